What follows belongs to an exercise in optimizing a design on an open flow for small area and a short achievable clock period; a production flow would make more cautious choices. At most, simulation tests tie the RTL to the original design; equivalence was not proved. Runs are listed by start time; runs that overlapped did not see each other's results, and the first one shown may already differ from the original design. Some runs may be left out. An edit can pass the tests and still lose a function that they never use. The RTL of runs 2 to 6 and 9 was laid out without a check of its function. Power is estimated from default activity; no workload was simulated.

<file path="config.mk">
export PLATFORM = sky130hd
export DESIGN_NAME = memory_mc_top
export DESIGN_NICKNAME = memory_mc_top
export VERILOG_FILES = /design/flow/design.v
export SDC_FILE = /design/flow/constraint.sdc
export NUM_CORES = 4
export LEC_CHECK = 0
export CAP_MARGIN = 20
export CORE_MARGIN = 2
export CORE_UTILIZATION = 40
export SETUP_SLACK_MARGIN = 1.0
export SLEW_MARGIN = 20
</file>
<file path="constraint.sdc">
create_clock -name core_clock -period 5.5 [get_ports {clk}]
set_input_delay 1.1000 -clock core_clock [delete_from_list [all_inputs] [get_ports {clk}]]
set_output_delay 1.1000 -clock core_clock [all_outputs]
set_load 0.01 [all_outputs]
</file>
<file path="design.v">
module memory_mc #(
  parameter int unsigned WIDTH      = 32,
  parameter int unsigned DEPTH      = 64,
  parameter int unsigned ADDR_WIDTH = 6,
  parameter int unsigned NUM_CH     = 2,
  parameter int unsigned RD_LAT     = 1
) (
  input  logic                         clk,
  input  logic                         res,
  input  logic [NUM_CH-1:0]            ch_valid,
  output logic [NUM_CH-1:0]            ch_ready,
  input  logic [NUM_CH-1:0]            ch_wr_rd,
  input  logic [NUM_CH*ADDR_WIDTH-1:0] ch_addr,
  input  logic [NUM_CH*WIDTH-1:0]      ch_wdata,
  input  logic [NUM_CH*WIDTH/8-1:0]    ch_wstrb,
  output logic [NUM_CH*WIDTH-1:0]      ch_rdata,
  output logic [NUM_CH-1:0]            ch_rvalid,
  output logic [NUM_CH-1:0]            ch_err
);
  localparam int unsigned NumBytes = WIDTH / 8;
  localparam int unsigned ChW      = (NUM_CH > 1) ? $clog2(NUM_CH) : 1;
  localparam int unsigned IdxW     = (DEPTH > 1) ? $clog2(DEPTH) : 1;
  logic [ChW-1:0] ptr_q, ptr_d;
  logic [ChW-1:0] gnt_idx;
  logic           acc;
  always_comb begin
    acc     = 1'b0;
    gnt_idx = '0;
    for (int unsigned k = 0; k < NUM_CH; k++) begin
      if (!acc && ch_valid[ChW'((32'(ptr_q) + k) % NUM_CH)]) begin
        acc     = 1'b1;
        gnt_idx = ChW'((32'(ptr_q) + k) % NUM_CH);
      end
    end
    acc = acc & res;
  end
  always_comb begin
    ch_ready = '0;
    for (int unsigned i = 0; i < NUM_CH; i++) begin
      ch_ready[i] = acc && (gnt_idx == ChW'(i));
    end
  end
  always_comb begin
    ptr_d = ptr_q;
    if (acc) begin
      ptr_d = (gnt_idx == ChW'(NUM_CH - 1)) ? '0 : gnt_idx + ChW'(1);
    end
  end
  logic [ADDR_WIDTH-1:0] sel_addr;
  logic [WIDTH-1:0]      sel_wdata;
  logic [NumBytes-1:0]   sel_wstrb;
  logic                  sel_wr;
  logic                  in_range;
  logic [IdxW-1:0]       mem_idx;
  assign sel_addr  = ch_addr[32'(gnt_idx)*ADDR_WIDTH +: ADDR_WIDTH];
  assign sel_wdata = ch_wdata[32'(gnt_idx)*WIDTH +: WIDTH];
  assign sel_wstrb = ch_wstrb[32'(gnt_idx)*NumBytes +: NumBytes];
  assign sel_wr    = ch_wr_rd[gnt_idx];
  assign in_range  = 32'(sel_addr) < DEPTH;
  assign mem_idx   = sel_addr[IdxW-1:0];
  logic [WIDTH-1:0] mem_q [DEPTH];
  always_ff @(posedge clk) begin
    if (acc && sel_wr && in_range) begin
      for (int unsigned b = 0; b < NumBytes; b++) begin
        if (sel_wstrb[b]) begin
          mem_q[mem_idx][8*b +: 8] <= sel_wdata[8*b +: 8];
        end
      end
    end
  end
  logic             n_vld, n_err;
  logic [WIDTH-1:0] n_data;
  assign n_vld  = acc & ~sel_wr;
  assign n_err  = ~in_range;
  assign n_data = (n_vld && in_range) ? mem_q[mem_idx] : '0;
  logic             l_vld, l_err;
  logic [ChW-1:0]   l_ch;
  logic [WIDTH-1:0] l_data;
  if (RD_LAT > 1) begin : g_stage
    logic             s_vld_q, s_vld_d, s_err_q, s_err_d;
    logic [ChW-1:0]   s_ch_q, s_ch_d;
    logic [WIDTH-1:0] s_data_q, s_data_d;
    always_comb begin
      s_vld_d  = n_vld;
      s_err_d  = n_err;
      s_ch_d   = gnt_idx;
      s_data_d = n_data;
    end
    always_ff @(posedge clk or negedge res) begin
      if (!res) begin
        s_vld_q  <= 1'b0;
        s_err_q  <= 1'b0;
        s_ch_q   <= '0;
        s_data_q <= '0;
      end else begin
        s_vld_q  <= s_vld_d;
        s_err_q  <= s_err_d;
        s_ch_q   <= s_ch_d;
        s_data_q <= s_data_d;
      end
    end
    assign l_vld  = s_vld_q;
    assign l_err  = s_err_q;
    assign l_ch   = s_ch_q;
    assign l_data = s_data_q;
  end else begin : g_no_stage
    assign l_vld  = n_vld;
    assign l_err  = n_err;
    assign l_ch   = gnt_idx;
    assign l_data = n_data;
  end
  logic [NUM_CH-1:0]       rvalid_q, rvalid_d, err_q, err_d;
  logic [NUM_CH*WIDTH-1:0] rdata_q, rdata_d;
  always_comb begin
    rvalid_d = '0;
    err_d    = '0;
    rdata_d  = rdata_q;
    for (int unsigned i = 0; i < NUM_CH; i++) begin
      if (l_vld && (l_ch == ChW'(i))) begin
        rvalid_d[i]                = 1'b1;
        err_d[i]                   = l_err;
        rdata_d[i*WIDTH +: WIDTH]  = l_data;
      end
    end
    if (acc && sel_wr && !in_range) begin
      err_d[gnt_idx] = 1'b1;
    end
  end
  always_ff @(posedge clk or negedge res) begin
    if (!res) begin
      ptr_q    <= '0;
      rvalid_q <= '0;
      err_q    <= '0;
      rdata_q  <= '0;
    end else begin
      ptr_q    <= ptr_d;
      rvalid_q <= rvalid_d;
      err_q    <= err_d;
      rdata_q  <= rdata_d;
    end
  end
  assign ch_rvalid = rvalid_q;
  assign ch_err    = err_q;
  assign ch_rdata  = rdata_q;
endmodule
module memory_mc_top (
  input  logic         clk,
  input  logic         res,
  input  logic [3:0]   ch_valid,
  output logic [3:0]   ch_ready,
  input  logic [3:0]   ch_wr_rd,
  input  logic [27:0]  ch_addr,
  input  logic [127:0] ch_wdata,
  input  logic [15:0]  ch_wstrb,
  output logic [127:0] ch_rdata,
  output logic [3:0]   ch_rvalid,
  output logic [3:0]   ch_err
);
  memory_mc #(
    .WIDTH     (32),
    .DEPTH     (64),
    .ADDR_WIDTH(7),
    .NUM_CH    (4),
    .RD_LAT    (1)
  ) u_mc (
    .clk      (clk),
    .res      (res),
    .ch_valid (ch_valid),
    .ch_ready (ch_ready),
    .ch_wr_rd (ch_wr_rd),
    .ch_addr  (ch_addr),
    .ch_wdata (ch_wdata),
    .ch_wstrb (ch_wstrb),
    .ch_rdata (ch_rdata),
    .ch_rvalid(ch_rvalid),
    .ch_err   (ch_err)
  );
endmodule
</file>
<file path="run.sh">
#!/bin/bash
# synth_recipe.tcl (not shown) runs the flow's synth.tcl, then flattens the netlist and writes it again
# the make line also repeats each setting of config.mk as NAME=value (left out here)
make -C /OpenROAD-flow-scripts/flow DESIGN_CONFIG=/design/flow/config.mk WORK_HOME=/design/flow/orfs CLKGATE_MAP_FILE= SYNTH_SCRIPT=/design/flow/synth_recipe.tcl finish
</file>
==> results of run 1 <==
-- cells in the mapped netlist, drive strengths merged (57+ instances only) --
master	n
nor3	297
dfrtp	138
o22ai	236
and3	143
edfxtp	2048
o21ai	133
clkbuf	193
a211oi	99
buf	271
nor2	177
mux2i	106
a21oi	111
nand2	687
o221ai	117
mux2	198
mux4	57
nand3	120
a31oi	186
-- routing by layer --
metal / wire length (um) / vias up / global-route usage
met5: 131 / - / 0.00216
met4: 20900 / 10 / 0.159
met3: 41800 / 815 / 0.0699
met2: 146000 / 4706 / 0.435
met1: 123000 / 31400 / 0.391
li1: - / 25000 / -
-- final cells by class --
cell class              count  share of cell area
diodes                      8            0.000183
clock buffers             274              0.0526
clock inverters           135              0.0113
inverters                  12            0.000435
multi-input cells        3094               0.195
flip-flops and latches   2186               0.594
well taps                2854              0.0326
repair buffers           1311               0.114
-- cell families (layout without fill, tap and decap cells) --
family | count (synthesis) | in the layout | share of synthesized area
other cells | 0 | 8 | 0
buf+inv | 476 | 1732 | 0.0255
simple gates | 1513 | 1513 | 0.0793
compound gates | 1213 | 1213 | 0.0977
mux | 361 | 361 | 0.0524
flops | 2186 | 2186 | 0.744
fa+ha+maj | 7 | 7 | 0.00100
-- per-stage QoR --
stage	setup slack [ns]	hold slack, ns	utilization
after floorplan	0.854	0.511	-
after global placement	-1.05	0.467	0.468
after detailed placement	-0.757	0.474	0.468
after CTS	0.944	0.0263	0.503
after global routing	0.956	0.0484	0.504
final	0.919	0.0803	0.504
-- how the worst max path moves through the flow --
stage | start | endpoint | slack [ns]
6_report | ch_valid[3] | u_mc.rdata_q[36] | 0.92
5_1_grt | ch_valid[3] | u_mc.rdata_q[100] | 0.96
4_1_cts | u_mc.ptr_q[0] | u_mc.rdata_q[70] | 0.94
3_5_place_dp | ch_valid[0] | u_mc.rdata_q[36] | -0.76
3_3_place_gp | ch_valid[0] | u_mc.rdata_q[102] | -1.05
2_1_floorplan | ch_valid[1] | u_mc.rdata_q[42] | 0.85
-- where the power goes --
group	leakage, nW	internal [mW]	total (mW)	switching [mW]
combinational	14.0	8.08	24.4	16.4
sequential	20.3	20.9	21.2	0.279
clock	3.40	8.29	14.7	6.42
-- flip-flops by register name, indices dropped and copies added (netlist names) --
| register | count |
|---|---|
| u_mc.err_q | 4 |
| u_mc.rdata_q | 128 |
| u_mc.ptr_q | 2 |
| u_mc.rvalid_q | 4 |
| u_mc.mem_q | 2048 |
-- what timing repair did --
| item | in CTS | in global routing |
|---|---|---|
| pin swaps | 9 | 4 |
| gates resized for setup | 51 | 39 |
| setup buffers | 11 | 13 |
| endpoints found under the setup margin | 135 | 65 |
| cloned | 4 | 1 |
-- critical path, delay by kind of cell --
kind | cells | cell delay, ns
simple gates | 7 | 1.90
compound gates | 2 | 0.46
buf+inv | 8 | 1.74
mux | 1 | 0.15
-- cell usage in the layout, fill, tap and decap left out, types with 109 or more instances in the layout --
cell type,instances
sky130_fd_sc_hd__and3_1,138
sky130_fd_sc_hd__clkdlybuf4s50_1,315
sky130_fd_sc_hd__a31oi_1,149
sky130_fd_sc_hd__nor3_1,287
sky130_fd_sc_hd__nand2_1,676
sky130_fd_sc_hd__dfrtp_1,136
sky130_fd_sc_hd__a21oi_1,109
sky130_fd_sc_hd__o221ai_1,117
sky130_fd_sc_hd__buf_12,129
sky130_fd_sc_hd__o22ai_1,232
sky130_fd_sc_hd__nor2_1,165
sky130_fd_sc_hd__buf_4,840
sky130_fd_sc_hd__clkbuf_16,219
sky130_fd_sc_hd__edfxtp_1,2048
sky130_fd_sc_hd__mux2_2,198
sky130_fd_sc_hd__o21ai_0,127
==> flow_summary.json, run 1 <==
{
  "run_status": "timing/DRC/antenna clean",
  "max_freq_mhz": 218,
  "instances_no_fill": 9874,
  "via_to_cell_ratio": 6.27,
  "drt.antenna.violating_nets": 0,
  "drt_wl_total_mm": 331,
  "worst-slew-pin-transition_ns": 1.06,
  "hold_class": "in -> async",
  "timing.critical_path.arrival_ns": 5.38,
  "critical_path_class": "in -> reg",
  "prevailing_post_synth_register_cell": "sky130_fd_sc_hd__edfxtp_1",
  "clk_latency_ns": 0.88,
  "number_of_enable_type_register_cells_in_the_synthesized_netlist": 2048,
  "floorplan.die.height_um": 471,
  "cpMaxStageDelayCell": "sky130_fd_sc_hd__nor4_4",
  "maxSlewViolCount": 0,
  "finalSetupTns_ns": 0,
  "firstDrtPassIters": 7,
  "yosys_warnings": 1,
  "tritoncts": "built",
  "ys_async_sr_fraction": 0.0631,
  "drc": 0,
  "yosys.cell_types.count": 83,
  "pin_count": 322,
  "grt_use_total": 0.291,
  "synthesis.area_per_instance_um2": 15.2,
  "finClkSkew_ns": 0.0353,
  "initial_antenna_violation_count": 21,
  "placed_cells_incl_taps": 9428,
  "proportion_of_layout_cells_with_a_drive_suffix_above_1": 0.243,
  "power_per_cell_area_nw_per_um2": 551,
  "synth_area_um2": 87300,
  "worstSetupStartpointType": "input pin",
  "flow.area_growth_from_synthesis_pct": 25.3,
  "dr.first_iter.drc_count": 10100,
  "tritoncts_num_sinks": 2186,
  "grt_pass1_wl_mm": 459,
  "cts_buffers": 217,
  "finalCriticalPeriod_ns": 4.58,
  "relSlewSlack": 0.291,
  "synth.largest_area_cell": "sky130_fd_sc_hd__edfxtp_1",
  "ys_seq_elements": 2186,
  "htree_num_levels": 4,
  "drt-wirelength-per-cell_um": 33.5,
  "dr_total_vias": 61900,
  "endpoint_of_the_lowest_slack_register_to_register_path": "u_mc.rdata_q[36]",
  "clock_tree.buffer_depth": 3,
  "crit_required_ns": 6.30,
  "top_area_cell_type_share_of_the_netlist_area": 0.705,
  "grt_setup_unrepaired": "true",
  "timing.critical_path.cells": "clkdlybuf4s50_1, inv_1, o211ai_4, buf_4, and3_4, nor3_4, nor2_4, buf_12, buf_4, buf_6, buf_16, nand2_1, a311oi_2, nor3_2, or4_1, nor4_4, buf_4, mux2_2",
  "critical_path.endpoint_type": "register",
  "yosysSeqAreaShare": 0.744,
  "cellLeakagePower_nw": 37.6,
  "timing_hold_violations_final": 0,
  "worst_ir_drop_vdd_mv": 0.436,
  "number_of_global_route_vias_before_repair": 59100,
  "cts.hold.buffers_added": 0,
  "max_cap_viol_count": 0,
  "finalSetupViolations": 0,
  "critPathMaxStageDelay_ns": 0.63,
  "globalplace.congestion": 0.938,
  "num-fill-cells": 18300,
  "regToRegSetupSlack_ns": 0.92,
  "grt_start_max_net_pins": 137,
  "clk_root_buffer_cell": "sky130_fd_sc_hd__clkbuf_16",
  "die_w_um": 471,
  "total_number_of_nets_in_the_final_design": 7011,
  "worst_r2r_path_depth": 17,
  "clk_transition_reported_paths_ns": 0.06,
  "post_layout_inst_area_um2": 109000,
  "io_buffers": 321,
  "biggest_area_contributors_in_the_synthesized_netlist": "sky130_fd_sc_hd__edfxtp_1 70%, sky130_fd_sc_hd__dfrtp_1 4.0%, sky130_fd_sc_hd__nand2_1 3.0%",
  "core_region_area_um2": 217000,
  "cp_common_cell": "sky130_fd_sc_hd__buf_4",
  "placed_cell_areas_um2": 102000,
  "layout_worst_path_cycle_share": 0.833,
  "global_route.overflow_total": 0,
  "place_hpwl_mm": 216,
  "fin_total_pwr_mw": 60.3,
  "multiInputGateArea_um2": 21300,
  "placementRows": 171,
  "die_area_um2": 222000,
  "sequential_cell_area_um2": 65000,
  "timing.critical_path.fanout_max": 12,
  "start_util": 0.402,
  "r2r_start": "u_mc.ptr_q[1]",
  "syn-instance-count": 5756
}
==> run 2: changes to the inputs <==
==> design.v (replaced) <==
module memory_mc #(
  parameter int unsigned WIDTH      = 32,
  parameter int unsigned DEPTH      = 64,
  parameter int unsigned ADDR_WIDTH = 7,
  parameter int unsigned NUM_CH     = 4,
  parameter int unsigned RD_LAT     = 1
) (
  input  logic                         clk,
  input  logic                         res,
  input  logic [NUM_CH-1:0]            ch_valid,
  output logic [NUM_CH-1:0]            ch_ready,
  input  logic [NUM_CH-1:0]            ch_wr_rd,
  input  logic [NUM_CH*ADDR_WIDTH-1:0] ch_addr,
  input  logic [NUM_CH*WIDTH-1:0]      ch_wdata,
  input  logic [NUM_CH*WIDTH/8-1:0]    ch_wstrb,
  output logic [NUM_CH*WIDTH-1:0]      ch_rdata,
  output logic [NUM_CH-1:0]            ch_rvalid,
  output logic [NUM_CH-1:0]            ch_err
);
  localparam int unsigned NumBytes = WIDTH / 8;
  localparam int unsigned IdxW     = $clog2(DEPTH);
  localparam int unsigned LoW      = IdxW / 2;
  localparam int unsigned HiW      = IdxW - LoW;
  localparam int unsigned NLo      = 1 << LoW;
  localparam int unsigned NHi      = 1 << HiW;
  logic [NUM_CH-1:0] ptr_q;    
  logic [NUM_CH-1:0] gnt;      
  logic [NUM_CH-1:0] rdy;
  always_comb begin
    for (int i = 0; i < NUM_CH; i++) begin
      logic term, none;
      term = 1'b0;
      none = 1'b1;
      for (int k = 0; k < NUM_CH; k++) begin
        term = term | (ptr_q[(i - k + NUM_CH) % NUM_CH] & none);
        none = none & ~ch_valid[(i - k - 1 + NUM_CH) % NUM_CH];
      end
      gnt[i] = ch_valid[i] & term;
    end
  end
  assign rdy      = gnt & {NUM_CH{res}};
  assign ch_ready = rdy;
  always_ff @(posedge clk or negedge res) begin
    if (!res) begin
      ptr_q <= NUM_CH'(1);
    end else if (|ch_valid) begin
      for (int i = 0; i < NUM_CH; i++) ptr_q[(i + 1) % NUM_CH] <= gnt[i];
    end
  end
  logic [NLo-1:0]      lo_dec [NUM_CH];
  logic [NHi-1:0]      hi_dec [NUM_CH];
  logic [NUM_CH-1:0]   oor;           
  always_comb begin
    for (int i = 0; i < NUM_CH; i++) begin
      logic [ADDR_WIDTH-1:0] a;
      a         = ch_addr[i*ADDR_WIDTH +: ADDR_WIDTH];
      oor[i]    = (32'(a) >= DEPTH);
      lo_dec[i] = NLo'(1) << a[LoW-1:0];
      hi_dec[i] = NHi'(1) << a[IdxW-1:LoW];
    end
  end
  logic [NLo-1:0]      lo_sel;
  logic [NHi-1:0]      hi_rd;
  logic [NHi-1:0]      hi_wr;
  logic [NumBytes-1:0] strb_sel;
  logic [WIDTH-1:0]    wdata_sel;
  always_comb begin
    lo_sel    = '0;
    hi_rd     = '0;
    hi_wr     = '0;
    strb_sel  = '0;
    wdata_sel = '0;
    for (int i = 0; i < NUM_CH; i++) begin
      lo_sel    = lo_sel    | (lo_dec[i] & {NLo{gnt[i]}});
      hi_rd     = hi_rd     | (hi_dec[i] & {NHi{gnt[i]}});
      hi_wr     = hi_wr     | (hi_dec[i] & {NHi{rdy[i] & ch_wr_rd[i] & ~oor[i]}});
      strb_sel  = strb_sel  | (ch_wstrb[i*NumBytes +: NumBytes] & {NumBytes{gnt[i]}});
      wdata_sel = wdata_sel | (ch_wdata[i*WIDTH +: WIDTH] & {WIDTH{gnt[i]}});
    end
  end
  logic [WIDTH-1:0] mem_q [DEPTH];
  always_ff @(posedge clk) begin
    for (int w = 0; w < DEPTH; w++) begin
      for (int b = 0; b < NumBytes; b++) begin
        if (hi_wr[w / NLo] && lo_sel[w % NLo] && strb_sel[b]) begin
          mem_q[w][8*b +: 8] <= wdata_sel[8*b +: 8];
        end
      end
    end
  end
  logic [WIDTH-1:0] rd_word;
  logic [WIDTH-1:0] rd_grp [NHi];
  always_comb begin
    rd_word = '0;
    for (int h = 0; h < NHi; h++) begin
      rd_grp[h] = '0;
      for (int l = 0; l < NLo; l++) begin
        rd_grp[h] = rd_grp[h] | (mem_q[h*NLo + l] & {WIDTH{lo_sel[l]}});
      end
      rd_word = rd_word | (rd_grp[h] & {WIDTH{hi_rd[h]}});
    end
  end
  logic [NUM_CH-1:0]       rvalid_q, err_q;
  logic [NUM_CH*WIDTH-1:0] rdata_q;
  always_ff @(posedge clk or negedge res) begin
    if (!res) begin
      rvalid_q <= '0;
      err_q    <= '0;
      rdata_q  <= '0;
    end else begin
      for (int i = 0; i < NUM_CH; i++) begin
        rvalid_q[i] <= gnt[i] & ~ch_wr_rd[i];
        err_q[i]    <= gnt[i] & oor[i];
        if (gnt[i] && !ch_wr_rd[i]) begin
          rdata_q[i*WIDTH +: WIDTH] <= oor[i] ? '0 : rd_word;
        end
      end
    end
  end
  assign ch_rvalid = rvalid_q;
  assign ch_err    = err_q;
  assign ch_rdata  = rdata_q;
endmodule
module memory_mc_top (
  input  logic         clk,
  input  logic         res,
  input  logic [3:0]   ch_valid,
  output logic [3:0]   ch_ready,
  input  logic [3:0]   ch_wr_rd,
  input  logic [27:0]  ch_addr,
  input  logic [127:0] ch_wdata,
  input  logic [15:0]  ch_wstrb,
  output logic [127:0] ch_rdata,
  output logic [3:0]   ch_rvalid,
  output logic [3:0]   ch_err
);
  memory_mc #(
    .WIDTH     (32),
    .DEPTH     (64),
    .ADDR_WIDTH(7),
    .NUM_CH    (4),
    .RD_LAT    (1)
  ) u_mc (
    .clk      (clk),
    .res      (res),
    .ch_valid (ch_valid),
    .ch_ready (ch_ready),
    .ch_wr_rd (ch_wr_rd),
    .ch_addr  (ch_addr),
    .ch_wdata (ch_wdata),
    .ch_wstrb (ch_wstrb),
    .ch_rdata (ch_rdata),
    .ch_rvalid(ch_rvalid),
    .ch_err   (ch_err)
  );
endmodule
==> flow_summary.json, run 2 <==
{
  "run_status": "timing/DRC/antenna clean",
  "synth_compound_gate_area_share": 0.128,
  "synth_area_um2": 81300,
  "finClkSkew_ns": 0.0430,
  "yosysSeqAreaShare": 0.800,
  "timing.critical_path.cells": "clkdlybuf4s50_1, buf_4, nor2_1, o21a_2, o21a_4, and2_1, clkdlybuf4s50_1",
  "htree_num_levels": 4,
  "tritoncts": "built",
  "timing_hold_violations_final": 0,
  "grt_start_max_net_pins": 99,
  "final_cell_mix": "2048 x sky130_fd_sc_hd__edfxtp_1, 1154 x sky130_fd_sc_hd__a22oi_1, 393 x sky130_fd_sc_hd__buf_4",
  "clock_tree.buffer_depth": 3,
  "drt.antenna.violating_nets": 0,
  "die_w_um": 455,
  "core_region_area_um2": 202000,
  "global_route.overflow_total": 0,
  "drc": 0,
  "clk_root_buffer_cell": "sky130_fd_sc_hd__clkbuf_16",
  "synth-adder-area-share": 0,
  "relSlewSlack": 0.277,
  "path_buf_inv": 3,
  "max_freq_mhz": 228,
  "clk_transition_reported_paths_ns": 0.06,
  "die_area_um2": 207000,
  "ys_async_sr_fraction": 0.0640,
  "maxSlewViolCount": 0,
  "timing.critical_path.fanout_max": 13,
  "cpLargestDelayFamily": "buffers and inverters",
  "crit_required_ns": 4.40,
  "timing.critical_path.arrival_ns": 3.29,
  "syn-instance-count": 4811,
  "number_of_enable_type_register_cells_in_the_synthesized_netlist": 2048,
  "prevailing_post_synth_register_cell": "sky130_fd_sc_hd__edfxtp_1",
  "power_per_cell_area_nw_per_um2": 388,
  "cpMaxStageDelayCell": "sky130_fd_sc_hd__clkdlybuf4s50_1",
  "max_cap_viol_count": 0,
  "grt_setup_unrepaired": "false",
  "basic_gate_share_of_the_synthesized_area_counting_and_or_nand_and_nor_cells": 0.0535,
  "critical_path_class": "in -> out",
  "finalCriticalPeriod_ns": 4.39,
  "grt_pass1_wl_mm": 345,
  "fin_total_pwr_mw": 37.9,
  "worst-slew-pin-transition_ns": 1.09,
  "place_hpwl_mm": 156,
  "critPathMaxStageDelay_ns": 0.60,
  "critical_path_depth": 7,
  "total_number_of_nets_in_the_final_design": 5661,
  "io_buffers": 321,
  "pin_count": 322,
  "synthMuxAreaShare": 0,
  "cp_common_cell": "sky130_fd_sc_hd__clkdlybuf4s50_1",
  "worstSetupStartpointType": "input pin",
  "num-fill-cells": 16800,
  "tritoncts_num_sinks": 2188,
  "via_to_cell_ratio": 5.94,
  "yosysMostFrequentCell": "sky130_fd_sc_hd__edfxtp_1",
  "critical_path.endpoint_type": "output pin",
  "final.hold.worst_slack_ns": 0.215,
  "synthesis.area_per_instance_um2": 16.9,
  "synthXorXnorAreaFrac": 0,
  "hold_class": "in -> async",
  "finalSetupViolations": 0,
  "drt_wl_total_mm": 244,
  "dr.first_iter.drc_count": 6533,
  "synth.largest_area_cell": "sky130_fd_sc_hd__edfxtp_1",
  "clk_latency_ns": 0.87,
  "synth.top_cells.by_count": "2048 x sky130_fd_sc_hd__edfxtp_1, 1154 x sky130_fd_sc_hd__a22oi_1, 276 x sky130_fd_sc_hd__nor2_1",
  "number_of_global_route_vias_before_repair": 47700,
  "cellLeakagePower_nw": 30.9,
  "final_common_cell": "sky130_fd_sc_hd__edfxtp_1",
  "cts.hold.buffers_added": 0,
  "initial_antenna_violation_count": 5,
  "top_area_cell_type_share_of_the_netlist_area": 0.757,
  "synth_comb_area_leader": "compound AO/OA/AOI/OAI gates",
  "yosys_warnings": 5,
  "worst_ir_drop_vdd_mv": 0.366,
  "flow.area_growth_from_synthesis_pct": 20.1,
  "floorplan.die.height_um": 455,
  "placementRows": 165,
  "start_util": 0.402,
  "yosys.cell_types.count": 53,
  "biggest_area_contributors_in_the_synthesized_netlist": "sky130_fd_sc_hd__edfxtp_1 76%, sky130_fd_sc_hd__a22oi_1 11%, sky130_fd_sc_hd__dfrtp_1 4.3%",
  "worst_r2r_path_depth": 11,
  "grt_use_total": 0.230,
  "dr_total_vias": 49400,
  "largest_registers": "u_mc.mem_q (2048), u_mc.rdata_q (128)",
  "finalSetupTns_ns": 0,
  "max_reg_flops": 2048,
  "firstDrtPassIters": 8,
  "largest_register": "u_mc.mem_q",
  "proportion_of_layout_cells_with_a_drive_suffix_above_1": 0.149,
  "ys_seq_elements": 2188,
  "globalplace.congestion": 0.885,
  "drt-wirelength-per-cell_um": 29.2,
  "cts_buffers": 207,
  "layout_worst_path_cycle_share": 0.797
}
[run 2: cell types whose count changed in the layout (fill, tap and decap cells not counted), moves of 198 or more]
cell	previous run	this run
sky130_fd_sc_hd__o22ai_1	232	2
sky130_fd_sc_hd__a22oi_1	16	1154
sky130_fd_sc_hd__mux2_2	198	0
sky130_fd_sc_hd__buf_4	840	393
sky130_fd_sc_hd__nand2_1	676	216
sky130_fd_sc_hd__nand4_1	13	259
sky130_fd_sc_hd__nor3_1	287	7
[run 2: final cells by class]
cell class	instances	area (um2)	share of cell area
timing repair buffer	783	7540	0.0773
inverter	17	63.8	0.000654
tap	2672	3340	0.0343
multi-input combinational	2282	15100	0.155
sequential	2188	65000	0.666
clock buffer	275	5590	0.0573
antenna	2	5.00	0.0000513
clock inverter	109	975	0.00999
[run 2: timing repair]
item,4_1_cts,5_1_grt
pin swaps,1,1
setup buffers,2,2
gates resized for setup,6,0
setup endpoints to repair,4,1
[run 2: path summary, 6_finish.rpt]
kind / slack [ns] / to / from
worst max register to register: 1.38 / u_mc.rdata_q[117] / u_mc.ptr_q[3]
min in group core_clock: 0.48 / u_mc.rdata_q[19] / u_mc.rdata_q[19]
max in group asynchronous: 4.12 / u_mc.rdata_q[27] / res
worst max-delay path: 1.11 / ch_ready[0] / ch_valid[3]
worst min register to register: 0.48 / u_mc.rdata_q[19] / u_mc.rdata_q[19]
worst min-delay path: 0.21 / u_mc.rdata_q[73] / res
[run 2: logic make-up after synthesis]
logic type,after synthesis
AO/OA/AOI/OAI,1396
flip-flops,2188
buffers and inverters,341
AND/OR/NAND/NOR,886
[run 2: stage by stage]
step,worst slack [ns],cell area [um2],util,instances
after global routing,1.05,97600,0.483,8326
after global placement,0.152,91000,0.450,7938
after detailed placement,0.0822,91000,0.450,7938
after CTS,1.02,97600,0.483,8324
after floorplan,1.73,81300,-,4811
final,1.11,97600,0.483,8328
[run 2: layer usage]
metal / track usage / wire (um)
met5: 0 / 13
met4: 0.107 / 11500
met3: 0.0338 / 19200
met2: 0.368 / 117000
met1: 0.311 / 96100
[run 2: power by group]
group,switching [mW],leakage [nW],internal [mW]
registers,0.187,20.6,19.2
logic,3.17,7.13,1.49
clock network,6.19,3.19,7.68
total,9.54,30.9,28.4
==> run 3: changes to the inputs <==
==> flow/run.sh (new file) <==
#!/bin/bash
# Standard ORFS layout, but ports are buffered with a plain buf_2 instead of
# the delay-cell buffer buffer_ports picks by default.
set -euo pipefail
export BUFFER_PORTS_ARGS="-buffer_cell sky130_fd_sc_hd__buf_2"
bash standard.sh finish > orfs_make.log 2>&1
==> standard.sh (new file) <==
#!/bin/bash
# synth_recipe.tcl (not shown) runs the flow's synth.tcl, then flattens the netlist and writes it again
# the make line also repeats each setting of config.mk as NAME=value (left out here)
make -C /OpenROAD-flow-scripts/flow DESIGN_CONFIG=/design/flow/config.mk WORK_HOME=/design/flow/orfs CLKGATE_MAP_FILE= SYNTH_SCRIPT=/design/flow/synth_recipe.tcl "${@:-finish}"
--- a/config.mk
+++ b/config.mk
@@ -7,6 +7,9 @@
 export LEC_CHECK = 0
 export CAP_MARGIN = 20
 export CORE_MARGIN = 2
-export CORE_UTILIZATION = 40
-export SETUP_SLACK_MARGIN = 1.0
+export CORE_UTILIZATION = 60
+export CTS_BUF_LIST = sky130_fd_sc_hd__clkbuf_4 sky130_fd_sc_hd__clkbuf_8
+export CTS_CLUSTER_SIZE = 24
+export SETUP_SLACK_MARGIN = 3.0
 export SLEW_MARGIN = 20
+export TNS_END_PERCENT = 0
removed: run.sh
==> flow_summary.json, run 3 <==
{
  "number_of_global_route_vias_before_repair": 48200,
  "tritoncts_num_sinks": 2188,
  "instances_no_fill": 7551,
  "clk_root_buffer_cell": "sky130_fd_sc_hd__clkbuf_8",
  "dr_total_vias": 49900,
  "floorplan.die.height_um": 372,
  "flow.area_growth_from_synthesis_pct": 16.4,
  "firstDrtPassIters": 7,
  "grt_pass1_wl_mm": 334,
  "worst-slew-pin-transition_ns": 1.13,
  "critPathMaxStageDelay_ns": 0.44,
  "drt.antenna.violating_nets": 0,
  "htree_num_levels": 5,
  "cellLeakagePower_nw": 30.9,
  "maxSlewViolCount": 0,
  "io_buffers": 321,
  "num-fill-cells": 8865,
  "number_of_enable_type_register_cells_in_the_synthesized_netlist": 2048,
  "drt_wl_total_mm": 236,
  "yosysMostFrequentCell": "sky130_fd_sc_hd__edfxtp_1",
  "clk_latency_ns": 1.04,
  "top_area_cell_type_share_of_the_netlist_area": 0.757,
  "worstSetupStartpointType": "register",
  "met2_track_usage_gr": 0.507,
  "die_area_um2": 138000,
  "busiest_layer": "met2",
  "path_buf_inv": 5,
  "relSlewSlack": 0.243,
  "initial_antenna_violation_count": 18,
  "synth.largest_area_cell": "sky130_fd_sc_hd__edfxtp_1",
  "synth_compound_gate_area_share": 0.128,
  "synth-adder-area-share": 0,
  "placed_cell_areas_um2": 87000,
  "yosys_warnings": 5,
  "drc": 0,
  "timing.critical_path.fanout_max": 39,
  "final_common_cell": "sky130_fd_sc_hd__edfxtp_1",
  "start_util": 0.602,
  "synthMuxAreaShare": 0,
  "grt_start_max_net_pins": 72,
  "placed_cells_incl_taps": 6878,
  "layout_worst_path_cycle_share": 0.664,
  "cpMaxStageDelayCell": "sky130_fd_sc_hd__dfrtp_1",
  "yosys.cell_types.count": 53,
  "tritoncts": "built",
  "post_layout_inst_area_um2": 94600,
  "critical_path.endpoint_type": "register",
  "grt_setup_unrepaired": "true",
  "final.hold.worst_slack_ns": 0.0772,
  "ys_async_sr_fraction": 0.0640,
  "drt-wirelength-per-cell_um": 31.2,
  "syn-instance-count": 4811,
  "max_freq_mhz": 274,
  "run_status": "timing/DRC/antenna clean",
  "synth.top_cells.by_count": "2048 x sky130_fd_sc_hd__edfxtp_1, 1154 x sky130_fd_sc_hd__a22oi_1, 276 x sky130_fd_sc_hd__nor2_1",
  "pin_count": 322,
  "proportion_of_layout_cells_with_a_drive_suffix_above_1": 0.257,
  "cts_buffers": 355,
  "max_reg_flops": 2048,
  "grt_use_total": 0.339,
  "globalplace.congestion": 0.900,
  "placementRows": 135,
  "finalCriticalPeriod_ns": 3.65,
  "worst_ir_drop_vdd_mv": 0.295,
  "largest_register": "u_mc.mem_q",
  "largest_registers": "u_mc.mem_q (2048), u_mc.rdata_q (128)",
  "core_region_area_um2": 135000,
  "crit_required_ns": 6.36,
  "finalSetupViolations": 0,
  "max_cap_viol_count": 0,
  "ys_seq_elements": 2188,
  "timing_hold_violations_final": 0,
  "synthXorXnorAreaFrac": 0,
  "synth_comb_area_leader": "compound AO/OA/AOI/OAI gates",
  "groute.layer.met1.usage": 0.488,
  "cpLargestDelayFamily": "compound AO/OA/AOI/OAI gates",
  "basic_gate_share_of_the_synthesized_area_counting_and_or_nand_and_nor_cells": 0.0535,
  "met3_usage": 0.0926,
  "power_per_cell_area_nw_per_um2": 394,
  "critical_path_class": "reg -> reg",
  "prevailing_post_synth_register_cell": "sky130_fd_sc_hd__edfxtp_1",
  "dr.first_iter.drc_count": 6720,
  "hold_class": "in -> async",
  "final.setup.worst_slack_ns": 1.85,
  "global_route.overflow_total": 0,
  "clk_transition_reported_paths_ns": 0.06,
  "total_number_of_nets_in_the_final_design": 5672,
  "place_worst_setup_slack_ns": 0.688,
  "cp_common_cell": "sky130_fd_sc_hd__buf_4",
  "place_hpwl_mm": 148,
  "finClkSkew_ns": 0.0626,
  "timing.critical_path.arrival_ns": 4.52,
  "die_w_um": 372,
  "synthesis.area_per_instance_um2": 16.9,
  "yosysSeqAreaShare": 0.800,
  "via_to_cell_ratio": 6.61,
  "synth_area_um2": 81300,
  "finalSetupTns_ns": 0,
  "timing.critical_path.cells": "inv_2, a211oi_4, buf_4, o211ai_1, o2111ai_4, buf_12, buf_6, buf_4, a22oi_1, nand4_1, a22oi_2, and4_2, o21ai_1",
  "final_cell_mix": "2048 x sky130_fd_sc_hd__edfxtp_1, 1143 x sky130_fd_sc_hd__a22oi_1, 378 x sky130_fd_sc_hd__clkbuf_8",
  "clock_tree.buffer_depth": 4,
  "biggest_area_contributors_in_the_synthesized_netlist": "sky130_fd_sc_hd__edfxtp_1 76%, sky130_fd_sc_hd__a22oi_1 11%, sky130_fd_sc_hd__dfrtp_1 4.3%"
}
[run 3: stage by stage]
stage | power (mW) | utilization
global route | 38.4 | 0.701
detailed placement | 23.8 | 0.644
CTS | 37.3 | 0.699
global placement | 23.7 | 0.644
finish | 37.3 | 0.701
floorplan | 21.7 | -
[run 3: cell families after synthesis]
logic type	count (synthesis)
buf+inv	341
compound gates	1396
flops	2188
simple gates	886
[run 3: per-layer routing]
layer  vias up  part of all wire  wire (um)
li1      21300                 -          -
met1     25400              0.40      94800
met2      2833              0.46     108000
met3       377              0.11      26300
met4         8             0.028       6590
met5         -            0.0013        314
[run 3: timing repair]
| action | 4_1_cts | 5_1_grt |
|---|---|---|
| pin swaps | 14 | 5 |
| setup buffers | 30 | 5 |
| hold buffers | 0 | 0 |
| cloned | 1 | 0 |
| endpoints found under the setup margin | 4365 | 4365 |
| gates resized for setup | 73 | 46 |
[run 3: power breakdown]
group          switching, mW  leakage [nW]  internal, mW  total [mW]
logic                   3.06          6.61          1.10        4.16
registers              0.203          20.6          19.2        19.4
clock network           6.14          3.69          7.55        13.7
total                   9.41          30.9          27.9        37.3
[run 3: worst paths after layout]
path / endpoint / depth (start not counted) / slack (ns) / startpoint
setup / recovery: u_mc.rdata_q[47] / 13 / 1.85 / u_mc.ptr_q[3]
hold / removal: u_mc.rdata_q[12] / 1 / 0.08 / res
setup reg to reg: u_mc.rdata_q[47] / 13 / 1.85 / u_mc.ptr_q[3]
hold reg to reg: u_mc.rdata_q[16] / 2 / 0.48 / u_mc.rdata_q[16]
max in group asynchronous: u_mc.rdata_q[28] / 3 / 3.55 / res
min in group core_clock: u_mc.err_q[2] / 2 / 0.36 / ch_addr[20]
[run 3: cell type report]
| class | count | area [um2] | share of cell area |
|---|---|---|---|
| Antenna cell | 14 | 35.0 | 0.000370 |
| Clock inverter | 104 | 606 | 0.00640 |
| Timing Repair Buffer | 645 | 4610 | 0.0487 |
| Inverter | 17 | 63.8 | 0.000674 |
| Clock buffer | 519 | 6260 | 0.0662 |
| Sequential cell | 2188 | 65000 | 0.687 |
| Tap cell | 1781 | 2230 | 0.0235 |
| Multi-Input combinational cell | 2283 | 15800 | 0.167 |
==> run 4: changes to the inputs <==
--- a/config.mk
+++ b/config.mk
@@ -7,9 +7,7 @@
 export LEC_CHECK = 0
 export CAP_MARGIN = 20
 export CORE_MARGIN = 2
-export CORE_UTILIZATION = 60
-export CTS_BUF_LIST = sky130_fd_sc_hd__clkbuf_4 sky130_fd_sc_hd__clkbuf_8
-export CTS_CLUSTER_SIZE = 24
+export CORE_UTILIZATION = 40
 export SETUP_SLACK_MARGIN = 3.0
 export SLEW_MARGIN = 20
 export TNS_END_PERCENT = 0
==> flow_summary.json, run 4 <==
{
  "max_cap_viol_count": 0,
  "cts_buffers": 211,
  "relSlewSlack": 0.341,
  "clock_tree.buffer_depth": 3,
  "timing.critical_path.fanout_max": 17,
  "io_buffers": 321,
  "max_freq_mhz": 277,
  "cellInternalPower_mw": 28.2,
  "critPathMaxStageDelay_ns": 0.43,
  "critical_path.endpoint_type": "register",
  "timing.critical_path.cells": "buf_2, nand2b_4, nand2_2, o21a_4, buf_4, buf_4, a31oi_1, o221ai_4, buf_4, a22oi_1, and4_4, o21ai_1",
  "power_switching_share": 0.248,
  "biggest_area_contributors_in_the_synthesized_netlist": "sky130_fd_sc_hd__edfxtp_1 76%, sky130_fd_sc_hd__a22oi_1 11%, sky130_fd_sc_hd__dfrtp_1 4.3%",
  "start_util": 0.402,
  "power_per_cell_area_nw_per_um2": 392,
  "synth.largest_area_cell": "sky130_fd_sc_hd__edfxtp_1",
  "cellLeakagePower_nw": 30.4,
  "post_layout_inst_area_um2": 95600,
  "core_region_area_um2": 202000,
  "yosysMostFrequentCell": "sky130_fd_sc_hd__edfxtp_1",
  "initial_antenna_violation_count": 23,
  "total_number_of_nets_in_the_final_design": 5517,
  "power.share.clock": 0.372,
  "die_area_um2": 207000,
  "largest_registers": "u_mc.mem_q (2048), u_mc.rdata_q (128)",
  "htree_num_levels": 4,
  "timing.critical_path.arrival_ns": 4.30,
  "dr_total_vias": 48400,
  "run_status": "timing/DRC/antenna clean",
  "via_to_cell_ratio": 5.89,
  "grt_use_total": 0.224,
  "cp_common_cell": "sky130_fd_sc_hd__buf_4",
  "number_of_enable_type_register_cells_in_the_synthesized_netlist": 2048,
  "largest_register": "u_mc.mem_q",
  "prevailing_post_synth_register_cell": "sky130_fd_sc_hd__edfxtp_1",
  "crit_required_ns": 6.19,
  "yosys.cell_types.count": 53,
  "critical_path_class": "in -> reg",
  "drt.antenna.violating_nets": 0,
  "ys_async_sr_fraction": 0.0640,
  "drt-wirelength-per-cell_um": 28.9,
  "top_area_cell_type_share_of_the_netlist_area": 0.757,
  "pin_count": 322,
  "global_route.overflow_total": 0,
  "grt_start_max_net_pins": 85,
  "placed_cell_areas_um2": 87800,
  "drt_wl_total_mm": 237,
  "synthesis.area_per_instance_um2": 16.9,
  "ys_seq_elements": 2188,
  "layout_worst_path_cycle_share": 0.657,
  "placementRows": 165,
  "place_hpwl_mm": 150,
  "flow.area_growth_from_synthesis_pct": 17.6,
  "grt_setup_unrepaired": "true",
  "finalSetupViolations": 0,
  "hold_class": "in -> async",
  "worst_ir_drop_vdd_mv": 0.350,
  "synth_area_um2": 81300,
  "timing_hold_violations_final": 0,
  "number_of_global_route_vias_before_repair": 47400,
  "clk_latency_ns": 0.86,
  "final_cell_mix": "2048 x sky130_fd_sc_hd__edfxtp_1, 1118 x sky130_fd_sc_hd__a22oi_1, 315 x sky130_fd_sc_hd__buf_2",
  "total_switching_power_mw": 9.30,
  "proportion_of_layout_cells_with_a_drive_suffix_above_1": 0.225,
  "cts.hold.buffers_added": 0,
  "max_reg_flops": 2048,
  "yosysSeqAreaShare": 0.800,
  "final_common_cell": "sky130_fd_sc_hd__edfxtp_1",
  "clk_root_buffer_cell": "sky130_fd_sc_hd__clkbuf_16",
  "globalplace.congestion": 0.910,
  "maxSlewViolCount": 0,
  "finalCriticalPeriod_ns": 3.61,
  "syn-instance-count": 4811,
  "dr.first_iter.drc_count": 6065,
  "floorplan.die.height_um": 455,
  "tritoncts_num_sinks": 2188,
  "die_w_um": 455,
  "seq_power_share": 0.516,
  "worst-slew-pin-transition_ns": 0.988,
  "yosys_warnings": 5,
  "firstDrtPassIters": 10,
  "finalSetupTns_ns": 0,
  "comb_power_share": 0.112,
  "clk_transition_reported_paths_ns": 0.06,
  "finClkSkew_ns": 0.0306,
  "tritoncts": "built",
  "worstSetupStartpointType": "input pin",
  "cpMaxStageDelayCell": "sky130_fd_sc_hd__o221ai_4",
  "drc": 0,
  "grt_pass1_wl_mm": 335,
  "synth.top_cells.by_count": "2048 x sky130_fd_sc_hd__edfxtp_1, 1154 x sky130_fd_sc_hd__a22oi_1, 276 x sky130_fd_sc_hd__nor2_1"
}
[run 4: logic make-up after synthesis]
group                  Yosys count  share of synthesized area
buffers and inverters          341                     0.0190
and+or+nand+nor                886                     0.0535
AOI/OAI and AO/OA             1396                      0.128
DFF                           2188                      0.800
[run 4: what timing repair did]
| action | CTS | global route |
|---|---|---|
| gates cloned | 3 | 2 |
| gates resized for setup | 122 | 61 |
| pin swaps | 12 | 8 |
| setup buffers | 27 | 10 |
| endpoints found under the setup margin | 4358 | 4349 |
[run 4: per-layer routing]
layer	global-route usage	vias to the layer above	routed length (um)
li1	-	21000	-
met1	0.285	24800	91300
met2	0.374	2200	117000
met3	0.0316	443	15300
met4	0.115	2	13400
met5	0	-	20
[run 4: worst max-delay path: cells and delay by family]
family                 cells  cell delay [ns]
buffers and inverters      4             1.04
AOI/OAI and AO/OA          5             1.36
and+or+nand+nor            3             0.77
[run 4: layout make-up]
class / count / area [um2]
inverters: 17 / 63.8
multi-input cells: 2285 / 16000
diodes: 38 / 95.1
clock inverters: 107 / 928
clock buffers: 273 / 5670
fillers: 16900 / 107000
well taps: 2672 / 3340
flip-flops and latches: 2188 / 65000
repair buffers: 632 / 4470
[run 4: power by group through the flow]
stage	clock network, mW	logic (mW)	registers (mW)
final	14.0	4.21	19.3
after global routing	14.8	4.47	19.4
after CTS	14.1	4.16	19.3
after detailed placement	0	4.07	19.7
after global placement	0	4.00	19.7
after floorplan	0	1.86	19.8
[run 4: worst paths after layout]
check / start / endpoint / slack [ns] / depth (start not counted)
setup / recovery: ch_valid[3] / u_mc.rdata_q[63] / 1.89 / 12
hold / removal: res / u_mc.rdata_q[36] / 0.14 / 1
setup reg to reg: u_mc.ptr_q[0] / u_mc.rdata_q[56] / 1.92 / 11
hold reg to reg: u_mc.rdata_q[82] / u_mc.rdata_q[82] / 0.48 / 2
max in group asynchronous: res / u_mc.rdata_q[56] / 4.06 / 2
min in group core_clock: u_mc.rdata_q[82] / u_mc.rdata_q[82] / 0.48 / 2
[run 4: metrics by stage]
step	hold slack (ns)	power (mW)	std cells	utilization	setup WS (ns)
2_1_floorplan	0.481	21.7	4811	-	1.95
3_3_place_gp	0.462	23.7	7752	0.434	0.627
3_5_place_dp	0.470	23.8	7752	0.434	0.549
4_1_cts	0.0956	37.6	8162	0.470	1.90
5_1_grt	0.115	38.6	8208	0.473	1.87
6_report	0.144	37.5	8212	0.473	1.89
==> run 5: changes to the inputs <==
==> design.v (replaced) <==
module memory_mc_arb #(
  parameter int unsigned NUM_CH = 4
) (
  input  logic [NUM_CH-1:0] ptr,       
  input  logic [NUM_CH-1:0] valid,
  output logic [NUM_CH-1:0] gnt
);
  logic [NUM_CH-1:0] prio [NUM_CH];
  always_comb begin
    for (int j = 0; j < NUM_CH; j++) begin
      for (int i = 0; i < NUM_CH; i++) begin
        prio[j][i] = 1'b0;
        for (int p = 0; p < NUM_CH; p++) begin
          if (j != i && ((j - p + NUM_CH) % NUM_CH) < ((i - p + NUM_CH) % NUM_CH)) begin
            prio[j][i] = prio[j][i] | ptr[p];
          end
        end
      end
    end
    for (int i = 0; i < NUM_CH; i++) begin
      logic blk;
      blk = 1'b0;
      for (int j = 0; j < NUM_CH; j++) blk = blk | (valid[j] & prio[j][i]);
      gnt[i] = valid[i] & ~blk;
    end
  end
endmodule
module memory_mc_sel #(
  parameter int unsigned WIDTH      = 32,
  parameter int unsigned DEPTH      = 64,
  parameter int unsigned ADDR_WIDTH = 7,
  parameter int unsigned NUM_CH     = 4,
  parameter int unsigned NLo        = 8,
  parameter int unsigned NHi        = 8
) (
  input  logic [NUM_CH-1:0]            gnt,         
  input  logic [NUM_CH-1:0]            gnt_d,       
  input  logic                         res,
  input  logic [NUM_CH-1:0]            ch_wr_rd,
  input  logic [NUM_CH*ADDR_WIDTH-1:0] ch_addr,
  input  logic [NUM_CH*WIDTH-1:0]      ch_wdata,
  input  logic [NUM_CH*WIDTH/8-1:0]    ch_wstrb,
  output logic [NUM_CH-1:0]            oor,         
  output logic [NLo-1:0]               lo_sel,      
  output logic [NHi-1:0]               hi_rd,       
  output logic [DEPTH*WIDTH/8-1:0]     wen,         
  output logic [WIDTH-1:0]             wdata_sel
);
  localparam int unsigned NumBytes = WIDTH / 8;
  localparam int unsigned LoW      = $clog2(NLo);
  localparam int unsigned HiW      = $clog2(NHi);
  logic [NLo-1:0]      lo_dec [NUM_CH];
  logic [NHi-1:0]      hi_dec [NUM_CH];
  logic [NUM_CH-1:0]   wr_ok;       
  logic [NLo-1:0]      lo_wr;
  logic [NHi-1:0]      hi_sel;
  logic [NumBytes-1:0] strb_sel;
  always_comb begin
    for (int i = 0; i < NUM_CH; i++) begin
      logic [ADDR_WIDTH-1:0] a;
      a         = ch_addr[i*ADDR_WIDTH +: ADDR_WIDTH];
      oor[i]    = (32'(a) >= DEPTH);
      wr_ok[i]  = res & ch_wr_rd[i] & ~oor[i];
      lo_dec[i] = NLo'(1) << a[LoW-1:0];
      hi_dec[i] = NHi'(1) << a[LoW +: HiW];
    end
    lo_sel    = '0;
    lo_wr     = '0;
    hi_rd     = '0;
    hi_sel    = '0;
    strb_sel  = '0;
    wdata_sel = '0;
    for (int i = 0; i < NUM_CH; i++) begin
      lo_sel    = lo_sel    | (lo_dec[i] & {NLo{gnt[i]}});
      lo_wr     = lo_wr     | (lo_dec[i] & {NLo{gnt[i] & wr_ok[i]}});
      hi_rd     = hi_rd     | (hi_dec[i] & {NHi{gnt[i] & ~oor[i]}});
      hi_sel    = hi_sel    | (hi_dec[i] & {NHi{gnt[i]}});
      strb_sel  = strb_sel  | (ch_wstrb[i*NumBytes +: NumBytes] & {NumBytes{gnt_d[i]}});
      wdata_sel = wdata_sel | (ch_wdata[i*WIDTH +: WIDTH] & {WIDTH{gnt_d[i]}});
    end
    for (int w = 0; w < DEPTH; w++) begin
      for (int b = 0; b < NumBytes; b++) begin
        wen[w*NumBytes + b] = hi_sel[w / NLo] & lo_wr[w % NLo] & strb_sel[b];
      end
    end
  end
endmodule
module memory_mc_rdmux #(
  parameter int unsigned WIDTH = 32,
  parameter int unsigned NLo   = 8,
  parameter int unsigned NHi   = 8
) (
  input  logic [NLo*NHi*WIDTH-1:0] mem,
  input  logic [NLo-1:0]           lo_sel,
  input  logic [NHi-1:0]           hi_sel,
  output logic [WIDTH-1:0]         rd
);
  logic [WIDTH-1:0] grp [NHi];
  always_comb begin
    rd = '0;
    for (int h = 0; h < NHi; h++) begin
      grp[h] = '0;
      for (int l = 0; l < NLo; l++) begin
        grp[h] = grp[h] | (mem[(h*NLo + l)*WIDTH +: WIDTH] & {WIDTH{lo_sel[l]}});
      end
      rd = rd | (grp[h] & {WIDTH{hi_sel[h]}});
    end
  end
endmodule
module memory_mc #(
  parameter int unsigned WIDTH      = 32,
  parameter int unsigned DEPTH      = 64,
  parameter int unsigned ADDR_WIDTH = 7,
  parameter int unsigned NUM_CH     = 4,
  parameter int unsigned RD_LAT     = 1
) (
  input  logic                         clk,
  input  logic                         res,
  input  logic [NUM_CH-1:0]            ch_valid,
  output logic [NUM_CH-1:0]            ch_ready,
  input  logic [NUM_CH-1:0]            ch_wr_rd,
  input  logic [NUM_CH*ADDR_WIDTH-1:0] ch_addr,
  input  logic [NUM_CH*WIDTH-1:0]      ch_wdata,
  input  logic [NUM_CH*WIDTH/8-1:0]    ch_wstrb,
  output logic [NUM_CH*WIDTH-1:0]      ch_rdata,
  output logic [NUM_CH-1:0]            ch_rvalid,
  output logic [NUM_CH-1:0]            ch_err
);
  localparam int unsigned NumBytes = WIDTH / 8;
  localparam int unsigned IdxW     = $clog2(DEPTH);
  localparam int unsigned NLo      = 1 << (IdxW / 2);
  localparam int unsigned NHi      = DEPTH / NLo;
  logic [NUM_CH-1:0] ptr_q;    
  logic [NUM_CH-1:0] gnt;      
  logic [NUM_CH-1:0] gnt_out;  
  logic [NUM_CH-1:0] gnt_d;    
  memory_mc_arb #(.NUM_CH(NUM_CH)) u_arb (.ptr(ptr_q), .valid(ch_valid), .gnt(gnt));
  memory_mc_arb #(.NUM_CH(NUM_CH)) u_arb_d (.ptr(ptr_q), .valid(ch_valid), .gnt(gnt_d));
  memory_mc_arb #(.NUM_CH(NUM_CH)) u_arb_out (.ptr(ptr_q), .valid(ch_valid), .gnt(gnt_out));
  assign ch_ready = gnt_out & {NUM_CH{res}};
  always_ff @(posedge clk or negedge res) begin
    if (!res) begin
      ptr_q <= NUM_CH'(1);
    end else if (|ch_valid) begin
      for (int i = 0; i < NUM_CH; i++) ptr_q[(i + 1) % NUM_CH] <= gnt[i];
    end
  end
  logic [NUM_CH-1:0]         oor;
  logic [NLo-1:0]            lo_sel;
  logic [NHi-1:0]            hi_rd;
  logic [DEPTH*NumBytes-1:0] wen;
  logic [WIDTH-1:0]          wdata_sel;
  memory_mc_sel #(
    .WIDTH(WIDTH), .DEPTH(DEPTH), .ADDR_WIDTH(ADDR_WIDTH), .NUM_CH(NUM_CH), .NLo(NLo), .NHi(NHi)
  ) u_sel (
    .gnt(gnt), .gnt_d(gnt_d), .res(res), .ch_wr_rd(ch_wr_rd), .ch_addr(ch_addr), .ch_wdata(ch_wdata),
    .ch_wstrb(ch_wstrb), .oor(oor), .lo_sel(lo_sel), .hi_rd(hi_rd), .wen(wen),
    .wdata_sel(wdata_sel)
  );
  logic [DEPTH*WIDTH-1:0] mem_q;
  always_ff @(posedge clk) begin
    for (int w = 0; w < DEPTH; w++) begin
      for (int b = 0; b < NumBytes; b++) begin
        if (wen[w*NumBytes + b]) begin
          mem_q[w*WIDTH + 8*b +: 8] <= wdata_sel[8*b +: 8];
        end
      end
    end
  end
  logic [WIDTH-1:0] rd_word;
  memory_mc_rdmux #(.WIDTH(WIDTH), .NLo(NLo), .NHi(NHi)) u_rd (
    .mem(mem_q), .lo_sel(lo_sel), .hi_sel(hi_rd), .rd(rd_word)
  );
  logic [NUM_CH-1:0]       rvalid_q, err_q;
  logic [NUM_CH*WIDTH-1:0] rdata_q;
  always_ff @(posedge clk or negedge res) begin
    if (!res) begin
      rvalid_q <= '0;
      err_q    <= '0;
      rdata_q  <= '0;
    end else begin
      for (int i = 0; i < NUM_CH; i++) begin
        rvalid_q[i] <= gnt_d[i] & ~ch_wr_rd[i];
        err_q[i]    <= gnt_d[i] & oor[i];
        if (gnt_d[i] && !ch_wr_rd[i]) begin
          rdata_q[i*WIDTH +: WIDTH] <= rd_word;   
        end
      end
    end
  end
  assign ch_rvalid = rvalid_q;
  assign ch_err    = err_q;
  assign ch_rdata  = rdata_q;
endmodule
module memory_mc_top (
  input  logic         clk,
  input  logic         res,
  input  logic [3:0]   ch_valid,
  output logic [3:0]   ch_ready,
  input  logic [3:0]   ch_wr_rd,
  input  logic [27:0]  ch_addr,
  input  logic [127:0] ch_wdata,
  input  logic [15:0]  ch_wstrb,
  output logic [127:0] ch_rdata,
  output logic [3:0]   ch_rvalid,
  output logic [3:0]   ch_err
);
  memory_mc #(
    .WIDTH     (32),
    .DEPTH     (64),
    .ADDR_WIDTH(7),
    .NUM_CH    (4),
    .RD_LAT    (1)
  ) u_mc (
    .clk      (clk),
    .res      (res),
    .ch_valid (ch_valid),
    .ch_ready (ch_ready),
    .ch_wr_rd (ch_wr_rd),
    .ch_addr  (ch_addr),
    .ch_wdata (ch_wdata),
    .ch_wstrb (ch_wstrb),
    .ch_rdata (ch_rdata),
    .ch_rvalid(ch_rvalid),
    .ch_err   (ch_err)
  );
endmodule
--- a/config.mk
+++ b/config.mk
@@ -10,4 +10,6 @@
 export CORE_UTILIZATION = 40
 export SETUP_SLACK_MARGIN = 3.0
 export SLEW_MARGIN = 20
+export SYNTH_HIERARCHICAL = 1
+export SYNTH_MINIMUM_KEEP_SIZE = 0
 export TNS_END_PERCENT = 0
==> flow_summary.json, run 5 <==
{
  "clk_latency_ns": 0.92,
  "placementRows": 166,
  "io_buffers": 321,
  "placed_cell_areas_um2": 87900,
  "finalSetupTns_ns": 0,
  "maxSlewViolCount": 0,
  "core_region_area_um2": 205000,
  "cellLeakagePower_nw": 31.3,
  "finalSetupViolations": 0,
  "place_worst_setup_slack_ns": 0.632,
  "worst_ir_drop_vdd_mv": 0.359,
  "max_freq_mhz": 279,
  "drt_wl_total_mm": 245,
  "synth.top_cells.by_count": "2048 x sky130_fd_sc_hd__edfxtp_1, 1227 x sky130_fd_sc_hd__a22oi_1, 301 x sky130_fd_sc_hd__nand4_1",
  "ys_async_sr_fraction": 0.0640,
  "pin_count": 322,
  "comb_power_share": 0.162,
  "final.setup.worst_slack_ns": 1.92,
  "final.hold.worst_slack_ns": 0.0832,
  "globalplace.congestion": 0.905,
  "power_per_cell_area_nw_per_um2": 425,
  "largest_register": "u_mc.mem_q",
  "prevailing_post_synth_register_cell": "sky130_fd_sc_hd__edfxtp_1",
  "seq_power_share": 0.489,
  "yosys.cell_types.count": 56,
  "global_route.overflow_total": 0,
  "biggest_area_contributors_in_the_synthesized_netlist": "sky130_fd_sc_hd__edfxtp_1 75%, sky130_fd_sc_hd__a22oi_1 11%, sky130_fd_sc_hd__dfrtp_1 4.2%",
  "finClkSkew_ns": 0.106,
  "critical_path_class": "reg -> reg",
  "yosysMostFrequentCell": "sky130_fd_sc_hd__edfxtp_1",
  "final_cell_mix": "2048 x sky130_fd_sc_hd__edfxtp_1, 1135 x sky130_fd_sc_hd__a22oi_1, 317 x sky130_fd_sc_hd__buf_2",
  "worstSetupStartpointType": "register",
  "max_cap_viol_count": 0,
  "finalCriticalPeriod_ns": 3.58,
  "clk_transition_reported_paths_ns": 0.06,
  "num-fill-cells": 17100,
  "cts_buffers": 216,
  "largest_registers": "u_mc.mem_q (2048), u_mc.rdata_q (128)",
  "initial_antenna_violation_count": 7,
  "power_switching_share": 0.272,
  "proportion_of_layout_cells_with_a_drive_suffix_above_1": 0.249,
  "tritoncts": "built",
  "number_of_global_route_vias_before_repair": 47200,
  "dr.first_iter.drc_count": 6831,
  "cellInternalPower_mw": 30.0,
  "htree_num_levels": 4,
  "place_hpwl_mm": 144,
  "ys_seq_elements": 2188,
  "synth.largest_area_cell": "sky130_fd_sc_hd__edfxtp_1",
  "drc": 0,
  "via_to_cell_ratio": 6.09,
  "synth_area_um2": 82400,
  "critical_path.endpoint_type": "register",
  "firstDrtPassIters": 8,
  "power.share.clock": 0.349,
  "post_layout_inst_area_um2": 96900,
  "timing.critical_path.arrival_ns": 4.06,
  "grt_use_total": 0.219,
  "yosysSeqAreaShare": 0.789,
  "clock_tree.buffer_depth": 3,
  "die_w_um": 458,
  "run_status": "timing/DRC/antenna clean",
  "worst_r2r_path_depth": 6,
  "grt_pass1_wl_mm": 338,
  "number_of_enable_type_register_cells_in_the_synthesized_netlist": 2048,
  "r2r_start": "u_mc.ptr_q[2]",
  "total_switching_power_mw": 11.2,
  "top_area_cell_type_share_of_the_netlist_area": 0.746,
  "final_common_cell": "sky130_fd_sc_hd__edfxtp_1",
  "tritoncts_num_sinks": 2188,
  "syn-instance-count": 4684,
  "clk_root_buffer_cell": "sky130_fd_sc_hd__clkbuf_16",
  "grt_start_max_net_pins": 97,
  "total_number_of_nets_in_the_final_design": 5368,
  "layout_worst_path_cycle_share": 0.651,
  "synthesis.area_per_instance_um2": 17.6,
  "drt.antenna.violating_nets": 0,
  "start_util": 0.402,
  "drt-wirelength-per-cell_um": 30.5,
  "flow.area_growth_from_synthesis_pct": 17.5,
  "max_reg_flops": 2048,
  "crit_required_ns": 5.98,
  "endpoint_of_the_lowest_slack_register_to_register_path": "u_mc.mem_q[309]",
  "die_area_um2": 210000,
  "relSlewSlack": 0.114,
  "regToRegSetupSlack_ns": 1.92,
  "grt_setup_unrepaired": "true",
  "timing.critical_path.fanout_max": 11,
  "timing_hold_violations_final": 0,
  "hold_class": "in -> async",
  "floorplan.die.height_um": 458,
  "yosys_warnings": 14,
  "final_core_occ": 0.473,
  "worst-slew-pin-transition_ns": 1.32,
  "dr_total_vias": 49000
}
==> run 5: changes by cell type in the layout (fill, tap and decap cells not counted), sizes merged, moves of 28 or more <==
cell / previous run / this run
nand2: 250 / 55
mux2: 0 / 132
o21ai: 132 / 33
a22oi: 1154 / 1230
buf: 629 / 576
nand4: 259 / 301
a222oi: 38 / 0
clkbuf: 276 / 311
diode: 38 / 3
and4: 32 / 0
o22ai: 2 / 32
o211ai: 28 / 0
==> run 5: final cells by class <==
| type | count | area [um2] | share of cell area |
|---|---|---|---|
| flip-flops and latches | 2188 | 65000 | 0.671 |
| multi-input cells | 2176 | 16800 | 0.173 |
| clock buffers | 290 | 5830 | 0.0602 |
| repair buffers | 599 | 4710 | 0.0486 |
| well taps | 2688 | 3360 | 0.0347 |
| clock inverters | 105 | 1140 | 0.0118 |
| inverters | 5 | 18.8 | 0.000194 |
| diodes | 3 | 7.51 | 0.0000775 |
==> run 5: worst max-delay path by stage <==
| stage | from | endpoint | depth (start not counted) |
|---|---|---|---|
| floorplan | ch_valid[0] | u_mc.rdata_q[100] | 13 |
| global placement | ch_valid[0] | u_mc.rdata_q[87] | 12 |
| detailed placement | ch_valid[1] | u_mc.rdata_q[55] | 12 |
| CTS | u_mc.ptr_q[0] | u_mc.rdata_q[126] | 13 |
| global route | u_mc.ptr_q[0] | u_mc.rdata_q[33] | 14 |
| finish | u_mc.ptr_q[2] | u_mc.mem_q[309] | 6 |
==> run 5: logic make-up (layout without fill, tap and decap cells) <==
family	Yosys count	in the layout	synth area share
and+or+nand+nor	723	725	0.0473
AOI/OAI and AO/OA	1319	1319	0.120
other	0	3	0
DFF	2188	2188	0.789
muxes	132	132	0.0233
buffers and inverters	322	999	0.0208
==> run 5: power groups by stage <==
stage | clock network, mW | logic (mW) | registers [mW]
after detailed placement | 0 | 6.17 | 20.5
after CTS | 14.6 | 6.37 | 20.1
after global placement | 0 | 6.05 | 20.5
after floorplan | 0 | 3.10 | 20.6
after global routing | 15.2 | 7.02 | 20.2
final | 14.4 | 6.66 | 20.1
==> run 5: critical path: stages, from the launching register on <==
cell and delay, ns:
sky130_fd_sc_hd__dfrtp_2 0.48, sky130_fd_sc_hd__a22oi_1 0.21, sky130_fd_sc_hd__and3_1 0.59, sky130_fd_sc_hd__a22oi_1 0.16
sky130_fd_sc_hd__nand2_1 0.44, sky130_fd_sc_hd__o21ai_1 0.50, sky130_fd_sc_hd__nor2_1 0.80
==> run 5: layer usage <==
layer / routed length, um / part of all wire / vias to the layer above / track usage
li1: - / - / 20600 / -
met1: 100000 / 0.41 / 25500 / 0.306
met2: 118000 / 0.48 / 2642 / 0.354
met3: 21100 / 0.086 / 351 / 0.0348
met4: 6490 / 0.026 / 2 / 0.0658
met5: 13 / 0.000053 / - / 0
==> run 5: per-stage QoR <==
stage	power, mW	std cells
floorplan	23.7	4684
global placement	26.5	7570
detailed placement	26.7	7571
CTS	41.1	8006
global route	42.4	8054
finish	41.2	8054
==> run 5: what timing repair did <==
| action | 4_1_cts | 5_1_grt |
|---|---|---|
| endpoints found under the hold margin | 2 | 0 |
| setup buffers | 36 | 22 |
| setup endpoints to repair | 4282 | 4319 |
| gates resized for setup | 126 | 113 |
| gates cloned | 3 | 23 |
| pin swaps | 34 | 40 |
| hold buffers | 1 | 0 |
==> run 6: changes to the inputs <==
--- a/config.mk
+++ b/config.mk
@@ -8,6 +8,8 @@
 export CAP_MARGIN = 20
 export CORE_MARGIN = 2
 export CORE_UTILIZATION = 40
+export CTS_CLUSTER_DIAMETER = 60
+export CTS_CLUSTER_SIZE = 30
 export SETUP_SLACK_MARGIN = 3.0
 export SLEW_MARGIN = 20
 export SYNTH_HIERARCHICAL = 1
==> flow_summary.json, run 6 <==
{
  "dr.first_iter.drc_count": 6819,
  "die_area_um2": 210000,
  "cellLeakagePower_nw": 30.4,
  "number_of_global_route_vias_before_repair": 46900,
  "drc": 0,
  "grt_setup_unrepaired": "true",
  "cpMaxStageDelayCell": "sky130_fd_sc_hd__dfstp_2",
  "pin_count": 322,
  "prevailing_post_synth_register_cell": "sky130_fd_sc_hd__edfxtp_1",
  "proportion_of_layout_cells_with_a_drive_suffix_above_1": 0.261,
  "place_hpwl_mm": 144,
  "htree_num_levels": 4,
  "initial_antenna_violation_count": 7,
  "placed_cell_areas_um2": 87900,
  "cts_buffers": 138,
  "fin_total_pwr_mw": 38.6,
  "drt-wirelength-per-cell_um": 30.7,
  "critical_path_class": "reg -> reg",
  "finalSetupViolations": 0,
  "ys_seq_elements": 2188,
  "largest_registers": "u_mc.mem_q (2048), u_mc.rdata_q (128)",
  "die_w_um": 458,
  "core_region_area_um2": 205000,
  "final_core_occ": 0.466,
  "synth-adder-area-share": 0,
  "worstSetupStartpointType": "register",
  "power_per_cell_area_nw_per_um2": 405,
  "regToRegSetupSlack_ns": 1.99,
  "finalSetupTns_ns": 0,
  "timing.critical_path.fanout_max": 44,
  "final_common_cell": "sky130_fd_sc_hd__edfxtp_1",
  "timing.critical_path.arrival_ns": 4.23,
  "hold_class": "in -> async",
  "final_cell_mix": "2048 x sky130_fd_sc_hd__edfxtp_1, 1118 x sky130_fd_sc_hd__a22oi_1, 317 x sky130_fd_sc_hd__buf_2",
  "synth.top_cells.by_count": "2048 x sky130_fd_sc_hd__edfxtp_1, 1227 x sky130_fd_sc_hd__a22oi_1, 301 x sky130_fd_sc_hd__nand4_1",
  "max_cap_viol_count": 0,
  "instances_no_fill": 7915,
  "synthXorXnorAreaFrac": 0,
  "tritoncts": "built",
  "timing.critical_path.cells": "a22oi_2, and3_4, nor2b_2, nand2_1, nand4_1, buf_4, buf_12, buf_12, a22oi_1, nand4_1, a22oi_1, nand4_1, buf_6, mux2_2",
  "cp_common_cell": "sky130_fd_sc_hd__nand4_1",
  "placementRows": 166,
  "num-fill-cells": 17300,
  "synthMuxAreaShare": 0.0233,
  "critPathMaxStageDelay_ns": 0.62,
  "place_worst_setup_slack_ns": 0.632,
  "max_reg_flops": 2048,
  "clk_root_buffer_cell": "sky130_fd_sc_hd__clkbuf_16",
  "finalCriticalPeriod_ns": 3.51,
  "top_area_cell_type_share_of_the_netlist_area": 0.746,
  "cpLargestDelayFamily": "simple AND/OR/NAND/NOR gates",
  "finClkSkew_ns": 0.0681,
  "synth_comb_area_leader": "compound AO/OA/AOI/OAI gates",
  "tritoncts_num_sinks": 2188,
  "post_layout_inst_area_um2": 95500,
  "io_buffers": 321,
  "yosysMostFrequentCell": "sky130_fd_sc_hd__edfxtp_1",
  "synth_area_um2": 82400,
  "grt_use_total": 0.223,
  "relSlewSlack": 0.0760,
  "firstDrtPassIters": 7,
  "global_route.overflow_total": 0,
  "number_of_enable_type_register_cells_in_the_synthesized_netlist": 2048,
  "basic_gate_share_of_the_synthesized_area_counting_and_or_nand_and_nor_cells": 0.0473,
  "synthesis.area_per_instance_um2": 17.6,
  "timing_hold_violations_final": 0,
  "synth.largest_area_cell": "sky130_fd_sc_hd__edfxtp_1",
  "grt_pass1_wl_mm": 341,
  "path_buf_inv": 4,
  "max_freq_mhz": 285,
  "final.hold.worst_slack_ns": 0.0929,
  "ys_async_sr_fraction": 0.0640,
  "clk_latency_ns": 0.86,
  "placed_cells_incl_taps": 7571,
  "total_number_of_nets_in_the_final_design": 5289,
  "maxSlewViolCount": 0,
  "yosys.cell_types.count": 56,
  "layout_worst_path_cycle_share": 0.637,
  "clk_transition_reported_paths_ns": 0.09,
  "largest_register": "u_mc.mem_q",
  "worst_ir_drop_vdd_mv": 0.365,
  "drt_wl_total_mm": 243,
  "run_status": "timing/DRC/antenna clean",
  "drt.antenna.violating_nets": 0,
  "syn-instance-count": 4684,
  "critical_path.endpoint_type": "register",
  "start_util": 0.402,
  "globalplace.congestion": 0.905,
  "dr_total_vias": 48700,
  "crit_required_ns": 6.23,
  "yosysSeqAreaShare": 0.789,
  "clock_tree.buffer_depth": 3,
  "biggest_area_contributors_in_the_synthesized_netlist": "sky130_fd_sc_hd__edfxtp_1 75%, sky130_fd_sc_hd__a22oi_1 11%, sky130_fd_sc_hd__dfrtp_1 4.2%",
  "yosys_warnings": 14,
  "via_to_cell_ratio": 6.15,
  "synth_compound_gate_area_share": 0.120,
  "floorplan.die.height_um": 458,
  "grt_start_max_net_pins": 97,
  "worst-slew-pin-transition_ns": 1.38,
  "flow.area_growth_from_synthesis_pct": 15.8,
  "final.setup.worst_slack_ns": 1.99
}
[run 6: per-layer routing]
layer,global-route usage,share of wire,vias to the layer above
met2,0.360,0.48,2505
li1,-,-,20400
met3,0.0378,0.084,313
met5,0,0.000082,-
met4,0.0688,0.030,2
met1,0.308,0.41,25500
[run 6: area by class of cell]
type                            count  area, um2  area share
Sequential cell                  2188      65000       0.681
Antenna cell                        4       10.0    0.000105
Clock buffer                      144       3500      0.0366
Clock inverter                    112       1680      0.0176
Timing Repair Buffer              599       4840      0.0507
Multi-Input combinational cell   2175      17000       0.179
Inverter                            5       18.8    0.000197
Tap cell                         2688       3360      0.0352
[run 6: what timing repair did]
item / CTS / global route
hold endpoints to repair: 0 / 0
hold buffers: 0 / 0
cloned: 15 / 9
setup buffers: 51 / 8
gates resized for setup: 220 / 116
pin swaps: 54 / 47
setup endpoints to repair: 4275 / 4317
[run 6: kinds of logic (layout without fill, tap and decap cells)]
logic type	after synthesis	after routing
compound gates	1319	1319
buf+inv	322	860
flops	2188	2188
mux	132	132
other cells	0	4
simple gates	723	724
[run 6: power by group]
part / internal, mW / switching, mW
clock: 5.33 / 6.49
combinational: 2.24 / 4.47
sequential: 19.8 / 0.349
[run 6: worst paths after layout]
path / start / to / cells past startpoint
max: u_mc.ptr_q[0] / u_mc.rdata_q[0] / 14
min: res / u_mc.ptr_q[3] / 1
max reg2reg: u_mc.ptr_q[0] / u_mc.rdata_q[0] / 14
min reg2reg: u_mc.rdata_q[65] / u_mc.rdata_q[65] / 1
max in group asynchronous: res / u_mc.rdata_q[97] / 3
min in group core_clock: u_mc.rdata_q[65] / u_mc.rdata_q[65] / 1
[run 6: worst reg2reg max path: stages, from the launching register on]
cell and delay, ns:
sky130_fd_sc_hd__dfstp_2 0.62, sky130_fd_sc_hd__a22oi_2 0.14, sky130_fd_sc_hd__and3_4 0.22, sky130_fd_sc_hd__nor2b_2 0.18
sky130_fd_sc_hd__nand2_1 0.07, sky130_fd_sc_hd__nand4_1 0.10, sky130_fd_sc_hd__buf_4 0.18, sky130_fd_sc_hd__buf_12 0.16
sky130_fd_sc_hd__buf_12 0.19, sky130_fd_sc_hd__a22oi_1 0.28, sky130_fd_sc_hd__nand4_1 0.25, sky130_fd_sc_hd__a22oi_1 0.36
sky130_fd_sc_hd__nand4_1 0.17, sky130_fd_sc_hd__buf_6 0.19, sky130_fd_sc_hd__mux2_2 0.28
==> run 7: changes to the inputs <==
--- a/design.v
+++ b/design.v
@@ -1,26 +1,15 @@
 module memory_mc_arb #(
   parameter int unsigned NUM_CH = 4
 ) (
-  input  logic [NUM_CH-1:0] ptr,       
-  input  logic [NUM_CH-1:0] valid,
-  output logic [NUM_CH-1:0] gnt
-);
-  logic [NUM_CH-1:0] prio [NUM_CH];
-  always_comb begin
-    for (int j = 0; j < NUM_CH; j++) begin
-      for (int i = 0; i < NUM_CH; i++) begin
-        prio[j][i] = 1'b0;
-        for (int p = 0; p < NUM_CH; p++) begin
-          if (j != i && ((j - p + NUM_CH) % NUM_CH) < ((i - p + NUM_CH) % NUM_CH)) begin
-            prio[j][i] = prio[j][i] | ptr[p];
-          end
-        end
-      end
-    end
+  input  logic [NUM_CH*NUM_CH-1:0] prio,
+  input  logic [NUM_CH-1:0]        valid,
+  output logic [NUM_CH-1:0]        gnt
+);
+  always_comb begin
     for (int i = 0; i < NUM_CH; i++) begin
       logic blk;
       blk = 1'b0;
-      for (int j = 0; j < NUM_CH; j++) blk = blk | (valid[j] & prio[j][i]);
+      for (int j = 0; j < NUM_CH; j++) blk = blk | (valid[j] & prio[j*NUM_CH + i]);
       gnt[i] = valid[i] & ~blk;
     end
   end
@@ -130,19 +119,42 @@
   localparam int unsigned IdxW     = $clog2(DEPTH);
   localparam int unsigned NLo      = 1 << (IdxW / 2);
   localparam int unsigned NHi      = DEPTH / NLo;
-  logic [NUM_CH-1:0] ptr_q;    
-  logic [NUM_CH-1:0] gnt;      
-  logic [NUM_CH-1:0] gnt_out;  
-  logic [NUM_CH-1:0] gnt_d;    
-  memory_mc_arb #(.NUM_CH(NUM_CH)) u_arb (.ptr(ptr_q), .valid(ch_valid), .gnt(gnt));
-  memory_mc_arb #(.NUM_CH(NUM_CH)) u_arb_d (.ptr(ptr_q), .valid(ch_valid), .gnt(gnt_d));
-  memory_mc_arb #(.NUM_CH(NUM_CH)) u_arb_out (.ptr(ptr_q), .valid(ch_valid), .gnt(gnt_out));
+  localparam int unsigned NPair = NUM_CH * (NUM_CH - 1) / 2;
+  logic [NPair-1:0]         swap_q, swap_d;
+  logic [NUM_CH*NUM_CH-1:0] prio;      
+  logic [NUM_CH-1:0]        gnt;       
+  logic [NUM_CH-1:0]        gnt_out;   
+  logic [NUM_CH-1:0]        gnt_d;     
+  always_comb begin
+    for (int j = 0; j < NUM_CH; j++) begin
+      for (int i = 0; i < NUM_CH; i++) begin
+        if (j < i)      prio[j*NUM_CH + i] = ~swap_q[(j*NUM_CH - (j*(j+1))/2 + (i-j-1))];
+        else if (j > i) prio[j*NUM_CH + i] = swap_q[(i*NUM_CH - (i*(i+1))/2 + (j-i-1))];
+        else            prio[j*NUM_CH + i] = 1'b0;
+      end
+    end
+  end
+  memory_mc_arb #(.NUM_CH(NUM_CH)) u_arb (.prio(prio), .valid(ch_valid), .gnt(gnt));
+  memory_mc_arb #(.NUM_CH(NUM_CH)) u_arb_d (.prio(prio), .valid(ch_valid), .gnt(gnt_d));
+  memory_mc_arb #(.NUM_CH(NUM_CH)) u_arb_out (.prio(prio), .valid(ch_valid), .gnt(gnt_out));
   assign ch_ready = gnt_out & {NUM_CH{res}};
+  always_comb begin
+    for (int j = 0; j < NUM_CH; j++) begin
+      for (int i = j + 1; i < NUM_CH; i++) begin
+        logic t;
+        t = 1'b0;
+        for (int g = 0; g < NUM_CH; g++) begin
+          if (((i - g - 1 + 2*NUM_CH) % NUM_CH) < ((j - g - 1 + 2*NUM_CH) % NUM_CH)) t = t | gnt[g];
+        end
+        swap_d[(j*NUM_CH - (j*(j+1))/2 + (i-j-1))] = t;
+      end
+    end
+  end
   always_ff @(posedge clk or negedge res) begin
     if (!res) begin
-      ptr_q <= NUM_CH'(1);
+      swap_q <= '0;
     end else if (|ch_valid) begin
-      for (int i = 0; i < NUM_CH; i++) ptr_q[(i + 1) % NUM_CH] <= gnt[i];
+      swap_q <= swap_d;
     end
   end
   logic [NUM_CH-1:0]         oor;
==> flow_summary.json, run 7 <==
{
  "flow.area_growth_from_synthesis_pct": 16.9,
  "globalplace.congestion": 0.913,
  "synth_area_um2": 81900,
  "relSlewSlack": 0.242,
  "floorplan.die.height_um": 457,
  "die_w_um": 457,
  "grt_start_max_net_pins": 81,
  "timing.critical_path.cells": "buf_4, a22oi_2, and4b_4, nor2b_1, nand3_1, buf_4, o221a_4, buf_4, nor2_2",
  "grt_setup_unrepaired": "true",
  "drt_wl_total_mm": 261,
  "drc": 0,
  "layout_worst_path_cycle_share": 0.642,
  "place_hpwl_mm": 151,
  "number_of_global_route_vias_before_repair": 47400,
  "global_route.overflow_total": 0,
  "timing.critical_path.fanout_max": 24,
  "synthesis.area_per_instance_um2": 17.4,
  "placed_cell_areas_um2": 87900,
  "tritoncts": "built",
  "clk_latency_ns": 0.83,
  "worst_ir_drop_vdd_mv": 0.275,
  "critPathMaxStageDelay_ns": 0.52,
  "hold_class": "in -> async",
  "number_of_enable_type_register_cells_in_the_synthesized_netlist": 2048,
  "core_region_area_um2": 204000,
  "prevailing_post_synth_register_cell": "sky130_fd_sc_hd__edfxtp_1",
  "worst_r2r_path_depth": 9,
  "drt.antenna.violating_nets": 0,
  "grt_use_total": 0.238,
  "pin_count": 322,
  "cp_common_cell": "sky130_fd_sc_hd__buf_4",
  "finalCriticalPeriod_ns": 3.53,
  "initial_antenna_violation_count": 24,
  "io_buffers": 321,
  "finalSetupTns_ns": 0,
  "biggest_area_contributors_in_the_synthesized_netlist": "sky130_fd_sc_hd__edfxtp_1 75%, sky130_fd_sc_hd__a22oi_1 11%, sky130_fd_sc_hd__dfrtp_1 4.3%",
  "worst-slew-pin-transition_ns": 1.14,
  "yosysSeqAreaShare": 0.794,
  "run_status": "timing/DRC/antenna clean",
  "max_reg_flops": 2048,
  "cellLeakagePower_nw": 30.5,
  "power_per_cell_area_nw_per_um2": 333,
  "ys_seq_elements": 2190,
  "critical_path_class": "in -> reg",
  "num-fill-cells": 17200,
  "clk_root_buffer_cell": "sky130_fd_sc_hd__clkbuf_16",
  "endpoint_of_the_lowest_slack_register_to_register_path": "u_mc.mem_q[1143]",
  "largest_registers": "u_mc.mem_q (2048), u_mc.rdata_q (128), u_mc.swap_q (6)",
  "timing_hold_violations_final": 0,
  "clock_tree.buffer_depth": 3,
  "final_cell_mix": "2048 x sky130_fd_sc_hd__edfxtp_1, 1124 x sky130_fd_sc_hd__a22oi_1, 315 x sky130_fd_sc_hd__buf_2",
  "ys_async_sr_fraction": 0.0648,
  "dr_total_vias": 49800,
  "dr.first_iter.drc_count": 7307,
  "synth.top_cells.by_count": "2048 x sky130_fd_sc_hd__edfxtp_1, 1236 x sky130_fd_sc_hd__a22oi_1, 301 x sky130_fd_sc_hd__nand4_1",
  "cts_buffers": 121,
  "synth.largest_area_cell": "sky130_fd_sc_hd__edfxtp_1",
  "finClkSkew_ns": 0.0534,
  "top_area_cell_type_share_of_the_netlist_area": 0.751,
  "cts.hold.buffers_added": 0,
  "final_common_cell": "sky130_fd_sc_hd__edfxtp_1",
  "placementRows": 166,
  "critical_path.endpoint_type": "register",
  "firstDrtPassIters": 5,
  "yosysMostFrequentCell": "sky130_fd_sc_hd__edfxtp_1",
  "maxSlewViolCount": 0,
  "finalSetupViolations": 0,
  "tritoncts_num_sinks": 2190,
  "largest_register": "u_mc.mem_q",
  "yosys_warnings": 13,
  "total_number_of_nets_in_the_final_design": 5371,
  "start_util": 0.401,
  "yosys.cell_types.count": 52,
  "via_to_cell_ratio": 6.22,
  "syn-instance-count": 4704,
  "cpMaxStageDelayCell": "sky130_fd_sc_hd__o221a_4",
  "final.hold.worst_slack_ns": 0.165,
  "post_layout_inst_area_um2": 95800,
  "drt-wirelength-per-cell_um": 32.6,
  "r2r_start": "u_mc.swap_q[2]",
  "timing.critical_path.arrival_ns": 3.98,
  "worstSetupStartpointType": "input pin",
  "regToRegSetupSlack_ns": 2.00,
  "clk_transition_reported_paths_ns": 0.11,
  "die_area_um2": 208000,
  "max_cap_viol_count": 0,
  "crit_required_ns": 5.95,
  "max_freq_mhz": 283,
  "proportion_of_layout_cells_with_a_drive_suffix_above_1": 0.272,
  "htree_num_levels": 3,
  "grt_pass1_wl_mm": 359
}
-- run 7: changes by cell type in the layout (fill, tap and decap cells not counted), moves of 14 or more --
cell,change
sky130_fd_sc_hd__buf_4,+41
sky130_fd_sc_hd__clkbuf_16,-14
sky130_fd_sc_hd__mux2_2,+106
sky130_fd_sc_hd__mux2_4,-107
sky130_fd_sc_hd__nor2_1,-15
sky130_fd_sc_hd__nor2_2,-22
sky130_fd_sc_hd__nor2_4,+39
-- run 7: report_power, final --
group | internal (mW) | switching [mW] | leakage [nW]
Combinational | 0.717 | 1.72 | 7.83
Sequential | 18.6 | 0.0569 | 20.6
Clock | 4.63 | 6.18 | 2.13
Total | 23.9 | 7.96 | 30.5
-- run 7: final cells by class --
cell class                 instances  area [um2]  area share
multi-input combinational       2200       17100       0.178
inverter                          11        41.3    0.000431
sequential                      2190       65100       0.679
clock inverter                   105        1360      0.0142
tap                             2688        3360      0.0351
antenna                           16        40.0    0.000418
timing repair buffer             665        5740      0.0599
clock buffer                     127        3100      0.0324
-- run 7: worst max-delay path by stage --
stage	start	endpoint	slack, ns
after floorplan	ch_valid[0]	u_mc.rdata_q[47]	2.32
after global placement	ch_valid[2]	u_mc.rdata_q[55]	0.52
final	ch_valid[0]	u_mc.mem_q[1143]	1.97
after global routing	u_mc.swap_q[5]	u_mc.rdata_q[14]	2.00
after detailed placement	ch_valid[2]	u_mc.rdata_q[49]	0.51
after CTS	u_mc.swap_q[5]	u_mc.rdata_q[68]	2.12
-- run 7: layer usage --
metal  global-route usage  wire length, um  vias to the layer above
met2                0.383           125000                     2724
met1                0.331           104000                    26100
met3               0.0336            21600                      414
li1                     -                -                    20600
met4               0.0873            10800                        2
met5                    0               13                        -
-- run 7: worst max-delay path: cells and delay by family --
| kind | cells | cell delay, ns |
|---|---|---|
| AO/OA/AOI/OAI | 2 | 0.80 |
| buffers and inverters | 3 | 0.74 |
| AND/OR/NAND/NOR | 4 | 1.31 |
-- run 7: logic make-up (layout without fill, tap and decap cells) --
group,Yosys count,after routing,synth area share
buf+inv,328,908,0.0190
mux,134,134,0.0184
flops,2190,2190,0.794
other cells,1,28,0.0000458
simple gates,738,741,0.0484
compound gates,1313,1313,0.120
-- run 7: through the flow --
stage / power, mW / utilization / worst slack [ns] / cells
detailed placement: 21.1 / 0.431 / 0.507 / 7604
floorplan: 20.1 / - / 2.32 / 4715
global placement: 21.1 / 0.430 / 0.518 / 7603
CTS: 31.9 / 0.464 / 2.12 / 7958
finish: 31.9 / 0.469 / 1.97 / 8002
global route: 32.7 / 0.469 / 2.00 / 7998
-- run 7: timing repair --
action                                  4_1_cts  5_1_grt
setup buffers                                97       13
gates resized for setup                     268       99
endpoints found under the setup margin     4028     4250
pin swaps                                    79       51
gates cloned                                 25       13
==> run 8: changes to the inputs <==
==> flow/run.sh (replaced) <==
#!/bin/bash
# Standard ORFS layout, but ports are buffered with a plain buf_1 instead of
# the delay-cell buffer buffer_ports picks by default.
set -euo pipefail
export BUFFER_PORTS_ARGS="-buffer_cell sky130_fd_sc_hd__buf_1"
bash standard.sh finish > orfs_make.log 2>&1
--- a/config.mk
+++ b/config.mk
@@ -7,9 +7,9 @@
 export LEC_CHECK = 0
 export CAP_MARGIN = 20
 export CORE_MARGIN = 2
-export CORE_UTILIZATION = 40
-export CTS_CLUSTER_DIAMETER = 60
-export CTS_CLUSTER_SIZE = 30
+export CORE_UTILIZATION = 55
+export CTS_CLUSTER_DIAMETER = 70
+export CTS_CLUSTER_SIZE = 40
 export SETUP_SLACK_MARGIN = 3.0
 export SLEW_MARGIN = 20
 export SYNTH_HIERARCHICAL = 1
==> flow_summary.json, run 8 <==
{
  "run_status": "timing/DRC/antenna clean",
  "firstDrtPassIters": 9,
  "ys_seq_elements": 2190,
  "drc": 0,
  "cts_buffers": 121,
  "ys_async_sr_fraction": 0.0648,
  "timing.critical_path.arrival_ns": 3.95,
  "critical_path.endpoint_type": "register",
  "die_w_um": 390,
  "maxSlewViolCount": 0,
  "htree_num_levels": 3,
  "num-fill-cells": 10500,
  "timing.critical_path.cells": "clkbuf_4, buf_6, a22oi_2, and4b_4, nand2b_1, o22ai_1, o21ai_2, nor2_2",
  "via_to_cell_ratio": 6.90,
  "yosys_warnings": 13,
  "prevailing_post_synth_register_cell": "sky130_fd_sc_hd__edfxtp_1",
  "yosys.cell_types.count": 52,
  "globalplace.congestion": 0.933,
  "dr_total_vias": 49900,
  "dr.first_iter.drc_count": 6600,
  "tritoncts": "built",
  "synth.largest_area_cell": "sky130_fd_sc_hd__edfxtp_1",
  "total_number_of_nets_in_the_final_design": 5372,
  "grt_setup_unrepaired": "true",
  "synth.top_cells.by_count": "2048 x sky130_fd_sc_hd__edfxtp_1, 1236 x sky130_fd_sc_hd__a22oi_1, 301 x sky130_fd_sc_hd__nand4_1",
  "finalCriticalPeriod_ns": 3.53,
  "crit_required_ns": 5.92,
  "synth_area_um2": 81900,
  "critPathMaxStageDelay_ns": 0.68,
  "met3_usage": 0.0640,
  "clk_latency_ns": 0.79,
  "top_area_cell_type_share_of_the_netlist_area": 0.751,
  "biggest_area_contributors_in_the_synthesized_netlist": "sky130_fd_sc_hd__edfxtp_1 75%, sky130_fd_sc_hd__a22oi_1 11%, sky130_fd_sc_hd__dfrtp_1 4.3%",
  "synthesis.area_per_instance_um2": 17.4,
  "global_route.overflow_total": 0,
  "number_of_enable_type_register_cells_in_the_synthesized_netlist": 2048,
  "finalSetupTns_ns": 0,
  "grt_use_total": 0.318,
  "worstSetupStartpointType": "input pin",
  "finalSetupViolations": 0,
  "clk_transition_reported_paths_ns": 0.09,
  "core_region_area_um2": 148000,
  "cellLeakagePower_nw": 29.4,
  "hold_class": "reg -> reg",
  "flow.area_growth_from_synthesis_pct": 15.9,
  "timing.critical_path.fanout_max": 8,
  "final_common_cell": "sky130_fd_sc_hd__edfxtp_1",
  "layout_worst_path_cycle_share": 0.642,
  "worst-slew-pin-transition_ns": 1.17,
  "regToRegSetupSlack_ns": 2.02,
  "die_area_um2": 152000,
  "timing_hold_violations_final": 0,
  "critical_path_class": "in -> reg",
  "clock_tree.buffer_depth": 3,
  "place_hpwl_mm": 140,
  "start_util": 0.554,
  "r2r_start": "u_mc.swap_q[1]",
  "floorplan.die.height_um": 390,
  "pin_count": 322,
  "critPathLaunch": "ch_valid[2]",
  "placementRows": 141,
  "final_cell_mix": "2048 x sky130_fd_sc_hd__edfxtp_1, 1087 x sky130_fd_sc_hd__a22oi_1, 316 x sky130_fd_sc_hd__buf_1",
  "syn-instance-count": 4704,
  "hold_path.startpoint": "u_mc.rdata_q[110]",
  "tritoncts_num_sinks": 2190,
  "cpMaxStageDelayCell": "sky130_fd_sc_hd__o22ai_1",
  "met2_track_usage_gr": 0.499,
  "initial_antenna_violation_count": 31,
  "yosysMostFrequentCell": "sky130_fd_sc_hd__edfxtp_1",
  "drt_wl_total_mm": 253,
  "max_cap_viol_count": 0,
  "yosysSeqAreaShare": 0.794,
  "power_per_cell_area_nw_per_um2": 335,
  "clk_root_buffer_cell": "sky130_fd_sc_hd__clkbuf_16",
  "number_of_global_route_vias_before_repair": 47300,
  "drt-wirelength-per-cell_um": 34.9,
  "worst_ir_drop_vdd_mv": 0.270,
  "busiest_layer": "met2",
  "max_reg_flops": 2048,
  "io_buffers": 321,
  "drt.antenna.violating_nets": 0,
  "finClkSkew_ns": 0.0357,
  "grt_pass1_wl_mm": 346,
  "final.hold.worst_slack_ns": 0.511,
  "relSlewSlack": 0.217,
  "max_freq_mhz": 283,
  "largest_registers": "u_mc.mem_q (2048), u_mc.rdata_q (128), u_mc.swap_q (6)",
  "groute.layer.met1.usage": 0.458,
  "proportion_of_layout_cells_with_a_drive_suffix_above_1": 0.228,
  "grt_start_max_net_pins": 102,
  "largest_register": "u_mc.mem_q"
}
==> run 8: cell counts after synthesis <==
No cell type changed its count.
==> run 8: what timing repair did <==
item	4_1_cts	5_1_grt
pin swaps	94	76
setup buffers	115	26
gates resized for setup	312	180
setup endpoints to repair	4247	4260
cloned	25	17
hold buffers	0	0
==> run 8: per-stage QoR <==
stage / cell area, um2 / utilization / power, mW / instances / worst slack, ns
after floorplan: 82400 / - / 20.1 / 4715 / 2.32
after global placement: 86200 / 0.583 / 21.0 / 6810 / 0.291
after detailed placement: 86200 / 0.583 / 21.0 / 6812 / 0.475
after CTS: 93500 / 0.632 / 31.8 / 7184 / 2.15
after global routing: 94900 / 0.642 / 32.7 / 7234 / 2.01
final: 94900 / 0.642 / 31.9 / 7239 / 1.97
==> run 8: worst max-delay path, delay by kind of cell <==
family,cells,cell delay [ns]
compound gates,3,1.38
buf+inv,2,0.29
simple gates,3,1.15
==> run 8: kinds of logic (layout without fill, tap and decap cells) <==
kind of cell           Yosys count  after routing  synth area share
AOI/OAI and AO/OA             1313           1314             0.120
muxes                          134            134            0.0184
DFF                           2190           2190             0.794
buffers and inverters          328            909            0.0190
other                            1             22         0.0000458
and+or+nand+nor                738            740            0.0484
==> run 8: layout make-up <==
class,count,area [um2],share of cell area
Sequential cell,2190,65100,0.685
Multi-Input combinational cell,2200,17500,0.184
Timing Repair Buffer,666,5400,0.0568
Clock buffer,125,3100,0.0326
Tap cell,1930,2410,0.0254
Clock inverter,107,1410,0.0148
Inverter,11,41.3,0.000435
Antenna cell,10,25.0,0.000264
==> run 8: metal layers <==
metal | wire [um] | vias up
li1 | - | 20600
met1 | 99600 | 25900
met2 | 119000 | 2963
met3 | 26300 | 415
met4 | 7610 | 30
met5 | 384 | -
==> run 8: path summary, 6_finish.rpt <==
| path | endpoint | cells after the start |
|---|---|---|
| min in group asynchronous | u_mc.swap_q[5] | 2 |
| worst max-delay path | u_mc.mem_q[405] | 8 |
| max in group asynchronous | u_mc.rdata_q[93] | 3 |
| worst max register to register | u_mc.rdata_q[113] | 14 |
| worst min register to register | u_mc.rdata_q[110] | 1 |
| worst min-delay path | u_mc.rdata_q[110] | 1 |
==> run 8: where the power goes <==
group	leakage (nW)	switching [mW]	internal, mW
Clock	2.13	6.03	4.79
Combinational	6.73	1.71	0.689
Sequential	20.6	0.0593	18.6
==> run 9: changes to the inputs <==
--- a/design.v
+++ b/design.v
@@ -79,20 +79,40 @@
   parameter int unsigned NLo   = 8,
   parameter int unsigned NHi   = 8
 ) (
-  input  logic [NLo*NHi*WIDTH-1:0] mem,
-  input  logic [NLo-1:0]           lo_sel,
-  input  logic [NHi-1:0]           hi_sel,
-  output logic [WIDTH-1:0]         rd
+  input  logic [NLo*NHi*WIDTH-1:0]   mem,
+  input  logic [NLo-1:0]             lo_sel,
+  input  logic [NHi-1:0]             hi_sel,
+  output logic [NHi/2*WIDTH-1:0]     part_n
 );
   logic [WIDTH-1:0] grp [NHi];
   always_comb begin
-    rd = '0;
     for (int h = 0; h < NHi; h++) begin
       grp[h] = '0;
       for (int l = 0; l < NLo; l++) begin
         grp[h] = grp[h] | (mem[(h*NLo + l)*WIDTH +: WIDTH] & {WIDTH{lo_sel[l]}});
       end
-      rd = rd | (grp[h] & {WIDTH{hi_sel[h]}});
+    end
+    for (int k = 0; k < NHi / 2; k++) begin
+      part_n[k*WIDTH +: WIDTH] = ~((grp[2*k] & {WIDTH{hi_sel[2*k]}}) |
+                                   (grp[2*k+1] & {WIDTH{hi_sel[2*k+1]}}));
+    end
+  end
+endmodule
+module memory_mc_rdout #(
+  parameter int unsigned WIDTH = 32,
+  parameter int unsigned NPART = 4
+) (
+  input  logic [NPART*WIDTH-1:0] part_n,
+  input  logic                   load,
+  input  logic [WIDTH-1:0]       q,
+  output logic [WIDTH-1:0]       d
+);
+  always_comb begin
+    for (int b = 0; b < WIDTH; b++) begin
+      logic all_n;
+      all_n = 1'b1;
+      for (int k = 0; k < NPART; k++) all_n = all_n & part_n[k*WIDTH + b];
+      d[b] = load ? ~all_n : q[b];
     end
   end
 endmodule
@@ -179,12 +199,18 @@
       end
     end
   end
-  logic [WIDTH-1:0] rd_word;
+  logic [NHi/2*WIDTH-1:0] rd_part_n;
   memory_mc_rdmux #(.WIDTH(WIDTH), .NLo(NLo), .NHi(NHi)) u_rd (
-    .mem(mem_q), .lo_sel(lo_sel), .hi_sel(hi_rd), .rd(rd_word)
+    .mem(mem_q), .lo_sel(lo_sel), .hi_sel(hi_rd), .part_n(rd_part_n)
   );
   logic [NUM_CH-1:0]       rvalid_q, err_q;
-  logic [NUM_CH*WIDTH-1:0] rdata_q;
+  logic [NUM_CH*WIDTH-1:0] rdata_q, rdata_d;
+  for (genvar gi = 0; gi < NUM_CH; gi++) begin : g_rdout
+    memory_mc_rdout #(.WIDTH(WIDTH), .NPART(NHi / 2)) u_rdout (
+      .part_n(rd_part_n), .load(gnt_d[gi] & ~ch_wr_rd[gi]),
+      .q(rdata_q[gi*WIDTH +: WIDTH]), .d(rdata_d[gi*WIDTH +: WIDTH])
+    );
+  end
   always_ff @(posedge clk or negedge res) begin
     if (!res) begin
       rvalid_q <= '0;
@@ -194,10 +220,8 @@
       for (int i = 0; i < NUM_CH; i++) begin
         rvalid_q[i] <= gnt_d[i] & ~ch_wr_rd[i];
         err_q[i]    <= gnt_d[i] & oor[i];
-        if (gnt_d[i] && !ch_wr_rd[i]) begin
-          rdata_q[i*WIDTH +: WIDTH] <= rd_word;   
-        end
-      end
+      end
+      rdata_q <= rdata_d;
     end
   end
   assign ch_rvalid = rvalid_q;
==> flow/run.sh (replaced) <==
#!/bin/bash
# Standard ORFS layout, but ports are buffered with a plain buf_2 instead of
# the delay-cell buffer buffer_ports picks by default.
set -euo pipefail
export BUFFER_PORTS_ARGS="-buffer_cell sky130_fd_sc_hd__buf_2"
bash standard.sh finish > orfs_make.log 2>&1
--- a/config.mk
+++ b/config.mk
@@ -7,9 +7,9 @@
 export LEC_CHECK = 0
 export CAP_MARGIN = 20
 export CORE_MARGIN = 2
-export CORE_UTILIZATION = 55
-export CTS_CLUSTER_DIAMETER = 70
-export CTS_CLUSTER_SIZE = 40
+export CORE_UTILIZATION = 40
+export CTS_CLUSTER_DIAMETER = 60
+export CTS_CLUSTER_SIZE = 30
 export SETUP_SLACK_MARGIN = 3.0
 export SLEW_MARGIN = 20
 export SYNTH_HIERARCHICAL = 1
==> flow_summary.json, run 9 <==
{
  "grt_use_total": 0.229,
  "basic_gate_share_of_the_synthesized_area_counting_and_or_nand_and_nor_cells": 0.0646,
  "yosysMostFrequentCell": "sky130_fd_sc_hd__edfxtp_1",
  "path_buf_inv": 6,
  "die_area_um2": 211000,
  "grt_setup_unrepaired": "true",
  "synth.top_cells.by_count": "2048 x sky130_fd_sc_hd__edfxtp_1, 1236 x sky130_fd_sc_hd__a22oi_1, 371 x sky130_fd_sc_hd__nor2_1",
  "placementRows": 167,
  "max_freq_mhz": 297,
  "synth_comb_area_leader": "compound AO/OA/AOI/OAI gates",
  "largest_register": "u_mc.mem_q",
  "grt_pass1_wl_mm": 352,
  "htree_num_levels": 4,
  "hold_class": "in -> async",
  "relSlewSlack": 0.150,
  "grt_start_max_net_pins": 98,
  "final.setup.worst_slack_ns": 2.13,
  "drt-wirelength-per-cell_um": 32.0,
  "clock_tree.buffer_depth": 3,
  "yosys_warnings": 14,
  "floorplan.die.height_um": 460,
  "synthesis.area_per_instance_um2": 16.8,
  "total_number_of_nets_in_the_final_design": 5674,
  "place_worst_setup_slack_ns": 0.605,
  "clk_root_buffer_cell": "sky130_fd_sc_hd__clkbuf_16",
  "largest_registers": "u_mc.mem_q (2048), u_mc.rdata_q (128), u_mc.swap_q (6)",
  "ys_seq_elements": 2190,
  "io_buffers": 321,
  "final_core_occ": 0.476,
  "cts_buffers": 133,
  "flow.area_growth_from_synthesis_pct": 18.4,
  "yosysSeqAreaShare": 0.783,
  "worst-slew-pin-transition_ns": 1.28,
  "global_route.overflow_total": 0,
  "final_common_cell": "sky130_fd_sc_hd__edfxtp_1",
  "synth_area_um2": 83100,
  "globalplace.congestion": 0.919,
  "drt.antenna.violating_nets": 0,
  "timing.critical_path.cells": "buf_4, a22oi_1, and4b_2, buf_4, nand3_1, nand4_1, buf_4, buf_6, buf_12, buf_12, a22oi_2, nand4_1, a22oi_2, and4_4, a21oi_2",
  "synth_compound_gate_area_share": 0.130,
  "dr.first_iter.drc_count": 7131,
  "crit_required_ns": 6.18,
  "cts.hold.buffers_added": 0,
  "core_region_area_um2": 207000,
  "drc": 0,
  "dr_total_vias": 51500,
  "critical_path.endpoint_type": "register",
  "number_of_enable_type_register_cells_in_the_synthesized_netlist": 2048,
  "pin_count": 322,
  "layout_worst_path_cycle_share": 0.613,
  "cpMaxStageDelayCell": "sky130_fd_sc_hd__a22oi_2",
  "synthMuxAreaShare": 0.000768,
  "timing_hold_violations_final": 0,
  "prevailing_post_synth_register_cell": "sky130_fd_sc_hd__edfxtp_1",
  "tritoncts": "built",
  "maxSlewViolCount": 0,
  "run_status": "timing/DRC/antenna clean",
  "top_area_cell_type_share_of_the_netlist_area": 0.740,
  "worst_ir_drop_vdd_mv": 0.320,
  "cpLargestDelayFamily": "simple AND/OR/NAND/NOR gates",
  "timing.critical_path.arrival_ns": 4.05,
  "max_reg_flops": 2048,
  "ys_async_sr_fraction": 0.0648,
  "critical_path_class": "in -> reg",
  "synth.largest_area_cell": "sky130_fd_sc_hd__edfxtp_1",
  "initial_antenna_violation_count": 13,
  "yosys.cell_types.count": 55,
  "fin_total_pwr_mw": 33.6,
  "die_w_um": 460,
  "timing.critical_path.fanout_max": 14,
  "cp_common_cell": "sky130_fd_sc_hd__buf_4",
  "proportion_of_layout_cells_with_a_drive_suffix_above_1": 0.279,
  "cellLeakagePower_nw": 30.5,
  "finClkSkew_ns": 0.0482,
  "synth-adder-area-share": 0,
  "finalCriticalPeriod_ns": 3.37,
  "place_hpwl_mm": 156,
  "synthXorXnorAreaFrac": 0,
  "syn-instance-count": 4937,
  "finalSetupViolations": 0,
  "tritoncts_num_sinks": 2190,
  "finalSetupTns_ns": 0,
  "worstSetupStartpointType": "input pin",
  "clk_latency_ns": 0.84,
  "drt_wl_total_mm": 266,
  "start_util": 0.402,
  "final_cell_mix": "2048 x sky130_fd_sc_hd__edfxtp_1, 1078 x sky130_fd_sc_hd__a22oi_1, 316 x sky130_fd_sc_hd__buf_2",
  "firstDrtPassIters": 6,
  "biggest_area_contributors_in_the_synthesized_netlist": "sky130_fd_sc_hd__edfxtp_1 74%, sky130_fd_sc_hd__a22oi_1 11%, sky130_fd_sc_hd__dfrtp_1 4.3%",
  "number_of_global_route_vias_before_repair": 48500,
  "clk_transition_reported_paths_ns": 0.09,
  "max_cap_viol_count": 0,
  "via_to_cell_ratio": 6.19,
  "critPathMaxStageDelay_ns": 0.42,
  "power_per_cell_area_nw_per_um2": 341
}
## run 9: changes by cell type after synthesis, sizes merged
| cell | change |
|---|---|
| buf | -23 |
| a21oi | +128 |
| and4 | +128 |
| nand2b | -3 |
| mux2 | -128 |
| inv | -3 |
| nand4 | -32 |
| nor2 | +128 |
| nor2b | +3 |
| clkbuf | +35 |
## run 9: worst register-to-register path: cells and delay by family, from the launching register on
family / cells / cell delay [ns]
flip-flops: 1 / 0.44
buffers and inverters: 6 / 0.96
AO/OA/AOI/OAI: 3 / 0.63
AND/OR/NAND/NOR: 6 / 1.23
## run 9: final cells by class
class                      instances  area (um2)
clock inverter                   105        1410
fill                           17400      108000
multi-input combinational       2425       18600
sequential                      2190       65100
timing repair buffer             734        6540
clock buffer                     141        3420
antenna                            9        22.5
inverter                           8        32.5
tap                             2704        3380
## run 9: per-layer routing
layer  track usage  vias to the layer above  wire length, um  share of wire
li1              -                    21600                -              -
met1         0.310                    26700           102000           0.38
met2         0.379                     2788           129000           0.49
met3        0.0322                      419            23600          0.089
met4        0.0822                        2            10500          0.040
met5             0                        -               13       0.000049
## run 9: worst paths after layout
check,startpoint,to,slack [ns],depth (start not counted)
worst max-delay path,ch_valid[0],u_mc.rdata_q[123],2.13,15
worst min-delay path,res,u_mc.rdata_q[31],0.06,1
worst max register to register,u_mc.swap_q[4],u_mc.rdata_q[123],2.14,15
worst min register to register,u_mc.rdata_q[112],u_mc.rdata_q[112],0.52,2
max in group asynchronous,res,u_mc.rdata_q[99],3.30,4
min in group core_clock,u_mc.rdata_q[112],u_mc.rdata_q[112],0.52,2
## run 9: cells by family (layout without fill, tap and decap cells)
family	Yosys count	count (layout)
compound gates	1441	1442
buf+inv	337	988
flops	2190	2190
mux	6	6
other cells	1	21
simple gates	962	965
## run 9: stage by stage
stage	std cells	hold slack (ns)	cell area [um2]
3_5_place_dp	7856	0.499	88800
4_1_cts	8112	0.0114	94300
5_1_grt	8316	0.0302	98400
3_3_place_gp	7855	0.494	88800
2_1_floorplan	4948	0.548	83300
6_report	8316	0.0564	98400
## run 9: repair_timing
item                       4_1_cts  5_1_grt
setup endpoints to repair     4271     4324
pin swaps                        7      176
resized for setup              170      433
setup buffers                   10      144
gates cloned                     0       49
## run 9: where the power goes
| part | internal [mW] | switching (mW) |
|---|---|---|
| sequential | 18.8 | 0.258 |
| clock | 5.20 | 6.23 |
| combinational | 0.976 | 2.12 |
==> run 10: changes to the inputs <==
--- a/design.v
+++ b/design.v
@@ -1,8 +1,10 @@
 module memory_mc_arb #(
-  parameter int unsigned NUM_CH = 4
+  parameter int unsigned NUM_CH = 4,
+  parameter bit          GATE   = 1'b0
 ) (
   input  logic [NUM_CH*NUM_CH-1:0] prio,
   input  logic [NUM_CH-1:0]        valid,
+  input  logic                     en,
   output logic [NUM_CH-1:0]        gnt
 );
   always_comb begin
@@ -10,66 +12,62 @@
       logic blk;
       blk = 1'b0;
       for (int j = 0; j < NUM_CH; j++) blk = blk | (valid[j] & prio[j*NUM_CH + i]);
-      gnt[i] = valid[i] & ~blk;
-    end
-  end
-endmodule
-module memory_mc_sel #(
-  parameter int unsigned WIDTH      = 32,
+      gnt[i] = valid[i] & ~blk & (GATE ? en : 1'b1);
+    end
+  end
+endmodule
+module memory_mc_chdec #(
+  parameter int unsigned ADDR_WIDTH = 7,
   parameter int unsigned DEPTH      = 64,
-  parameter int unsigned ADDR_WIDTH = 7,
-  parameter int unsigned NUM_CH     = 4,
   parameter int unsigned NLo        = 8,
   parameter int unsigned NHi        = 8
 ) (
-  input  logic [NUM_CH-1:0]            gnt,         
-  input  logic [NUM_CH-1:0]            gnt_d,       
-  input  logic                         res,
-  input  logic [NUM_CH-1:0]            ch_wr_rd,
-  input  logic [NUM_CH*ADDR_WIDTH-1:0] ch_addr,
-  input  logic [NUM_CH*WIDTH-1:0]      ch_wdata,
-  input  logic [NUM_CH*WIDTH/8-1:0]    ch_wstrb,
-  output logic [NUM_CH-1:0]            oor,         
-  output logic [NLo-1:0]               lo_sel,      
-  output logic [NHi-1:0]               hi_rd,       
-  output logic [DEPTH*WIDTH/8-1:0]     wen,         
-  output logic [WIDTH-1:0]             wdata_sel
-);
-  localparam int unsigned NumBytes = WIDTH / 8;
-  localparam int unsigned LoW      = $clog2(NLo);
-  localparam int unsigned HiW      = $clog2(NHi);
-  logic [NLo-1:0]      lo_dec [NUM_CH];
-  logic [NHi-1:0]      hi_dec [NUM_CH];
-  logic [NUM_CH-1:0]   wr_ok;       
-  logic [NLo-1:0]      lo_wr;
-  logic [NHi-1:0]      hi_sel;
-  logic [NumBytes-1:0] strb_sel;
-  always_comb begin
-    for (int i = 0; i < NUM_CH; i++) begin
-      logic [ADDR_WIDTH-1:0] a;
-      a         = ch_addr[i*ADDR_WIDTH +: ADDR_WIDTH];
-      oor[i]    = (32'(a) >= DEPTH);
-      wr_ok[i]  = res & ch_wr_rd[i] & ~oor[i];
-      lo_dec[i] = NLo'(1) << a[LoW-1:0];
-      hi_dec[i] = NHi'(1) << a[LoW +: HiW];
-    end
-    lo_sel    = '0;
-    lo_wr     = '0;
-    hi_rd     = '0;
-    hi_sel    = '0;
-    strb_sel  = '0;
-    wdata_sel = '0;
-    for (int i = 0; i < NUM_CH; i++) begin
-      lo_sel    = lo_sel    | (lo_dec[i] & {NLo{gnt[i]}});
-      lo_wr     = lo_wr     | (lo_dec[i] & {NLo{gnt[i] & wr_ok[i]}});
-      hi_rd     = hi_rd     | (hi_dec[i] & {NHi{gnt[i] & ~oor[i]}});
-      hi_sel    = hi_sel    | (hi_dec[i] & {NHi{gnt[i]}});
-      strb_sel  = strb_sel  | (ch_wstrb[i*NumBytes +: NumBytes] & {NumBytes{gnt_d[i]}});
-      wdata_sel = wdata_sel | (ch_wdata[i*WIDTH +: WIDTH] & {WIDTH{gnt_d[i]}});
-    end
-    for (int w = 0; w < DEPTH; w++) begin
+  input  logic [ADDR_WIDTH-1:0] addr,
+  input  logic                  wr,
+  input  logic                  res,
+  output logic                  oor,       
+  output logic [NLo-1:0]        lo,        
+  output logic [NLo-1:0]        lo_wr,     
+  output logic [NHi-1:0]        hi,        
+  output logic [NHi-1:0]        hi_rd      
+);
+  localparam int unsigned LoW = $clog2(NLo);
+  localparam int unsigned HiW = $clog2(NHi);
+  always_comb begin
+    oor   = (32'(addr) >= DEPTH);
+    lo    = NLo'(1) << addr[LoW-1:0];
+    hi    = NHi'(1) << addr[LoW +: HiW];
+    lo_wr = lo & {NLo{res & wr & ~oor}};
+    hi_rd = hi & {NHi{~oor}};
+  end
+endmodule
+module memory_mc_ao #(
+  parameter int unsigned NUM_CH = 4,
+  parameter int unsigned W      = 8
+) (
+  input  logic [NUM_CH-1:0]   gnt,
+  input  logic [NUM_CH*W-1:0] x,
+  output logic [W-1:0]        y
+);
+  always_comb begin
+    y = '0;
+    for (int i = 0; i < NUM_CH; i++) y = y | (x[i*W +: W] & {W{gnt[i]}});
+  end
+endmodule
+module memory_mc_wen #(
+  parameter int unsigned NLo      = 8,
+  parameter int unsigned NHi      = 8,
+  parameter int unsigned NumBytes = 4
+) (
+  input  logic [NLo-1:0]               lo,
+  input  logic [NHi-1:0]               hi,
+  input  logic [NumBytes-1:0]          strb,
+  output logic [NLo*NHi*NumBytes-1:0]  wen
+);
+  always_comb begin
+    for (int w = 0; w < NLo * NHi; w++) begin
       for (int b = 0; b < NumBytes; b++) begin
-        wen[w*NumBytes + b] = hi_sel[w / NLo] & lo_wr[w % NLo] & strb_sel[b];
+        wen[w*NumBytes + b] = hi[w / NLo] & lo[w % NLo] & strb[b];
       end
     end
   end
@@ -143,7 +141,6 @@
   logic [NPair-1:0]         swap_q, swap_d;
   logic [NUM_CH*NUM_CH-1:0] prio;      
   logic [NUM_CH-1:0]        gnt;       
-  logic [NUM_CH-1:0]        gnt_out;   
   logic [NUM_CH-1:0]        gnt_d;     
   always_comb begin
     for (int j = 0; j < NUM_CH; j++) begin
@@ -154,10 +151,11 @@
       end
     end
   end
-  memory_mc_arb #(.NUM_CH(NUM_CH)) u_arb (.prio(prio), .valid(ch_valid), .gnt(gnt));
-  memory_mc_arb #(.NUM_CH(NUM_CH)) u_arb_d (.prio(prio), .valid(ch_valid), .gnt(gnt_d));
-  memory_mc_arb #(.NUM_CH(NUM_CH)) u_arb_out (.prio(prio), .valid(ch_valid), .gnt(gnt_out));
-  assign ch_ready = gnt_out & {NUM_CH{res}};
+  memory_mc_arb #(.NUM_CH(NUM_CH)) u_arb (.prio(prio), .valid(ch_valid), .en(1'b1), .gnt(gnt));
+  memory_mc_arb #(.NUM_CH(NUM_CH)) u_arb_d (.prio(prio), .valid(ch_valid), .en(1'b1), .gnt(gnt_d));
+  memory_mc_arb #(.NUM_CH(NUM_CH), .GATE(1'b1)) u_arb_out (
+    .prio(prio), .valid(ch_valid), .en(res), .gnt(ch_ready)
+  );
   always_comb begin
     for (int j = 0; j < NUM_CH; j++) begin
       for (int i = j + 1; i < NUM_CH; i++) begin
@@ -177,17 +175,29 @@
       swap_q <= swap_d;
     end
   end
-  logic [NUM_CH-1:0]         oor;
-  logic [NLo-1:0]            lo_sel;
-  logic [NHi-1:0]            hi_rd;
+  logic [NUM_CH-1:0]     oor;
+  logic [NUM_CH*NLo-1:0] c_lo, c_lo_wr;
+  logic [NUM_CH*NHi-1:0] c_hi, c_hi_rd;
+  for (genvar gi = 0; gi < NUM_CH; gi++) begin : g_dec
+    memory_mc_chdec #(.ADDR_WIDTH(ADDR_WIDTH), .DEPTH(DEPTH), .NLo(NLo), .NHi(NHi)) u_dec (
+      .addr(ch_addr[gi*ADDR_WIDTH +: ADDR_WIDTH]), .wr(ch_wr_rd[gi]), .res(res),
+      .oor(oor[gi]), .lo(c_lo[gi*NLo +: NLo]), .lo_wr(c_lo_wr[gi*NLo +: NLo]),
+      .hi(c_hi[gi*NHi +: NHi]), .hi_rd(c_hi_rd[gi*NHi +: NHi])
+    );
+  end
+  logic [NLo-1:0]      lo_sel, lo_wr;
+  logic [NHi-1:0]      hi_sel, hi_rd;
+  logic [NumBytes-1:0] strb_sel;
+  logic [WIDTH-1:0]    wdata_sel;
+  memory_mc_ao #(.NUM_CH(NUM_CH), .W(NLo)) u_lo_sel (.gnt(gnt), .x(c_lo), .y(lo_sel));
+  memory_mc_ao #(.NUM_CH(NUM_CH), .W(NLo)) u_lo_wr (.gnt(gnt), .x(c_lo_wr), .y(lo_wr));
+  memory_mc_ao #(.NUM_CH(NUM_CH), .W(NHi)) u_hi_sel (.gnt(gnt), .x(c_hi), .y(hi_sel));
+  memory_mc_ao #(.NUM_CH(NUM_CH), .W(NHi)) u_hi_rd (.gnt(gnt), .x(c_hi_rd), .y(hi_rd));
+  memory_mc_ao #(.NUM_CH(NUM_CH), .W(NumBytes)) u_strb (.gnt(gnt_d), .x(ch_wstrb), .y(strb_sel));
+  memory_mc_ao #(.NUM_CH(NUM_CH), .W(WIDTH)) u_wdata (.gnt(gnt_d), .x(ch_wdata), .y(wdata_sel));
   logic [DEPTH*NumBytes-1:0] wen;
-  logic [WIDTH-1:0]          wdata_sel;
-  memory_mc_sel #(
-    .WIDTH(WIDTH), .DEPTH(DEPTH), .ADDR_WIDTH(ADDR_WIDTH), .NUM_CH(NUM_CH), .NLo(NLo), .NHi(NHi)
-  ) u_sel (
-    .gnt(gnt), .gnt_d(gnt_d), .res(res), .ch_wr_rd(ch_wr_rd), .ch_addr(ch_addr), .ch_wdata(ch_wdata),
-    .ch_wstrb(ch_wstrb), .oor(oor), .lo_sel(lo_sel), .hi_rd(hi_rd), .wen(wen),
-    .wdata_sel(wdata_sel)
+  memory_mc_wen #(.NLo(NLo), .NHi(NHi), .NumBytes(NumBytes)) u_wen (
+    .lo(lo_wr), .hi(hi_sel), .strb(strb_sel), .wen(wen)
   );
   logic [DEPTH*WIDTH-1:0] mem_q;
   always_ff @(posedge clk) begin
==> flow/run.sh (replaced) <==
#!/bin/bash
# Standard ORFS layout, but ports are buffered with a plain buf_1 instead of
# the delay-cell buffer buffer_ports picks by default.
set -euo pipefail
export BUFFER_PORTS_ARGS="-buffer_cell sky130_fd_sc_hd__buf_1"
bash standard.sh finish > orfs_make.log 2>&1
--- a/config.mk
+++ b/config.mk
@@ -7,9 +7,9 @@
 export LEC_CHECK = 0
 export CAP_MARGIN = 20
 export CORE_MARGIN = 2
-export CORE_UTILIZATION = 40
-export CTS_CLUSTER_DIAMETER = 60
-export CTS_CLUSTER_SIZE = 30
+export CORE_UTILIZATION = 55
+export CTS_CLUSTER_DIAMETER = 70
+export CTS_CLUSTER_SIZE = 40
 export SETUP_SLACK_MARGIN = 3.0
 export SLEW_MARGIN = 20
 export SYNTH_HIERARCHICAL = 1
==> flow_summary.json, run 10 <==
{
  "start_util": 0.555,
  "firstDrtPassIters": 5,
  "clock_tree.buffer_depth": 3,
  "total_number_of_nets_in_the_final_design": 5605,
  "synthesis.area_per_instance_um2": 16.7,
  "globalplace.congestion": 0.879,
  "final_core_occ": 0.625,
  "instances_no_fill": 7560,
  "grt_pass1_wl_mm": 361,
  "proportion_of_layout_cells_with_a_drive_suffix_above_1": 0.171,
  "grt_setup_unrepaired": "true",
  "final.setup.worst_slack_ns": 2.18,
  "finalCriticalPeriod_ns": 3.32,
  "worstSetupStartpointType": "input pin",
  "drc": 0,
  "timing.critical_path.cells": "clkbuf_2, nand2b_1, nor2_1, a22oi_2, nand2_4, buf_12, a22oi_1, nand4_1, a22oi_1, and4_1, a21oi_2",
  "number_of_global_route_vias_before_repair": 48900,
  "largest_register": "u_mc.mem_q",
  "core_region_area_um2": 152000,
  "max_reg_flops": 2048,
  "cellLeakagePower_nw": 30.3,
  "hold_class": "in -> async",
  "critical_path.endpoint_type": "register",
  "grt_use_total": 0.320,
  "tritoncts": "built",
  "place_worst_setup_slack_ns": 0.431,
  "num-fill-cells": 11000,
  "crit_required_ns": 6.15,
  "worst_ir_drop_vdd_mv": 0.315,
  "dr_total_vias": 51800,
  "clk_root_buffer_cell": "sky130_fd_sc_hd__clkbuf_16",
  "layout_worst_path_cycle_share": 0.604,
  "syn-instance-count": 5055,
  "finalSetupViolations": 0,
  "cpMaxStageDelayCell": "sky130_fd_sc_hd__a22oi_1",
  "drt_wl_total_mm": 255,
  "largest_registers": "u_mc.mem_q (2048), u_mc.rdata_q (128), u_mc.swap_q (6)",
  "multiInputGateArea_um2": 18500,
  "timing.critical_path.arrival_ns": 3.97,
  "placementRows": 143,
  "die_area_um2": 156000,
  "clk_latency_ns": 0.82,
  "power_per_cell_area_nw_per_um2": 348,
  "htree_num_levels": 4,
  "yosys_warnings": 17,
  "tritoncts_num_sinks": 2190,
  "pin_count": 322,
  "place_hpwl_mm": 152,
  "dr.first_iter.drc_count": 6865,
  "finClkSkew_ns": 0.0507,
  "drt-wirelength-per-cell_um": 33.8,
  "worst-slew-pin-transition_ns": 1.10,
  "max_freq_mhz": 301,
  "relSlewSlack": 0.268,
  "grt_start_max_net_pins": 127,
  "final_common_cell": "sky130_fd_sc_hd__edfxtp_1",
  "critical_path_class": "in -> reg",
  "floorplan.die.height_um": 396,
  "io_buffers": 321,
  "final.hold.worst_slack_ns": 0.287,
  "clk_transition_reported_paths_ns": 0.09,
  "flow.area_growth_from_synthesis_pct": 12.7,
  "timing.critical_path.fanout_max": 85,
  "initial_antenna_violation_count": 19,
  "sequential_cell_area_um2": 65100,
  "maxSlewViolCount": 0,
  "drt.antenna.violating_nets": 0,
  "global_route.overflow_total": 0,
  "cts_buffers": 130,
  "run_status": "timing/DRC/antenna clean",
  "die_w_um": 396,
  "max_cap_viol_count": 0,
  "finalSetupTns_ns": 0,
  "via_to_cell_ratio": 6.86,
  "timing_hold_violations_final": 0,
  "cp_common_cell": "sky130_fd_sc_hd__a22oi_1",
  "critPathMaxStageDelay_ns": 0.41,
  "final_cell_mix": "2048 x sky130_fd_sc_hd__edfxtp_1, 1126 x sky130_fd_sc_hd__a22oi_1, 310 x sky130_fd_sc_hd__buf_1",
  "placed_cells_incl_taps": 7208,
  "synth_area_um2": 84300
}
## run 10: final cells by class
class | count | area share
Sequential cell | 2190 | 0.685
Multi-Input combinational cell | 2489 | 0.195
Timing Repair Buffer | 598 | 0.0461
Clock buffer | 143 | 0.0356
Tap cell | 2030 | 0.0267
Clock inverter | 89 | 0.0112
Inverter | 14 | 0.000553
Antenna cell | 7 | 0.000184
## run 10: routing by layer
layer,GRT usage,up-vias,wire (um)
met4,0.0918,6,7140
met1,0.476,26800,105000
li1,-,21700,-
met2,0.488,2974,118000
met5,0,-,34
met3,0.0584,343,25100
## run 10: per-stage QoR
step / total power [mW] / area [um2]
global route: 34.0 / 95000
global placement: 22.3 / 88200
detailed placement: 22.3 / 88200
floorplan: 20.8 / 84700
finish: 33.1 / 95000
CTS: 33.1 / 94100
## run 10: report_power, final
group | internal [mW] | switching, mW | leakage (nW)
logic | 0.824 | 2.22 | 7.79
registers | 18.8 | 0.330 | 20.3
clock network | 5.17 | 5.78 | 2.13
## run 10: what timing repair did
action,CTS,global route
resized for setup,161,110
pin swaps,80,67
cloned,14,11
setup buffers,64,24
hold buffers,0,0
setup endpoints to repair,4309,4281
## run 10: final timing paths
kind,from,end,slack [ns],cells after the start
max,ch_addr[1],u_mc.rdata_q[44],2.18,11
max reg2reg,u_mc.swap_q[5],u_mc.rdata_q[3],2.18,13
min,res,u_mc.err_q[0],0.29,1
max in group asynchronous,res,u_mc.rdata_q[114],3.95,2
min in group core_clock,u_mc.rdata_q[112],u_mc.rdata_q[112],0.52,2
min reg2reg,u_mc.rdata_q[112],u_mc.rdata_q[112],0.52,2
## run 10: critical path, delay by kind of cell
| kind | cells | cell delay (ns) |
|---|---|---|
| and+or+nand+nor | 5 | 1.16 |
| AOI/OAI and AO/OA | 4 | 1.13 |
| buffers and inverters | 2 | 0.42 |
==> run 11: changes to the inputs <==
--- a/config.mk
+++ b/config.mk
@@ -8,8 +8,8 @@
 export CAP_MARGIN = 20
 export CORE_MARGIN = 2
 export CORE_UTILIZATION = 55
-export CTS_CLUSTER_DIAMETER = 70
-export CTS_CLUSTER_SIZE = 40
+export CTS_CLUSTER_DIAMETER = 60
+export CTS_CLUSTER_SIZE = 30
 export SETUP_SLACK_MARGIN = 3.0
 export SLEW_MARGIN = 20
 export SYNTH_HIERARCHICAL = 1
==> flow_summary.json, run 11 <==
{
  "yosys_warnings": 17,
  "timing_hold_violations_final": 0,
  "syn-instance-count": 5055,
  "worst_ir_drop_vdd_mv": 0.310,
  "number_of_global_route_vias_before_repair": 48700,
  "timing.critical_path.cells": "inv_1, nand2_2, and4b_4, buf_4, a22oi_2, nand2_4, buf_12, buf_12, buf_8, a22oi_1, nand4_1, a22oi_2, and4_1, a21oi_2",
  "placementRows": 143,
  "via_to_cell_ratio": 6.80,
  "final.setup.worst_slack_ns": 2.18,
  "total_number_of_nets_in_the_final_design": 5598,
  "tritoncts": "built",
  "largest_register": "u_mc.mem_q",
  "placed_cell_areas_um2": 88200,
  "finClkSkew_ns": 0.0285,
  "synth_area_um2": 84300,
  "drc": 0,
  "finalSetupTns_ns": 0,
  "place_worst_setup_slack_ns": 0.431,
  "clock_tree.buffer_depth": 3,
  "clk_transition_reported_paths_ns": 0.09,
  "largest_registers": "u_mc.mem_q (2048), u_mc.rdata_q (128), u_mc.swap_q (6)",
  "initial_antenna_violation_count": 19,
  "run_status": "timing/DRC/antenna clean",
  "synthesis.area_per_instance_um2": 16.7,
  "cellLeakagePower_nw": 30.5,
  "drt-wirelength-per-cell_um": 33.8,
  "core_region_area_um2": 152000,
  "final.hold.worst_slack_ns": 0.275,
  "timing.critical_path.arrival_ns": 3.99,
  "grt_start_max_net_pins": 127,
  "proportion_of_layout_cells_with_a_drive_suffix_above_1": 0.178,
  "relSlewSlack": 0.273,
  "grt_setup_unrepaired": "true",
  "grt_pass1_wl_mm": 358,
  "io_buffers": 321,
  "maxSlewViolCount": 0,
  "start_util": 0.555,
  "critPathMaxStageDelay_ns": 0.45,
  "dr_total_vias": 51500,
  "die_w_um": 396,
  "floorplan.die.height_um": 396,
  "htree_num_levels": 4,
  "finalCriticalPeriod_ns": 3.32,
  "final_common_cell": "sky130_fd_sc_hd__edfxtp_1",
  "global_route.overflow_total": 0,
  "clk_latency_ns": 0.81,
  "firstDrtPassIters": 7,
  "critical_path_class": "reg -> reg",
  "globalplace.congestion": 0.879,
  "layout_worst_path_cycle_share": 0.604,
  "drt.antenna.violating_nets": 0,
  "max_reg_flops": 2048,
  "pin_count": 322,
  "worst-slew-pin-transition_ns": 1.09,
  "cts_buffers": 140,
  "worstSetupStartpointType": "register",
  "grt_use_total": 0.318,
  "instances_no_fill": 7568,
  "place_hpwl_mm": 152,
  "max_cap_viol_count": 0,
  "placed_cells_incl_taps": 7208,
  "critical_path.endpoint_type": "register",
  "clk_root_buffer_cell": "sky130_fd_sc_hd__clkbuf_16",
  "max_freq_mhz": 301,
  "crit_required_ns": 6.17,
  "drt_wl_total_mm": 256,
  "dr.first_iter.drc_count": 7000,
  "timing.critical_path.fanout_max": 50,
  "post_layout_inst_area_um2": 95500,
  "power_per_cell_area_nw_per_um2": 357,
  "final_cell_mix": "2048 x sky130_fd_sc_hd__edfxtp_1, 1099 x sky130_fd_sc_hd__a22oi_1, 309 x sky130_fd_sc_hd__buf_1",
  "cts.hold.buffers_added": 0,
  "hold_class": "in -> async",
  "finalSetupViolations": 0,
  "die_area_um2": 156000,
  "tritoncts_num_sinks": 2190,
  "num-fill-cells": 10900,
  "cpMaxStageDelayCell": "sky130_fd_sc_hd__dfrtp_2",
  "flow.area_growth_from_synthesis_pct": 13.2
}
==> run 11: final cells by class <==
class                           instances  area (um2)  area share
Multi-Input combinational cell       2485       18600       0.195
Tap cell                             2030        2540      0.0266
Clock buffer                          150        3670      0.0384
Sequential cell                      2190       65100       0.681
Timing Repair Buffer                  585        4140      0.0434
Inverter                               14        52.6    0.000550
Clock inverter                        109        1450      0.0152
Antenna cell                            5        12.5    0.000131
==> run 11: where the power goes <==
group	switching, mW	internal (mW)	total, mW	leakage [nW]
logic	2.21	0.812	3.03	7.67
registers	0.333	18.8	19.1	20.3
clock network	6.10	5.88	12.0	2.49
==> run 11: worst max-delay path: cells and delay by family, from the launching register on <==
kind | cells | cell delay [ns]
AND/OR/NAND/NOR | 5 | 0.97
buffers and inverters | 5 | 0.87
AO/OA/AOI/OAI | 4 | 0.82
flip-flops | 1 | 0.45
==> run 11: metrics by stage <==
step                power (mW)  utilization
finish                    34.1        0.628
global route              35.0        0.628
CTS                       34.1        0.622
detailed placement        22.3        0.580
global placement          22.3        0.580
floorplan                 20.8            -
==> run 11: routing by layer <==
layer | GRT usage | vias up | wire length (um) | part of all wire
met1 | 0.461 | 26500 | 103000 | 0.40
met2 | 0.481 | 2941 | 118000 | 0.46
met3 | 0.0727 | 341 | 26300 | 0.10
met4 | 0.103 | 6 | 7910 | 0.031
met5 | 0 | - | 38 | 0.00015
li1 | - | 21700 | - | -
==> run 11: worst paths after layout <==
kind / start / end / slack (ns) / depth (start not counted)
max in group asynchronous: res / u_mc.rdata_q[17] / 3.97 / 2
hold / removal: res / u_mc.err_q[0] / 0.28 / 1
min in group core_clock: u_mc.rdata_q[17] / u_mc.rdata_q[17] / 0.52 / 2
hold reg to reg: u_mc.rdata_q[17] / u_mc.rdata_q[17] / 0.52 / 2
setup reg to reg: u_mc.swap_q[0] / u_mc.rdata_q[21] / 2.18 / 14
setup / recovery: u_mc.swap_q[0] / u_mc.rdata_q[21] / 2.18 / 14
==> run 11: timing repair <==
item / 4_1_cts / 5_1_grt
pin swaps: 60 / 84
setup buffers: 54 / 25
cloned: 11 / 6
endpoints found under the setup margin: 4317 / 4253
gates resized for setup: 145 / 152
hold endpoints to repair: 0 / 0
==> run 12: changes to the inputs <==
--- a/config.mk
+++ b/config.mk
@@ -7,7 +7,7 @@
 export LEC_CHECK = 0
 export CAP_MARGIN = 20
 export CORE_MARGIN = 2
-export CORE_UTILIZATION = 55
+export CORE_UTILIZATION = 65
 export CTS_CLUSTER_DIAMETER = 60
 export CTS_CLUSTER_SIZE = 30
 export SETUP_SLACK_MARGIN = 3.0
==> flow_summary.json, run 12 <==
{
  "maxSlewViolCount": 0,
  "final_cell_mix": "2048 x sky130_fd_sc_hd__edfxtp_1, 1147 x sky130_fd_sc_hd__a22oi_1, 306 x sky130_fd_sc_hd__buf_1",
  "via_to_cell_ratio": 7.22,
  "firstDrtPassIters": 9,
  "seq_power_share": 0.568,
  "globalplace.congestion": 0.889,
  "worst_ir_drop_vdd_mv": 0.376,
  "dr_total_vias": 52400,
  "die_area_um2": 133000,
  "tritoncts": "built",
  "grt_use_total": 0.379,
  "cts_buffers": 139,
  "timing_hold_violations_final": 0,
  "fin_total_pwr_mw": 33.9,
  "synth_area_um2": 84300,
  "yosys_warnings": 17,
  "worst-slew-pin-transition_ns": 1.15,
  "flow.area_growth_from_synthesis_pct": 12.2,
  "multiInputGateArea_um2": 18300,
  "grt_setup_unrepaired": "true",
  "max_cap_viol_count": 0,
  "io_buffers": 321,
  "clock_tree.buffer_depth": 3,
  "power_per_cell_area_nw_per_um2": 358,
  "floorplan.die.height_um": 364,
  "clk_transition_reported_paths_ns": 0.10,
  "cellInternalPower_mw": 25.3,
  "global_route.overflow_total": 0,
  "detailroute.wirelength.met3_mm": 30.1,
  "drt_wl_total_mm": 250,
  "timing.critical_path.arrival_ns": 3.72,
  "layout_worst_path_cycle_share": 0.599,
  "placementRows": 132,
  "total_number_of_nets_in_the_final_design": 5575,
  "start_util": 0.653,
  "drc": 0,
  "worstSetupStartpointType": "input pin",
  "sequential_cell_area_um2": 65100,
  "clk_latency_ns": 0.80,
  "pin_count": 322,
  "drt-wirelength-per-cell_um": 34.4,
  "critical_path.endpoint_type": "register",
  "final_core_occ": 0.732,
  "power.share.clock": 0.343,
  "number_of_global_route_vias_before_repair": 49500,
  "crit_required_ns": 5.92,
  "finalSetupTns_ns": 0,
  "clk_root_buffer_cell": "sky130_fd_sc_hd__clkbuf_16",
  "timing.critical_path.fanout_max": 22,
  "finClkSkew_ns": 0.0295,
  "drt.antenna.violating_nets": 0,
  "critical_path_class": "in -> reg",
  "initial_antenna_violation_count": 18,
  "max_freq_mhz": 304,
  "met2_wirelength_mm": 115,
  "core_region_area_um2": 129000,
  "cts.hold.buffers_added": 0,
  "final.hold.worst_slack_ns": 0.280,
  "final_common_cell": "sky130_fd_sc_hd__edfxtp_1",
  "total_switching_power_mw": 8.55,
  "met1Wirelength_mm": 94.8,
  "dr.first_iter.drc_count": 8251,
  "relSlewSlack": 0.233,
  "grt_start_max_net_pins": 84,
  "largest_registers": "u_mc.mem_q (2048), u_mc.rdata_q (128), u_mc.swap_q (6)",
  "finalCriticalPeriod_ns": 3.29,
  "grt_pass1_wl_mm": 355,
  "cellLeakagePower_nw": 30.3,
  "finalSetupViolations": 0,
  "comb_power_share": 0.089,
  "largest_register": "u_mc.mem_q",
  "place_hpwl_mm": 150,
  "run_status": "timing/DRC/antenna clean",
  "top_layer": "met5",
  "power_switching_share": 0.252,
  "max_reg_flops": 2048,
  "synthesis.area_per_instance_um2": 16.7,
  "syn-instance-count": 5055,
  "num-fill-cells": 8093,
  "htree_num_levels": 4,
  "proportion_of_layout_cells_with_a_drive_suffix_above_1": 0.160,
  "die_w_um": 364,
  "placed_cells_incl_taps": 6895,
  "hold_class": "in -> async",
  "instances_no_fill": 7267,
  "tritoncts_num_sinks": 2190
}
==> run 12: changes by cell type in the layout (fill, tap and decap cells not counted), moves of 6 or more <==
| cell | previous run | this run |
|---|---|---|
| sky130_fd_sc_hd__a22oi_1 | 1099 | 1147 |
| sky130_fd_sc_hd__a22oi_2 | 197 | 149 |
| sky130_fd_sc_hd__and3_1 | 205 | 235 |
| sky130_fd_sc_hd__and3_2 | 51 | 21 |
| sky130_fd_sc_hd__buf_4 | 187 | 173 |
| sky130_fd_sc_hd__clkinvlp_4 | 5 | 15 |
| sky130_fd_sc_hd__diode_2 | 5 | 15 |
| sky130_fd_sc_hd__inv_6 | 23 | 30 |
| sky130_fd_sc_hd__bufbuf_16 | 1 | 7 |
| sky130_fd_sc_hd__inv_12 | 9 | 3 |
==> run 12: per-layer routing <==
| layer | vias up | track usage |
|---|---|---|
| li1 | 21700 | - |
| met2 | 3403 | 0.571 |
| met5 | - | 0 |
| met1 | 26900 | 0.542 |
| met4 | 4 | 0.151 |
| met3 | 481 | 0.0885 |
==> run 12: timing repair <==
action,CTS,global route
pin swaps,88,8
setup buffers,81,2
resized for setup,178,11
setup endpoints to repair,4269,4196
gates cloned,16,0
==> run 12: cell type report <==
type / count / area share
Clock buffer: 155 / 0.0394
Antenna cell: 15 / 0.000397
Sequential cell: 2190 / 0.688
Clock inverter: 103 / 0.0131
Timing Repair Buffer: 563 / 0.0423
Multi-Input combinational cell: 2485 / 0.194
Inverter: 14 / 0.000555
Tap cell: 1742 / 0.0230
==> run 12: critical path: stages <==
cell	delay, ns
sky130_fd_sc_hd__buf_4	0.17
sky130_fd_sc_hd__a22oi_1	0.21
sky130_fd_sc_hd__and4b_4	0.45
sky130_fd_sc_hd__buf_4	0.31
sky130_fd_sc_hd__a22oi_1	0.19
sky130_fd_sc_hd__nand2_4	0.39
sky130_fd_sc_hd__buf_12	0.31
sky130_fd_sc_hd__and3_1	0.53
==> run 12: final timing paths <==
kind	cells after the start	start	to	slack, ns
max	8	ch_valid[2]	u_mc.mem_q[1167]	2.21
min	1	res	u_mc.swap_q[1]	0.28
max reg2reg	12	u_mc.swap_q[1]	u_mc.rdata_q[112]	2.23
min reg2reg	2	u_mc.rdata_q[26]	u_mc.rdata_q[26]	0.52
max in group asynchronous	3	res	u_mc.rdata_q[11]	3.62
min in group core_clock	2	u_mc.rdata_q[26]	u_mc.rdata_q[26]	0.52
==> run 12: power groups by stage <==
stage | combinational, mW | clock, mW | sequential (mW)
floorplan | 1.37 | 0 | 19.4
global placement | 2.76 | 0 | 19.5
detailed placement | 2.82 | 0 | 19.5
CTS | 2.98 | 11.7 | 19.2
global route | 3.23 | 12.2 | 19.2
finish | 3.03 | 11.6 | 19.2
==> run 12: metrics by stage <==
stage	worst slack [ns]	cell area, um2
detailed placement	0.448	87700
floorplan	2.46	84700
finish	2.21	94600
global route	2.19	94600
global placement	0.484	87700
CTS	2.39	94500
==> run 13: changes to the inputs <==
--- a/design.v
+++ b/design.v
@@ -1,3 +1,24 @@
+module memory_mc_nand #(
+  parameter int unsigned N = 2
+) (
+  input  logic [N-1:0] a,
+  output logic         y
+);
+  assign y = ~&a;
+endmodule
+module memory_mc_nor2 (
+  input  logic a,
+  input  logic b,
+  output logic y
+);
+  assign y = ~(a | b);
+endmodule
+module memory_mc_inv (
+  input  logic a,
+  output logic y
+);
+  assign y = ~a;
+endmodule
 module memory_mc_arb #(
   parameter int unsigned NUM_CH = 4,
   parameter bit          GATE   = 1'b0
@@ -7,13 +28,20 @@
   input  logic                     en,
   output logic [NUM_CH-1:0]        gnt
 );
-  always_comb begin
-    for (int i = 0; i < NUM_CH; i++) begin
-      logic blk;
-      blk = 1'b0;
-      for (int j = 0; j < NUM_CH; j++) blk = blk | (valid[j] & prio[j*NUM_CH + i]);
-      gnt[i] = valid[i] & ~blk & (GATE ? en : 1'b1);
-    end
+  for (genvar i = 0; i < NUM_CH; i++) begin : g_ch
+    logic [NUM_CH-2:0] term_n;
+    logic              blk, off;
+    for (genvar k = 0; k < NUM_CH - 1; k++) begin : g_term
+      localparam int J = (i + 1 + k) % NUM_CH;
+      memory_mc_nand #(.N(2)) u_t (.a({valid[J], prio[J*NUM_CH + i]}), .y(term_n[k]));
+    end
+    memory_mc_nand #(.N(NUM_CH - 1)) u_blk (.a(term_n), .y(blk));
+    if (GATE) begin : g_gate
+      memory_mc_nand #(.N(2)) u_off (.a({valid[i], en}), .y(off));
+    end else begin : g_nogate
+      memory_mc_inv u_off (.a(valid[i]), .y(off));
+    end
+    memory_mc_nor2 u_gnt (.a(blk), .b(off), .y(gnt[i]));
   end
 endmodule
 module memory_mc_chdec #(
--- a/config.mk
+++ b/config.mk
@@ -7,7 +7,7 @@
 export LEC_CHECK = 0
 export CAP_MARGIN = 20
 export CORE_MARGIN = 2
-export CORE_UTILIZATION = 65
+export CORE_UTILIZATION = 55
 export CTS_CLUSTER_DIAMETER = 60
 export CTS_CLUSTER_SIZE = 30
 export SETUP_SLACK_MARGIN = 3.0
==> flow_summary.json, run 13 <==
{
  "max_cap_viol_count": 0,
  "endpoint": "u_mc.rdata_q[100]",
  "drt.antenna.violating_nets": 0,
  "clk_latency_ns": 0.83,
  "comb_power_share": 0.143,
  "groute.layer.met1.usage": 0.460,
  "timing.critical_path.fanout_max": 8,
  "tritoncts_num_sinks": 2190,
  "num-fill-cells": 10900,
  "cts_buffers": 141,
  "max_freq_mhz": 315,
  "instances_no_fill": 7665,
  "pin_count": 322,
  "grt_pass1_wl_mm": 366,
  "critPathLaunch": "u_mc.swap_q[3]",
  "grt_use_total": 0.327,
  "synthesis.area_per_instance_um2": 16.6,
  "clock_tree.buffer_depth": 3,
  "grt_start_max_net_pins": 81,
  "met3_usage": 0.0492,
  "final_common_cell": "sky130_fd_sc_hd__edfxtp_1",
  "dr.first_iter.drc_count": 6491,
  "finalSetupTns_ns": 0,
  "drt-wirelength-per-cell_um": 33.7,
  "met2_track_usage_gr": 0.514,
  "seq_power_share": 0.541,
  "hold_class": "in -> async",
  "cellLeakagePower_nw": 30.9,
  "busiest_layer": "met2",
  "synth_area_um2": 84400,
  "flow.area_growth_from_synthesis_pct": 14.3,
  "via_to_cell_ratio": 6.79,
  "worst-slew-pin-transition_ns": 1.11,
  "final.hold.worst_slack_ns": 0.152,
  "globalplace.congestion": 0.849,
  "start_util": 0.555,
  "timing_hold_violations_final": 0,
  "cts.hold.buffers_added": 0,
  "finalCriticalPeriod_ns": 3.17,
  "drt_wl_total_mm": 258,
  "critical_path_class": "reg -> reg",
  "power_switching_share": 0.285,
  "finalSetupViolations": 0,
  "clk_transition_reported_paths_ns": 0.09,
  "fin_total_pwr_mw": 36.6,
  "maxSlewViolCount": 0,
  "total_switching_power_mw": 10.4,
  "timing.critical_path.cells": "inv_2, nand2_2, nand3_4, nor2_4, a22oi_2, nand2_4, buf_6, buf_16, a22oi_1, nand4_1, a22oi_2, and4_1, a21oi_1",
  "power_per_cell_area_nw_per_um2": 379,
  "dr_total_vias": 52000,
  "clk_root_buffer_cell": "sky130_fd_sc_hd__clkbuf_16",
  "die_w_um": 396,
  "power.share.clock": 0.315,
  "placed_cells_incl_taps": 7234,
  "relSlewSlack": 0.263,
  "drc": 0,
  "critical_path.endpoint_type": "register",
  "proportion_of_layout_cells_with_a_drive_suffix_above_1": 0.196,
  "cpMaxStageDelayCell": "sky130_fd_sc_hd__dfrtp_1",
  "number_of_global_route_vias_before_repair": 49600,
  "place_hpwl_mm": 158,
  "r2r_start": "u_mc.swap_q[3]",
  "finClkSkew_ns": 0.0425,
  "run_status": "timing/DRC/antenna clean",
  "io_buffers": 321,
  "worst_ir_drop_vdd_mv": 0.326,
  "max_reg_flops": 2048,
  "initial_antenna_violation_count": 11,
  "firstDrtPassIters": 7,
  "cellInternalPower_mw": 26.2,
  "global_route.overflow_total": 0,
  "critPathMaxStageDelay_ns": 0.43,
  "crit_required_ns": 6.15,
  "tritoncts": "built",
  "placementRows": 143,
  "regToRegSetupSlack_ns": 2.33,
  "layout_worst_path_cycle_share": 0.577,
  "worstSetupStartpointType": "register",
  "largest_register": "u_mc.mem_q",
  "yosys_warnings": 15,
  "total_number_of_nets_in_the_final_design": 5691,
  "cp_common_cell": "sky130_fd_sc_hd__a22oi_2",
  "grt_setup_unrepaired": "true",
  "final_core_occ": 0.634,
  "timing.critical_path.arrival_ns": 3.83,
  "die_area_um2": 157000,
  "floorplan.die.height_um": 396,
  "syn-instance-count": 5094,
  "largest_registers": "u_mc.mem_q (2048), u_mc.rdata_q (128), u_mc.swap_q (6)",
  "final_cell_mix": "2048 x sky130_fd_sc_hd__edfxtp_1, 1094 x sky130_fd_sc_hd__a22oi_1, 310 x sky130_fd_sc_hd__buf_1",
  "endpoint_of_the_lowest_slack_register_to_register_path": "u_mc.rdata_q[100]",
  "core_region_area_um2": 152000,
  "htree_num_levels": 4,
  "worst_r2r_path_depth": 13
}
-- run 13: power groups by stage --
stage	logic [mW]	clock network (mW)	registers [mW]
6_report	5.25	11.5	19.8
5_1_grt	5.59	12.2	19.8
4_1_cts	5.19	11.7	19.8
3_5_place_dp	4.79	0	20.2
3_3_place_gp	4.72	0	20.2
2_1_floorplan	2.47	0	20.0
-- run 13: per-layer routing --
metal / vias to the layer above / share of wire
li1: 21900 / -
met1: 27100 / 0.39
met2: 2642 / 0.47
met3: 395 / 0.084
met4: 0 / 0.047
met5: - / 0
-- run 13: layout make-up --
cell class	instances	area, um2	share of cell area
tap	2030	2540	0.0263
multi-input combinational	2505	18700	0.194
sequential	2190	65100	0.675
clock inverter	113	1320	0.0137
antenna	8	20.0	0.000208
inverter	22	82.6	0.000856
clock buffer	148	3610	0.0374
timing repair buffer	649	5120	0.0530
-- run 13: through the flow --
step	cell area, um2	worst slack [ns]
3_5_place_dp	88600	0.676
4_1_cts	96100	2.50
2_1_floorplan	85100	2.62
6_report	96400	2.33
3_3_place_gp	88600	0.719
5_1_grt	96400	2.33
-- run 13: worst min path at each step --
stage	from	endpoint	slack (ns)	cells after the start
after global routing	res	u_mc.err_q[1]	0.12	1
final	res	u_mc.err_q[1]	0.15	1
after detailed placement	u_mc.rdata_q[90]	u_mc.rdata_q[90]	0.50	2
after floorplan	u_mc.swap_q[0]	u_mc.swap_q[0]	0.55	1
after CTS	res	u_mc.err_q[1]	0.10	1
after global placement	u_mc.rdata_q[11]	u_mc.rdata_q[11]	0.50	2
-- run 13: what timing repair did --
action / CTS / global route
gates cloned: 25 / 1
endpoints found under the setup margin: 4008 / 4106
setup buffers: 121 / 15
pin swaps: 117 / 49
resized for setup: 241 / 57
-- run 13: critical path, delay by kind of cell, from the launching register on --
kind            cells  cell delay (ns)
buf+inv             3             0.44
simple gates        6             1.07
flops               1             0.43
compound gates      4             1.07
==> run 14: changes to the inputs <==
--- a/design.v
+++ b/design.v
@@ -106,7 +106,8 @@
   parameter int unsigned NHi   = 8
 ) (
   input  logic [NLo*NHi*WIDTH-1:0]   mem,
-  input  logic [NLo-1:0]             lo_sel,
+  input  logic [NLo-1:0]             lo_sel_a,    
+  input  logic [NLo-1:0]             lo_sel_b,    
   input  logic [NHi-1:0]             hi_sel,
   output logic [NHi/2*WIDTH-1:0]     part_n
 );
@@ -115,7 +116,8 @@
     for (int h = 0; h < NHi; h++) begin
       grp[h] = '0;
       for (int l = 0; l < NLo; l++) begin
-        grp[h] = grp[h] | (mem[(h*NLo + l)*WIDTH +: WIDTH] & {WIDTH{lo_sel[l]}});
+        grp[h] = grp[h] | (mem[(h*NLo + l)*WIDTH +: WIDTH] &
+                           {WIDTH{(h < NHi / 2) ? lo_sel_a[l] : lo_sel_b[l]}});
       end
     end
     for (int k = 0; k < NHi / 2; k++) begin
@@ -170,6 +172,7 @@
   logic [NUM_CH*NUM_CH-1:0] prio;      
   logic [NUM_CH-1:0]        gnt;       
   logic [NUM_CH-1:0]        gnt_d;     
+  logic [NUM_CH-1:0]        gnt_r;     
   always_comb begin
     for (int j = 0; j < NUM_CH; j++) begin
       for (int i = 0; i < NUM_CH; i++) begin
@@ -180,6 +183,7 @@
     end
   end
   memory_mc_arb #(.NUM_CH(NUM_CH)) u_arb (.prio(prio), .valid(ch_valid), .en(1'b1), .gnt(gnt));
+  memory_mc_arb #(.NUM_CH(NUM_CH)) u_arb_r (.prio(prio), .valid(ch_valid), .en(1'b1), .gnt(gnt_r));
   memory_mc_arb #(.NUM_CH(NUM_CH)) u_arb_d (.prio(prio), .valid(ch_valid), .en(1'b1), .gnt(gnt_d));
   memory_mc_arb #(.NUM_CH(NUM_CH), .GATE(1'b1)) u_arb_out (
     .prio(prio), .valid(ch_valid), .en(res), .gnt(ch_ready)
@@ -213,14 +217,15 @@
       .hi(c_hi[gi*NHi +: NHi]), .hi_rd(c_hi_rd[gi*NHi +: NHi])
     );
   end
-  logic [NLo-1:0]      lo_sel, lo_wr;
+  logic [NLo-1:0]      lo_sel_a, lo_sel_b, lo_wr;
   logic [NHi-1:0]      hi_sel, hi_rd;
   logic [NumBytes-1:0] strb_sel;
   logic [WIDTH-1:0]    wdata_sel;
-  memory_mc_ao #(.NUM_CH(NUM_CH), .W(NLo)) u_lo_sel (.gnt(gnt), .x(c_lo), .y(lo_sel));
+  memory_mc_ao #(.NUM_CH(NUM_CH), .W(NLo)) u_lo_sel_a (.gnt(gnt_r), .x(c_lo), .y(lo_sel_a));
+  memory_mc_ao #(.NUM_CH(NUM_CH), .W(NLo)) u_lo_sel_b (.gnt(gnt_r), .x(c_lo), .y(lo_sel_b));
+  memory_mc_ao #(.NUM_CH(NUM_CH), .W(NHi)) u_hi_rd (.gnt(gnt_r), .x(c_hi_rd), .y(hi_rd));
   memory_mc_ao #(.NUM_CH(NUM_CH), .W(NLo)) u_lo_wr (.gnt(gnt), .x(c_lo_wr), .y(lo_wr));
   memory_mc_ao #(.NUM_CH(NUM_CH), .W(NHi)) u_hi_sel (.gnt(gnt), .x(c_hi), .y(hi_sel));
-  memory_mc_ao #(.NUM_CH(NUM_CH), .W(NHi)) u_hi_rd (.gnt(gnt), .x(c_hi_rd), .y(hi_rd));
   memory_mc_ao #(.NUM_CH(NUM_CH), .W(NumBytes)) u_strb (.gnt(gnt_d), .x(ch_wstrb), .y(strb_sel));
   memory_mc_ao #(.NUM_CH(NUM_CH), .W(WIDTH)) u_wdata (.gnt(gnt_d), .x(ch_wdata), .y(wdata_sel));
   logic [DEPTH*NumBytes-1:0] wen;
@@ -239,7 +244,7 @@
   end
   logic [NHi/2*WIDTH-1:0] rd_part_n;
   memory_mc_rdmux #(.WIDTH(WIDTH), .NLo(NLo), .NHi(NHi)) u_rd (
-    .mem(mem_q), .lo_sel(lo_sel), .hi_sel(hi_rd), .part_n(rd_part_n)
+    .mem(mem_q), .lo_sel_a(lo_sel_a), .lo_sel_b(lo_sel_b), .hi_sel(hi_rd), .part_n(rd_part_n)
   );
   logic [NUM_CH-1:0]       rvalid_q, err_q;
   logic [NUM_CH*WIDTH-1:0] rdata_q, rdata_d;
==> flow_summary.json, run 14 <==
{
  "max_cap_viol_count": 0,
  "timing_hold_violations_final": 0,
  "timing.critical_path.fanout_max": 32,
  "cts.hold.buffers_added": 0,
  "crit_required_ns": 5.93,
  "core_region_area_um2": 154000,
  "dr_total_vias": 53600,
  "htree_num_levels": 4,
  "total_number_of_nets_in_the_final_design": 5732,
  "hold_class": "in -> async",
  "max_reg_flops": 2048,
  "floorplan.die.height_um": 398,
  "timing.critical_path.arrival_ns": 3.61,
  "fin_total_pwr_mw": 36.9,
  "place_hpwl_mm": 161,
  "placed_cell_areas_um2": 88700,
  "power_per_cell_area_nw_per_um2": 381,
  "yosys_warnings": 15,
  "drt-wirelength-per-cell_um": 36.0,
  "start_util": 0.554,
  "drt_wl_total_mm": 278,
  "globalplace.congestion": 0.881,
  "die_w_um": 398,
  "synth_area_um2": 85200,
  "final_cell_mix": "2048 x sky130_fd_sc_hd__edfxtp_1, 1112 x sky130_fd_sc_hd__a22oi_1, 305 x sky130_fd_sc_hd__buf_1",
  "relSlewSlack": 0.370,
  "power_switching_share": 0.284,
  "grt_pass1_wl_mm": 384,
  "largest_register": "u_mc.mem_q",
  "tritoncts": "built",
  "post_layout_inst_area_um2": 97000,
  "grt_start_max_net_pins": 72,
  "finClkSkew_ns": 0.0294,
  "clk_root_buffer_cell": "sky130_fd_sc_hd__clkbuf_16",
  "top_layer": "met5",
  "maxSlewViolCount": 0,
  "critPathLaunch": "ch_valid[0]",
  "clk_latency_ns": 0.80,
  "worstSetupStartpointType": "input pin",
  "cts_buffers": 138,
  "final_common_cell": "sky130_fd_sc_hd__edfxtp_1",
  "layout_worst_path_cycle_share": 0.580,
  "comb_power_share": 0.149,
  "worst_ir_drop_vdd_mv": 0.240,
  "total_switching_power_mw": 10.5,
  "cellInternalPower_mw": 26.4,
  "power.share.clock": 0.315,
  "worst_r2r_path_depth": 10,
  "cellLeakagePower_nw": 31.0,
  "finalSetupViolations": 0,
  "global_route.overflow_total": 0,
  "via_to_cell_ratio": 6.94,
  "proportion_of_layout_cells_with_a_drive_suffix_above_1": 0.205,
  "met1Wirelength_mm": 111,
  "synthesis.area_per_instance_um2": 16.6,
  "regToRegSetupSlack_ns": 2.36,
  "initial_antenna_violation_count": 20,
  "run_status": "timing/DRC/antenna clean",
  "grt_use_total": 0.346,
  "placementRows": 144,
  "largest_registers": "u_mc.mem_q (2048), u_mc.rdata_q (128), u_mc.swap_q (6)",
  "flow.area_growth_from_synthesis_pct": 13.8,
  "clock_tree.buffer_depth": 3,
  "endpoint_of_the_lowest_slack_register_to_register_path": "u_mc.mem_q[577]",
  "drc": 0,
  "number_of_global_route_vias_before_repair": 50400,
  "die_area_um2": 158000,
  "syn-instance-count": 5146,
  "drt.antenna.violating_nets": 0,
  "critical_path_class": "in -> reg",
  "max_freq_mhz": 314,
  "tritoncts_num_sinks": 2190,
  "firstDrtPassIters": 6,
  "met2_wirelength_mm": 124,
  "worst-slew-pin-transition_ns": 0.949,
  "r2r_start": "u_mc.swap_q[2]",
  "critical_path.endpoint_type": "register",
  "seq_power_share": 0.536,
  "clk_transition_reported_paths_ns": 0.09,
  "dr.first_iter.drc_count": 8263,
  "io_buffers": 321,
  "pin_count": 322,
  "finalSetupTns_ns": 0,
  "finalCriticalPeriod_ns": 3.19,
  "detailroute.wirelength.met3_mm": 34.3,
  "grt_setup_unrepaired": "true"
}
[run 14: worst max path at each step]
stage	to	slack [ns]	cells past startpoint
floorplan	u_mc.rdata_q[107]	2.72	13
global route	u_mc.rdata_q[43]	2.34	15
CTS	ch_ready[0]	2.47	5
global placement	u_mc.rdata_q[65]	0.61	12
finish	u_mc.mem_q[577]	2.31	10
detailed placement	u_mc.rdata_q[1]	0.51	12
[run 14: worst max-delay path, cell delays in order]
cell and delay (ns):
sky130_fd_sc_hd__buf_2 0.16, sky130_fd_sc_hd__buf_4 0.20, sky130_fd_sc_hd__nand2_1 0.07, sky130_fd_sc_hd__nand3_1 0.08, sky130_fd_sc_hd__nor2_2 0.38, sky130_fd_sc_hd__buf_4 0.27
sky130_fd_sc_hd__a22oi_1 0.10, sky130_fd_sc_hd__nand2_1 0.15, sky130_fd_sc_hd__buf_4 0.48, sky130_fd_sc_hd__and3_1 0.59
[run 14: cell type report]
type / count / area (um2)
Clock inverter: 102 / 1200
Tap cell: 2044 / 2560
Fill cell: 11200 / 56900
Inverter: 26 / 100
Antenna cell: 15 / 37.5
Multi-Input combinational cell: 2558 / 19300
Clock buffer: 152 / 3700
Timing Repair Buffer: 636 / 4980
Sequential cell: 2190 / 65100
[run 14: power by group through the flow]
stage | clock network [mW] | logic [mW] | registers [mW]
global placement | 0 | 4.84 | 20.2
CTS | 11.7 | 5.33 | 19.8
floorplan | 0 | 2.57 | 20.0
finish | 11.6 | 5.51 | 19.8
global route | 12.3 | 5.81 | 19.8
detailed placement | 0 | 4.94 | 20.2
[run 14: through the flow]
stage,util,setup WS [ns],hold slack (ns),cells
2_1_floorplan,-,2.72,0.548,5146
3_3_place_gp,0.577,0.612,0.496,7274
3_5_place_dp,0.577,0.506,0.500,7275
4_1_cts,0.625,2.47,0.148,7674
5_1_grt,0.630,2.34,0.171,7710
6_report,0.630,2.31,0.205,7723
[run 14: what timing repair did]
item                                    4_1_cts  5_1_grt
setup buffers                               117       28
pin swaps                                   122       58
endpoints found under the setup margin     4333     4287
gates resized for setup                     254      127
gates cloned                                 28        6
endpoints found under the hold margin         0        0
[run 14: per-layer routing]
| layer | vias up | track usage |
|---|---|---|
| met2 | 3441 | 0.509 |
| met5 | - | 0 |
| li1 | 22100 | - |
| met4 | 4 | 0.121 |
| met3 | 432 | 0.0900 |
| met1 | 27600 | 0.505 |
==> run 15: changes to the inputs <==
==> design.v: back to that of run 13 <==
==> config.mk (replaced) <==
export PLATFORM = sky130hd
export DESIGN_NAME = memory_mc_top
export DESIGN_NICKNAME = memory_mc_top
export VERILOG_FILES = /design/flow/design.v
export SDC_FILE = /design/flow/constraint.sdc
export NUM_CORES = 4
export LEC_CHECK = 0
export CAP_MARGIN = 10
export CORE_MARGIN = 2
export CORE_UTILIZATION = 55
export CTS_CLUSTER_DIAMETER = 64
export CTS_CLUSTER_SIZE = 34
export SETUP_SLACK_MARGIN = 3.0
export SLEW_MARGIN = 10
export SYNTH_HIERARCHICAL = 1
export SYNTH_MINIMUM_KEEP_SIZE = 0
export TNS_END_PERCENT = 0
==> flow_summary.json, run 15 <==
{
  "grt_setup_unrepaired": "true",
  "critical_path_class": "reg -> reg",
  "finalSetupViolations": 0,
  "tritoncts": "built",
  "critPathLaunch": "u_mc.swap_q[0]",
  "yosys_warnings": 15,
  "number_of_global_route_vias_before_repair": 49700,
  "critical_path.endpoint_type": "register",
  "drt-wirelength-per-cell_um": 35.1,
  "final_common_cell": "sky130_fd_sc_hd__edfxtp_1",
  "worst-slew-pin-transition_ns": 1.08,
  "largest_registers": "u_mc.mem_q (2048), u_mc.rdata_q (128), u_mc.swap_q (6)",
  "drt_wl_total_mm": 270,
  "worst_r2r_path_depth": 15,
  "max_reg_flops": 2048,
  "run_status": "timing/DRC/antenna clean",
  "r2r_start": "u_mc.swap_q[0]",
  "clk_transition_reported_paths_ns": 0.09,
  "io_buffers": 321,
  "cts_buffers": 137,
  "initial_antenna_violation_count": 11,
  "clk_root_buffer_cell": "sky130_fd_sc_hd__clkbuf_16",
  "final.hold.worst_slack_ns": 0.156,
  "proportion_of_layout_cells_with_a_drive_suffix_above_1": 0.218,
  "regToRegSetupSlack_ns": 2.37,
  "dr.first_iter.drc_count": 6756,
  "die_w_um": 396,
  "cellInternalPower_mw": 26.4,
  "endpoint_of_the_lowest_slack_register_to_register_path": "u_mc.rdata_q[66]",
  "firstDrtPassIters": 6,
  "clock_tree.buffer_depth": 3,
  "place_hpwl_mm": 158,
  "clk_latency_ns": 0.83,
  "finalSetupTns_ns": 0,
  "syn-instance-count": 5094,
  "seq_power_share": 0.539,
  "dr_total_vias": 52600,
  "pin_count": 322,
  "flow.area_growth_from_synthesis_pct": 16.0,
  "max_cap_viol_count": 0,
  "comb_power_share": 0.150,
  "timing_hold_violations_final": 0,
  "hold_class": "in -> async",
  "timing.critical_path.arrival_ns": 3.83,
  "via_to_cell_ratio": 6.84,
  "grt_start_max_net_pins": 76,
  "synth_area_um2": 84400,
  "global_route.overflow_total": 0,
  "power_switching_share": 0.282,
  "cts.hold.buffers_added": 0,
  "drc": 0,
  "tritoncts_num_sinks": 2190,
  "synthesis.area_per_instance_um2": 16.6,
  "total_number_of_nets_in_the_final_design": 5724,
  "total_switching_power_mw": 10.3,
  "maxSlewViolCount": 0,
  "fin_total_pwr_mw": 36.7,
  "core_region_area_um2": 152000,
  "die_area_um2": 157000,
  "crit_required_ns": 6.20,
  "power_per_cell_area_nw_per_um2": 375,
  "layout_worst_path_cycle_share": 0.570,
  "critPathMaxStageDelay_ns": 0.45,
  "power.share.clock": 0.310,
  "start_util": 0.555,
  "drt.antenna.violating_nets": 0,
  "cellLeakagePower_nw": 31.4,
  "endpoint": "u_mc.rdata_q[66]",
  "grt_use_total": 0.332,
  "timing.critical_path.cells": "inv_2, nand2_2, nand3_4, nor2_4, buf_6, a22oi_2, buf_4, nand2_8, bufbuf_16, a22oi_1, nand4_1, a22oi_2, buf_6, and4_4, a21oi_2",
  "finalCriticalPeriod_ns": 3.13,
  "relSlewSlack": 0.281,
  "max_freq_mhz": 319,
  "largest_register": "u_mc.mem_q",
  "htree_num_levels": 4,
  "placementRows": 143,
  "finClkSkew_ns": 0.0409,
  "worst_ir_drop_vdd_mv": 0.272,
  "globalplace.congestion": 0.849,
  "floorplan.die.height_um": 396,
  "grt_pass1_wl_mm": 370,
  "cpMaxStageDelayCell": "sky130_fd_sc_hd__dfrtp_2",
  "final_cell_mix": "2048 x sky130_fd_sc_hd__edfxtp_1, 995 x sky130_fd_sc_hd__a22oi_1, 310 x sky130_fd_sc_hd__buf_1",
  "worstSetupStartpointType": "register",
  "timing.critical_path.fanout_max": 6
}
## run 15: per-layer routing
| layer | vias up | routed length, um | GRT usage |
|---|---|---|---|
| met2 | 3001 | 128000 | 0.527 |
| met3 | 446 | 24300 | 0.0462 |
| li1 | 22000 | - | - |
| met5 | - | 13 | 0 |
| met1 | 27200 | 104000 | 0.466 |
| met4 | 2 | 13200 | 0.143 |
## run 15: worst max-delay path, delay by kind of cell (launching register included)
family / cells / cell delay [ns]
compound gates: 4 / 0.81
buf+inv: 5 / 0.86
flops: 1 / 0.45
simple gates: 6 / 0.90
## run 15: worst min-delay path by stage
stage	cells after the start	slack, ns	to	startpoint
final	1	0.16	u_mc.err_q[1]	res
after global routing	1	0.14	u_mc.err_q[1]	res
after CTS	1	0.11	u_mc.err_q[1]	res
after detailed placement	2	0.51	u_mc.rdata_q[56]	u_mc.rdata_q[56]
after global placement	2	0.50	u_mc.rdata_q[11]	u_mc.rdata_q[11]
after floorplan	1	0.55	u_mc.swap_q[0]	u_mc.swap_q[0]
## run 15: layout make-up
cell class                      instances  area (um2)
Multi-Input combinational cell       2505       19200
Inverter                               22        82.6
Clock inverter                         96        1090
Clock buffer                          156        3700
Timing Repair Buffer                  686        6190
Fill cell                           10700       54200
Tap cell                             2030        2540
Sequential cell                      2190       65100
Antenna cell                            2        5.00
## run 15: power groups by stage
stage	logic [mW]	clock network, mW	registers (mW)
after CTS	5.26	11.5	19.8
after floorplan	2.47	0	20.0
final	5.51	11.4	19.8
after global routing	5.81	12.1	19.8
after detailed placement	4.78	0	20.2
after global placement	4.72	0	20.2
## run 15: per-stage QoR
stage	setup slack, ns	utilization	std cells	area, um2
6_report	2.37	0.644	7687	97900
5_1_grt	2.35	0.644	7685	97900
4_1_cts	2.49	0.635	7647	96500
3_5_place_dp	0.722	0.582	7234	88600
3_3_place_gp	0.719	0.582	7234	88600
2_1_floorplan	2.62	-	5094	85100
## run 15: repair_timing
action                                 4_1_cts  5_1_grt
endpoints found under the hold margin        0        0
pin swaps                                  163      185
setup buffers                              127       18
gates resized for setup                    240      214
gates cloned                                34       20
setup endpoints to repair                 4016     4045
==> run 16: changes to the inputs <==
--- a/design.v
+++ b/design.v
@@ -105,40 +105,20 @@
   parameter int unsigned NLo   = 8,
   parameter int unsigned NHi   = 8
 ) (
-  input  logic [NLo*NHi*WIDTH-1:0]   mem,
-  input  logic [NLo-1:0]             lo_sel,
-  input  logic [NHi-1:0]             hi_sel,
-  output logic [NHi/2*WIDTH-1:0]     part_n
+  input  logic [NLo*NHi*WIDTH-1:0] mem,
+  input  logic [NLo-1:0]           lo_sel,
+  input  logic [NHi-1:0]           hi_sel,
+  output logic [WIDTH-1:0]         rd
 );
   logic [WIDTH-1:0] grp [NHi];
   always_comb begin
+    rd = '0;
     for (int h = 0; h < NHi; h++) begin
       grp[h] = '0;
       for (int l = 0; l < NLo; l++) begin
         grp[h] = grp[h] | (mem[(h*NLo + l)*WIDTH +: WIDTH] & {WIDTH{lo_sel[l]}});
       end
-    end
-    for (int k = 0; k < NHi / 2; k++) begin
-      part_n[k*WIDTH +: WIDTH] = ~((grp[2*k] & {WIDTH{hi_sel[2*k]}}) |
-                                   (grp[2*k+1] & {WIDTH{hi_sel[2*k+1]}}));
-    end
-  end
-endmodule
-module memory_mc_rdout #(
-  parameter int unsigned WIDTH = 32,
-  parameter int unsigned NPART = 4
-) (
-  input  logic [NPART*WIDTH-1:0] part_n,
-  input  logic                   load,
-  input  logic [WIDTH-1:0]       q,
-  output logic [WIDTH-1:0]       d
-);
-  always_comb begin
-    for (int b = 0; b < WIDTH; b++) begin
-      logic all_n;
-      all_n = 1'b1;
-      for (int k = 0; k < NPART; k++) all_n = all_n & part_n[k*WIDTH + b];
-      d[b] = load ? ~all_n : q[b];
+      rd = rd | (grp[h] & {WIDTH{hi_sel[h]}});
     end
   end
 endmodule
@@ -237,34 +217,37 @@
       end
     end
   end
-  logic [NHi/2*WIDTH-1:0] rd_part_n;
+  logic [WIDTH-1:0] rd_word;    
   memory_mc_rdmux #(.WIDTH(WIDTH), .NLo(NLo), .NHi(NHi)) u_rd (
-    .mem(mem_q), .lo_sel(lo_sel), .hi_sel(hi_rd), .part_n(rd_part_n)
-  );
-  logic [NUM_CH-1:0]       rvalid_q, err_q;
-  logic [NUM_CH*WIDTH-1:0] rdata_q, rdata_d;
-  for (genvar gi = 0; gi < NUM_CH; gi++) begin : g_rdout
-    memory_mc_rdout #(.WIDTH(WIDTH), .NPART(NHi / 2)) u_rdout (
-      .part_n(rd_part_n), .load(gnt_d[gi] & ~ch_wr_rd[gi]),
-      .q(rdata_q[gi*WIDTH +: WIDTH]), .d(rdata_d[gi*WIDTH +: WIDTH])
-    );
-  end
+    .mem(mem_q), .lo_sel(lo_sel), .hi_sel(hi_rd), .rd(rd_word)
+  );
+  logic [NUM_CH-1:0]       rvalid_q, err_q, has_q;
+  logic [NUM_CH*WIDTH-1:0] rdata_q;
   always_ff @(posedge clk or negedge res) begin
     if (!res) begin
       rvalid_q <= '0;
       err_q    <= '0;
-      rdata_q  <= '0;
+      has_q    <= '0;
     end else begin
       for (int i = 0; i < NUM_CH; i++) begin
         rvalid_q[i] <= gnt_d[i] & ~ch_wr_rd[i];
         err_q[i]    <= gnt_d[i] & oor[i];
-      end
-      rdata_q <= rdata_d;
+        if (gnt_d[i] && !ch_wr_rd[i]) has_q[i] <= 1'b1;
+      end
+    end
+  end
+  always_ff @(posedge clk) begin
+    for (int i = 0; i < NUM_CH; i++) begin
+      if (gnt_d[i] && !ch_wr_rd[i]) rdata_q[i*WIDTH +: WIDTH] <= rd_word;
+    end
+  end
+  always_comb begin
+    for (int i = 0; i < NUM_CH; i++) begin
+      ch_rdata[i*WIDTH +: WIDTH] = rdata_q[i*WIDTH +: WIDTH] & {WIDTH{has_q[i]}};
     end
   end
   assign ch_rvalid = rvalid_q;
   assign ch_err    = err_q;
-  assign ch_rdata  = rdata_q;
 endmodule
 module memory_mc_top (
   input  logic         clk,
==> config.mk (replaced) <==
export PLATFORM = sky130hd
export DESIGN_NAME = memory_mc_top
export DESIGN_NICKNAME = memory_mc_top
export VERILOG_FILES = /design/flow/design.v
export SDC_FILE = /design/flow/constraint.sdc
export NUM_CORES = 4
export LEC_CHECK = 0
export CAP_MARGIN = 20
export CORE_MARGIN = 2
export CORE_UTILIZATION = 55
export CTS_CLUSTER_DIAMETER = 60
export CTS_CLUSTER_SIZE = 30
export SETUP_SLACK_MARGIN = 3.0
export SLEW_MARGIN = 20
export SYNTH_HIERARCHICAL = 1
export SYNTH_MINIMUM_KEEP_SIZE = 0
export TNS_END_PERCENT = 0
==> flow_summary.json, run 16 <==
{
  "run_status": "timing/DRC/antenna clean",
  "io_buffers": 321,
  "core_region_area_um2": 150000,
  "critical_path.endpoint_type": "register",
  "worstSetupStartpointType": "input pin",
  "hold_class": "in -> async",
  "number_of_global_route_vias_before_repair": 47000,
  "floorplan.die.height_um": 393,
  "maxSlewViolCount": 0,
  "cp_common_cell": "sky130_fd_sc_hd__buf_4",
  "power_per_cell_area_nw_per_um2": 375,
  "placementRows": 142,
  "grt_start_max_net_pins": 126,
  "timing.critical_path.fanout_max": 17,
  "layout_worst_path_cycle_share": 0.624,
  "die_area_um2": 154000,
  "cpMaxStageDelayCell": "sky130_fd_sc_hd__nand2_4",
  "place_hpwl_mm": 147,
  "total_number_of_nets_in_the_final_design": 5370,
  "die_w_um": 393,
  "pin_count": 322,
  "grt_setup_unrepaired": "true",
  "crit_required_ns": 6.03,
  "tritoncts_num_sinks": 2194,
  "htree_num_levels": 4,
  "max_reg_flops": 2048,
  "flow.area_growth_from_synthesis_pct": 12.4,
  "largest_registers": "u_mc.mem_q (2048), u_mc.rdata_q (128), u_mc.swap_q (6)",
  "cellLeakagePower_nw": 29.7,
  "via_to_cell_ratio": 6.72,
  "max_cap_viol_count": 0,
  "worst-slew-pin-transition_ns": 1.17,
  "firstDrtPassIters": 5,
  "finalCriticalPeriod_ns": 3.43,
  "clk_root_buffer_cell": "sky130_fd_sc_hd__clkbuf_16",
  "relSlewSlack": 0.223,
  "drc": 0,
  "tritoncts": "built",
  "clk_transition_reported_paths_ns": 0.09,
  "drt-wirelength-per-cell_um": 33.3,
  "finalSetupViolations": 0,
  "globalplace.congestion": 0.926,
  "final_cell_mix": "2176 x sky130_fd_sc_hd__edfxtp_1, 1225 x sky130_fd_sc_hd__a22oi_1, 309 x sky130_fd_sc_hd__buf_1",
  "r2r_start": "u_mc.swap_q[3]",
  "clk_latency_ns": 0.82,
  "finClkSkew_ns": 0.0432,
  "synth_area_um2": 83200,
  "drt_wl_total_mm": 244,
  "drt.antenna.violating_nets": 0,
  "critPathMaxStageDelay_ns": 0.42,
  "grt_use_total": 0.314,
  "worst_ir_drop_vdd_mv": 0.324,
  "cts_buffers": 140,
  "synthesis.area_per_instance_um2": 17.1,
  "initial_antenna_violation_count": 17,
  "timing.critical_path.cells": "buf_1, nand2b_4, nor3_1, a22oi_1, nand2_4, buf_4, a22oi_2, nand4_1, buf_4",
  "fin_total_pwr_mw": 35.1,
  "dr.first_iter.drc_count": 7243,
  "proportion_of_layout_cells_with_a_drive_suffix_above_1": 0.132,
  "max_freq_mhz": 291,
  "dr_total_vias": 49300,
  "yosys_warnings": 14,
  "largest_register": "u_mc.mem_q",
  "critical_path_class": "in -> reg",
  "timing.critical_path.arrival_ns": 3.97,
  "timing_hold_violations_final": 0,
  "critPathLaunch": "ch_addr[6]",
  "grt_pass1_wl_mm": 344,
  "final_common_cell": "sky130_fd_sc_hd__edfxtp_1",
  "global_route.overflow_total": 0,
  "syn-instance-count": 4862,
  "clock_tree.buffer_depth": 3,
  "start_util": 0.554,
  "finalSetupTns_ns": 0
}
run 16: worst max-delay path: cells and delay by family:
family                 cells  cell delay, ns
buffers and inverters      3            1.05
and+or+nand+nor            4            1.13
AOI/OAI and AO/OA          2            0.64
run 16: layout make-up:
class / count / area, um2
clock buffers: 157 / 3780
repair buffers: 548 / 3760
diodes: 14 / 35.0
well taps: 2016 / 2520
inverters: 22 / 82.6
flip-flops and latches: 2194 / 65800
clock inverters: 101 / 1270
fillers: 10800 / 56600
multi-input cells: 2282 / 16300
run 16: what timing repair did:
action	CTS	global route
hold buffers	0	0
gates resized for setup	146	16
setup endpoints to repair	4280	4300
pin swaps	48	13
cloned	13	1
setup buffers	51	5
run 16: metrics by stage:
| stage | instances | setup WS (ns) | instance area (um2) | utilization | hold slack (ns) |
|---|---|---|---|---|---|
| floorplan | 4862 | 2.62 | 83400 | - | 0.508 |
| global placement | 6992 | 0.471 | 86900 | 0.579 | 0.620 |
| detailed placement | 6992 | 0.490 | 86900 | 0.579 | 0.615 |
| CTS | 7314 | 2.23 | 93400 | 0.622 | 0.236 |
| global route | 7322 | 2.07 | 93500 | 0.623 | 0.292 |
| finish | 7334 | 2.07 | 93600 | 0.623 | 0.295 |
run 16: final timing paths:
| path | endpoint | slack (ns) | depth (start not counted) |
|---|---|---|---|
| setup reg to reg | u_mc.rdata_q[103] | 2.07 | 14 |
| setup / recovery | u_mc.rdata_q[79] | 2.07 | 9 |
| hold / removal | u_mc.swap_q[1] | 0.29 | 1 |
| max in group asynchronous | u_mc.has_q[1] | 4.45 | 2 |
| hold reg to reg | u_mc.swap_q[2] | 0.63 | 2 |
| min in group core_clock | u_mc.swap_q[2] | 0.63 | 2 |
run 16: metal layers:
metal	global-route usage	wire (um)	vias up
met2	0.498	117000	2819
met5	0	13	-
met1	0.452	97300	25300
li1	-	-	20800
met4	0.101	7420	2
met3	0.0486	22500	332
run 16: power by group:
| part | total (mW) | internal (mW) | leakage (nW) | switching, mW |
|---|---|---|---|---|
| Sequential | 19.2 | 19.2 | 20.0 | 0.0328 |
| Clock | 11.7 | 5.74 | 2.45 | 6.00 |
| Combinational | 4.08 | 1.00 | 7.26 | 3.07 |
| Total | 35.1 | 26.0 | 29.7 | 9.10 |
==> run 17: changes to the inputs <==
--- a/design.v
+++ b/design.v
@@ -105,20 +105,38 @@
   parameter int unsigned NLo   = 8,
   parameter int unsigned NHi   = 8
 ) (
-  input  logic [NLo*NHi*WIDTH-1:0] mem,
-  input  logic [NLo-1:0]           lo_sel,
-  input  logic [NHi-1:0]           hi_sel,
-  output logic [WIDTH-1:0]         rd
+  input  logic [NLo*NHi*WIDTH-1:0]   mem,
+  input  logic [NLo-1:0]             lo_sel,
+  input  logic [NHi-1:0]             hi_sel,
+  output logic [NHi/2*WIDTH-1:0]     part_n
 );
   logic [WIDTH-1:0] grp [NHi];
   always_comb begin
-    rd = '0;
     for (int h = 0; h < NHi; h++) begin
       grp[h] = '0;
       for (int l = 0; l < NLo; l++) begin
         grp[h] = grp[h] | (mem[(h*NLo + l)*WIDTH +: WIDTH] & {WIDTH{lo_sel[l]}});
       end
-      rd = rd | (grp[h] & {WIDTH{hi_sel[h]}});
+    end
+    for (int k = 0; k < NHi / 2; k++) begin
+      part_n[k*WIDTH +: WIDTH] = ~((grp[2*k] & {WIDTH{hi_sel[2*k]}}) |
+                                   (grp[2*k+1] & {WIDTH{hi_sel[2*k+1]}}));
+    end
+  end
+endmodule
+module memory_mc_rdor #(
+  parameter int unsigned WIDTH = 32,
+  parameter int unsigned NPART = 4
+) (
+  input  logic [NPART*WIDTH-1:0] part_n,
+  output logic [WIDTH-1:0]       rd
+);
+  always_comb begin
+    for (int b = 0; b < WIDTH; b++) begin
+      logic all_n;
+      all_n = 1'b1;
+      for (int k = 0; k < NPART; k++) all_n = all_n & part_n[k*WIDTH + b];
+      rd[b] = ~all_n;
     end
   end
 endmodule
@@ -217,10 +235,16 @@
       end
     end
   end
-  logic [WIDTH-1:0] rd_word;    
+  logic [NHi/2*WIDTH-1:0]  rd_part_n;
+  logic [NUM_CH*WIDTH-1:0] rd_word;    
   memory_mc_rdmux #(.WIDTH(WIDTH), .NLo(NLo), .NHi(NHi)) u_rd (
-    .mem(mem_q), .lo_sel(lo_sel), .hi_sel(hi_rd), .rd(rd_word)
+    .mem(mem_q), .lo_sel(lo_sel), .hi_sel(hi_rd), .part_n(rd_part_n)
   );
+  for (genvar gi = 0; gi < NUM_CH; gi++) begin : g_rdor
+    memory_mc_rdor #(.WIDTH(WIDTH), .NPART(NHi / 2)) u_rdor (
+      .part_n(rd_part_n), .rd(rd_word[gi*WIDTH +: WIDTH])
+    );
+  end
   logic [NUM_CH-1:0]       rvalid_q, err_q, has_q;
   logic [NUM_CH*WIDTH-1:0] rdata_q;
   always_ff @(posedge clk or negedge res) begin
@@ -238,7 +262,7 @@
   end
   always_ff @(posedge clk) begin
     for (int i = 0; i < NUM_CH; i++) begin
-      if (gnt_d[i] && !ch_wr_rd[i]) rdata_q[i*WIDTH +: WIDTH] <= rd_word;
+      if (gnt_d[i] && !ch_wr_rd[i]) rdata_q[i*WIDTH +: WIDTH] <= rd_word[i*WIDTH +: WIDTH];
     end
   end
   always_comb begin
--- a/config.mk
+++ b/config.mk
@@ -10,6 +10,7 @@
 export CORE_UTILIZATION = 55
 export CTS_CLUSTER_DIAMETER = 60
 export CTS_CLUSTER_SIZE = 30
+export PLACE_DENSITY = 0.8
 export SETUP_SLACK_MARGIN = 3.0
 export SLEW_MARGIN = 20
 export SYNTH_HIERARCHICAL = 1
==> flow_summary.json, run 17 <==
{
  "run_status": "timing/DRC/antenna clean",
  "largest_register": "u_mc.mem_q",
  "final.setup.worst_slack_ns": 2.42,
  "comb_power_share": 0.138,
  "placed_cell_areas_um2": 88500,
  "cellLeakagePower_nw": 30.7,
  "final_common_cell": "sky130_fd_sc_hd__edfxtp_1",
  "pin_count": 322,
  "final.hold.worst_slack_ns": 0.162,
  "seq_power_share": 0.573,
  "dr.first_iter.drc_count": 11000,
  "timing.critical_path.fanout_max": 39,
  "cts_buffers": 106,
  "max_cap_viol_count": 0,
  "proportion_of_layout_cells_with_a_drive_suffix_above_1": 0.213,
  "placementRows": 143,
  "cts.hold.buffers_added": 0,
  "place_hpwl_mm": 155,
  "total_switching_power_mw": 8.94,
  "place_worst_setup_slack_ns": 0.837,
  "sequential_cell_area_um2": 65800,
  "clk_transition_reported_paths_ns": 0.10,
  "grt_setup_unrepaired": "true",
  "dr_total_vias": 54700,
  "tritoncts_num_sinks": 2194,
  "number_of_global_route_vias_before_repair": 50600,
  "floorplan.die.height_um": 395,
  "yosys_warnings": 15,
  "clk_root_buffer_cell": "sky130_fd_sc_hd__clkbuf_16",
  "power.share.clock": 0.289,
  "finalSetupViolations": 0,
  "relSlewSlack": 0.255,
  "htree_num_levels": 3,
  "power_per_cell_area_nw_per_um2": 349,
  "instances_no_fill": 7542,
  "flow.area_growth_from_synthesis_pct": 14.9,
  "timing.critical_path.arrival_ns": 3.57,
  "synth_area_um2": 83900,
  "fin_total_pwr_mw": 33.7,
  "multiInputGateArea_um2": 18300,
  "syn-instance-count": 4958,
  "globalplace.congestion": 0.923,
  "clk_latency_ns": 0.79,
  "final_core_occ": 0.636,
  "cellInternalPower_mw": 24.7,
  "power_switching_share": 0.266,
  "grt_pass1_wl_mm": 358,
  "finalSetupTns_ns": 0,
  "final_cell_mix": "2176 x sky130_fd_sc_hd__edfxtp_1, 1023 x sky130_fd_sc_hd__a22oi_1, 384 x sky130_fd_sc_hd__nand4_1",
  "worst_ir_drop_vdd_mv": 0.316,
  "tritoncts": "built",
  "finalCriticalPeriod_ns": 3.08,
  "drt_wl_total_mm": 266,
  "placed_cells_incl_taps": 7103,
  "grt_start_max_net_pins": 85,
  "groute.layer.met1.usage": 0.418,
  "layout_worst_path_cycle_share": 0.559,
  "drc": 0,
  "hold_class": "in -> async",
  "via_to_cell_ratio": 7.26,
  "clock_tree.buffer_depth": 3,
  "maxSlewViolCount": 0,
  "drt-wirelength-per-cell_um": 35.3,
  "num-fill-cells": 9821,
  "crit_required_ns": 6.00,
  "timing_hold_violations_final": 0,
  "drt.antenna.violating_nets": 0,
  "die_w_um": 395,
  "initial_antenna_violation_count": 46,
  "grt_use_total": 0.316,
  "total_number_of_nets_in_the_final_design": 5583,
  "firstDrtPassIters": 7,
  "worstSetupStartpointType": "input pin",
  "post_layout_inst_area_um2": 96400,
  "die_area_um2": 156000,
  "max_freq_mhz": 325,
  "global_route.overflow_total": 0,
  "met3_usage": 0.0952,
  "io_buffers": 321,
  "start_util": 0.553,
  "synthesis.area_per_instance_um2": 16.9,
  "core_region_area_um2": 152000,
  "max_reg_flops": 2048,
  "worst-slew-pin-transition_ns": 1.12,
  "critical_path.endpoint_type": "register",
  "largest_registers": "u_mc.mem_q (2048), u_mc.rdata_q (128), u_mc.swap_q (6)",
  "busiest_layer": "met2",
  "critical_path_class": "in -> reg",
  "met2_track_usage_gr": 0.482,
  "finClkSkew_ns": 0.0558
}
run 17: metal layers:
| metal | vias to the layer above | share of wire |
|---|---|---|
| li1 | 21500 | - |
| met1 | 27100 | 0.33 |
| met2 | 5237 | 0.45 |
| met3 | 866 | 0.16 |
| met4 | 50 | 0.062 |
| met5 | - | 0.0015 |
run 17: worst paths after layout:
check	from	slack [ns]	cells after the start	endpoint
worst max register to register	u_mc.swap_q[2]	2.43	9	u_mc.mem_q[900]
worst min register to register	u_mc.swap_q[5]	0.63	1	u_mc.swap_q[5]
max in group asynchronous	res	4.83	2	u_mc.has_q[3]
worst min-delay path	res	0.16	1	u_mc.err_q[2]
worst max-delay path	ch_addr[8]	2.42	11	u_mc.rdata_q[71]
min in group core_clock	u_mc.swap_q[5]	0.63	1	u_mc.swap_q[5]
run 17: cell type report:
class                      instances  share of cell area
clock buffer                     114              0.0282
sequential                      2194               0.682
inverter                          22            0.000934
clock inverter                    81              0.0109
timing repair buffer             692              0.0605
tap                             2030              0.0263
multi-input combinational       2385               0.190
antenna                           24            0.000623
run 17: worst max-delay path: stages:
cell and delay, ns:
sky130_fd_sc_hd__buf_1 0.26, sky130_fd_sc_hd__nand2b_1 0.25, sky130_fd_sc_hd__nor2_1 0.08, sky130_fd_sc_hd__a22oi_2 0.25
sky130_fd_sc_hd__nand2_4 0.10, sky130_fd_sc_hd__buf_6 0.18, sky130_fd_sc_hd__clkbuf_16 0.26, sky130_fd_sc_hd__a22oi_1 0.27
sky130_fd_sc_hd__nand4_1 0.21, sky130_fd_sc_hd__a22oi_2 0.40, sky130_fd_sc_hd__nand4_1 0.17
run 17: power by group through the flow:
stage	logic, mW	clock network, mW	registers, mW
after floorplan	2.12	0	19.6
after global placement	3.79	0	19.6
after detailed placement	3.93	0	19.7
after CTS	4.22	9.67	19.3
after global routing	4.80	10.2	19.3
final	4.66	9.74	19.3
run 17: timing repair:
| item | 4_1_cts | 5_1_grt |
|---|---|---|
| setup endpoints to repair | 4455 | 4044 |
| pin swaps | 106 | 149 |
| cloned | 16 | 27 |
| gates resized for setup | 233 | 258 |
| setup buffers | 127 | 50 |
==> run 18: changes to the inputs <==
==> design.v: back to that of run 13 <==
==> flow_summary.json, run 18 <==
{
  "grt_start_max_net_pins": 71,
  "place_worst_setup_slack_ns": 0.685,
  "relSlewSlack": 0.177,
  "drt_wl_total_mm": 254,
  "timing.critical_path.fanout_max": 8,
  "crit_required_ns": 6.20,
  "tritoncts_num_sinks": 2190,
  "largest_register": "u_mc.mem_q",
  "cellLeakagePower_nw": 30.4,
  "critPathMaxStageDelay_ns": 0.43,
  "finalCriticalPeriod_ns": 3.17,
  "regToRegSetupSlack_ns": 2.33,
  "initial_antenna_violation_count": 26,
  "die_w_um": 396,
  "instances_no_fill": 7610,
  "synthesis.area_per_instance_um2": 16.6,
  "cpMaxStageDelayCell": "sky130_fd_sc_hd__dfrtp_1",
  "critical_path_class": "reg -> reg",
  "grt_pass1_wl_mm": 358,
  "timing.critical_path.cells": "inv_2, nand2_2, nand3_4, nor2_4, buf_6, a22oi_2, nand2_8, buf_12, clkbuf_16, a22oi_2, nand4_1, a22oi_2, and4_1, a21oi_1",
  "drc": 0,
  "total_number_of_nets_in_the_final_design": 5647,
  "worst-slew-pin-transition_ns": 1.23,
  "endpoint_of_the_lowest_slack_register_to_register_path": "u_mc.rdata_q[28]",
  "hold_class": "in -> async",
  "max_freq_mhz": 316,
  "htree_num_levels": 3,
  "worst_ir_drop_vdd_mv": 0.307,
  "proportion_of_layout_cells_with_a_drive_suffix_above_1": 0.199,
  "clk_latency_ns": 0.81,
  "firstDrtPassIters": 6,
  "largest_registers": "u_mc.mem_q (2048), u_mc.rdata_q (128), u_mc.swap_q (6)",
  "finClkSkew_ns": 0.0391,
  "drt.antenna.violating_nets": 0,
  "clk_root_buffer_cell": "sky130_fd_sc_hd__clkbuf_16",
  "clock_tree.buffer_depth": 3,
  "globalplace.congestion": 0.877,
  "place_hpwl_mm": 149,
  "floorplan.die.height_um": 396,
  "max_reg_flops": 2048,
  "worst_r2r_path_depth": 14,
  "drt-wirelength-per-cell_um": 33.4,
  "run_status": "timing/DRC/antenna clean",
  "die_area_um2": 157000,
  "placementRows": 143,
  "pin_count": 322,
  "via_to_cell_ratio": 7.14,
  "finalSetupViolations": 0,
  "final_cell_mix": "2048 x sky130_fd_sc_hd__edfxtp_1, 1047 x sky130_fd_sc_hd__a22oi_1, 309 x sky130_fd_sc_hd__buf_1",
  "syn-instance-count": 5094,
  "maxSlewViolCount": 0,
  "tritoncts": "built",
  "global_route.overflow_total": 0,
  "synth_area_um2": 84400,
  "cp_common_cell": "sky130_fd_sc_hd__a22oi_2",
  "grt_setup_unrepaired": "true",
  "number_of_global_route_vias_before_repair": 51900,
  "cts.hold.buffers_added": 0,
  "timing.critical_path.arrival_ns": 3.87,
  "dr_total_vias": 54400,
  "final_core_occ": 0.630,
  "io_buffers": 321,
  "flow.area_growth_from_synthesis_pct": 13.6,
  "r2r_start": "u_mc.swap_q[2]",
  "dr.first_iter.drc_count": 9432,
  "layout_worst_path_cycle_share": 0.576,
  "critical_path.endpoint_type": "register",
  "finalSetupTns_ns": 0,
  "cts_buffers": 113,
  "placed_cells_incl_taps": 7221,
  "final.setup.worst_slack_ns": 2.33,
  "clk_transition_reported_paths_ns": 0.11,
  "start_util": 0.555,
  "worstSetupStartpointType": "register",
  "core_region_area_um2": 152000,
  "max_cap_viol_count": 0,
  "power_per_cell_area_nw_per_um2": 367,
  "grt_use_total": 0.314,
  "yosys_warnings": 15,
  "timing_hold_violations_final": 0,
  "fin_total_pwr_mw": 35.2,
  "final_common_cell": "sky130_fd_sc_hd__edfxtp_1"
}
-- run 18: changes by cell type in the layout (fill, tap and decap cells not counted), moves of 24 or more --
cell | before | now
sky130_fd_sc_hd__and2_1 | 132 | 4
sky130_fd_sc_hd__edfxtp_1 | 2176 | 2048
sky130_fd_sc_hd__nand4_1 | 384 | 256
sky130_fd_sc_hd__nor2_1 | 90 | 218
sky130_fd_sc_hd__and4_1 | 0 | 124
sky130_fd_sc_hd__dfrtp_1 | 18 | 140
sky130_fd_sc_hd__a21oi_2 | 0 | 81
sky130_fd_sc_hd__and3_1 | 81 | 143
sky130_fd_sc_hd__and3_2 | 167 | 113
sky130_fd_sc_hd__a21oi_1 | 0 | 47
sky130_fd_sc_hd__a22oi_1 | 1023 | 1047
sky130_fd_sc_hd__a22oi_2 | 265 | 241
-- run 18: worst max-delay path by stage --
stage,start,endpoint,cells past startpoint
global placement,ch_valid[1],u_mc.rdata_q[17],11
global route,u_mc.swap_q[1],u_mc.rdata_q[32],15
CTS,u_mc.swap_q[0],u_mc.rdata_q[72],16
floorplan,ch_valid[1],u_mc.rdata_q[106],13
detailed placement,ch_valid[1],u_mc.rdata_q[81],11
finish,u_mc.swap_q[2],u_mc.rdata_q[28],14
-- run 18: report_power, final --
group / total (mW) / internal (mW) / leakage (nW) / switching, mW
Combinational: 5.26 / 1.48 / 8.20 / 3.77
Sequential: 19.6 / 19.3 / 20.2 / 0.346
Clock: 10.3 / 4.41 / 2.01 / 5.91
-- run 18: repair_timing --
| item | in CTS | in global routing |
|---|---|---|
| cloned | 24 | 10 |
| pin swaps | 108 | 92 |
| endpoints found under the setup margin | 4257 | 4228 |
| gates resized for setup | 208 | 155 |
| setup buffers | 109 | 16 |
-- run 18: metal layers --
metal / track usage / wire length (um) / vias up / part of all wire
met1: 0.410 / 84600 / 26900 / 0.33
met3: 0.0773 / 35700 / 746 / 0.14
met2: 0.493 / 119000 / 4856 / 0.47
met4: 0.162 / 14700 / 12 / 0.058
li1: - / - / 21800 / -
met5: 0 / 81 / - / 0.00032
-- run 18: final cells by class --
| type | instances | area, um2 |
|---|---|---|
| clock inverters | 92 | 1320 |
| repair buffers | 628 | 4900 |
| fillers | 10100 | 56200 |
| diodes | 15 | 37.5 |
| well taps | 2030 | 2540 |
| clock buffers | 123 | 2890 |
| flip-flops and latches | 2190 | 65100 |
| inverters | 22 | 82.6 |
| multi-input cells | 2510 | 19000 |
-- run 18: metrics by stage --
step | instance area, um2 | hold slack [ns]
2_1_floorplan | 85100 | 0.547
3_3_place_gp | 88500 | 0.497
3_5_place_dp | 88500 | 0.502
4_1_cts | 95000 | 0.152
5_1_grt | 95800 | 0.172
6_report | 95900 | 0.191
-- run 18: worst max-delay path, delay by kind of cell, from the launching register on --
family	cells	cell delay, ns
compound gates	4	1.09
buf+inv	4	0.62
flops	1	0.43
simple gates	6	0.92
==> run 19: changes to the inputs <==
==> design.v: back to that of run 17 <==
--- a/config.mk
+++ b/config.mk
@@ -7,10 +7,10 @@
 export LEC_CHECK = 0
 export CAP_MARGIN = 20
 export CORE_MARGIN = 2
-export CORE_UTILIZATION = 55
+export CORE_UTILIZATION = 65
 export CTS_CLUSTER_DIAMETER = 60
 export CTS_CLUSTER_SIZE = 30
-export PLACE_DENSITY = 0.8
+export PLACE_DENSITY = 0.85
 export SETUP_SLACK_MARGIN = 3.0
 export SLEW_MARGIN = 20
 export SYNTH_HIERARCHICAL = 1
==> flow_summary.json, run 19 <==
{
  "io_buffers": 321,
  "endpoint_of_the_lowest_slack_register_to_register_path": "u_mc.rdata_q[55]",
  "dr.first_iter.drc_count": 14700,
  "post_layout_inst_area_um2": 95500,
  "finalSetupViolations": 0,
  "syn-instance-count": 4958,
  "worst_ir_drop_vdd_mv": 0.306,
  "cellInternalPower_mw": 24.9,
  "drt.antenna.violating_nets": 0,
  "globalplace.congestion": 0.920,
  "dr_total_vias": 57600,
  "cellLeakagePower_nw": 30.5,
  "htree_num_levels": 3,
  "core_region_area_um2": 128000,
  "placed_cell_areas_um2": 87900,
  "pin_count": 322,
  "timing.critical_path.fanout_max": 7,
  "proportion_of_layout_cells_with_a_drive_suffix_above_1": 0.192,
  "total_switching_power_mw": 9.60,
  "firstDrtPassIters": 30,
  "start_util": 0.657,
  "total_number_of_nets_in_the_final_design": 5518,
  "tritoncts": "built",
  "power.share.clock": 0.307,
  "fin_total_pwr_mw": 34.5,
  "clock_tree.buffer_depth": 3,
  "timing_hold_violations_final": 0,
  "clk_latency_ns": 0.84,
  "die_w_um": 363,
  "finalCriticalPeriod_ns": 3.45,
  "regToRegSetupSlack_ns": 2.05,
  "critical_path_class": "reg -> reg",
  "largest_register": "u_mc.mem_q",
  "cts.hold.buffers_added": 0,
  "r2r_start": "u_mc.swap_q[5]",
  "cts_buffers": 116,
  "clk_transition_reported_paths_ns": 0.11,
  "critical_path.endpoint_type": "register",
  "tritoncts_num_sinks": 2194,
  "floorplan.die.height_um": 363,
  "max_cap_viol_count": 0,
  "drt-wirelength-per-cell_um": 39.1,
  "drt_wl_total_mm": 280,
  "placementRows": 131,
  "clk_root_buffer_cell": "sky130_fd_sc_hd__clkbuf_16",
  "die_area_um2": 132000,
  "flow.area_growth_from_synthesis_pct": 13.8,
  "maxSlewViolCount": 0,
  "seq_power_share": 0.560,
  "grt_pass1_wl_mm": 374,
  "finClkSkew_ns": 0.0768,
  "largest_registers": "u_mc.mem_q (2048), u_mc.rdata_q (128), u_mc.swap_q (6)",
  "max_freq_mhz": 290,
  "finalSetupTns_ns": 0,
  "grt_use_total": 0.399,
  "drc": 0,
  "power_per_cell_area_nw_per_um2": 361,
  "final_common_cell": "sky130_fd_sc_hd__edfxtp_1",
  "worst-slew-pin-transition_ns": 1.18,
  "initial_antenna_violation_count": 52,
  "number_of_global_route_vias_before_repair": 53300,
  "worstSetupStartpointType": "register",
  "run_status": "timing/DRC/antenna clean",
  "place_hpwl_mm": 155,
  "comb_power_share": 0.134,
  "via_to_cell_ratio": 8.06,
  "hold_class": "in -> async",
  "yosys_warnings": 15,
  "grt_setup_unrepaired": "true",
  "relSlewSlack": 0.209,
  "max_reg_flops": 2048,
  "global_route.overflow_total": 0,
  "final_cell_mix": "2176 x sky130_fd_sc_hd__edfxtp_1, 1020 x sky130_fd_sc_hd__a22oi_1, 384 x sky130_fd_sc_hd__nand4_1",
  "grt_start_max_net_pins": 81,
  "worst_r2r_path_depth": 14,
  "crit_required_ns": 6.07,
  "synth_area_um2": 83900,
  "power_switching_share": 0.278,
  "layout_worst_path_cycle_share": 0.628,
  "timing.critical_path.arrival_ns": 4.02,
  "synthesis.area_per_instance_um2": 16.9
}
==> run 19: changes by cell type in the layout (fill, tap and decap cells not counted), sizes merged, moves of 5 or more <==
| cell | previous run | this run |
|---|---|---|
| buf | 608 | 592 |
| bufbuf | 8 | 3 |
| and2 | 4 | 132 |
| and4 | 128 | 0 |
| edfxtp | 2048 | 2176 |
| nand4 | 256 | 384 |
| nand2 | 124 | 131 |
| a21oi | 128 | 0 |
| clkinvlp | 6 | 11 |
| dfrtp | 142 | 18 |
| nor2 | 230 | 101 |
| diode | 15 | 41 |
==> run 19: layer usage <==
layer | global-route usage | wire length [um] | vias up
li1 | - | - | 21400
met1 | 0.491 | 80500 | 27300
met2 | 0.587 | 121000 | 6993
met3 | 0.171 | 53700 | 1833
met4 | 0.242 | 23000 | 52
met5 | 0.0272 | 1110 | -
==> run 19: critical path: stages, from the launching register on <==
cell	delay, ns
sky130_fd_sc_hd__dfrtp_1	0.45
sky130_fd_sc_hd__inv_2	0.10
sky130_fd_sc_hd__nand2_2	0.08
sky130_fd_sc_hd__nand3_4	0.23
sky130_fd_sc_hd__nor2_2	0.16
sky130_fd_sc_hd__buf_4	0.17
sky130_fd_sc_hd__a22oi_2	0.19
sky130_fd_sc_hd__buf_6	0.20
sky130_fd_sc_hd__nand2_8	0.15
sky130_fd_sc_hd__buf_12	0.19
sky130_fd_sc_hd__a22oi_1	0.34
sky130_fd_sc_hd__nand4_1	0.25
sky130_fd_sc_hd__a22oi_2	0.30
sky130_fd_sc_hd__buf_4	0.26
sky130_fd_sc_hd__nand4_1	0.13
==> run 19: timing repair <==
action                                  in CTS  in global routing
endpoints found under the setup margin    4482               4260
gates resized for setup                    226                172
hold endpoints to repair                     0                  0
cloned                                      24                 11
pin swaps                                   81                139
setup buffers                              100                 24
==> run 19: worst max path at each step <==
| stage | end | slack [ns] | cells after the start | startpoint |
|---|---|---|---|---|
| 2_1_floorplan | u_mc.rdata_q[114] | 2.63 | 12 | ch_valid[3] |
| 3_3_place_gp | u_mc.rdata_q[93] | 0.97 | 12 | ch_valid[1] |
| 3_5_place_dp | u_mc.rdata_q[10] | 0.87 | 12 | ch_valid[1] |
| 4_1_cts | ch_rdata[103] | 2.51 | 3 | u_mc.has_q[3] |
| 5_1_grt | u_mc.rdata_q[81] | 2.06 | 13 | u_mc.swap_q[5] |
| 6_report | u_mc.rdata_q[55] | 2.05 | 14 | u_mc.swap_q[5] |
==> run 19: through the flow <==
stage / setup WS [ns] / util / hold WS [ns] / instances
2_1_floorplan: 2.63 / - / 0.508 / 4958
3_3_place_gp: 0.971 / 0.687 / 0.602 / 6719
3_5_place_dp: 0.873 / 0.687 / 0.602 / 6719
4_1_cts: 2.51 / 0.737 / 0.131 / 7063
5_1_grt: 2.06 / 0.747 / 0.149 / 7116
6_report: 2.05 / 0.747 / 0.147 / 7141
==> run 19: layout make-up <==
cell class | instances | area [um2]
flip-flops and latches | 2194 | 65800
diodes | 41 | 103
multi-input cells | 2392 | 18400
fillers | 6270 | 32300
clock buffers | 120 | 2960
repair buffers | 610 | 4830
clock inverters | 100 | 1270
inverters | 22 | 90.1
well taps | 1662 | 2080
==> run 19: power by group through the flow <==
| stage | logic (mW) | registers [mW] | clock network, mW |
|---|---|---|---|
| 3_5_place_dp | 3.80 | 19.7 | 0 |
| 4_1_cts | 4.11 | 19.3 | 10.3 |
| 6_report | 4.61 | 19.3 | 10.6 |
| 2_1_floorplan | 2.12 | 19.6 | 0 |
| 5_1_grt | 4.65 | 19.3 | 11.0 |
| 3_3_place_gp | 3.65 | 19.7 | 0 |
==> run 20: changes to the inputs <==
--- a/config.mk
+++ b/config.mk
@@ -7,12 +7,12 @@
 export LEC_CHECK = 0
 export CAP_MARGIN = 20
 export CORE_MARGIN = 2
-export CORE_UTILIZATION = 65
+export CORE_UTILIZATION = 55
 export CTS_CLUSTER_DIAMETER = 60
 export CTS_CLUSTER_SIZE = 30
-export PLACE_DENSITY = 0.85
+export PLACE_DENSITY = 0.8
 export SETUP_SLACK_MARGIN = 3.0
 export SLEW_MARGIN = 20
 export SYNTH_HIERARCHICAL = 1
 export SYNTH_MINIMUM_KEEP_SIZE = 0
-export TNS_END_PERCENT = 0
+export TNS_END_PERCENT = 2
==> flow_summary.json, run 20 <==
{
  "synthesis.area_per_instance_um2": 16.9,
  "clk_transition_reported_paths_ns": 0.11,
  "flow.area_growth_from_synthesis_pct": 19.0,
  "io_buffers": 321,
  "final_common_cell": "sky130_fd_sc_hd__edfxtp_1",
  "finalSetupViolations": 0,
  "core_region_area_um2": 152000,
  "total_number_of_nets_in_the_final_design": 5680,
  "regToRegSetupSlack_ns": 2.10,
  "critical_path.endpoint_type": "register",
  "proportion_of_layout_cells_with_a_drive_suffix_above_1": 0.238,
  "drt_wl_total_mm": 307,
  "finalSetupTns_ns": 0,
  "die_area_um2": 156000,
  "tritoncts": "built",
  "via_to_cell_ratio": 7.75,
  "drt.antenna.violating_nets": 1,
  "yosys_warnings": 15,
  "number_of_global_route_vias_before_repair": 55900,
  "die_w_um": 395,
  "cellLeakagePower_nw": 32.0,
  "drt-wirelength-per-cell_um": 40.1,
  "max_cap_viol_count": 0,
  "placed_cell_areas_um2": 88400,
  "grt_setup_unrepaired": "true",
  "dr_total_vias": 59400,
  "grt_use_total": 0.377,
  "firstDrtPassIters": 15,
  "pin_count": 322,
  "crit_required_ns": 6.03,
  "largest_registers": "u_mc.mem_q (2048), u_mc.rdata_q (128), u_mc.swap_q (6)",
  "grt_start_max_net_pins": 72,
  "timing.critical_path.fanout_max": 9,
  "htree_num_levels": 3,
  "start_util": 0.553,
  "hold_class": "in -> async",
  "maxSlewViolCount": 0,
  "post_layout_inst_area_um2": 99800,
  "run_status": "failed layout checks",
  "timing.critical_path.arrival_ns": 3.98,
  "finalCriticalPeriod_ns": 3.45,
  "finClkSkew_ns": 0.0420,
  "placementRows": 143,
  "timing_hold_violations_final": 0,
  "cts_buffers": 109,
  "max_reg_flops": 2048,
  "tritoncts_num_sinks": 2194,
  "largest_register": "u_mc.mem_q",
  "globalplace.congestion": 0.919,
  "global_route.overflow_total": 0,
  "layout_worst_path_cycle_share": 0.627,
  "cts.hold.buffers_added": 0,
  "critical_path_class": "in -> reg",
  "clock_tree.buffer_depth": 3,
  "final_cell_mix": "2176 x sky130_fd_sc_hd__edfxtp_1, 855 x sky130_fd_sc_hd__a22oi_1, 433 x sky130_fd_sc_hd__a22oi_2",
  "max_freq_mhz": 290,
  "place_hpwl_mm": 155,
  "clk_latency_ns": 0.81,
  "worst-slew-pin-transition_ns": 1.13,
  "dr.first_iter.drc_count": 13600,
  "fin_total_pwr_mw": 34.8,
  "final_core_occ": 0.658,
  "relSlewSlack": 0.245,
  "clk_root_buffer_cell": "sky130_fd_sc_hd__clkbuf_16",
  "grt_pass1_wl_mm": 414,
  "initial_antenna_violation_count": 43,
  "worst_ir_drop_vdd_mv": 0.307,
  "synth_area_um2": 83900,
  "power_per_cell_area_nw_per_um2": 348,
  "placed_cells_incl_taps": 7086,
  "instances_no_fill": 7659,
  "floorplan.die.height_um": 395,
  "worstSetupStartpointType": "input pin",
  "syn-instance-count": 4958,
  "drc": 0,
  "checkFailReasons": "antenna violations"
}
run 20: per-layer routing:
metal	wire, um	up-vias	global-route usage
li1	-	21800	-
met1	87800	28200	0.453
met2	132000	7423	0.558
met3	58500	1913	0.155
met4	28100	38	0.254
met5	517	-	0.00400
run 20: power breakdown:
| part | total [mW] | switching [mW] | internal, mW |
|---|---|---|---|
| registers | 19.3 | 0.0796 | 19.2 |
| clock network | 10.1 | 5.93 | 4.18 |
| logic | 5.38 | 3.79 | 1.59 |
run 20: what timing repair did:
item,in CTS,in global routing
gates resized for setup,521,151
gates cloned,92,7
setup buffers,212,20
pin swaps,295,137
endpoints found under the setup margin,4444,4270
hold endpoints to repair,0,0
run 20: metrics by stage:
| step | hold slack, ns | worst slack [ns] |
|---|---|---|
| 6_report | 0.161 | 2.05 |
| 3_5_place_dp | 0.626 | 0.952 |
| 3_3_place_gp | 0.617 | 1.10 |
| 5_1_grt | 0.149 | 2.21 |
| 2_1_floorplan | 0.508 | 2.63 |
| 4_1_cts | 0.151 | 2.52 |
run 20: final timing paths:
| check | startpoint | end | cells past startpoint |
|---|---|---|---|
| max reg2reg | u_mc.swap_q[3] | u_mc.rdata_q[114] | 13 |
| min | res | u_mc.err_q[3] | 1 |
| min in group core_clock | u_mc.swap_q[3] | u_mc.swap_q[3] | 1 |
| max in group asynchronous | res | u_mc.has_q[0] | 2 |
| min reg2reg | u_mc.swap_q[3] | u_mc.swap_q[3] | 1 |
| max | ch_addr[16] | u_mc.rdata_q[114] | 11 |
run 20: worst max-delay path: stages:
cell and delay, ns:
sky130_fd_sc_hd__buf_1 0.36, sky130_fd_sc_hd__nor3_1 0.17, sky130_fd_sc_hd__a22oi_2 0.24, sky130_fd_sc_hd__buf_6 0.25
sky130_fd_sc_hd__nand2_8 0.16, sky130_fd_sc_hd__buf_12 0.17, sky130_fd_sc_hd__buf_16 0.17, sky130_fd_sc_hd__a22oi_1 0.51
sky130_fd_sc_hd__nand4_1 0.27, sky130_fd_sc_hd__a22oi_2 0.34, sky130_fd_sc_hd__nand4_1 0.21
run 20: cell type report:
class                      instances  area (um2)
antenna                           36        90.1
clock buffer                     117        2780
clock inverter                    89        1160
fill                            8983       51900
inverter                          22        97.6
multi-input combinational       2393       19200
sequential                      2194       65800
tap                             2030        2540
timing repair buffer             778        8180

[port drivers added, routing unchanged]
Ports are ideal in the flow. The routed layouts listed here were re-timed in OpenROAD. Step 1 assumes that a clkbuf_16 drives the clock port and a buf_2 every other input. Step 2, shift: input delay + t, output delay - t, t = (earliest + latest rising clock arrival at the registers) / 2. This alone moves slack from input paths to output paths. Three values: no drivers, after step 1, after step 2; two values: the first two.
| run | t, ns | slack for setup (ns) | hold slack, ns | cell pins on the clock port's net |
|---|---|---|---|---|
| run 1 | 0.957 | 0.919 / 0.924 / 0.031 | 0.080 / 0.023 / 0.481 | 1 |
| run 2 | 0.943 | 1.115 / 0.989 / 0.216 | 0.215 / 0.162 / 0.482 | 1 |
| run 3 | 1.089 | 1.846 / 1.722 / 0.633 | 0.077 / 0.034 / 0.476 | 1 |
| run 4 | 0.936 | 1.888 / 1.627 / 0.769 | 0.144 / 0.093 / 0.478 | 1 |
| run 5 | 0.959 | 1.920 / 1.920 / 1.025 | 0.083 / 0.033 / 0.505 | 1 |
| run 6 | 0.921 | 1.995 / 1.995 / 1.146 | 0.093 / 0.044 / 0.511 | 1 |
| run 7 | 0.897 | 1.968 / 1.977 / 1.096 | 0.165 / 0.156 / 0.507 | 1 |
| run 8 | 0.863 | 1.968 / 2.004 / 1.141 | 0.511 / 0.511 / 0.511 | 1 |
| run 9 | 0.908 | 2.130 / 2.135 / 1.287 | 0.056 / 0.005 / 0.515 | 1 |
| run 10 | 0.881 | 2.179 / 2.181 / 1.344 | 0.287 / 0.221 / 0.518 | 1 |
| run 11 | 0.873 | 2.179 / 2.179 / 1.366 | 0.275 / 0.219 / 0.520 | 1 |
| run 12 | 0.872 | 2.206 / 2.231 / 1.396 | 0.280 / 0.224 / 0.516 | 1 |
| run 13 | 0.901 | 2.328 / 2.328 / 1.509 | 0.152 / 0.122 / 0.519 | 1 |
| run 14 | 0.872 | 2.313 / 2.327 / 1.455 | 0.205 / 0.180 / 0.518 | 1 |
| run 15 | 0.892 | 2.366 / 2.366 / 1.546 | 0.156 / 0.130 / 0.530 | 1 |
| run 16 | 0.881 | 2.067 / 2.070 / 1.250 | 0.295 / 0.233 / 0.628 | 1 |
| run 17 | 0.841 | 2.423 / 2.273 / 1.432 | 0.162 / 0.132 / 0.626 | 1 |
| run 18 | 0.881 | 2.331 / 2.331 / 1.511 | 0.191 / 0.144 / 0.520 | 1 |
| run 19 | 0.873 | 2.047 / 1.983 / 1.110 | 0.147 / 0.132 / 0.600 | 1 |
| run 20 | 0.882 | 2.049 / 1.966 / 1.084 | 0.161 / 0.122 / 0.642 | 1 |
For run 3, which loses most, drivers alone change the setup slack by -0.124 ns; drivers and shift together by -1.213 ns.
